Source: an optimization exercise on an open RTL-to-GDS flow (aim: small area and a short achievable clock period). Production flows keep margins and buffers that such runs may drop.
In this exercise RTL edits were held to simulation tests only and were not proved equivalent to the original.
The runs stand in the order in which they began. Some may have run side by side, so a run need not build on the results above it, and the first need not be the original design.
The series may have gaps, and a smaller design here may also do less where the tests do not look.
Power and IR drop assume default switching activity.

[flow/run.sh]
#!/bin/bash
# synth_recipe.tcl (not shown) runs the flow's synth.tcl, then flattens the netlist and writes it again
# the make line also repeats each setting of config.mk as NAME=value (left out here)
make -C /OpenROAD-flow-scripts/flow DESIGN_CONFIG=/design/flow/config.mk WORK_HOME=/design/flow/orfs CLKGATE_MAP_FILE= SYNTH_SCRIPT=/design/flow/synth_recipe.tcl finish
[flow/config.mk]
export PLATFORM = sky130hd
export DESIGN_NAME = circular_deque
export DESIGN_NICKNAME = circular_deque
export VERILOG_FILES = /design/flow/design.v
export SDC_FILE = /design/flow/constraint.sdc
export NUM_CORES = 4
export LEC_CHECK = 0
export CAP_MARGIN = 20
export CORE_MARGIN = 2
export CORE_UTILIZATION = 40
export SLEW_MARGIN = 20
[flow/constraint.sdc]
create_clock -name core_clock -period 3.2 [get_ports {i_clk}]
set_input_delay 0.6400 -clock core_clock [delete_from_list [all_inputs] [get_ports {i_clk}]]
set_output_delay 0.6400 -clock core_clock [all_outputs]
set_load 0.01 [all_outputs]
[flow/design.v]
package cdq_pkg;
    localparam int SLOTS  = 16;
    localparam int ELEM_W = 32;
    localparam int NCELL  = SLOTS - 1;
    localparam int CNT_W  = $clog2(SLOTS);
    localparam logic [CNT_W-1:0] CNT_MAX = CNT_W'(NCELL);
    localparam logic [2:0] OP_PUSH_BACK  = 3'd0;
    localparam logic [2:0] OP_PUSH_FRONT = 3'd1;
    localparam logic [2:0] OP_POP_FRONT  = 3'd2;
    localparam logic [2:0] OP_POP_BACK   = 3'd3;
    localparam logic [2:0] OP_PEEK_FRONT = 3'd4;
    localparam logic [2:0] OP_PEEK_BACK  = 3'd5;
    localparam logic [2:0] OP_CLEAR      = 3'd6;
    localparam logic [1:0] ST_DONE  = 2'd0;
    localparam logic [1:0] ST_EMPTY = 2'd1;
    localparam logic [1:0] ST_FULL  = 2'd2;
    typedef logic [ELEM_W-1:0] t_elem;
endpackage
module circular_deque (
    input  logic                          i_clk,
    input  logic                          i_rst_n,
    input  logic                          i_valid,
    output logic                          o_ready,
    input  logic [2:0]                    i_opcode,
    input  logic [cdq_pkg::ELEM_W-1:0]    i_value,
    output logic                          o_valid,
    input  logic                          i_ready,
    output logic [1:0]                    o_status,
    output logic [cdq_pkg::ELEM_W-1:0]    o_read_value,
    output logic [cdq_pkg::CNT_W-1:0]     o_count,
    output logic                          o_is_empty,
    output logic                          o_is_full
);
    localparam int N = cdq_pkg::NCELL;
    localparam int W = cdq_pkg::ELEM_W;
    cdq_pkg::t_elem            mem [N];
    logic [N-1:0]              r_head;    
    logic [N-1:0]              r_tail;    
    logic [N-1:0]              head_m1, head_p1, tail_m1, tail_p1;
    logic [cdq_pkg::CNT_W-1:0] r_count;
    logic [cdq_pkg::CNT_W-1:0] n_count;
    logic                      r_empty, r_full;
    logic                      r_valid;
    logic [1:0]                r_status;
    logic [1:0]                n_status;
    cdq_pkg::t_elem            r_rd;
    cdq_pkg::t_elem            n_rd;
    logic [N-1:0]              rd_sel;
    logic                      in_acc;
    logic                      push_b, push_f, pop_f, pop_b, rd_f, rd_b, clr;
    assign o_ready = ~r_valid | i_ready;
    assign in_acc  = i_valid & o_ready;
    assign head_m1 = {r_head[0], r_head[N-1:1]};
    assign head_p1 = {r_head[N-2:0], r_head[N-1]};
    assign tail_m1 = {r_tail[0], r_tail[N-1:1]};
    assign tail_p1 = {r_tail[N-2:0], r_tail[N-1]};
    always_comb begin
        push_b   = 1'b0;
        push_f   = 1'b0;
        pop_f    = 1'b0;
        pop_b    = 1'b0;
        rd_f     = 1'b0;
        rd_b     = 1'b0;
        clr      = 1'b0;
        n_status = cdq_pkg::ST_DONE;
        case (i_opcode)
            cdq_pkg::OP_PUSH_BACK:  if (r_full) n_status = cdq_pkg::ST_FULL; else push_b = 1'b1;
            cdq_pkg::OP_PUSH_FRONT: if (r_full) n_status = cdq_pkg::ST_FULL; else push_f = 1'b1;
            cdq_pkg::OP_POP_FRONT:  if (r_empty) n_status = cdq_pkg::ST_EMPTY; else begin pop_f = 1'b1; rd_f = 1'b1; end
            cdq_pkg::OP_POP_BACK:   if (r_empty) n_status = cdq_pkg::ST_EMPTY; else begin pop_b = 1'b1; rd_b = 1'b1; end
            cdq_pkg::OP_PEEK_FRONT: if (r_empty) n_status = cdq_pkg::ST_EMPTY; else rd_f = 1'b1;
            cdq_pkg::OP_PEEK_BACK:  if (r_empty) n_status = cdq_pkg::ST_EMPTY; else rd_b = 1'b1;
            cdq_pkg::OP_CLEAR:      clr = 1'b1;
            default: ;
        endcase
    end
    always_comb begin
        n_count = r_count;
        if (clr) n_count = '0;
        else if (push_b | push_f) n_count = r_count + 1'b1;
        else if (pop_f | pop_b) n_count = r_count - 1'b1;
    end
    assign rd_sel = ({N{rd_f}} & r_head) | ({N{rd_b}} & tail_m1);
    cdq_pkg::t_elem rd_acc [N+1];
    assign rd_acc[0] = '0;
    for (genvar g = 0; g < N; g++) begin : g_rd
        assign rd_acc[g+1] = rd_acc[g] | (mem[g] & {W{rd_sel[g]}});
    end
    assign n_rd = rd_acc[N];
    for (genvar g = 0; g < N; g++) begin : g_slot
        always_ff @(posedge i_clk) begin
            if (!r_full && (head_m1[g] || r_tail[g])) mem[g] <= i_value;
        end
    end
    always_ff @(posedge i_clk) begin
        if (!i_rst_n) begin
            r_head  <= {{(N-1){1'b0}}, 1'b1};
            r_tail  <= {{(N-1){1'b0}}, 1'b1};
            r_count <= '0;
            r_empty <= 1'b1;
            r_full  <= 1'b0;
            r_valid <= 1'b0;
        end else begin
            if (in_acc) begin
                r_count <= n_count;
                r_empty <= (n_count == '0);
                r_full  <= (n_count == cdq_pkg::CNT_MAX);
                r_valid <= 1'b1;
                if (push_f) r_head <= head_m1;
                else if (pop_f) r_head <= head_p1;
                if (clr) r_tail <= r_head;
                else if (push_b) r_tail <= tail_p1;
                else if (pop_b) r_tail <= tail_m1;
            end else if (i_ready) begin
                r_valid <= 1'b0;
            end
        end
        if (o_ready) begin
            r_status <= n_status;
            r_rd     <= n_rd;
        end
    end
    assign o_valid      = r_valid;
    assign o_status     = r_status;
    assign o_read_value = r_rd;
    assign o_count      = r_count;
    assign o_is_empty   = r_empty;
    assign o_is_full    = r_full;
endmodule
==> impl_summary.txt, run 1 <==
----------------------------------------------------
[Outcome]
  Outcome ... finished clean

[Critical path]
  Classification of the worst setup path ... in -> reg
  Max stage delay cell, worst path ... nor3_2
  Arrival time reported for the critical path endpoint ... between 3 and 4 ns
  Cell repeated most along the worst path ... buf_12
  Slowest stage delay, CP ... slightly below 0.9 ns
  Largest fanout on the critical path ... 23
  Worst setup slack for register-to-register paths ... roughly 0.82 ns
  Critical path endpoint category ... flip-flop
  Required time worst endpoint ... 3.65 ns
  CP startpoint kind ... primary input
  CP cell instances ... clkdlybuf4s50_1, xnor2_4, buf_12, nor3_2, buf_12, a22oi_1, and4_1, nand4_1
  Cell class contributing the biggest share of worst-path delay ... simple AND/OR/NAND/NOR gates
  Crit path buffers/inverters ... 3

[Layout]
  N_diodes ... 0
  Commonest cells after routing, fill and taps aside ... 514 x edfxtp_1, 164 x a22oi_1, 86 x nand2_1, 80 x clkdlybuf4s50_1
  Finished Core Util ... roughly half
  Non-Filler Cell Area, Final ... about 0.025 mm^2
  Layout cell share with drive strength beyond 1 ... 14.36%
  Area delta synth->final ... 20.51%
  Number of standard cells in the layout, taps in and fillers out ... 2037
  Most common cell after layout, fill and taps aside ... edfxtp_1
  Reg area ... around 0.016 mm^2
  Footprint of the multi-input gates ... 0.004049 mm^2
  Number of nets in the layout ... 1360
  Filler cells ... 4147

[CTS]
  Clock edge transition at the registers on the reported setup and hold paths ... ~0.060 ns
  Cell at the root of the clock tree ... clkbuf_16
  Sinks on Clock Net ... ~550
  Setup repair bufs after CTS ... 0
  Number of clock buffers inserted by TritonCTS ... 55
  CTS Hold Bufs ... 0
  CTS tree ... built
  Largest buffer count on any clock path ... 3
  CTS H-Tree Depth ... 2
  Cts repair resizes ... 0
  Skew-Pair Late Insertion Delay ... 0.60 ns

[Pwr]
  Leakage power figure ... between 8 and 9 nW
  Sw frac ... between 20% and 30%
  Cell area power density ... ~640 mW/mm^2
  Share of power burned in registers ... 53.2%
  Share of total power in combinational logic ... 5.0%
  Clock share of power ... a little over two fifths
  Switching Power ... about 3.4 mW
  Cell-internal power ... around 12 mW
  Worst IR Drop VDD ... approximately 0.41 mV

[Logic synthesis]
  Syn Std Cell Area ... between 0.02 and 0.025 mm^2
  Fraction of the yosys area taken by sequential cells ... between 70% and 80%
  Synth Net Count ... roughly 1200
  Yosys cell types ... 46
  #FFs+latches synth ... about 550
  Top FF cell, synth ... edfxtp_1
  Syn_area_per_cell ... 17.24 um^2
  Synthesis Warnings ... 3
  Cells after Synth ... 1180
  Synth async-reset ratio ... 0%
  Number of flops mapped to enable cells by yosys ... roughly 510

[GRT]
  Initial antenna violation count ... 0
  Global-route wire length before repair ... 79980 um
  Largest net degree at the start of global routing ... 35
  Combined global-route utilization of all metal layers ... roughly a fifth
  Via count of the first global-routing pass ... around 12000
  Grt ovf ... 0

[Die]
  Die outline width ... around 230 um
  Number of rows in the core area ... slightly above 80
  Number of top-level pins ... approximately 80
  Floorplan Core Area ... ~0.050 mm^2
  Effective utilization at floorplan ... between 40% and 50%
  Total die area ... ~0.053 mm^2
  Vertical die dimension ... 229.5 um

[Routing]
  Number of design rule violations left after detail routing ... 0
  Met2 WL ... about 27000 um
  Vias after detailed routing ... about 12000
  Number of nets still failing antenna checks after routing ... 0
  Vias/cell ... 5.851
  Total length of routed wires ... ~55000 um
  Met3 routed wirelength ... 3954 um
  Initial DRC count ... between 1000 and 1500
  DR WL/cell ... about 27 um
  Top Metal Used ... met4
  Number of search-and-repair iterations in the first detailed-routing pass ... 6
  M1 wire length ... approximately 23000 um

[Timing]
  Hold violation total from the final report ... 0
  Unrepaired setup endpoints after global routing ... no
  Actual slew at the worst max-slew pin ... 1.129 ns
  Worst clock skew on the final layout ... ~0.019 ns
  Final number of setup-violating endpoints ... 0
  Total negative setup slack ... 0 ns
  Number of max-slew violations in the final report ... 0
  Maximum clock frequency ... ~370 MHz
  Max_slew headroom ... about a quarter
  Min Tclk post-route ... approximately 2.7 ns
  Setup ws final ... between 0.4 and 0.5 ns
  Final worst path period share ... 85.30%

[Placed design]
  Number of cells in the design after placement ... about 1900
  Placer congestion estimate ... ~0.77
  Total cell area at the placement stage ... about 0.023 mm^2
  IO buf count ... 80
  HPWL after DPL ... around 30000 um
  Minimum setup slack after placement ... -0.07249 ns

[Run]
  Max-Cap Viols ... 0

[Min path]
  Worst min path class ... reg -> reg

----------------------------------------------------
==> cell usage after synthesis, types with 2 or more instances <==
cell type / number / area, um^2
a21boi_0: 3 / 22.52
a221oi_1: 15 / 131.4
a222oi_1: 32 / 320.3
a22o_1: 15 / 131.4
a22oi_1: 164 / 1231
and2_1: 3 / 18.77
and3_1: 16 / 100.1
and4_1: 7 / 61.31
buf_2: 38 / 190.2
buf_4: 3 / 22.52
buf_6: 2 / 22.52
clkbuf_1: 27 / 101.4
dfxtp_1: 37 / 740.7
edfxtp_1: 514 / 15430
ha_1: 2 / 25.02
inv_1: 3 / 11.26
mux2i_1: 32 / 320.3
nand2_1: 86 / 322.8
nand2b_1: 2 / 12.51
nand3_1: 28 / 140.1
nand4_1: 22 / 137.6
nor2_1: 33 / 123.9
nor3_1: 9 / 45.04
nor3_2: 9 / 90.09
nor4b_1: 2 / 17.52
o211a_1: 15 / 150.1
o21ai_0: 16 / 80.08
o22ai_1: 15 / 93.84
or3_1: 11 / 68.82
xnor2_1: 3 / 26.28
==> registers in the layout, summed over array words and instances, names as in the netlist <==
| register | flops |
|---|---|
| r_empty | 1 |
| r_count | 4 |
| r_full | 1 |
| r_status | 2 |
| mem | 480 |
| r_valid | 1 |
| r_tail | 15 |
| r_head | 15 |
| r_rd | 32 |
==> power groups by stage <==
stage	clock network, mW	logic [mW]	registers, mW
2_1_floorplan	0	0.276	8.48
3_3_place_gp	0	0.767	8.49
3_5_place_dp	0	0.781	8.49
4_1_cts	6.69	0.783	8.34
5_1_grt	6.95	0.825	8.37
6_report	6.57	0.777	8.34
==> metrics by stage <==
| step | power [mW] | hold WS, ns |
|---|---|---|
| after floorplan | 8.760 | 0.4846 |
| after global placement | 9.256 | 0.4942 |
| after detailed placement | 9.275 | 0.5057 |
| after CTS | 15.81 | 0.5150 |
| after global routing | 16.14 | 0.5463 |
| final | 15.69 | 0.5101 |
==> final timing paths <==
| path | start | endpoint | cells after the start |
|---|---|---|---|
| max | i_opcode[1] | r_rd[8] | 8 |
| min | r_count[3] | r_count[3] | 2 |
| max reg2reg | r_empty | r_rd[8] | 6 |
| min reg2reg | r_count[3] | r_count[3] | 2 |
==> logic make-up after synthesis <==
group	count (synthesis)	synth area share (%)
DFF	551	79.51
muxes	32	1.575
buffers and inverters	74	1.728
AOI/OAI and AO/OA	282	10.94
xor gates and xnor gates	4	0.2645
and+or+nand+nor	235	5.861
adders and majority gates	2	0.1230
==> layout make-up <==
| cell class | instances | area share [%] |
|---|---|---|
| sequential | 551 | 65.99 |
| multi-input combinational | 555 | 16.52 |
| timing repair buffer | 153 | 6.421 |
| clock buffer | 63 | 5.737 |
| tap | 672 | 3.430 |
| clock inverter | 40 | 1.863 |
| inverter | 3 | 0.04593 |
==> per-layer routing <==
| layer | up-vias | GRT usage [%] |
|---|---|---|
| li1 | 5142 | - |
| met1 | 6189 | 28.01 |
| met2 | 515 | 34.74 |
| met3 | 72 | 3.063 |
| met4 | 0 | 6.006 |
| met5 | - | 0 |
==> worst reg2reg max path, cell delays in order, from the launching register on <==
cell and delay, ns:
dfxtp_1 0.30, buf_4 0.22, nor3_2 0.96, buf_12 0.32, a22oi_1 0.13, and4_1 0.24, nand4_1 0.07
==> run 2: changes to the inputs <==
--- a/flow/design.v
+++ b/flow/design.v
@@ -34,26 +34,32 @@
     localparam int N = cdq_pkg::NCELL;
     localparam int W = cdq_pkg::ELEM_W;
     cdq_pkg::t_elem            mem [N];
-    logic [N-1:0]              r_head;    
-    logic [N-1:0]              r_tail;    
-    logic [N-1:0]              head_m1, head_p1, tail_m1, tail_p1;
+    logic [3:0]                r_head;    
+    logic [3:0]                r_tail;    
+    logic [3:0]                head_inc, head_dec, tail_inc, tail_dec;
+    logic [N-1:0]              head_oh, tail_oh, head_m1, tail_m1;
     logic [cdq_pkg::CNT_W-1:0] r_count;
     logic [cdq_pkg::CNT_W-1:0] n_count;
     logic                      r_empty, r_full;
     logic                      r_valid;
     logic [1:0]                r_status;
     logic [1:0]                n_status;
-    cdq_pkg::t_elem            r_rd;
-    cdq_pkg::t_elem            n_rd;
+    logic [N-1:0]              r_rd_ptr;   
     logic [N-1:0]              rd_sel;
     logic                      in_acc;
     logic                      push_b, push_f, pop_f, pop_b, rd_f, rd_b, clr;
     assign o_ready = ~r_valid | i_ready;
     assign in_acc  = i_valid & o_ready;
-    assign head_m1 = {r_head[0], r_head[N-1:1]};
-    assign head_p1 = {r_head[N-2:0], r_head[N-1]};
-    assign tail_m1 = {r_tail[0], r_tail[N-1:1]};
-    assign tail_p1 = {r_tail[N-2:0], r_tail[N-1]};
+    assign head_inc = (r_head == 4'(N - 1)) ? 4'd0 : r_head + 4'd1;
+    assign head_dec = (r_head == 4'd0) ? 4'(N - 1) : r_head - 4'd1;
+    assign tail_inc = (r_tail == 4'(N - 1)) ? 4'd0 : r_tail + 4'd1;
+    assign tail_dec = (r_tail == 4'd0) ? 4'(N - 1) : r_tail - 4'd1;
+    for (genvar g = 0; g < N; g++) begin : g_dec
+        assign head_oh[g] = (r_head == 4'(g));
+        assign tail_oh[g] = (r_tail == 4'(g));
+    end
+    assign head_m1 = {head_oh[0], head_oh[N-1:1]};
+    assign tail_m1 = {tail_oh[0], tail_oh[N-1:1]};
     always_comb begin
         push_b   = 1'b0;
         push_f   = 1'b0;
@@ -80,22 +86,22 @@
         else if (push_b | push_f) n_count = r_count + 1'b1;
         else if (pop_f | pop_b) n_count = r_count - 1'b1;
     end
-    assign rd_sel = ({N{rd_f}} & r_head) | ({N{rd_b}} & tail_m1);
+    assign rd_sel = ({N{rd_f}} & head_oh) | ({N{rd_b}} & tail_m1);
     cdq_pkg::t_elem rd_acc [N+1];
     assign rd_acc[0] = '0;
     for (genvar g = 0; g < N; g++) begin : g_rd
-        assign rd_acc[g+1] = rd_acc[g] | (mem[g] & {W{rd_sel[g]}});
+        assign rd_acc[g+1] = rd_acc[g] | (mem[g] & {W{r_rd_ptr[g]}});
     end
-    assign n_rd = rd_acc[N];
     for (genvar g = 0; g < N; g++) begin : g_slot
         always_ff @(posedge i_clk) begin
-            if (!r_full && (head_m1[g] || r_tail[g])) mem[g] <= i_value;
+            if (!r_full && (head_m1[g] || tail_oh[g]) && (!r_rd_ptr[g] || o_ready))
+                mem[g] <= i_value;
         end
     end
     always_ff @(posedge i_clk) begin
         if (!i_rst_n) begin
-            r_head  <= {{(N-1){1'b0}}, 1'b1};
-            r_tail  <= {{(N-1){1'b0}}, 1'b1};
+            r_head  <= '0;
+            r_tail  <= '0;
             r_count <= '0;
             r_empty <= 1'b1;
             r_full  <= 1'b0;
@@ -106,23 +112,23 @@
                 r_empty <= (n_count == '0);
                 r_full  <= (n_count == cdq_pkg::CNT_MAX);
                 r_valid <= 1'b1;
-                if (push_f) r_head <= head_m1;
-                else if (pop_f) r_head <= head_p1;
+                if (push_f) r_head <= head_dec;
+                else if (pop_f) r_head <= head_inc;
                 if (clr) r_tail <= r_head;
-                else if (push_b) r_tail <= tail_p1;
-                else if (pop_b) r_tail <= tail_m1;
+                else if (push_b) r_tail <= tail_inc;
+                else if (pop_b) r_tail <= tail_dec;
             end else if (i_ready) begin
                 r_valid <= 1'b0;
             end
         end
         if (o_ready) begin
             r_status <= n_status;
-            r_rd     <= n_rd;
+            r_rd_ptr <= rd_sel;
         end
     end
     assign o_valid      = r_valid;
     assign o_status     = r_status;
-    assign o_read_value = r_rd;
+    assign o_read_value = rd_acc[N];
     assign o_count      = r_count;
     assign o_is_empty   = r_empty;
     assign o_is_full    = r_full;
--- a/flow/config.mk
+++ b/flow/config.mk
@@ -8,4 +8,5 @@
 export CAP_MARGIN = 20
 export CORE_MARGIN = 2
 export CORE_UTILIZATION = 40
+export SETUP_SLACK_MARGIN = 1.4
 export SLEW_MARGIN = 20
==> run 2 against run 1 <==
Critical endpoint is now o_read_value[15]. Worst hold slack got worse by 0.029 ns. Highest routed layer is now met5. Count of clock-buffer cells in the layout rose by 2. Sequential power fell by 7.6%. Via count rose by 6.0%. Critical path depth fell by 2. Sequential share of layout area fell by 6.6 points. Cell count fell by 1.0%. Clock power fell by 15%. Combinational power rose by 110%. Non-clock buffer count rose by 159.
==> impl_summary.txt, run 2 <==
----------------------------------------------------
[Outcome]
  Outcome ... finished clean

[Timing]
  Total negative setup slack ... 0 ns
  Number of max-slew violations in the final report ... 0
  Final number of setup-violating endpoints ... 0
  Hold violation total from the final report ... 0
  Min Tclk post-route ... just under 3 ns
  Actual slew at the worst max-slew pin ... 0.5914 ns
  Final worst path period share ... between 90% and 100%
  Unrepaired setup endpoints after global routing ... yes
  Maximum clock frequency ... between 300 and 400 MHz
  Max_slew headroom ... a little over 60%
  Worst Hold Margin ... between 0.4 and 0.5 ns
  Worst clock skew on the final layout ... between 0.01 and 0.015 ns

[Logic synthesis]
  Synth Net Count ... between 1000 and 1500
  Yosys cell types ... 66
  Synth async-reset ratio ... 0%
  Synthesis Warnings ... 3
  Fraction of the yosys area taken by sequential cells ... roughly four fifths
  Most instantiated cells after synthesis ... 497 x edfxtp_1, 137 x a22oi_1, 59 x clkbuf_1
  #FFs+latches synth ... about 500
  Number of flops mapped to enable cells by yosys ... 497
  Syn Std Cell Area ... ~0.019 mm^2
  Cells after Synth ... approximately 1100
  Top cells by area in the synthesized netlist ... edfxtp_1 78%, a22oi_1 5.4%, a221oi_1 1.7%
  Cell with the most instances after synthesis ... edfxtp_1
  Syn_area_per_cell ... ~18 um^2
  Area leader, netlist ... edfxtp_1
  Top FF cell, synth ... edfxtp_1
  Top-area cell type share of the netlist area ... between 70% and 80%

[Routing]
  Number of design rule violations left after detail routing ... 0
  Initial DRC count ... 2012
  DR WL/cell ... between 30 and 40 um
  Number of search-and-repair iterations in the first detailed-routing pass ... 5
  Vias/cell ... 6.268
  Total length of routed wires ... a little over 60000 um
  Vias after detailed routing ... between 10000 and 15000
  Number of nets still failing antenna checks after routing ... 0

[Min path]
  Worst min path class ... reg -> reg
  Worst hold path startpoint ... r_count[3]
  Number of cells traversed by the worst hold path ... 2
  Endpoint, Worst Hold ... r_count[3]

[Layout]
  Filler cells ... 3609
  Commonest cells after routing, fill and taps aside ... 497 x edfxtp_1, 135 x a22oi_1, 106 x buf_4, 64 x clkbuf_16, 52 x buf_12
  Non-Filler Cell Area, Final ... ~0.026 mm^2
  Largest register by flop count ... mem
  Largest register FFs ... 480
  Most common cell after layout, fill and taps aside ... edfxtp_1
  Layout cell share with drive strength beyond 1 ... between 30% and 40%
  Number of nets in the layout ... 1413
  Area delta synth->final ... 34.36%
  Leading registers by flop count ... mem: 480 flops, r_rd_ptr: 15 flops

[CTS]
  Largest buffer count on any clock path ... 3
  CTS tree ... built
  Clock edge transition at the registers on the reported setup and hold paths ... 0.06 ns
  CTS Hold Bufs ... 0
  CTS H-Tree Depth ... 2
  Sinks on Clock Net ... between 500 and 600
  Cell at the root of the clock tree ... clkbuf_16
  Skew-Pair Late Insertion Delay ... around 0.58 ns
  Number of clock buffers inserted by TritonCTS ... 50

[Critical path]
  Worst-case reg-to-reg path depth ... 8
  CP startpoint kind ... flip-flop
  Arrival time reported for the critical path endpoint ... ~2.3 ns
  Required time worst endpoint ... 2.56 ns
  Reg2Reg Launch Point ... r_rd_ptr[3]
  Largest fanout on the critical path ... 7
  Critical register-to-register path endpoint ... mem[3][21]
  Slowest stage delay, CP ... roughly 0.45 ns
  CP cell instances ... buf_12, buf_8, a222oi_1, and3_1, nand4_1, buf_2
  Max stage delay cell, worst path ... edfxtp_1
  Critical path endpoint category ... output pin
  Classification of the worst setup path ... reg -> out
  Crit path buffers/inverters ... 3
  Cell class contributing the biggest share of worst-path delay ... buffers and inverters
  Worst setup slack for register-to-register paths ... between 1 and 1.5 ns

[GRT]
  Met2 usage ... a little under two fifths
  GRT busiest layer ... met2
  Via count of the first global-routing pass ... about 12000
  Largest net degree at the start of global routing ... 34
  Met1 usage in global routing ... approximately a third
  Initial antenna violation count ... 2
  Grt ovf ... 0
  Global Route met3 Usage ... about 4.9%
  Combined global-route utilization of all metal layers ... roughly a quarter
  Global-route wire length before repair ... between 80000 and 90000 um

[Pwr]
  Cell area power density ... 577.4 mW/mm^2
  Worst IR Drop VDD ... ~0.36 mV
  Final Total Pwr ... 14.86 mW
  Leakage power figure ... ~8.5 nW

[Die]
  Effective utilization at floorplan ... 40.30%
  Total die area ... 0.04967 mm^2
  Vertical die dimension ... approximately 220 um
  Floorplan Core Area ... ~0.048 mm^2
  Number of rows in the core area ... 80
  Die outline width ... 222.9 um
  Number of top-level pins ... 81

[Placed design]
  Placer congestion estimate ... ~0.83
  Total cell area at the placement stage ... around 0.021 mm^2
  HPWL after DPL ... 27010 um
  IO buf count ... 80

[Run]
  Max-Cap Viols ... 0

----------------------------------------------------
-- run 2: changes by cell type after synthesis, moves of 22 or more --
cell and delta:
buf_2 -33, a221oi_1 +22, a22oi_1 -27, clkbuf_1 +32
mux2i_1 -29, nand2_1 -65, dfxtp_1 -22
-- run 2: worst reg2reg max path, stage by stage, from the launching register on --
cell      delay [ns]
edfxtp_1        0.47
buf_6           0.19
buf_16          0.17
buf_6           0.13
buf_6           0.12
a211oi_4        0.20
buf_6           0.20
buf_6           0.14
buf_16          0.13
-- run 2: report_power, final --
| group | total (mW) | switching (mW) | internal (mW) |
|---|---|---|---|
| Sequential | 7.71 | 0.0838 | 7.62 |
| Combinational | 1.60 | 0.916 | 0.680 |
| Clock | 5.56 | 2.45 | 3.11 |
| Total | 14.9 | 3.45 | 11.4 |
-- run 2: worst max-delay path by stage --
stage	from	to	slack (ns)	cells past startpoint
floorplan	i_ready	mem[1][0]	0.85	4
global placement	r_rd_ptr[5]	o_read_value[28]	0.47	5
detailed placement	i_opcode[2]	r_rd_ptr[0]	0.45	5
CTS	r_rd_ptr[3]	o_read_value[24]	0.32	6
global route	r_rd_ptr[2]	o_read_value[1]	0.21	6
finish	r_rd_ptr[2]	o_read_value[15]	0.28	6
-- run 2: timing repair --
item,in CTS,in global routing
setup buffers,93,44
resized for setup,345,66
setup endpoints to repair,549,438
cloned,20,15
pin swaps,74,58
-- run 2: kinds of logic after synthesis --
group	after synthesis	share of synthesized area [%]
and+or+nand+nor	142	4.447
DFF	512	79.46
buffers and inverters	86	1.796
muxes	3	0.1567
adders and majority gates	11	0.7183
xor gates and xnor gates	5	0.2286
AOI/OAI and AO/OA	313	13.19
-- run 2: per-stage QoR --
step                std cells  worst slack, ns  utilization [%]
floorplan                1072           0.8528                -
global placement         1754           0.4704            45.00
detailed placement       1754           0.4512            45.00
CTS                      1956           0.3174            52.10
global route             2015           0.2146            54.14
finish                   2016           0.2752            54.14
-- run 2: area by class of cell --
cell class	count	area [um^2]	area share, %
sequential	512	15280	59.34
tap	615	769.5	2.989
antenna	1	2.502	0.009721
timing repair buffer	312	3811	14.81
clock buffer	65	1308	5.079
clock inverter	24	192.7	0.7485
inverter	13	70.07	0.2722
multi-input combinational	474	4313	16.75
-- run 2: routing by layer --
metal	share of wire (%)	wire length, um
met5	0.013	8
met4	3.4	2134
met3	12	7265
met2	48	29670
met1	37	23110
==> run 3: changes to the inputs <==
--- a/flow/config.mk
+++ b/flow/config.mk
@@ -8,5 +8,5 @@
 export CAP_MARGIN = 20
 export CORE_MARGIN = 2
 export CORE_UTILIZATION = 40
-export SETUP_SLACK_MARGIN = 1.4
+export SETUP_SLACK_MARGIN = 1.0
 export SLEW_MARGIN = 20
==> run 3 against run 2 <==
Still clean. Non-clock buffer count shrank 105. Wire length shrank 12%. Clock skew increased by 0.0056 ns. Design area down 7.3%. First-iteration DRC count shrank 27%. Cell count is 5.1% lower. Combinational power decreased by 22%. Core utilization shrank 3.9 points. Register-to-register slack worse by 0.09 ns. Synthesized cell count is the same. Sequential share of layout area grew 4.5 points. Power fell by 1.7%.
==> impl_summary.txt, run 3 <==
----------------------------------------------------
[Logic synthesis]
  XOR/XNOR share of the synthesized area ... less than 1%
  Cells after Synth ... 1072
  Area share of fa/ha/maj cells after synthesis ... less than 1%
  Cell with the most instances after synthesis ... edfxtp_1
  Area fraction in compound gates after synthesis ... 13.19%
  Area leader, netlist ... edfxtp_1
  Number of flops mapped to enable cells by yosys ... approximately 500
  Top FF cell, synth ... edfxtp_1
  Top-area cell type share of the netlist area ... between 70% and 80%
  Combinational family with the most area after synthesis ... compound AO/OA/AOI/OAI gates
  Most instantiated cells after synthesis ... 497 x edfxtp_1, 137 x a22oi_1, 59 x clkbuf_1
  Synth Net Count ... 1122
  Multiplexer share of the synthesized area ... less than 1%
  Top cells by area in the synthesized netlist ... edfxtp_1 78%, a22oi_1 5.4%, a221oi_1 1.7%
  Area share of and/or/nand/nor cells after synthesis ... around 4.4%
  #FFs+latches synth ... between 500 and 600
  Syn_area_per_cell ... roughly 18 um^2
  Yosys cell types ... between 60 and 70
  Fraction of the yosys area taken by sequential cells ... 79.46%
  Synthesis Warnings ... 3
  Synth async-reset ratio ... 0%
  Syn Std Cell Area ... about 0.019 mm^2

[Timing]
  Worst clock skew on the final layout ... 0.01980 ns
  Unrepaired setup endpoints after global routing ... yes
  Max_slew headroom ... approximately three fifths
  Maximum clock frequency ... 336.3 MHz
  Hold violation total from the final report ... 0
  Final worst path period share ... 92.91%
  Min Tclk post-route ... about 3.0 ns
  Total negative setup slack ... 0 ns
  Number of max-slew violations in the final report ... 0
  Setup ws final ... ~0.23 ns
  Worst Hold Margin ... between 0.4 and 0.5 ns
  Actual slew at the worst max-slew pin ... about 0.58 ns
  Final number of setup-violating endpoints ... 0

[Critical path]
  Required time worst endpoint ... around 2.6 ns
  Classification of the worst setup path ... reg -> out
  Largest fanout on the critical path ... 6
  Arrival time reported for the critical path endpoint ... 2.33 ns
  CP startpoint kind ... flip-flop
  Worst setup slack for register-to-register paths ... 1.07 ns
  Critical path endpoint category ... output pin

[Pwr]
  Cell area power density ... around 610 mW/mm^2
  Final Total Pwr ... around 15 mW
  Worst IR Drop VDD ... between 0.3 and 0.4 mV
  Leakage power figure ... around 7.7 nW

[Die]
  Floorplan Core Area ... ~0.048 mm^2
  Vertical die dimension ... 222.9 um
  Total die area ... 0.04967 mm^2
  Number of rows in the core area ... 80
  Number of top-level pins ... between 80 and 90
  Die outline width ... 222.9 um
  Effective utilization at floorplan ... 40.30%

[Layout]
  Area delta synth->final ... 24.60%
  Most common cell after layout, fill and taps aside ... edfxtp_1
  Number of nets in the layout ... around 1300
  Layout cell share with drive strength beyond 1 ... between 20% and 30%
  Largest register FFs ... 480
  Footprint of the multi-input gates ... around 0.004 mm^2
  N_diodes ... 0
  Commonest cells after routing, fill and taps aside ... 497 x edfxtp_1, 137 x a22oi_1, 63 x buf_4, 53 x clkbuf_16, 40 x clkdlybuf4s50_1
  Largest register by flop count ... mem
  Filler cells ... slightly below 4000
  Leading registers by flop count ... mem: 480 flops, r_rd_ptr: 15 flops
  Reg area ... 0.01524 mm^2
  Finished Core Util ... ~50%

[Routing]
  Number of nets still failing antenna checks after routing ... 0
  Initial DRC count ... 1470
  Number of design rule violations left after detail routing ... 0
  Number of search-and-repair iterations in the first detailed-routing pass ... 5
  DR WL/cell ... roughly 29 um
  Total length of routed wires ... roughly 55000 um
  Vias/cell ... between 6 and 7
  Vias after detailed routing ... 11602

[Run]
  Max-Cap Viols ... 0

[Min path]
  Worst min path class ... reg -> reg

[CTS]
  CTS H-Tree Depth ... 2
  Skew-Pair Late Insertion Delay ... around 0.60 ns
  Sinks on Clock Net ... slightly above 500
  Number of clock buffers inserted by TritonCTS ... 51
  CTS Hold Bufs ... 0
  Cell at the root of the clock tree ... clkbuf_16
  Largest buffer count on any clock path ... 3
  Clock edge transition at the registers on the reported setup and hold paths ... approximately 0.06 ns
  CTS tree ... built

[GRT]
  Via count of the first global-routing pass ... around 12000
  Largest net degree at the start of global routing ... 34
  Initial antenna violation count ... 3
  Global-route wire length before repair ... just under 80000 um
  Grt ovf ... 0
  Combined global-route utilization of all metal layers ... between 20% and 30%

[Placed design]
  Placer congestion estimate ... around 0.80
  Minimum setup slack after placement ... roughly 0.29 ns
  HPWL after DPL ... roughly 28000 um
  IO buf count ... 80

[Outcome]
  Outcome ... finished clean

----------------------------------------------------
run 3: cell families after synthesis:
| family | Yosys count |
|---|---|
| simple gates | 142 |
| compound gates | 313 |
| xor+xnor | 5 |
| fa+ha+maj | 11 |
| mux | 3 |
| buf+inv | 86 |
| flops | 512 |
run 3: per-stage QoR:
| stage | cell area [um^2] | std cells |
|---|---|---|
| after floorplan | 19470 | 1072 |
| after CTS | 23690 | 1906 |
| after global routing | 23870 | 1914 |
| after global placement | 21410 | 1758 |
| final | 23870 | 1914 |
| after detailed placement | 21410 | 1758 |
run 3: final timing paths:
kind | start | endpoint | cells after the start
worst min register to register | r_count[2] | r_count[2] | 2
worst max-delay path | r_rd_ptr[2] | o_read_value[11] | 7
worst max register to register | r_head[1] | mem[5][17] | 4
worst min-delay path | r_count[2] | r_count[2] | 2
run 3: what timing repair did:
action                                  in CTS  in global routing
resized for setup                          203                 24
setup buffers                               50                  7
endpoints found under the setup margin     368                229
gates cloned                                 5                  1
pin swaps                                   59                 35
run 3: per-layer routing:
metal / vias to the layer above / part of all wire (%) / GRT usage, %
met5: - / 0.053 / 0
met4: 4 / 1.6 / 5.218
met3: 66 / 8.3 / 4.425
met2: 520 / 48 / 35.15
met1: 6066 / 42 / 31.21
li1: 4946 / - / -
run 3: critical path: stages (launching register included):
cell      delay, ns
edfxtp_1       0.47
buf_12         0.19
buf_6          0.11
buf_8          0.11
a22o_1         0.20
a221oi_2       0.24
nand4_1        0.21
buf_2          0.19
run 3: final cells by class:
type / count / area share [%]
flip-flops and latches: 512 / 63.85
multi-input cells: 474 / 16.75
repair buffers: 207 / 9.476
clock buffers: 69 / 5.718
well taps: 615 / 3.223
clock inverters: 24 / 0.7704
inverters: 13 / 0.2201
run 3: where the power goes:
group / internal [mW] / switching [mW] / total, mW
Sequential: 7.63 / 0.0862 / 7.72
Combinational: 0.476 / 0.769 / 1.25
Clock: 3.15 / 2.50 / 5.65
==> run 4: changes to the inputs <==
==> flow/design.v: back to that of run 1 <==
--- a/flow/config.mk
+++ b/flow/config.mk
@@ -8,5 +8,5 @@
 export CAP_MARGIN = 20
 export CORE_MARGIN = 2
 export CORE_UTILIZATION = 40
-export SETUP_SLACK_MARGIN = 1.0
+export SETUP_SLACK_MARGIN = 1.2
 export SLEW_MARGIN = 20
==> run 4 against run 3 <==
Wire length is 4.9% higher. Combinational power is 32% lower. Critical path depth is 3 higher. Still clean. First-iteration DRC count is 11% higher. Cell count is 11% higher. Sequential cell count is 39 higher. Non-clock buffer count is 31 higher. Power is 7.2% higher. Via count is 5.8% higher. Area after synthesis is 6.2% higher. Clock skew is 0.013 ns higher.
==> impl_summary.txt, run 4 <==
----------------------------------------------------
[Outcome]
  Outcome ... finished clean

[Critical path]
  CP cell instances ... buf_8, xnor2_4, buf_12, buf_4, buf_6, nor3_4, buf_6, a222oi_1, nand3_1, or3_4
  Arrival time reported for the critical path endpoint ... around 2.4 ns
  CP startpoint kind ... primary input
  Largest fanout on the critical path ... 7
  Cell repeated most along the worst path ... buf_6
  Classification of the worst setup path ... in -> reg
  Worst setup slack for register-to-register paths ... about 1.2 ns
  Max stage delay cell, worst path ... a222oi_1
  Worst-case reg-to-reg path depth ... 7
  Reg2Reg Launch Point ... r_empty
  Slowest stage delay, CP ... roughly 0.38 ns
  Critical path endpoint category ... flip-flop
  Crit path from ... i_opcode[2]
  Required time worst endpoint ... ~3.5 ns
  Critical register-to-register path endpoint ... r_rd[10]

[Logic synthesis]
  Top cells by area in the synthesized netlist ... edfxtp_1 76%, a22oi_1 6.1%, dfxtp_1 3.6%
  Cell with the most instances after synthesis ... edfxtp_1
  Most instantiated cells after synthesis ... 514 x edfxtp_1, 164 x a22oi_1, 86 x nand2_1
  Cells after Synth ... roughly 1200
  Synth async-reset ratio ... 0%
  Fraction of the yosys area taken by sequential cells ... 79.51%
  Number of flops mapped to enable cells by yosys ... a little over 500
  Synthesis Warnings ... 3
  Syn Std Cell Area ... around 0.02 mm^2
  Yosys cell types ... 46
  Top FF cell, synth ... edfxtp_1
  Synth Net Count ... 1221
  #FFs+latches synth ... 551
  Syn_area_per_cell ... approximately 17 um^2
  Top-area cell type share of the netlist area ... between 70% and 80%
  Area leader, netlist ... edfxtp_1

[Routing]
  Number of search-and-repair iterations in the first detailed-routing pass ... 8
  Vias after detailed routing ... approximately 12000
  Total length of routed wires ... between 50000 and 60000 um
  Vias/cell ... slightly below 6
  Initial DRC count ... about 1600
  Number of nets still failing antenna checks after routing ... 0
  Number of design rule violations left after detail routing ... 0
  DR WL/cell ... around 27 um

[Placed design]
  Number of cells in the design after placement ... between 1500 and 2000
  Placer congestion estimate ... just under 0.8
  IO buf count ... 80
  HPWL after DPL ... between 30000 and 40000 um

[Timing]
  Worst clock skew on the final layout ... between 0.03 and 0.04 ns
  Maximum clock frequency ... around 500 MHz
  Max_slew headroom ... roughly half
  Min Tclk post-route ... slightly above 2 ns
  Final number of setup-violating endpoints ... 0
  Unrepaired setup endpoints after global routing ... yes
  Actual slew at the worst max-slew pin ... 0.7385 ns
  Number of max-slew violations in the final report ... 0
  Final worst path period share ... ~64%
  Worst Hold Margin ... 0.5143 ns
  Total negative setup slack ... 0 ns
  Hold violation total from the final report ... 0

[Layout]
  Number of nets in the layout ... roughly 1400
  Largest register FFs ... 480
  Largest register by flop count ... mem
  Layout cell share with drive strength beyond 1 ... 22.44%
  N_diodes ... 0
  Commonest cells after routing, fill and taps aside ... 514 x edfxtp_1, 151 x a22oi_1, 107 x buf_4, 86 x nand2_1, 55 x clkbuf_16
  Leading registers by flop count ... mem: 480 flops, r_rd: 32 flops
  Number of standard cells in the layout, taps in and fillers out ... between 2000 and 2500
  Filler cells ... just over 4000
  Most common cell after layout, fill and taps aside ... edfxtp_1
  Area delta synth->final ... 25.88%
  Finished Core Util ... 51.04%

[Min path]
  Number of cells traversed by the worst hold path ... 2
  Worst min path class ... reg -> reg
  Endpoint, Worst Hold ... r_count[3]
  Worst hold path startpoint ... r_count[3]

[Die]
  Die outline width ... 229.5 um
  Total die area ... 0.05268 mm^2
  Number of rows in the core area ... slightly above 80
  Floorplan Core Area ... about 0.050 mm^2
  Number of top-level pins ... a little over 80
  Effective utilization at floorplan ... between 40 and 50%
  Vertical die dimension ... 229.5 um

[Pwr]
  Leakage power figure ... between 8 and 9 nW
  Worst IR Drop VDD ... approximately 0.45 mV
  Cell area power density ... about 610 mW/mm^2
  Final Total Pwr ... 15.67 mW

[CTS]
  Clock edge transition at the registers on the reported setup and hold paths ... roughly 0.060 ns
  Skew-Pair Late Insertion Delay ... ~0.62 ns
  Largest buffer count on any clock path ... 3
  CTS H-Tree Depth ... 2
  CTS tree ... built
  Number of clock buffers inserted by TritonCTS ... 53
  Cell at the root of the clock tree ... clkbuf_16
  Sinks on Clock Net ... about 550

[GRT]
  Combined global-route utilization of all metal layers ... 21.42%
  Largest net degree at the start of global routing ... 35
  Global-route wire length before repair ... a little over 80000 um
  Via count of the first global-routing pass ... between 10000 and 15000
  Initial antenna violation count ... 1
  Grt ovf ... 0

[Run]
  Max-Cap Viols ... 0

----------------------------------------------------
run 4: cell count changes after synthesis, sizes merged, moves of 22 or more:
| cell | change |
|---|---|
| a221oi | -22 |
| a22oi | +26 |
| buf | +30 |
| clkbuf | -32 |
| dfxtp | +22 |
| mux2i | +29 |
| nand2 | +65 |
run 4: metal layers:
layer | vias up | track usage, % | part of all wire (%) | wire [um]
met2 | 553 | 36.00 | 50 | 28400
met5 | - | 0 | 0.019 | 11
met3 | 111 | 3.162 | 7.6 | 4342
li1 | 5305 | - | - | -
met1 | 6308 | 28.72 | 40 | 23000
met4 | 2 | 6.859 | 2.7 | 1573
run 4: what timing repair did:
action | CTS | global route
hold buffers | 0 | 0
pin swaps | 20 | 24
setup endpoints to repair | 107 | 81
setup buffers | 38 | 30
resized for setup | 122 | 43
cloned | 0 | 2
run 4: worst max-delay path, delay by kind of cell:
kind | cells | cell delay (ns)
AO/OA/AOI/OAI | 1 | 0.38
XOR/XNOR | 1 | 0.17
buffers and inverters | 5 | 0.58
AND/OR/NAND/NOR | 3 | 0.60
run 4: worst max-delay path by stage:
stage	endpoint	cells after the start
floorplan	mem[2][0]	3
global placement	r_rd[4]	7
detailed placement	r_rd[11]	8
CTS	r_rd[9]	7
global route	r_rd[10]	10
finish	r_rd[9]	10
run 4: where the power goes:
group	switching, mW	internal, mW	total [mW]
clock network	2.70	3.78	6.48
registers	0.112	8.23	8.34
logic	0.549	0.307	0.856
run 4: area by class of cell:
class | count | area [um^2] | share of cell area [%]
clock buffers | 60 | 1353 | 5.282
clock inverters | 37 | 457.9 | 1.788
inverters | 3 | 11.26 | 0.04398
multi-input cells | 555 | 4342 | 16.95
flip-flops and latches | 551 | 16190 | 63.22
well taps | 672 | 840.8 | 3.283
repair buffers | 238 | 2415 | 9.430
run 4: cell families (layout without fill, tap and decap cells):
family	count (synthesis)	in the layout	share of synthesized area, %
AOI/OAI and AO/OA	282	282	10.94
adders and majority gates	2	2	0.1230
xor gates and xnor gates	4	4	0.2645
and+or+nand+nor	235	235	5.861
muxes	32	32	1.575
DFF	551	551	79.51
buffers and inverters	74	338	1.728
run 4: metrics by stage:
step,area (um^2),setup slack (ns)
6_report,25610,1.156
5_1_grt,25610,1.102
4_1_cts,25150,1.115
3_5_place_dp,22790,-0.2584
3_3_place_gp,22780,-0.2459
2_1_floorplan,20690,0.6810
==> run 5: changes to the inputs <==
--- a/flow/config.mk
+++ b/flow/config.mk
@@ -5,8 +5,10 @@
 export SDC_FILE = /design/flow/constraint.sdc
 export NUM_CORES = 4
 export LEC_CHECK = 0
+export ABC_CLOCK_PERIOD_IN_PS = 1500
 export CAP_MARGIN = 20
 export CORE_MARGIN = 2
-export CORE_UTILIZATION = 40
-export SETUP_SLACK_MARGIN = 1.2
+export CORE_UTILIZATION = 60
+export CTS_CLUSTER_SIZE = 30
+export SETUP_SLACK_MARGIN = 1.5
 export SLEW_MARGIN = 20
==> run 5 against run 4 <==
Design area rose by 3.4%. Combinational power rose by 8.5%. First-iteration DRC count rose by 13%. Highest routed layer is now met4. Largest power group unchanged. Still clean on timing, DRC and antenna. Fmax fell by 4.9%.
==> impl_summary.txt, run 5 <==
----------------------------------------------------
[Layout]
  Finished Core Util ... around four fifths
  Commonest cells after routing, fill and taps aside ... 514 x edfxtp_1, 130 x a22oi_1, 88 x buf_4, 85 x nand2_1, 64 x buf_6
  Largest register by flop count ... mem
  Area delta synth->final ... 30.11%
  Leading registers by flop count ... mem: 480 flops, r_rd: 32 flops
  Number of standard cells in the layout, taps in and fillers out ... approximately 1900
  Most common cell after layout, fill and taps aside ... edfxtp_1
  N_diodes ... 0
  Number of nets in the layout ... ~1500
  Largest register FFs ... 480
  Non-Filler Cell Area, Final ... about 0.026 mm^2
  Layout cell share with drive strength beyond 1 ... between 30 and 40%

[Logic synthesis]
  Synth async-reset ratio ... 0%
  Number of flops mapped to enable cells by yosys ... ~510
  Most instantiated cells after synthesis ... 514 x edfxtp_1, 164 x a22oi_1, 86 x nand2_1
  Cells after Synth ... between 1000 and 1500
  Synth Net Count ... between 1000 and 1500
  Synthesis Warnings ... 3
  Syn_area_per_cell ... ~17 um^2
  Syn Std Cell Area ... between 0.02 and 0.025 mm^2
  Cell with the most instances after synthesis ... edfxtp_1
  Area leader, netlist ... edfxtp_1
  Top FF cell, synth ... edfxtp_1
  Top-area cell type share of the netlist area ... between 70% and 80%
  #FFs+latches synth ... 551
  Fraction of the yosys area taken by sequential cells ... just under 80%
  Top cells by area in the synthesized netlist ... edfxtp_1 76%, a22oi_1 6.1%, dfxtp_1 3.6%
  Yosys cell types ... 46

[Critical path]
  Timing endpoint of the critical path ... r_rd[11]
  Depth of the critical timing path with buffers and inverters included ... 9
  Critical path endpoint category ... flip-flop
  CP cell instances ... buf_6, buf_6, buf_12, mux2i_4, nor3_4, buf_12, a222oi_1, nand3_1, or3_1
  Max stage delay cell, worst path ... a222oi_1
  Reg2Reg Launch Point ... r_empty
  Worst setup slack for register-to-register paths ... between 1 and 1.5 ns
  Crit path from ... i_opcode[0]
  Arrival time reported for the critical path endpoint ... ~2.5 ns
  Required time worst endpoint ... about 3.5 ns
  Crit path buffers/inverters ... 4
  CP startpoint kind ... primary input
  Classification of the worst setup path ... in -> reg
  Critical register-to-register path endpoint ... r_rd[5]
  Slowest stage delay, CP ... approximately 0.50 ns
  Cell class contributing the biggest share of worst-path delay ... simple AND/OR/NAND/NOR gates
  Largest fanout on the critical path ... 8
  Worst-case reg-to-reg path depth ... 7

[CTS]
  CTS tree ... built
  Largest buffer count on any clock path ... 3
  CTS H-Tree Depth ... 2
  CTS Hold Bufs ... 0
  Skew-Pair Late Insertion Delay ... slightly below 0.6 ns
  Number of clock buffers inserted by TritonCTS ... 54
  Clock edge transition at the registers on the reported setup and hold paths ... around 0.06 ns
  Cell at the root of the clock tree ... clkbuf_16
  Sinks on Clock Net ... between 500 and 600

[Run]
  Max-Cap Viols ... 0

[Die]
  Effective utilization at floorplan ... about three fifths
  Number of top-level pins ... between 80 and 90
  Total die area ... between 0.03 and 0.04 mm^2
  Die outline width ... ~190 um
  Vertical die dimension ... between 150 and 200 um
  Number of rows in the core area ... 67
  Floorplan Core Area ... roughly 0.033 mm^2

[Timing]
  Min Tclk post-route ... between 2 and 2.5 ns
  Final worst path period share ... 67.19%
  Final number of setup-violating endpoints ... 0
  Hold violation total from the final report ... 0
  Max_slew headroom ... between 30% and 40%
  Worst clock skew on the final layout ... between 0.02 and 0.03 ns
  Maximum clock frequency ... 465.1 MHz
  Actual slew at the worst max-slew pin ... between 0.9 and 1 ns
  Unrepaired setup endpoints after global routing ... yes
  Number of max-slew violations in the final report ... 0
  Setup ws final ... about 1.0 ns

[GRT]
  Initial antenna violation count ... 0
  Largest net degree at the start of global routing ... 33
  Grt ovf ... 0
  Via count of the first global-routing pass ... ~12000
  Global-route wire length before repair ... around 83000 um
  Combined global-route utilization of all metal layers ... between 30% and 40%

[Routing]
  Top Metal Used ... met4
  Total length of routed wires ... a little under 60000 um
  Number of search-and-repair iterations in the first detailed-routing pass ... 6
  Met2 WL ... between 20000 and 30000 um
  Vias/cell ... between 6 and 7
  Number of design rule violations left after detail routing ... 0
  Initial DRC count ... between 1500 and 2000
  M1 wire length ... about 22000 um
  Number of nets still failing antenna checks after routing ... 0
  DR WL/cell ... about 30 um
  Met3 routed wirelength ... between 6000 and 7000 um
  Vias after detailed routing ... 12940

[Pwr]
  Cell-internal power ... between 10 and 15 mW
  Clock share of power ... 39.7%
  Worst IR Drop VDD ... between 0.5 and 0.6 mV
  Final Total Pwr ... between 15 and 20 mW
  Share of total power in combinational logic ... ~6.0%
  Sw frac ... around a fifth
  Leakage power figure ... roughly 9 nW
  Share of power burned in registers ... a little over half
  Cell area power density ... between 500 and 600 mW/mm^2
  Switching Power ... between 3 and 4 mW

[Placed design]
  HPWL after DPL ... 27980 um
  Number of cells in the design after placement ... between 1500 and 2000
  Minimum setup slack after placement ... -0.2135 ns
  IO buf count ... 80
  Total cell area at the placement stage ... 0.02238 mm^2
  Placer congestion estimate ... around 0.83

[Min path]
  Worst hold path startpoint ... mem[12][28]
  Worst min path class ... reg -> reg

[Outcome]
  Outcome ... finished clean

----------------------------------------------------
run 5: cell types whose count changed in the layout (fill, tap and decap cells not counted), sizes merged, moves of 2 or more:
cell and delta:
clkdlybuf4s15 -9, buf +88, bufinv -4, dlygate4sd2 -28, clkinvlp -3, clkbuf +6
o211a +2
run 5: power groups by stage:
stage	Clock, mW	Sequential (mW)	Combinational [mW]
global placement	0	8.48	0.743
detailed placement	0	8.49	0.752
floorplan	0	8.48	0.301
global route	6.44	8.37	0.974
finish	6.12	8.35	0.929
CTS	6.17	8.34	0.870
run 5: cell type report:
class,instances,area [um^2]
Tap cell,448,560.5
Timing Repair Buffer,288,3261
Multi-Input combinational cell,558,4737
Clock inverter,29,280.3
Sequential cell,551,16200
Inverter,3,11.26
Clock buffer,67,1421
Fill cell,1739,6979
run 5: layer usage:
| layer | vias up | GRT usage, % |
|---|---|---|
| met5 | - | 0 |
| met3 | 137 | 6.569 |
| met4 | 0 | 11.39 |
| met2 | 816 | 50.75 |
| met1 | 6547 | 47.73 |
| li1 | 5440 | - |
run 5: how the worst min path moves through the flow:
stage / endpoint / slack (ns) / cells after the start
floorplan: r_tail[14] / 0.48 / 2
global placement: r_count[3] / 0.49 / 2
detailed placement: r_count[3] / 0.49 / 2
CTS: r_status[1] / 0.53 / 3
global route: r_status[1] / 0.57 / 3
finish: r_rd[28] / 0.55 / 2
run 5: cell families after synthesis:
logic type	count (synthesis)	share of synthesized area, %
flip-flops	551	79.51
AO/OA/AOI/OAI	282	10.94
AND/OR/NAND/NOR	235	5.861
buffers and inverters	74	1.728
multiplexers	32	1.575
XOR/XNOR	4	0.2645
adder cells (fa/ha/maj)	2	0.1230
run 5: what timing repair did:
item                                   4_1_cts  5_1_grt
resized for setup                          368       78
setup buffers                               97       14
cloned                                      15        4
setup endpoints to repair                  395      194
endpoints found under the hold margin        0        0
pin swaps                                   98       66
run 5: stage by stage:
stage	hold WS (ns)	TNS (ns)
finish	0.5467	0
global route	0.5694	0
CTS	0.5257	0
detailed placement	0.4949	-3.206
global placement	0.4876	-2.414
floorplan	0.4846	0
run 5: worst register-to-register path, stage by stage (launching register included):
cell and delay (ns):
dfxtp_4 0.37, buf_4 0.26, nor3_4 0.08, buf_12 0.14, buf_6 0.12, a222oi_1 0.36
nand3_1 0.14, or3_1 0.35
==> run 6: changes to the inputs <==
--- a/flow/design.v
+++ b/flow/design.v
@@ -39,15 +39,18 @@
     logic [N-1:0]              head_m1, head_p1, tail_m1, tail_p1;
     logic [cdq_pkg::CNT_W-1:0] r_count;
     logic [cdq_pkg::CNT_W-1:0] n_count;
+    logic                      n_empty, n_full;
     logic                      r_empty, r_full;
     logic                      r_valid;
     logic [1:0]                r_status;
     logic [1:0]                n_status;
+    logic [cdq_pkg::CNT_W-1:0] r_out_count;
+    logic                      r_out_empty, r_out_full;
     cdq_pkg::t_elem            r_rd;
     cdq_pkg::t_elem            n_rd;
     logic [N-1:0]              rd_sel;
     logic                      in_acc;
-    logic                      push_b, push_f, pop_f, pop_b, rd_f, rd_b, clr;
+    logic                      push_b, push_f, pop_f, pop_b, rd_any, clr;
     assign o_ready = ~r_valid | i_ready;
     assign in_acc  = i_valid & o_ready;
     assign head_m1 = {r_head[0], r_head[N-1:1]};
@@ -59,17 +62,16 @@
         push_f   = 1'b0;
         pop_f    = 1'b0;
         pop_b    = 1'b0;
-        rd_f     = 1'b0;
-        rd_b     = 1'b0;
+        rd_any   = 1'b0;
         clr      = 1'b0;
         n_status = cdq_pkg::ST_DONE;
         case (i_opcode)
             cdq_pkg::OP_PUSH_BACK:  if (r_full) n_status = cdq_pkg::ST_FULL; else push_b = 1'b1;
             cdq_pkg::OP_PUSH_FRONT: if (r_full) n_status = cdq_pkg::ST_FULL; else push_f = 1'b1;
-            cdq_pkg::OP_POP_FRONT:  if (r_empty) n_status = cdq_pkg::ST_EMPTY; else begin pop_f = 1'b1; rd_f = 1'b1; end
-            cdq_pkg::OP_POP_BACK:   if (r_empty) n_status = cdq_pkg::ST_EMPTY; else begin pop_b = 1'b1; rd_b = 1'b1; end
-            cdq_pkg::OP_PEEK_FRONT: if (r_empty) n_status = cdq_pkg::ST_EMPTY; else rd_f = 1'b1;
-            cdq_pkg::OP_PEEK_BACK:  if (r_empty) n_status = cdq_pkg::ST_EMPTY; else rd_b = 1'b1;
+            cdq_pkg::OP_POP_FRONT:  if (r_empty) n_status = cdq_pkg::ST_EMPTY; else begin pop_f = 1'b1; rd_any = 1'b1; end
+            cdq_pkg::OP_POP_BACK:   if (r_empty) n_status = cdq_pkg::ST_EMPTY; else begin pop_b = 1'b1; rd_any = 1'b1; end
+            cdq_pkg::OP_PEEK_FRONT: if (r_empty) n_status = cdq_pkg::ST_EMPTY; else rd_any = 1'b1;
+            cdq_pkg::OP_PEEK_BACK:  if (r_empty) n_status = cdq_pkg::ST_EMPTY; else rd_any = 1'b1;
             cdq_pkg::OP_CLEAR:      clr = 1'b1;
             default: ;
         endcase
@@ -80,13 +82,15 @@
         else if (push_b | push_f) n_count = r_count + 1'b1;
         else if (pop_f | pop_b) n_count = r_count - 1'b1;
     end
-    assign rd_sel = ({N{rd_f}} & r_head) | ({N{rd_b}} & tail_m1);
+    assign n_empty = (n_count == '0);
+    assign n_full  = (n_count == cdq_pkg::CNT_MAX);
+    assign rd_sel = i_opcode[0] ? tail_m1 : r_head;
     cdq_pkg::t_elem rd_acc [N+1];
     assign rd_acc[0] = '0;
     for (genvar g = 0; g < N; g++) begin : g_rd
         assign rd_acc[g+1] = rd_acc[g] | (mem[g] & {W{rd_sel[g]}});
     end
-    assign n_rd = rd_acc[N];
+    assign n_rd = rd_acc[N] & {W{rd_any}};
     for (genvar g = 0; g < N; g++) begin : g_slot
         always_ff @(posedge i_clk) begin
             if (!r_full && (head_m1[g] || r_tail[g])) mem[g] <= i_value;
@@ -103,8 +107,8 @@
         end else begin
             if (in_acc) begin
                 r_count <= n_count;
-                r_empty <= (n_count == '0);
-                r_full  <= (n_count == cdq_pkg::CNT_MAX);
+                r_empty <= n_empty;
+                r_full  <= n_full;
                 r_valid <= 1'b1;
                 if (push_f) r_head <= head_m1;
                 else if (pop_f) r_head <= head_p1;
@@ -116,14 +120,17 @@
             end
         end
         if (o_ready) begin
-            r_status <= n_status;
-            r_rd     <= n_rd;
+            r_status    <= n_status;
+            r_rd        <= n_rd;
+            r_out_count <= n_count;
+            r_out_empty <= n_empty;
+            r_out_full  <= n_full;
         end
     end
     assign o_valid      = r_valid;
     assign o_status     = r_status;
     assign o_read_value = r_rd;
-    assign o_count      = r_count;
-    assign o_is_empty   = r_empty;
-    assign o_is_full    = r_full;
+    assign o_count      = r_out_count;
+    assign o_is_empty   = r_out_empty;
+    assign o_is_full    = r_out_full;
 endmodule
==> flow/config.mk (replaced) <==
export PLATFORM = sky130hd
export DESIGN_NAME = circular_deque
export DESIGN_NICKNAME = circular_deque
export VERILOG_FILES = /design/flow/design.v
export SDC_FILE = /design/flow/constraint.sdc
export NUM_CORES = 4
export LEC_CHECK = 0
export CAP_MARGIN = 20
export CORE_MARGIN = 2
export CORE_UTILIZATION = 40
export CTS_CLUSTER_DIAMETER = 100
export CTS_CLUSTER_SIZE = 25
export SETUP_SLACK_MARGIN = 1.5
export SLEW_MARGIN = 20
==> run 6 against run 5 <==
Still clean on timing, DRC and antenna. Largest power group unchanged. Clock power decreased by 39%. Non-clock buffer count fell by 44. Critical endpoint is now o_read_value[17]. Core utilization fell by 28 points. Area after synthesis up 1.1%. Design area is 2.2% lower. Die area up 50%. Wire length rose by 16%. Count of clock-buffer cells in the layout is 33 lower. Sequential cell count increased by 6. Combinational power increased by about 50%.
==> impl_summary.txt, run 6 <==
----------------------------------------------------
[Die]
  Floorplan Core Area ... between 0.05 and 0.06 mm^2
  Number of rows in the core area ... 83
  Effective utilization at floorplan ... between 40% and 50%
  Die outline width ... 230.8 um
  Number of top-level pins ... just over 80
  Vertical die dimension ... roughly 230 um
  Total die area ... between 0.05 and 0.06 mm^2

[Critical path]
  Max stage delay cell, worst path ... edfxtp_1
  Worst setup slack for register-to-register paths ... roughly 1.3 ns
  Timing endpoint of the critical path ... o_read_value[17]
  Classification of the worst setup path ... reg -> out
  Worst-case reg-to-reg path depth ... 4
  Crit path buffers/inverters ... 1
  Cell class contributing the biggest share of worst-path delay ... flip-flops
  Slowest stage delay, CP ... 0.50 ns
  Critical register-to-register path endpoint ... r_rd[6]
  Reg2Reg Launch Point ... r_tail[1]
  Arrival time reported for the critical path endpoint ... between 1 and 1.5 ns
  Required time worst endpoint ... about 2.6 ns
  Depth of the critical timing path with buffers and inverters included ... 1
  Largest fanout on the critical path ... 1
  Crit path from ... r_rd[17]
  CP cell instances ... buf_2
  Critical path endpoint category ... output pin
  CP startpoint kind ... flip-flop

[Logic synthesis]
  Synth Net Count ... about 1200
  Syn Std Cell Area ... slightly above 0.02 mm^2
  Yosys cell types ... 53
  Cells after Synth ... approximately 1100
  Fraction of the yosys area taken by sequential cells ... a little under 80%
  Syn_area_per_cell ... around 18 um^2
  Top cells by area in the synthesized netlist ... edfxtp_1 76%, dfxtp_1 3.6%, a22oi_1 3.1%
  Number of flops mapped to enable cells by yosys ... between 500 and 600
  Synthesis Warnings ... 3
  Top FF cell, synth ... edfxtp_1
  #FFs+latches synth ... between 500 and 600
  Top-area cell type share of the netlist area ... ~76%
  Area leader, netlist ... edfxtp_1
  Most instantiated cells after synthesis ... 520 x edfxtp_1, 86 x a22oi_1, 67 x a22o_1
  Synth async-reset ratio ... 0%
  Cell with the most instances after synthesis ... edfxtp_1

[Timing]
  Actual slew at the worst max-slew pin ... around 0.66 ns
  Hold violation total from the final report ... 0
  Final worst path period share ... between 60 and 70%
  Min Tclk post-route ... between 1.5 and 2 ns
  Worst clock skew on the final layout ... roughly 0.033 ns
  Total negative setup slack ... 0 ns
  Setup ws final ... 1.277 ns
  Number of max-slew violations in the final report ... 0
  Unrepaired setup endpoints after global routing ... yes
  Final number of setup-violating endpoints ... 0
  Maximum clock frequency ... ~520 MHz
  Max_slew headroom ... 55.93%

[CTS]
  Clock edge transition at the registers on the reported setup and hold paths ... 0.11 ns
  CTS tree ... built
  CTS Hold Bufs ... 0
  Cell at the root of the clock tree ... clkbuf_16
  Largest buffer count on any clock path ... 3
  Number of clock buffers inserted by TritonCTS ... 26
  Sinks on Clock Net ... ~560
  CTS H-Tree Depth ... 1
  Skew-Pair Late Insertion Delay ... 0.61 ns

[Routing]
  Initial DRC count ... about 1800
  Number of nets still failing antenna checks after routing ... 0
  Number of design rule violations left after detail routing ... 0
  Vias/cell ... roughly 6.4
  Number of search-and-repair iterations in the first detailed-routing pass ... 8
  Total length of routed wires ... 67840 um
  Vias after detailed routing ... 13129
  DR WL/cell ... 32.96 um

[Pwr]
  Leakage power figure ... 8.712 nW
  Worst IR Drop VDD ... 0.3446 mV
  Final Total Pwr ... approximately 14 mW
  Cell area power density ... ~530 mW/mm^2

[Layout]
  Most common cell after layout, fill and taps aside ... edfxtp_1
  Leading registers by flop count ... mem: 480 flops, r_rd: 32 flops
  Number of nets in the layout ... about 1400
  Largest register FFs ... 480
  Commonest cells after routing, fill and taps aside ... 520 x edfxtp_1, 78 x buf_4, 73 x a22oi_1, 67 x a22o_1, 52 x buf_6
  Largest register by flop count ... mem
  N_diodes ... 0
  Layout cell share with drive strength beyond 1 ... 31.64%
  Non-Filler Cell Area, Final ... roughly 0.026 mm^2
  Area delta synth->final ... 25.77%

[Placed design]
  Minimum setup slack after placement ... approximately 0.15 ns
  Total cell area at the placement stage ... around 0.023 mm^2
  HPWL after DPL ... about 28000 um
  Placer congestion estimate ... roughly 0.74
  IO buf count ... 80

[GRT]
  Combined global-route utilization of all metal layers ... roughly a quarter
  Global Route met3 Usage ... approximately 4.9%
  Met2 usage ... around 40%
  Initial antenna violation count ... 2
  Grt ovf ... 0
  Via count of the first global-routing pass ... approximately 13000
  GRT busiest layer ... met2
  Largest net degree at the start of global routing ... 38
  Global-route wire length before repair ... around 94000 um
  Met1 usage in global routing ... 33.55%

[Min path]
  Worst min path class ... reg -> reg

[Run]
  Max-Cap Viols ... 0

[Outcome]
  Outcome ... finished clean

----------------------------------------------------
[run 6: cell count changes after synthesis, moves of 14 or more]
cell	before	now
mux2_2	0	15
nor2_1	33	47
clkbuf_1	27	41
a221oi_1	15	53
a22o_1	15	67
a22oi_1	164	86
nand4_1	22	0
a21oi_1	1	16
nand2_1	86	22
o22ai_1	15	0
nand3_1	28	4
a31oi_1	1	33
buf_2	38	19
[run 6: cell families after synthesis]
kind of cell,synth area share [%]
AND/OR/NAND/NOR,3.533
adder cells (fa/ha/maj),0.1216
flip-flops,79.50
XOR/XNOR,0.08516
multiplexers,2.512
AO/OA/AOI/OAI,12.60
buffers and inverters,1.648
[run 6: stage by stage]
stage	utilization, %	hold WS (ns)	cells
global route	50.64	0.5512	2058
finish	50.64	0.5181	2058
CTS	49.55	0.5185	2033
floorplan	-	0.4785	1136
global placement	44.54	0.4894	1872
detailed placement	44.54	0.5032	1872
[run 6: layout make-up]
| class | instances | area, um^2 |
|---|---|---|
| Tap cell | 680 | 850.8 |
| Multi-Input combinational cell | 535 | 5333 |
| Clock inverter | 2 | 36.28 |
| Clock buffer | 34 | 680.7 |
| Timing Repair Buffer | 244 | 2547 |
| Inverter | 6 | 25.02 |
| Sequential cell | 557 | 16400 |
| Fill cell | 4130 | 25220 |
[run 6: power by group]
part / switching, mW / internal, mW / total [mW]
Sequential: 0.154 / 8.32 / 8.47
Combinational: 0.837 / 0.553 / 1.39
Clock: 2.22 / 1.52 / 3.74
Total: 3.21 / 10.4 / 13.6
[run 6: metal layers]
layer  part of all wire, %  wire length (um)
met1                    38             25580
met2                    47             31710
met3                    11              7338
met4                   4.7              3189
met5                 0.032                22
[run 6: worst register-to-register path, stage by stage, from the launching register on]
cell and delay (ns):
dfxtp_1 0.49, mux2_8 0.46, a22o_1 0.24, a221oi_2 0.25, a31oi_4 0.15
[run 6: how the worst min path moves through the flow]
| stage | startpoint | endpoint | slack [ns] | depth (start not counted) |
|---|---|---|---|---|
| final | r_count[3] | r_count[3] | 0.52 | 2 |
| after floorplan | r_count[3] | r_count[3] | 0.48 | 2 |
| after detailed placement | r_count[3] | r_count[3] | 0.50 | 2 |
| after CTS | r_count[3] | r_count[3] | 0.52 | 2 |
| after global routing | r_count[3] | r_count[3] | 0.55 | 2 |
| after global placement | r_count[3] | r_count[3] | 0.49 | 2 |
[run 6: repair_timing]
item	in CTS	in global routing
setup buffers	92	21
gates resized for setup	334	80
pin swaps	78	59
setup endpoints to repair	431	276
cloned	33	4
==> run 7: changes to the inputs <==
--- a/flow/config.mk
+++ b/flow/config.mk
@@ -8,7 +8,5 @@
 export CAP_MARGIN = 20
 export CORE_MARGIN = 2
 export CORE_UTILIZATION = 40
-export CTS_CLUSTER_DIAMETER = 100
-export CTS_CLUSTER_SIZE = 25
 export SETUP_SLACK_MARGIN = 1.5
 export SLEW_MARGIN = 20
==> run 7 against run 6 <==
Still clean on timing, DRC and antenna. Clock skew fell by 0.0023 ns. Core utilization rose by 2.9 points. Register-to-register slack barely moved. Die area did not move. Global-route usage rose by 0.32 points. Critical path type unchanged.
==> impl_summary.txt, run 7 <==
----------------------------------------------------
[Critical path]
  Required time worst endpoint ... 2.56 ns
  Max stage delay cell, worst path ... edfxtp_1
  Slowest stage delay, CP ... 0.47 ns
  Arrival time reported for the critical path endpoint ... around 1.3 ns
  Cell class contributing the biggest share of worst-path delay ... flip-flops
  Critical path endpoint category ... output pin
  Classification of the worst setup path ... reg -> out
  Largest fanout on the critical path ... 1
  Crit path buffers/inverters ... 1
  Reg2Reg Launch Point ... r_head[1]
  Crit path from ... r_rd[17]
  CP cell instances ... buf_2
  CP startpoint kind ... flip-flop

[Layout]
  Non-Filler Cell Area, Final ... between 0.02 and 0.03 mm^2
  Leading registers by flop count ... mem: 480 flops, r_rd: 32 flops
  Number of standard cells in the layout, taps in and fillers out ... ~2200
  Filler cells ... between 3000 and 4000
  N_diodes ... 0
  Commonest cells after routing, fill and taps aside ... 520 x edfxtp_1, 111 x buf_4, 76 x a22oi_1, 67 x a22o_1, 57 x clkbuf_16
  Largest register by flop count ... mem
  Largest register FFs ... 480
  Area delta synth->final ... 32.95%
  Layout cell share with drive strength beyond 1 ... 35.44%
  Number of nets in the layout ... 1479
  Most common cell after layout, fill and taps aside ... edfxtp_1

[Die]
  Number of top-level pins ... between 80 and 90
  Die outline width ... roughly 230 um
  Effective utilization at floorplan ... between 40% and 50%
  Number of rows in the core area ... 83
  Total die area ... 0.05326 mm^2
  Floorplan Core Area ... 0.05109 mm^2
  Vertical die dimension ... 230.8 um

[Logic synthesis]
  Cell with the most instances after synthesis ... edfxtp_1
  Synth Net Count ... 1177
  Synthesis Warnings ... 3
  Most instantiated cells after synthesis ... 520 x edfxtp_1, 86 x a22oi_1, 67 x a22o_1
  #FFs+latches synth ... about 560
  Yosys cell types ... between 50 and 60
  Fraction of the yosys area taken by sequential cells ... between 70% and 80%
  Top-area cell type share of the netlist area ... around 76%
  Number of flops mapped to enable cells by yosys ... 520
  Synth async-reset ratio ... 0%
  Area leader, netlist ... edfxtp_1
  Cells after Synth ... between 1000 and 1500
  Top FF cell, synth ... edfxtp_1
  Top cells by area in the synthesized netlist ... edfxtp_1 76%, dfxtp_1 3.6%, a22oi_1 3.1%
  Syn Std Cell Area ... 0.02057 mm^2
  Syn_area_per_cell ... 18.11 um^2

[Routing]
  Total length of routed wires ... 69070 um
  Number of search-and-repair iterations in the first detailed-routing pass ... 8
  Initial DRC count ... approximately 1900
  Number of nets still failing antenna checks after routing ... 0
  DR WL/cell ... approximately 32 um
  Number of design rule violations left after detail routing ... 0
  Vias after detailed routing ... between 10000 and 15000
  Vias/cell ... about 6.2

[Pwr]
  Switching Power ... between 3 and 4 mW
  Share of total power in combinational logic ... under 10%
  Worst IR Drop VDD ... about 0.36 mV
  Final Total Pwr ... approximately 16 mW
  Share of power burned in registers ... 51.5%
  Cell area power density ... roughly 600 mW/mm^2
  Clock share of power ... approximately two fifths
  Cell-internal power ... around 13 mW
  Leakage power figure ... 9.460 nW
  Sw frac ... a little under a quarter

[Placed design]
  HPWL after DPL ... ~28000 um
  Placer congestion estimate ... around 0.74
  IO buf count ... 80
  Total cell area at the placement stage ... between 0.02 and 0.025 mm^2
  Number of cells in the design after placement ... ~1900

[Min path]
  Worst hold path startpoint ... r_count[3]
  Worst min path class ... reg -> reg

[Timing]
  Final worst path period share ... 59.62%
  Worst clock skew on the final layout ... just over 0.03 ns
  Unrepaired setup endpoints after global routing ... yes
  Max_slew headroom ... a little over half
  Number of max-slew violations in the final report ... 0
  Actual slew at the worst max-slew pin ... about 0.69 ns
  Min Tclk post-route ... roughly 1.9 ns
  Total negative setup slack ... 0 ns
  Final number of setup-violating endpoints ... 0
  Maximum clock frequency ... 524.2 MHz
  Hold violation total from the final report ... 0

[CTS]
  Largest buffer count on any clock path ... 3
  Number of clock buffers inserted by TritonCTS ... 56
  Skew-Pair Late Insertion Delay ... 0.63 ns
  Clock edge transition at the registers on the reported setup and hold paths ... roughly 0.060 ns
  CTS H-Tree Depth ... 2
  Sinks on Clock Net ... about 560
  CTS tree ... built
  Cell at the root of the clock tree ... clkbuf_16

[GRT]
  Grt ovf ... 0
  Initial antenna violation count ... 2
  Via count of the first global-routing pass ... 12916
  Global-route wire length before repair ... 95390 um
  Combined global-route utilization of all metal layers ... between 20% and 30%
  Largest net degree at the start of global routing ... 38

[Run]
  Max-Cap Viols ... 0

[Outcome]
  Outcome ... finished clean

----------------------------------------------------
[run 7: cell families (layout without fill, tap and decap cells)]
logic type | count (synthesis) | after routing | synth area share (%)
XOR/XNOR | 2 | 2 | 0.08516
flip-flops | 557 | 557 | 79.50
multiplexers | 48 | 78 | 2.512
AND/OR/NAND/NOR | 134 | 136 | 3.533
buffers and inverters | 74 | 390 | 1.648
AO/OA/AOI/OAI | 319 | 319 | 12.60
adder cells (fa/ha/maj) | 2 | 2 | 0.1216
[run 7: power groups by stage]
stage / logic [mW] / registers, mW / clock network [mW]
after floorplan: 0.538 / 8.59 / 0
after global placement: 1.05 / 8.60 / 0
after detailed placement: 1.06 / 8.61 / 0
after CTS: 1.30 / 8.45 / 6.58
after global routing: 1.48 / 8.47 / 6.91
final: 1.43 / 8.46 / 6.53
[run 7: final timing paths]
check                     end  slack (ns)  cells after the start
max          o_read_value[17]        1.29                      1
min                r_count[3]        0.51                      2
max reg2reg          r_rd[28]        1.35                      5
min reg2reg        r_count[3]        0.51                      2
[run 7: area by class of cell]
cell class,count,area (um^2),area share (%)
clock buffers,68,1446,5.288
repair buffers,280,2912,10.64
clock inverters,36,369.1,1.349
well taps,680,850.8,3.111
inverters,6,27.53,0.1006
flip-flops and latches,557,16470,60.23
multi-input cells,537,5273,19.28
[run 7: metal layers]
| layer | global-route usage [%] | up-vias | share of wire (%) |
|---|---|---|---|
| li1 | - | 5433 | - |
| met1 | 32.30 | 6936 | 36 |
| met2 | 40.82 | 908 | 47 |
| met3 | 6.583 | 218 | 12 |
| met4 | 11.15 | 4 | 5.1 |
| met5 | 0 | - | 0.030 |
[run 7: tightest hold or removal path: stages, from the launching register on]
cell,delay (ns)
dfxtp_1,0.34
nand2_1,0.07
a21boi_1,0.05
[run 7: timing repair]
item | 4_1_cts | 5_1_grt
hold buffers | 0 | 0
gates resized for setup | 333 | 92
pin swaps | 52 | 59
gates cloned | 33 | 6
setup buffers | 109 | 40
setup endpoints to repair | 431 | 204
[run 7: metrics by stage]
stage	hold slack, ns	setup WS (ns)	utilization [%]
2_1_floorplan	0.4785	1.179	-
6_report	0.5059	1.292	53.53
5_1_grt	0.5441	1.274	53.53
3_5_place_dp	0.5032	0.1505	44.54
4_1_cts	0.5118	1.138	51.93
3_3_place_gp	0.4894	0.1550	44.54
==> run 8: changes to the inputs <==
--- a/flow/design.v
+++ b/flow/design.v
@@ -48,7 +48,6 @@
     logic                      r_out_empty, r_out_full;
     cdq_pkg::t_elem            r_rd;
     cdq_pkg::t_elem            n_rd;
-    logic [N-1:0]              rd_sel;
     logic                      in_acc;
     logic                      push_b, push_f, pop_f, pop_b, rd_any, clr;
     assign o_ready = ~r_valid | i_ready;
@@ -84,13 +83,15 @@
     end
     assign n_empty = (n_count == '0);
     assign n_full  = (n_count == cdq_pkg::CNT_MAX);
-    assign rd_sel = i_opcode[0] ? tail_m1 : r_head;
-    cdq_pkg::t_elem rd_acc [N+1];
-    assign rd_acc[0] = '0;
+    cdq_pkg::t_elem front_acc [N+1];
+    cdq_pkg::t_elem rear_acc  [N+1];
+    assign front_acc[0] = '0;
+    assign rear_acc[0]  = '0;
     for (genvar g = 0; g < N; g++) begin : g_rd
-        assign rd_acc[g+1] = rd_acc[g] | (mem[g] & {W{rd_sel[g]}});
+        assign front_acc[g+1] = front_acc[g] | (mem[g] & {W{r_head[g]}});
+        assign rear_acc[g+1]  = rear_acc[g]  | (mem[g] & {W{tail_m1[g]}});
     end
-    assign n_rd = rd_acc[N] & {W{rd_any}};
+    assign n_rd = (i_opcode[0] ? rear_acc[N] : front_acc[N]) & {W{rd_any}};
     for (genvar g = 0; g < N; g++) begin : g_slot
         always_ff @(posedge i_clk) begin
             if (!r_full && (head_m1[g] || r_tail[g])) mem[g] <= i_value;
@@ -104,6 +105,11 @@
             r_empty <= 1'b1;
             r_full  <= 1'b0;
             r_valid <= 1'b0;
+            r_status    <= cdq_pkg::ST_DONE;
+            r_rd        <= '0;
+            r_out_count <= '0;
+            r_out_empty <= 1'b1;
+            r_out_full  <= 1'b0;
         end else begin
             if (in_acc) begin
                 r_count <= n_count;
@@ -118,13 +124,13 @@
             end else if (i_ready) begin
                 r_valid <= 1'b0;
             end
-        end
-        if (o_ready) begin
-            r_status    <= n_status;
-            r_rd        <= n_rd;
-            r_out_count <= n_count;
-            r_out_empty <= n_empty;
-            r_out_full  <= n_full;
+            if (o_ready) begin
+                r_status    <= n_status;
+                r_rd        <= n_rd;
+                r_out_count <= n_count;
+                r_out_empty <= n_empty;
+                r_out_full  <= n_full;
+            end
         end
     end
     assign o_valid      = r_valid;
--- a/flow/config.mk
+++ b/flow/config.mk
@@ -8,5 +8,7 @@
 export CAP_MARGIN = 20
 export CORE_MARGIN = 2
 export CORE_UTILIZATION = 40
-export SETUP_SLACK_MARGIN = 1.5
+export CTS_CLUSTER_DIAMETER = 100
+export CTS_CLUSTER_SIZE = 25
+export SETUP_SLACK_MARGIN = 1.6
 export SLEW_MARGIN = 20
==> run 8 against run 7 <==
Area after synthesis increased by 14%. Cell count increased by 25%. Register-to-register slack got worse by 0.05 ns. Fmax increased by 0.43%. Clock skew decreased by 0.0062 ns. Power decreased by 13%. Sequential share of layout area decreased by 6.6 points. Critical path depth increased by 5. Non-clock buffer count increased by 90. First-iteration DRC count increased by 85%. Sequential power decreased by 0.6%. Synthesized cell count increased by 49%. Critical path type is now reg -> reg. Critical endpoint is now r_out_empty.
==> impl_summary.txt, run 8 <==
----------------------------------------------------
[GRT]
  Via count of the first global-routing pass ... roughly 18000
  Combined global-route utilization of all metal layers ... 31.26%
  Largest net degree at the start of global routing ... 43
  Grt ovf ... 0
  Global-route wire length before repair ... 134400 um
  Initial antenna violation count ... 2

[Logic synthesis]
  Area leader, netlist ... edfxtp_1
  Top FF cell, synth ... edfxtp_1
  Yosys cell types ... 52
  Cells after Synth ... approximately 1700
  XOR/XNOR share of the synthesized area ... less than 1%
  Syn_area_per_cell ... approximately 14 um^2
  Combinational family with the most area after synthesis ... compound AO/OA/AOI/OAI gates
  Area share of fa/ha/maj cells after synthesis ... less than 1%
  Area fraction in compound gates after synthesis ... between 20% and 30%
  Synth async-reset ratio ... 0%
  Cell with the most instances after synthesis ... edfxtp_1
  Number of flops mapped to enable cells by yosys ... 480
  Most instantiated cells after synthesis ... 480 x edfxtp_1, 246 x a22oi_1, 126 x nand2_1
  Synthesis Warnings ... 4
  Syn Std Cell Area ... approximately 0.023 mm^2
  Top-area cell type share of the netlist area ... about three fifths
  Synth Net Count ... 1728
  Multiplexer share of the synthesized area ... less than 1%
  Top cells by area in the synthesized netlist ... edfxtp_1 61%, a22oi_1 7.9%, dfxtp_1 6.6%
  #FFs+latches synth ... roughly 560
  Fraction of the yosys area taken by sequential cells ... 68.01%
  Area share of and/or/nand/nor cells after synthesis ... 7.077%

[Timing]
  Total negative setup slack ... 0 ns
  Final worst path period share ... ~59%
  Hold violation total from the final report ... 0
  Worst clock skew on the final layout ... 0.02485 ns
  Max_slew headroom ... about half
  Maximum clock frequency ... 526.4 MHz
  Final number of setup-violating endpoints ... 0
  Min Tclk post-route ... around 1.9 ns
  Setup ws final ... roughly 1.3 ns
  Unrepaired setup endpoints after global routing ... yes
  Number of max-slew violations in the final report ... 0
  Actual slew at the worst max-slew pin ... just under 0.8 ns

[CTS]
  CTS tree ... built
  Clock edge transition at the registers on the reported setup and hold paths ... about 0.1 ns
  CTS H-Tree Depth ... 1
  Skew-Pair Late Insertion Delay ... slightly above 0.6 ns
  Number of clock buffers inserted by TritonCTS ... 27
  Sinks on Clock Net ... ~560
  Largest buffer count on any clock path ... 3
  Cell at the root of the clock tree ... clkbuf_16
  CTS Hold Bufs ... 0

[Routing]
  Total length of routed wires ... between 90000 and 100000 um
  Number of nets still failing antenna checks after routing ... 0
  Vias after detailed routing ... about 19000
  DR WL/cell ... roughly 36 um
  Number of design rule violations left after detail routing ... 0
  Vias/cell ... between 7 and 8
  Initial DRC count ... 3498
  Number of search-and-repair iterations in the first detailed-routing pass ... 8

[Pwr]
  Leakage power figure ... ~9.9 nW
  Final Total Pwr ... around 14 mW
  Worst IR Drop VDD ... 0.4401 mV
  Cell area power density ... 473.6 mW/mm^2

[Die]
  Vertical die dimension ... 246.2 um
  Effective utilization at floorplan ... 40.58%
  Die outline width ... 246.2 um
  Number of top-level pins ... 81
  Floorplan Core Area ... between 0.05 and 0.06 mm^2
  Total die area ... 0.06060 mm^2
  Number of rows in the core area ... between 80 and 90

[Layout]
  Finished Core Util ... about 52%
  Commonest cells after routing, fill and taps aside ... 480 x edfxtp_1, 241 x a22oi_1, 165 x buf_4, 113 x nand2_1, 109 x a22o_1
  Layout cell share with drive strength beyond 1 ... a little under a third
  Largest register FFs ... between 400 and 500
  Most common cell after layout, fill and taps aside ... edfxtp_1
  Area delta synth->final ... 28.20%
  Largest register by flop count ... mem
  Leading registers by flop count ... mem: 480 flops, r_rd: 32 flops
  Number of nets in the layout ... between 1500 and 2000
  Filler cells ... roughly 4600
  Number of standard cells in the layout, taps in and fillers out ... between 2000 and 3000

[Critical path]
  Depth of the critical timing path with buffers and inverters included ... 6
  Arrival time reported for the critical path endpoint ... 2.42 ns
  Crit path buffers/inverters ... 1
  Crit path from ... r_count[0]
  Worst-case reg-to-reg path depth ... 6
  Cell class contributing the biggest share of worst-path delay ... simple AND/OR/NAND/NOR gates
  Classification of the worst setup path ... reg -> reg
  Required time worst endpoint ... between 3 and 4 ns
  Reg2Reg Launch Point ... r_count[0]
  CP cell instances ... inv_4, ha_4, or4_4, o221a_4, or3_4, o311ai_2
  Max stage delay cell, worst path ... or4_4
  Slowest stage delay, CP ... 0.41 ns
  CP startpoint kind ... flip-flop
  Critical path endpoint category ... flip-flop
  Largest fanout on the critical path ... 3

[Min path]
  Worst min path class ... reg -> reg
  Number of cells traversed by the worst hold path ... 2
  Worst hold path startpoint ... r_rd[6]

[Run]
  Max-Cap Viols ... 0

[Placed design]
  Number of cells in the design after placement ... approximately 2500
  Minimum setup slack after placement ... 0.3312 ns
  IO buf count ... 80
  HPWL after DPL ... around 46000 um
  Placer congestion estimate ... about 0.85

[Outcome]
  Outcome ... finished clean

----------------------------------------------------
==> run 8: cell types whose count changed after synthesis, sizes merged, moves of 42 or more <==
cell    previous run  this run
nand4              0        81
nand2             22       127
a22o              67       109
a22oi             86       246
buf               27        82
a221oi            53        95
==> run 8: logic make-up after synthesis <==
group,count (synthesis)
AOI/OAI and AO/OA,621
DFF,557
and+or+nand+nor,319
buffers and inverters,168
muxes,19
adders and majority gates,2
xor gates and xnor gates,1
==> run 8: tightest hold or removal path, stage by stage, from the launching register on <==
cell and delay, ns:
dfxtp_2 0.34, nand2_1 0.05, a21boi_1 0.05
==> run 8: what timing repair did <==
item,4_1_cts,5_1_grt
setup buffers,160,36
resized for setup,433,115
cloned,10,2
setup endpoints to repair,588,177
pin swaps,80,80
==> run 8: path summary, 6_finish.rpt <==
check,endpoint,slack (ns)
max reg2reg,r_out_empty,1.30
min,r_rd[6],0.47
max,r_out_empty,1.30
min reg2reg,r_rd[6],0.47
==> run 8: stage by stage <==
stage | instance area (um^2) | hold WS [ns]
3_3_place_gp | 25650 | 0.4524
6_report | 30080 | 0.4650
4_1_cts | 29240 | 0.4649
5_1_grt | 30070 | 0.4846
2_1_floorplan | 24410 | 0.4561
3_5_place_dp | 25650 | 0.4505
==> run 8: final cells by class <==
cell class                 count  area (um^2)  area share, %
clock buffer                  42        732.0          2.434
inverter                       5        23.77        0.07904
clock inverter                 6        83.83         0.2787
tap                          765        957.2          3.182
antenna                        2        5.005        0.01664
sequential                   557        16140          53.65
multi-input combinational    965         7858          26.13
timing repair buffer         370         4282          14.24
==> run 8: power by group <==
group	leakage [nW]	switching, mW	total (mW)	internal [mW]
combinational	4.37	1.07	1.76	0.698
clock	0.393	2.37	4.07	1.70
sequential	5.12	0.209	8.41	8.20
total	9.89	3.65	14.2	10.6
==> run 8: metal layers <==
layer / share of wire (%) / track usage [%] / vias up
li1: - / - / 7471
met1: 35 / 42.28 / 9434
met2: 42 / 45.93 / 1922
met3: 16 / 9.259 / 487
met4: 6.3 / 15.10 / 2
met5: 0.0092 / 0 / -
==> run 9: changes to the inputs <==
--- a/flow/design.v
+++ b/flow/design.v
@@ -48,6 +48,7 @@
     logic                      r_out_empty, r_out_full;
     cdq_pkg::t_elem            r_rd;
     cdq_pkg::t_elem            n_rd;
+    logic [N-1:0]              rd_sel;
     logic                      in_acc;
     logic                      push_b, push_f, pop_f, pop_b, rd_any, clr;
     assign o_ready = ~r_valid | i_ready;
@@ -83,15 +84,13 @@
     end
     assign n_empty = (n_count == '0);
     assign n_full  = (n_count == cdq_pkg::CNT_MAX);
-    cdq_pkg::t_elem front_acc [N+1];
-    cdq_pkg::t_elem rear_acc  [N+1];
-    assign front_acc[0] = '0;
-    assign rear_acc[0]  = '0;
+    assign rd_sel = i_opcode[0] ? tail_m1 : r_head;
+    cdq_pkg::t_elem rd_acc [N+1];
+    assign rd_acc[0] = '0;
     for (genvar g = 0; g < N; g++) begin : g_rd
-        assign front_acc[g+1] = front_acc[g] | (mem[g] & {W{r_head[g]}});
-        assign rear_acc[g+1]  = rear_acc[g]  | (mem[g] & {W{tail_m1[g]}});
+        assign rd_acc[g+1] = rd_acc[g] | (mem[g] & {W{rd_sel[g]}});
     end
-    assign n_rd = (i_opcode[0] ? rear_acc[N] : front_acc[N]) & {W{rd_any}};
+    assign n_rd = rd_acc[N] & {W{rd_any}};
     for (genvar g = 0; g < N; g++) begin : g_slot
         always_ff @(posedge i_clk) begin
             if (!r_full && (head_m1[g] || r_tail[g])) mem[g] <= i_value;
--- a/flow/config.mk
+++ b/flow/config.mk
@@ -10,5 +10,5 @@
 export CORE_UTILIZATION = 40
 export CTS_CLUSTER_DIAMETER = 100
 export CTS_CLUSTER_SIZE = 25
-export SETUP_SLACK_MARGIN = 1.6
+export SETUP_SLACK_MARGIN = 1.3
 export SLEW_MARGIN = 20
==> run 9 against run 8 <==
Critical path type is now reg -> out. Worst hold slack lost 0.14 ns. Global-route usage shrank 7.6 points. Clock skew shrank 0.011 ns. Die area shrank 10%. Still clean. Highest routed layer unchanged. Sequential power shrank 2%. Core utilization shrank 3.5 points. Register-to-register slack gained 0.03 ns. Cell count shrank 21%. Combinational power shrank 36%. Largest power group unchanged. Fmax shrank 1.9%. Critical path depth shrank 3.
==> impl_summary.txt, run 9 <==
----------------------------------------------------
[Min path]
  Endpoint, Worst Hold ... r_tail[0]
  Number of cells traversed by the worst hold path ... 2
  Worst min path class ... in -> reg
  Worst hold path startpoint ... i_rst_n

[Pwr]
  Cell area power density ... between 500 and 600 mW/mm^2
  Leakage power figure ... ~8.5 nW
  Worst IR Drop VDD ... approximately 0.42 mV

[Routing]
  Number of design rule violations left after detail routing ... 0
  DR WL/cell ... 31.25 um
  Vias/cell ... 6.171
  Total length of routed wires ... ~67000 um
  Number of search-and-repair iterations in the first detailed-routing pass ... 7
  Number of nets still failing antenna checks after routing ... 0
  Vias after detailed routing ... 13237
  Initial DRC count ... between 1500 and 2000

[Critical path]
  Worst setup slack for register-to-register paths ... around 1.3 ns
  Largest fanout on the critical path ... 2
  Critical register-to-register path endpoint ... r_rd[26]
  Max stage delay cell, worst path ... dfxtp_2
  Critical path endpoint category ... output pin
  Slowest stage delay, CP ... ~0.33 ns
  Cell class contributing the biggest share of worst-path delay ... flip-flops
  Depth of the critical timing path with buffers and inverters included ... 3
  Required time worst endpoint ... ~2.6 ns
  Crit path buffers/inverters ... 2
  Worst-case reg-to-reg path depth ... 5
  Classification of the worst setup path ... reg -> out
  Reg2Reg Launch Point ... r_tail[12]
  CP startpoint kind ... flip-flop
  Arrival time reported for the critical path endpoint ... roughly 1.3 ns
  CP cell instances ... nor2b_4, clkinv_4, clkbuf_2

[Die]
  Effective utilization at floorplan ... between 40 and 50%
  Die outline width ... around 230 um
  Number of top-level pins ... a little over 80
  Number of rows in the core area ... 83
  Floorplan Core Area ... approximately 0.052 mm^2
  Total die area ... about 0.054 mm^2
  Vertical die dimension ... about 230 um

[Logic synthesis]
  Top FF cell, synth ... edfxtp_1
  Cells after Synth ... 1303
  #FFs+latches synth ... 557
  Cell with the most instances after synthesis ... edfxtp_1
  Top-area cell type share of the netlist area ... a little under 70%
  Area share of and/or/nand/nor cells after synthesis ... approximately 7.2%
  Syn Std Cell Area ... about 0.021 mm^2
  Top cells by area in the synthesized netlist ... edfxtp_1 69%, dfxtp_1 7.4%, a22o_1 3.8%
  Synthesis Warnings ... 3
  Combinational family with the most area after synthesis ... compound AO/OA/AOI/OAI gates
  Area share of fa/ha/maj cells after synthesis ... 0.1194%
  XOR/XNOR share of the synthesized area ... less than 1%
  Most instantiated cells after synthesis ... 480 x edfxtp_1, 127 x nand2_1, 92 x a22o_1
  Yosys cell types ... 48
  Synth async-reset ratio ... 0%
  Fraction of the yosys area taken by sequential cells ... 76.10%
  Multiplexer share of the synthesized area ... 2.584%
  Area fraction in compound gates after synthesis ... between 10% and 20%
  Area leader, netlist ... edfxtp_1
  Syn_area_per_cell ... between 15 and 20 um^2
  Synth Net Count ... 1344
  Number of flops mapped to enable cells by yosys ... between 400 and 500

[Layout]
  Most common cell after layout, fill and taps aside ... edfxtp_1
  Finished Core Util ... 48.54%
  Area delta synth->final ... 19.49%
  Commonest cells after routing, fill and taps aside ... 480 x edfxtp_1, 126 x nand2_1, 92 x a22o_1, 73 x a22oi_1, 61 x buf_4
  Leading registers by flop count ... mem: 480 flops, r_rd: 32 flops
  Number of standard cells in the layout, taps in and fillers out ... around 2100
  Largest register FFs ... 480
  Layout cell share with drive strength beyond 1 ... 21.45%
  Largest register by flop count ... mem
  Non-Filler Cell Area, Final ... between 0.02 and 0.03 mm^2
  Number of nets in the layout ... 1485

[CTS]
  Number of clock buffers inserted by TritonCTS ... 26
  CTS tree ... built
  Sinks on Clock Net ... approximately 560
  Clock edge transition at the registers on the reported setup and hold paths ... 0.10 ns
  CTS Hold Bufs ... 0
  Cell at the root of the clock tree ... clkbuf_16
  Skew-Pair Late Insertion Delay ... ~0.60 ns
  Largest buffer count on any clock path ... 3
  CTS H-Tree Depth ... 1

[GRT]
  Largest net degree at the start of global routing ... 53
  Combined global-route utilization of all metal layers ... 23.70%
  Global-route wire length before repair ... around 90000 um
  Initial antenna violation count ... 1
  Met2 usage ... around 39%
  GRT busiest layer ... met2
  Via count of the first global-routing pass ... between 10000 and 15000
  Global Route met3 Usage ... 3.444%
  Grt ovf ... 0
  Met1 usage in global routing ... roughly 33%

[Outcome]
  Outcome ... finished clean

[Timing]
  Maximum clock frequency ... between 500 and 600 MHz
  Max_slew headroom ... roughly half
  Worst clock skew on the final layout ... 0.01344 ns
  Actual slew at the worst max-slew pin ... between 0.7 and 0.8 ns
  Final worst path period share ... 60.53%
  Final number of setup-violating endpoints ... 0
  Unrepaired setup endpoints after global routing ... yes
  Hold violation total from the final report ... 0
  Min Tclk post-route ... approximately 1.9 ns
  Total negative setup slack ... 0 ns
  Number of max-slew violations in the final report ... 0

[Placed design]
  HPWL after DPL ... roughly 28000 um
  Number of cells in the design after placement ... 2020
  IO buf count ... 80
  Placer congestion estimate ... about 0.74
  Total cell area at the placement stage ... approximately 0.023 mm^2

[Run]
  Max-Cap Viols ... 0

----------------------------------------------------
-- run 9: report_power, final --
part / internal, mW / switching, mW
Combinational: 0.418 / 0.716
Clock: 1.57 / 2.26
Sequential: 8.16 / 0.124
Total: 10.2 / 3.10
-- run 9: metal layers --
metal / vias to the layer above / share of wire, %
li1: 5552 / -
met1: 6754 / 39
met2: 783 / 46
met3: 146 / 11
met4: 2 / 3.8
met5: - / 0.019
-- run 9: worst max-delay path by stage --
stage,end,start
2_1_floorplan,r_rd[28],i_opcode[0]
4_1_cts,o_ready,r_valid
6_report,o_ready,r_valid
5_1_grt,o_ready,r_valid
3_5_place_dp,r_rd[3],i_opcode[0]
3_3_place_gp,r_rd[3],i_opcode[0]
-- run 9: worst reg2reg max path, stage by stage, from the launching register on --
cell and delay [ns]:
dfxtp_1 0.47, mux2_8 0.48, a22o_1 0.23, a221oi_1 0.27, nand4_1 0.14, and3_1 0.18
-- run 9: logic make-up after synthesis --
group	count (synthesis)
AOI/OAI and AO/OA	307
xor gates and xnor gates	2
adders and majority gates	2
buffers and inverters	88
DFF	557
muxes	49
and+or+nand+nor	298
-- run 9: timing repair --
item                                    in CTS  in global routing
setup buffers                               22                 20
cloned                                      23                 11
endpoints found under the setup margin     296                118
pin swaps                                    8                  5
resized for setup                          133                 61
-- run 9: area by class of cell --
| type | count | area [um^2] |
|---|---|---|
| Fill cell | 4277 | 26560 |
| Multi-Input combinational cell | 689 | 5809 |
| Timing Repair Buffer | 163 | 1587 |
| Antenna cell | 1 | 2.502 |
| Clock inverter | 3 | 37.54 |
| Inverter | 7 | 31.28 |
| Tap cell | 680 | 850.8 |
| Sequential cell | 557 | 16010 |
| Clock buffer | 45 | 721.9 |
-- run 9: through the flow --
stage / total power [mW] / worst slack (ns) / hold WS (ns)
2_1_floorplan: 8.957 / 1.187 / 0.4568
3_3_place_gp: 9.377 / 0.1721 / 0.4525
3_5_place_dp: 9.397 / 0.1932 / 0.4649
4_1_cts: 13.22 / 1.083 / 0.3197
5_1_grt: 13.60 / 1.224 / 0.3337
6_report: 13.25 / 1.263 / 0.3242
==> run 10: changes to the inputs <==
--- a/flow/config.mk
+++ b/flow/config.mk
@@ -5,6 +5,7 @@
 export SDC_FILE = /design/flow/constraint.sdc
 export NUM_CORES = 4
 export LEC_CHECK = 0
+export ABC_AREA = 1
 export CAP_MARGIN = 20
 export CORE_MARGIN = 2
 export CORE_UTILIZATION = 40
==> run 10 against run 9 <==
Via count up 25%. Synthesized cell count rose by 55%. Core utilization shrank 2.8 points. Die area grew 7.7%. Count of clock-buffer cells in the layout is 3 lower. Setup slack worse by 0.038 ns. Largest cell class unchanged.
==> impl_summary.txt, run 10 <==
----------------------------------------------------
[Outcome]
  Outcome ... finished clean

[Timing]
  Worst clock skew on the final layout ... between 0.02 and 0.025 ns
  Unrepaired setup endpoints after global routing ... yes
  Maximum clock frequency ... just over 500 MHz
  Final worst path period share ... 61.72%
  Total negative setup slack ... 0 ns
  Number of max-slew violations in the final report ... 0
  Min Tclk post-route ... roughly 2 ns
  Hold violation total from the final report ... 0
  Actual slew at the worst max-slew pin ... 0.7858 ns
  Worst Hold Margin ... 0.4682 ns
  Max_slew headroom ... a little under half
  Final number of setup-violating endpoints ... 0

[Layout]
  Area delta synth->final ... 13.61%
  Commonest cells after routing, fill and taps aside ... 508 x nand3_1, 480 x edfxtp_1, 348 x nand2_1, 180 x nor2_1, 71 x inv_1
  Filler cells ... between 5000 and 6000
  Reg area ... 0.01600 mm^2
  Number of nets in the layout ... 2132
  Layout cell share with drive strength beyond 1 ... around a tenth
  Leading registers by flop count ... mem: 480 flops, r_rd: 32 flops
  Most common cell after layout, fill and taps aside ... nand3_1
  Largest register by flop count ... mem
  Non-Filler Cell Area, Final ... roughly 0.026 mm^2
  Footprint of the multi-input gates ... roughly 0.0059 mm^2
  Largest register FFs ... 480

[Logic synthesis]
  Number of flops mapped to enable cells by yosys ... 480
  Syn_area_per_cell ... about 11 um^2
  Syn Std Cell Area ... about 0.023 mm^2
  #FFs+latches synth ... 557
  Top cells by area in the synthesized netlist ... edfxtp_1 64%, nand3_1 11%, dfxtp_1 6.8%
  Top-area cell type share of the netlist area ... a little under two thirds
  Cell with the most instances after synthesis ... nand3_1
  Synthesis Warnings ... 3
  Synth Net Count ... 2058
  Top FF cell, synth ... edfxtp_1
  Fraction of the yosys area taken by sequential cells ... between 70% and 80%
  Cells after Synth ... about 2000
  Yosys cell types ... 29
  Synth async-reset ratio ... 0%
  Area leader, netlist ... edfxtp_1
  Most instantiated cells after synthesis ... 509 x nand3_1, 480 x edfxtp_1, 350 x nand2_1

[Min path]
  Worst min path class ... reg -> reg

[Placed design]
  Placer congestion estimate ... about 0.83
  HPWL after DPL ... around 41000 um
  IO buf count ... 80
  Total cell area at the placement stage ... ~0.025 mm^2

[Critical path]
  Crit path buffers/inverters ... 2
  CP startpoint kind ... flip-flop
  Critical path endpoint category ... output pin
  Max stage delay cell, worst path ... dfxtp_2
  Cell class contributing the biggest share of worst-path delay ... flip-flops
  Worst setup slack for register-to-register paths ... between 1 and 1.5 ns
  Slowest stage delay, CP ... between 0.3 and 0.4 ns
  Arrival time reported for the critical path endpoint ... 1.34 ns
  CP cell instances ... inv_2, or2_4, buf_6
  Classification of the worst setup path ... reg -> out
  Required time worst endpoint ... 2.56 ns
  Largest fanout on the critical path ... 2

[Routing]
  Vias after detailed routing ... approximately 17000
  DR WL/cell ... between 20 and 30 um
  Number of nets still failing antenna checks after routing ... 0
  Initial DRC count ... 2141
  Number of search-and-repair iterations in the first detailed-routing pass ... 6
  Number of design rule violations left after detail routing ... 0
  Total length of routed wires ... ~73000 um
  Vias/cell ... around 5.8

[CTS]
  Sinks on Clock Net ... approximately 560
  Skew-Pair Late Insertion Delay ... 0.62 ns
  CTS tree ... built
  Largest buffer count on any clock path ... 3
  Cell at the root of the clock tree ... clkbuf_16
  CTS H-Tree Depth ... 1
  Clock edge transition at the registers on the reported setup and hold paths ... 0.10 ns
  Number of clock buffers inserted by TritonCTS ... 27

[Die]
  Vertical die dimension ... ~240 um
  Number of top-level pins ... approximately 80
  Number of rows in the core area ... between 80 and 90
  Die outline width ... approximately 240 um
  Floorplan Core Area ... roughly 0.056 mm^2
  Effective utilization at floorplan ... 40.24%
  Total die area ... 0.05842 mm^2

[Pwr]
  Share of total power in combinational logic ... a little over an eighth
  Cell-internal power ... approximately 11 mW
  Switching Power ... 3.911 mW
  Cell area power density ... about 570 mW/mm^2
  Clock share of power ... between 20 and 30%
  Worst IR Drop VDD ... ~0.38 mV
  Share of power burned in registers ... 58.7%
  Sw frac ... between 20% and 30%
  Leakage power figure ... about 9.5 nW

[GRT]
  Global-route wire length before repair ... around 110000 um
  Via count of the first global-routing pass ... about 16000
  Grt ovf ... 0
  Largest net degree at the start of global routing ... 43
  Combined global-route utilization of all metal layers ... about a quarter
  Initial antenna violation count ... 1

[Run]
  Max-Cap Viols ... 0

----------------------------------------------------
## run 10: cell types whose count changed in the layout (fill, tap and decap cells not counted), moves of 28 or more
cell      previous run  this run
a221oi_2            58         0
mux2_4              28         0
mux2i_1             32         0
o21ai_0             18        64
nand2_1            126       348
a21oi_1              9        61
and3_1              52         1
inv_1                5        71
nand3_1              5       508
a22o_1              92         0
nand4_1             38         3
a22oi_1             73         0
nor2_1              27       180
## run 10: path summary, 6_finish.rpt
kind / startpoint / end / cells after the start
worst min-delay path: r_rd[22] / r_rd[22] / 2
worst max register to register: r_head[2] / r_rd[14] / 8
worst min register to register: r_rd[22] / r_rd[22] / 2
worst max-delay path: r_valid / o_ready / 3
## run 10: stage by stage
| step | cells | util (%) | total power, mW | worst slack (ns) |
|---|---|---|---|---|
| 6_report | 2866 | 45.72 | 14.55 | 1.225 |
| 5_1_grt | 2866 | 45.72 | 15.00 | 1.186 |
| 4_1_cts | 2864 | 45.63 | 14.56 | 1.090 |
| 3_5_place_dp | 2814 | 44.08 | 10.64 | 0.2809 |
| 3_3_place_gp | 2814 | 44.08 | 10.61 | 0.3145 |
| 2_1_floorplan | 2017 | - | 9.688 | 0.7270 |
## run 10: layout make-up
cell class	count	area share, %
diodes	1	0.009745
clock buffers	42	2.850
clock inverters	5	0.3362
inverters	79	1.189
multi-input cells	1259	23.16
flip-flops and latches	557	62.29
well taps	756	3.684
repair buffers	167	6.481
## run 10: timing repair
item,CTS,global route
hold buffers,0,0
endpoints found under the setup margin,131,72
resized for setup,114,33
cloned,1,0
pin swaps,2,1
setup buffers,2,1
## run 10: metal layers
metal	GRT usage [%]	share of wire, %	up-vias
met5	0	0	-
met4	9.749	4.4	0
met3	3.818	9.7	184
met2	38.29	45	931
met1	34.15	41	8129
li1	-	-	7258
## run 10: power by group through the flow
| stage | Clock [mW] | Sequential (mW) | Combinational [mW] |
|---|---|---|---|
| final | 4.03 | 8.55 | 1.97 |
| after global routing | 4.31 | 8.59 | 2.10 |
| after CTS | 4.08 | 8.55 | 1.93 |
| after detailed placement | 0 | 8.71 | 1.93 |
| after global placement | 0 | 8.70 | 1.91 |
| after floorplan | 0 | 8.68 | 1.01 |
## run 10: worst reg2reg max path: stages, from the launching register on
cell	delay [ns]
dfxtp_1	0.43
inv_1	0.17
nand2_2	0.23
nand2_1	0.27
nor2_1	0.28
nor2_1	0.08
nand2_1	0.07
o21ai_1	0.06
a21oi_1	0.14
## run 10: logic make-up after synthesis
family	Yosys count	share of synthesized area, %
buf+inv	202	4.074
fa+ha+maj	2	0.1107
flops	557	70.59
simple gates	1066	20.85
compound gates	190	4.368
==> run 11: changes to the inputs <==
--- a/flow/design.v
+++ b/flow/design.v
@@ -42,6 +42,7 @@
     logic                      n_empty, n_full;
     logic                      r_empty, r_full;
     logic                      r_valid;
+    logic                      r_idle;     
     logic [1:0]                r_status;
     logic [1:0]                n_status;
     logic [cdq_pkg::CNT_W-1:0] r_out_count;
@@ -51,7 +52,7 @@
     logic [N-1:0]              rd_sel;
     logic                      in_acc;
     logic                      push_b, push_f, pop_f, pop_b, rd_any, clr;
-    assign o_ready = ~r_valid | i_ready;
+    assign o_ready = r_idle | i_ready;
     assign in_acc  = i_valid & o_ready;
     assign head_m1 = {r_head[0], r_head[N-1:1]};
     assign head_p1 = {r_head[N-2:0], r_head[N-1]};
@@ -104,6 +105,7 @@
             r_empty <= 1'b1;
             r_full  <= 1'b0;
             r_valid <= 1'b0;
+            r_idle  <= 1'b1;
             r_status    <= cdq_pkg::ST_DONE;
             r_rd        <= '0;
             r_out_count <= '0;
@@ -115,6 +117,7 @@
                 r_empty <= n_empty;
                 r_full  <= n_full;
                 r_valid <= 1'b1;
+                r_idle  <= 1'b0;
                 if (push_f) r_head <= head_m1;
                 else if (pop_f) r_head <= head_p1;
                 if (clr) r_tail <= r_head;
@@ -122,6 +125,7 @@
                 else if (pop_b) r_tail <= tail_m1;
             end else if (i_ready) begin
                 r_valid <= 1'b0;
+                r_idle  <= 1'b1;
             end
             if (o_ready) begin
                 r_status    <= n_status;
--- a/flow/config.mk
+++ b/flow/config.mk
@@ -5,7 +5,6 @@
 export SDC_FILE = /design/flow/constraint.sdc
 export NUM_CORES = 4
 export LEC_CHECK = 0
-export ABC_AREA = 1
 export CAP_MARGIN = 20
 export CORE_MARGIN = 2
 export CORE_UTILIZATION = 40
==> run 11 against run 10 <==
Still clean. Clock power shrank 5.2%. Sequential share of layout area increased by 3.1 points. Fmax grew 3.7%. First-iteration DRC count fell by 34%. Sequential cell count rose by 1. Via count down 22%. Non-clock buffer count decreased by 16. Setup slack better by 0.071 ns. Die area down 7.4%. Largest power group unchanged. Highest routed layer unchanged.
==> impl_summary.txt, run 11 <==
----------------------------------------------------
[Logic synthesis]
  Yosys cell types ... 52
  #FFs+latches synth ... around 560
  Synth Net Count ... about 1300
  Area leader, netlist ... edfxtp_1
  Cell with the most instances after synthesis ... edfxtp_1
  Synth async-reset ratio ... 0%
  Synthesis Warnings ... 3
  Cells after Synth ... about 1300
  Top FF cell, synth ... edfxtp_1
  Top-area cell type share of the netlist area ... 68.93%
  Top cells by area in the synthesized netlist ... edfxtp_1 69%, dfxtp_1 7.5%, a22oi_1 7.3%
  Number of flops mapped to enable cells by yosys ... 480
  Syn_area_per_cell ... 16.15 um^2
  Syn Std Cell Area ... roughly 0.021 mm^2
  Most instantiated cells after synthesis ... 480 x edfxtp_1, 202 x a22oi_1, 78 x dfxtp_1
  Fraction of the yosys area taken by sequential cells ... 76.40%

[Die]
  Die outline width ... 232.6 um
  Floorplan Core Area ... slightly above 0.05 mm^2
  Number of rows in the core area ... between 80 and 90
  Number of top-level pins ... 81
  Vertical die dimension ... ~230 um
  Total die area ... roughly 0.054 mm^2
  Effective utilization at floorplan ... about 41%

[Routing]
  DR WL/cell ... just under 30 um
  Number of search-and-repair iterations in the first detailed-routing pass ... 5
  Vias/cell ... a little over 6
  Vias after detailed routing ... 12791
  Initial DRC count ... 1422
  Total length of routed wires ... ~61000 um
  Number of design rule violations left after detail routing ... 0
  Number of nets still failing antenna checks after routing ... 0

[CTS]
  Number of clock buffers inserted by TritonCTS ... 26
  Cell at the root of the clock tree ... clkbuf_16
  Skew-Pair Late Insertion Delay ... between 0.6 and 0.7 ns
  Clock edge transition at the registers on the reported setup and hold paths ... 0.10 ns
  Largest buffer count on any clock path ... 3
  Sinks on Clock Net ... between 500 and 600
  CTS H-Tree Depth ... 1
  CTS tree ... built

[Critical path]
  Arrival time reported for the critical path endpoint ... 1.26 ns
  CP startpoint kind ... flip-flop
  Crit path from ... r_idle
  Reg2Reg Launch Point ... r_tail[6]
  Worst-case reg-to-reg path depth ... 6
  Critical path endpoint category ... output pin
  Largest fanout on the critical path ... 7
  CP cell instances ... nor2_4, inv_4, buf_2
  Max stage delay cell, worst path ... dfxtp_2
  Timing endpoint of the critical path ... o_ready
  Critical register-to-register path endpoint ... r_rd[31]
  Required time worst endpoint ... 2.56 ns
  Classification of the worst setup path ... reg -> out
  Worst setup slack for register-to-register paths ... roughly 1.3 ns
  Slowest stage delay, CP ... roughly 0.34 ns

[Run]
  Max-Cap Viols ... 0

[Placed design]
  Total cell area at the placement stage ... ~0.023 mm^2
  HPWL after DPL ... between 20000 and 30000 um
  IO buf count ... 80
  Number of cells in the design after placement ... around 2000
  Placer congestion estimate ... between 0.7 and 0.8
  Minimum setup slack after placement ... 0.1798 ns

[Timing]
  Hold violation total from the final report ... 0
  Maximum clock frequency ... 525.3 MHz
  Actual slew at the worst max-slew pin ... between 0.7 and 0.8 ns
  Unrepaired setup endpoints after global routing ... yes
  Worst clock skew on the final layout ... roughly 0.021 ns
  Setup ws final ... 1.296 ns
  Number of max-slew violations in the final report ... 0
  Final worst path period share ... between 50% and 60%
  Final number of setup-violating endpoints ... 0
  Min Tclk post-route ... between 1.5 and 2 ns
  Total negative setup slack ... 0 ns
  Max_slew headroom ... roughly half

[GRT]
  Grt ovf ... 0
  Met1 usage in global routing ... a little under a third
  GRT busiest layer ... met2
  Largest net degree at the start of global routing ... 79
  Combined global-route utilization of all metal layers ... about 22%
  Global-route wire length before repair ... 87390 um
  Met2 usage ... between 30% and 40%
  Global Route met3 Usage ... between 2 and 3%
  Initial antenna violation count ... 0
  Via count of the first global-routing pass ... about 12000

[Pwr]
  Switching Power ... around 3 mW
  Cell-internal power ... roughly 10 mW
  Leakage power figure ... 7.703 nW
  Share of total power in combinational logic ... under 10%
  Clock share of power ... 29.0%
  Cell area power density ... ~540 mW/mm^2
  Worst IR Drop VDD ... between 0.4 and 0.5 mV
  Sw frac ... between 20% and 30%
  Final Total Pwr ... between 10 and 15 mW
  Share of power burned in registers ... 62.9%

[Layout]
  Area delta synth->final ... 17.32%
  Filler cells ... 4376
  Layout cell share with drive strength beyond 1 ... 20.80%
  Footprint of the multi-input gates ... approximately 0.0053 mm^2
  Largest register by flop count ... mem
  Commonest cells after routing, fill and taps aside ... 480 x edfxtp_1, 148 x a22oi_1, 57 x nor2_1, 55 x a21oi_1, 54 x a22oi_2
  Number of standard cells in the layout, taps in and fillers out ... between 2000 and 2500
  Number of nets in the layout ... 1444
  Most common cell after layout, fill and taps aside ... edfxtp_1
  Largest register FFs ... between 400 and 500
  Reg area ... around 0.016 mm^2
  Leading registers by flop count ... mem: 480 flops, r_rd: 32 flops
  Non-Filler Cell Area, Final ... between 0.02 and 0.025 mm^2

[Outcome]
  Outcome ... finished clean

[Min path]
  Worst min path class ... reg -> reg

----------------------------------------------------
-- run 11: cell count changes in the layout (fill, tap and decap cells not counted), moves of 28 or more --
cell / previous run / this run
a22o_1: 0 / 28
a22oi_1: 0 / 148
a22oi_2: 0 / 54
inv_1: 71 / 2
mux2i_1: 0 / 32
nand2_1: 348 / 47
nand3_1: 508 / 8
nor2_1: 180 / 57
nor3_1: 0 / 41
o21ai_0: 64 / 5
-- run 11: cells by family after synthesis --
kind of cell | count (synthesis) | share of synthesized area [%]
DFF | 558 | 76.40
AOI/OAI and AO/OA | 368 | 13.20
and+or+nand+nor | 228 | 5.337
buffers and inverters | 86 | 2.178
muxes | 50 | 2.645
xor gates and xnor gates | 3 | 0.1257
adders and majority gates | 2 | 0.1196
-- run 11: area by class of cell --
| type | count | area share [%] |
|---|---|---|
| clock inverters | 3 | 0.1377 |
| well taps | 680 | 3.468 |
| multi-input cells | 661 | 21.46 |
| diodes | 1 | 0.01020 |
| clock buffers | 45 | 2.983 |
| flip-flops and latches | 558 | 65.35 |
| inverters | 5 | 0.1071 |
| repair buffers | 151 | 6.487 |
-- run 11: power by group through the flow --
stage / Sequential [mW] / Combinational [mW] / Clock, mW
after floorplan: 8.43 / 0.534 / 0
after global placement: 8.44 / 0.964 / 0
after detailed placement: 8.45 / 0.977 / 0
after CTS: 8.29 / 1.05 / 3.85
after global routing: 8.32 / 1.13 / 4.10
final: 8.29 / 1.07 / 3.82
-- run 11: worst max-delay path, delay by kind of cell (launching register included) --
kind / cells / cell delay (ns)
buf+inv: 2 / 0.21
flops: 1 / 0.34
simple gates: 1 / 0.13
-- run 11: what timing repair did --
action,4_1_cts,5_1_grt
endpoints found under the setup margin,174,115
pin swaps,4,2
cloned,11,0
setup buffers,24,6
hold buffers,0,0
resized for setup,138,45
-- run 11: worst min-delay path by stage --
stage | slack [ns] | cells past startpoint | from | to
after floorplan | 0.47 | 2 | r_count[3] | r_count[3]
after global placement | 0.44 | 2 | r_status[1] | r_status[1]
after detailed placement | 0.45 | 2 | r_out_count[3] | r_out_count[3]
after CTS | 0.46 | 2 | r_out_count[3] | r_out_count[3]
after global routing | 0.48 | 2 | r_out_count[3] | r_out_count[3]
final | 0.45 | 2 | r_out_count[3] | r_out_count[3]
-- run 11: per-layer routing --
layer / wire (um) / up-vias
met3: 4314 / 85
met1: 26000 / 6702
met5: 0 / -
met2: 29310 / 548
li1: - / 5456
met4: 1347 / 0
-- run 11: through the flow --
stage / utilization [%] / hold WS [ns]
after floorplan: - / 0.4727
after global placement: 44.70 / 0.4435
after detailed placement: 44.70 / 0.4452
after CTS: 47.32 / 0.4565
after global routing: 47.62 / 0.4754
final: 47.63 / 0.4534
==> run 12: changes to the inputs <==
==> flow/flow/run.sh (new file) <==
#!/bin/bash
# Standard layout, except that the port buffers are plain buffers
# (buf_2) instead of the delay buffer buffer_ports picks by default.
set -o pipefail
export BUFFER_PORTS_ARGS="-buffer_cell sky130_fd_sc_hd__buf_2"
bash standard.sh > standard.log 2>&1
==> flow/standard.sh (new file) <==
#!/bin/bash
# synth_recipe.tcl (not shown) runs the flow's synth.tcl, then flattens the netlist and writes it again
# the make line also repeats each setting of config.mk as NAME=value (left out here)
make -C /OpenROAD-flow-scripts/flow DESIGN_CONFIG=/design/flow/config.mk WORK_HOME=/design/flow/orfs CLKGATE_MAP_FILE= SYNTH_SCRIPT=/design/flow/synth_recipe.tcl "${@:-finish}"
removed: flow/run.sh
==> run 12 against run 11 <==
Clock power grew 2%. Non-clock buffer count decreased by 22. Still clean on timing, DRC and antenna. Highest routed layer is now met5. Cell count decreased by 1.5%. Area after synthesis unchanged. Worst hold slack lost 0.21 ns. Fmax down 1.2%. Die area unchanged. Power shrank 0.21%.
==> impl_summary.txt, run 12 <==
----------------------------------------------------
[Layout]
  Largest register FFs ... 480
  Number of nets in the layout ... roughly 1400
  Footprint of the multi-input gates ... ~0.0052 mm^2
  Largest register by flop count ... mem
  Leading registers by flop count ... mem: 480 flops, r_rd: 32 flops
  Number of standard cells in the layout, taps in and fillers out ... ~2100
  Reg area ... between 0.015 and 0.02 mm^2
  Finished Core Util ... between 40% and 50%
  Most common cell after layout, fill and taps aside ... edfxtp_1
  Layout cell share with drive strength beyond 1 ... just over 20%
  Commonest cells after routing, fill and taps aside ... 480 x edfxtp_1, 150 x a22oi_1, 79 x buf_2, 70 x dfxtp_1, 57 x nor2_1
  Filler cells ... 4447
  Area delta synth->final ... 13.79%

[Die]
  Die outline width ... between 200 and 250 um
  Total die area ... 0.05412 mm^2
  Number of rows in the core area ... just over 80
  Effective utilization at floorplan ... between 40 and 50%
  Vertical die dimension ... 232.6 um
  Number of top-level pins ... 81
  Floorplan Core Area ... between 0.05 and 0.06 mm^2

[Routing]
  Vias after detailed routing ... ~13000
  Initial DRC count ... 1451
  Total length of routed wires ... 58290 um
  Vias/cell ... approximately 6.1
  Number of nets still failing antenna checks after routing ... 0
  DR WL/cell ... 28.13 um
  Number of search-and-repair iterations in the first detailed-routing pass ... 5
  Number of design rule violations left after detail routing ... 0

[Run]
  Max-Cap Viols ... 0

[Timing]
  Worst clock skew on the final layout ... 0.02818 ns
  Total negative setup slack ... 0 ns
  Hold violation total from the final report ... 0
  Max_slew headroom ... between 40 and 50%
  Min Tclk post-route ... just under 2 ns
  Final worst path period share ... roughly 60%
  Actual slew at the worst max-slew pin ... 0.7741 ns
  Final number of setup-violating endpoints ... 0
  Maximum clock frequency ... a little over 500 MHz
  Unrepaired setup endpoints after global routing ... yes
  Setup ws final ... roughly 1.3 ns
  Number of max-slew violations in the final report ... 0

[Logic synthesis]
  Number of flops mapped to enable cells by yosys ... 480
  Syn_area_per_cell ... roughly 16 um^2
  Area leader, netlist ... edfxtp_1
  Synth async-reset ratio ... 0%
  #FFs+latches synth ... approximately 560
  Most instantiated cells after synthesis ... 480 x edfxtp_1, 202 x a22oi_1, 78 x dfxtp_1
  Top FF cell, synth ... edfxtp_1
  Synth Net Count ... roughly 1300
  Top cells by area in the synthesized netlist ... edfxtp_1 69%, dfxtp_1 7.5%, a22oi_1 7.3%
  Syn Std Cell Area ... 0.02091 mm^2
  Cells after Synth ... between 1000 and 1500
  Yosys cell types ... 52
  Top-area cell type share of the netlist area ... just under 70%
  Fraction of the yosys area taken by sequential cells ... between 70% and 80%
  Synthesis Warnings ... 3
  Cell with the most instances after synthesis ... edfxtp_1

[Critical path]
  Critical path endpoint category ... flip-flop
  Classification of the worst setup path ... reg -> reg
  Largest fanout on the critical path ... 18
  Arrival time reported for the critical path endpoint ... roughly 2.2 ns
  Required time worst endpoint ... around 3.5 ns
  CP startpoint kind ... flip-flop

[GRT]
  Combined global-route utilization of all metal layers ... 20.54%
  Initial antenna violation count ... 3
  Via count of the first global-routing pass ... between 10000 and 15000
  Largest net degree at the start of global routing ... 42
  Global-route wire length before repair ... just over 80000 um
  Grt ovf ... 0

[Pwr]
  Worst IR Drop VDD ... 0.4192 mV
  Share of power burned in registers ... ~63%
  Sw frac ... 23.05%
  Clock share of power ... between 20 and 30%
  Leakage power figure ... 7.516 nW
  Cell area power density ... ~550 mW/mm^2
  Switching Power ... approximately 3 mW
  Cell-internal power ... roughly 10 mW
  Share of total power in combinational logic ... under 10%

[Min path]
  Worst min path class ... in -> reg

[CTS]
  Cell at the root of the clock tree ... clkbuf_16
  CTS Hold Bufs ... 0
  Largest buffer count on any clock path ... 3
  CTS tree ... built
  Clock edge transition at the registers on the reported setup and hold paths ... around 0.10 ns
  Number of clock buffers inserted by TritonCTS ... 26
  Skew-Pair Late Insertion Delay ... a little over 0.6 ns
  CTS H-Tree Depth ... 1
  Sinks on Clock Net ... roughly 560

[Placed design]
  Placer congestion estimate ... ~0.78
  Minimum setup slack after placement ... ~0.43 ns
  IO buf count ... 80
  HPWL after DPL ... ~29000 um
  Number of cells in the design after placement ... approximately 2000

[Outcome]
  Outcome ... finished clean

----------------------------------------------------
## run 12: cell counts after synthesis
No cell type changed its count.
## run 12: metrics by stage
step	hold slack, ns	cell area [um^2]	total power [mW]
floorplan	0.4727	21490	8.962
global placement	0.4370	22570	9.345
detailed placement	0.4430	22570	9.371
CTS	0.2281	23490	13.17
global route	0.2389	23790	13.56
finish	0.2466	23790	13.15
## run 12: metal layers
metal / vias up / GRT usage, % / wire, um
met2: 534 / 33.53 / 27360
met5: - / 0 / 13
met3: 86 / 2.721 / 4289
met4: 2 / 5.076 / 1508
li1: 5386 / - / -
met1: 6538 / 29.18 / 25120
## run 12: repair_timing
item | in CTS | in global routing
gates resized for setup | 16 | 24
pin swaps | 3 | 1
setup buffers | 4 | 8
setup endpoints to repair | 128 | 46
cloned | 1 | 4
endpoints found under the hold margin | 0 | 0
## run 12: cell type report
| class | count | area share [%] |
|---|---|---|
| inverter | 5 | 0.09991 |
| clock buffer | 40 | 2.955 |
| multi-input combinational | 655 | 21.80 |
| antenna | 2 | 0.02103 |
| timing repair buffer | 129 | 4.049 |
| tap | 680 | 3.576 |
| sequential | 558 | 67.18 |
| clock inverter | 3 | 0.3208 |
## run 12: power groups by stage
stage	clock, mW	sequential, mW	combinational (mW)
after floorplan	0	8.43	0.534
after global placement	0	8.43	0.913
after detailed placement	0	8.44	0.929
after CTS	3.94	8.28	0.949
after global routing	4.20	8.31	1.05
final	3.88	8.28	0.985
## run 12: cell families (layout without fill, tap and decap cells)
group / Yosys count / in the layout / share of synthesized area, %
flops: 558 / 558 / 76.40
mux: 50 / 54 / 2.645
compound gates: 368 / 368 / 13.20
buf+inv: 86 / 177 / 2.178
other cells: 0 / 2 / 0
xor+xnor: 3 / 3 / 0.1257
simple gates: 228 / 228 / 5.337
fa+ha+maj: 2 / 2 / 0.1196
## run 12: worst max-delay path: stages, from the launching register on
cell	delay, ns
dfxtp_1	0.56
nor2_1	0.15
nor2_4	0.62
buf_12	0.29
## run 12: path summary, 6_finish.rpt
check | from | endpoint | slack [ns] | cells past startpoint
worst max register to register | r_tail[0] | mem[0][16] | 1.27 | 3
worst min register to register | r_status[1] | r_status[1] | 0.45 | 2
worst min-delay path | i_valid | r_idle | 0.25 | 2
worst max-delay path | r_tail[0] | mem[0][16] | 1.27 | 3
==> run 13: changes to the inputs <==
==> flow/run.sh (new file) <==
#!/bin/bash
# synth_recipe.tcl (not shown) runs the flow's synth.tcl, then flattens the netlist and writes it again
# the make line also repeats each setting of config.mk as NAME=value (left out here)
make -C /OpenROAD-flow-scripts/flow DESIGN_CONFIG=/design/flow/config.mk WORK_HOME=/design/flow/orfs CLKGATE_MAP_FILE= SYNTH_SCRIPT=/design/flow/synth_recipe.tcl finish
--- a/flow/config.mk
+++ b/flow/config.mk
@@ -7,7 +7,7 @@
 export LEC_CHECK = 0
 export CAP_MARGIN = 20
 export CORE_MARGIN = 2
-export CORE_UTILIZATION = 40
+export CORE_UTILIZATION = 55
 export CTS_CLUSTER_DIAMETER = 100
 export CTS_CLUSTER_SIZE = 25
 export SETUP_SLACK_MARGIN = 1.3
removed: flow/flow/run.sh
removed: flow/standard.sh
==> run 13 against run 12 <==
Still clean on timing, DRC and antenna. Critical path type is now reg -> out. First-iteration DRC count shrank 4.8%. Worst hold slack gained 0.19 ns. Non-clock buffer count grew 48. Wire length grew 3.3%. Via count grew 2.8%. Combinational power grew 14%. Critical endpoint is now o_ready. Largest power group unchanged. Critical path depth is the same. Register-to-register slack gained 0.08 ns.
==> impl_summary.txt, run 13 <==
----------------------------------------------------
[Timing]
  Hold violation total from the final report ... 0
  Number of max-slew violations in the final report ... 0
  Total negative setup slack ... 0 ns
  Unrepaired setup endpoints after global routing ... yes
  Final number of setup-violating endpoints ... 0
  Actual slew at the worst max-slew pin ... ~0.74 ns
  Min Tclk post-route ... 1.907 ns
  Final worst path period share ... between 50% and 60%
  Max_slew headroom ... roughly half
  Maximum clock frequency ... 524.4 MHz
  Worst Hold Margin ... 0.4367 ns
  Worst clock skew on the final layout ... ~0.025 ns
  Setup ws final ... 1.293 ns

[Critical path]
  Critical path endpoint category ... output pin
  Reg2Reg Launch Point ... r_head[1]
  Required time worst endpoint ... roughly 2.6 ns
  Critical register-to-register path endpoint ... r_rd[3]
  Largest fanout on the critical path ... 7
  Worst-case reg-to-reg path depth ... 6
  CP startpoint kind ... flip-flop
  Worst setup slack for register-to-register paths ... about 1.4 ns
  Arrival time reported for the critical path endpoint ... ~1.3 ns
  Classification of the worst setup path ... reg -> out

[Logic synthesis]
  #FFs+latches synth ... between 500 and 600
  Top-area cell type share of the netlist area ... around 69%
  Syn Std Cell Area ... 0.02091 mm^2
  Synthesis Warnings ... 3
  Synth Net Count ... roughly 1300
  Area leader, netlist ... edfxtp_1
  Top cells by area in the synthesized netlist ... edfxtp_1 69%, dfxtp_1 7.5%, a22oi_1 7.3%
  Top FF cell, synth ... edfxtp_1
  Cell with the most instances after synthesis ... edfxtp_1
  Fraction of the yosys area taken by sequential cells ... about 76%
  Number of flops mapped to enable cells by yosys ... 480
  Syn_area_per_cell ... ~16 um^2
  Most instantiated cells after synthesis ... 480 x edfxtp_1, 202 x a22oi_1, 78 x dfxtp_1
  Yosys cell types ... 52
  Cells after Synth ... around 1300
  Synth async-reset ratio ... 0%

[Layout]
  Leading registers by flop count ... mem: 480 flops, r_rd: 32 flops
  N_diodes ... 0
  Number of nets in the layout ... between 1000 and 1500
  Finished Core Util ... about two thirds
  Area delta synth->final ... 17.58%
  Most common cell after layout, fill and taps aside ... edfxtp_1
  Largest register FFs ... 480
  Commonest cells after routing, fill and taps aside ... 480 x edfxtp_1, 150 x a22oi_1, 68 x buf_4, 57 x nor2_1, 55 x a21oi_1
  Layout cell share with drive strength beyond 1 ... 21.29%
  Number of standard cells in the layout, taps in and fillers out ... 1958
  Largest register by flop count ... mem
  Non-Filler Cell Area, Final ... ~0.025 mm^2

[GRT]
  Via count of the first global-routing pass ... around 12000
  Combined global-route utilization of all metal layers ... a little under a third
  Largest net degree at the start of global routing ... 40
  Global-route wire length before repair ... between 80000 and 90000 um
  Grt ovf ... 0
  Initial antenna violation count ... 0

[Die]
  Total die area ... slightly below 0.04 mm^2
  Vertical die dimension ... a little under 200 um
  Number of top-level pins ... slightly above 80
  Floorplan Core Area ... ~0.038 mm^2
  Die outline width ... ~200 um
  Effective utilization at floorplan ... a little under three fifths
  Number of rows in the core area ... approximately 70

[CTS]
  Number of clock buffers inserted by TritonCTS ... 26
  Cell at the root of the clock tree ... clkbuf_16
  Skew-Pair Late Insertion Delay ... around 0.60 ns
  CTS H-Tree Depth ... 1
  CTS tree ... built
  Clock edge transition at the registers on the reported setup and hold paths ... approximately 0.1 ns
  CTS Hold Bufs ... 0
  Sinks on Clock Net ... about 560
  Largest buffer count on any clock path ... 3

[Min path]
  Worst hold path startpoint ... i_ready
  Number of cells traversed by the worst hold path ... 3
  Worst min path class ... in -> reg
  Endpoint, Worst Hold ... r_valid

[Run]
  Max-Cap Viols ... 0

[Pwr]
  Worst IR Drop VDD ... between 0.4 and 0.5 mV
  Cell area power density ... between 500 and 600 mW/mm^2
  Share of total power in combinational logic ... 8.4%
  Clock share of power ... around 30%
  Cell-internal power ... approximately 10 mW
  Sw frac ... between 20 and 25%
  Final Total Pwr ... about 13 mW
  Leakage power figure ... slightly below 8 nW
  Switching Power ... 3.023 mW
  Share of power burned in registers ... slightly above 60%

[Placed design]
  Minimum setup slack after placement ... 0.1802 ns
  Number of cells in the design after placement ... between 1500 and 2000
  Total cell area at the placement stage ... 0.02287 mm^2
  HPWL after DPL ... just under 30000 um
  Placer congestion estimate ... approximately 0.78
  IO buf count ... 80

[Routing]
  Number of nets still failing antenna checks after routing ... 0
  Initial DRC count ... between 1000 and 1500
  Number of search-and-repair iterations in the first detailed-routing pass ... 5
  Total length of routed wires ... 60240 um
  Vias/cell ... between 6 and 7
  DR WL/cell ... a little over 30 um
  Number of design rule violations left after detail routing ... 0
  Vias after detailed routing ... roughly 13000

[Outcome]
  Outcome ... finished clean

----------------------------------------------------
[run 13: timing repair]
item	CTS	global route
endpoints found under the setup margin	340	108
endpoints found under the hold margin	0	0
resized for setup	128	51
pin swaps	6	4
gates cloned	12	1
setup buffers	25	21
[run 13: how the worst max path moves through the flow]
stage | endpoint | startpoint | slack (ns)
2_1_floorplan | mem[10][0] | r_full | 0.86
3_3_place_gp | r_rd[24] | i_opcode[0] | 0.21
3_5_place_dp | r_rd[27] | i_opcode[0] | 0.18
4_1_cts | o_ready | i_ready | 0.99
5_1_grt | o_ready | r_idle | 1.25
6_report | o_ready | r_idle | 1.29
[run 13: critical path, cell delays in order, from the launching register on]
cell	delay [ns]
dfxtp_2	0.34
nor2_4	0.13
inv_4	0.06
buf_2	0.14
[run 13: power groups by stage]
| stage | sequential (mW) | clock, mW | combinational [mW] |
|---|---|---|---|
| finish | 8.29 | 3.89 | 1.12 |
| global route | 8.31 | 4.17 | 1.19 |
| CTS | 8.29 | 3.93 | 1.09 |
| detailed placement | 8.45 | 0 | 0.982 |
| global placement | 8.44 | 0 | 0.974 |
| floorplan | 8.43 | 0 | 0.534 |
[run 13: cell families after synthesis]
family / after synthesis / share of synthesized area (%)
AO/OA/AOI/OAI: 368 / 13.20
adder cells (fa/ha/maj): 2 / 0.1196
AND/OR/NAND/NOR: 228 / 5.337
buffers and inverters: 86 / 2.178
XOR/XNOR: 3 / 0.1257
multiplexers: 50 / 2.645
flip-flops: 558 / 76.40
[run 13: metal layers]
metal	track usage (%)	part of all wire (%)
met5	0	0
met4	8.430	2.7
met2	50.01	47
met3	4.273	8.4
met1	44.27	42
[run 13: area by class of cell]
class | count | area (um^2)
flip-flops and latches | 558 | 16040
fillers | 2627 | 12990
multi-input cells | 659 | 5201
repair buffers | 177 | 1889
clock buffers | 46 | 747.0
well taps | 511 | 639.4
clock inverters | 2 | 46.29
inverters | 5 | 26.28
==> run 14: changes to the inputs <==
==> flow/flow/run.sh (new file) <==
#!/bin/bash
# Standard layout, except that the port buffers are plain buffers
# (buf_2) instead of the delay buffer buffer_ports picks by default.
set -o pipefail
export BUFFER_PORTS_ARGS="-buffer_cell sky130_fd_sc_hd__buf_2"
bash standard.sh > standard.log 2>&1
==> flow/standard.sh (new file) <==
#!/bin/bash
# synth_recipe.tcl (not shown) runs the flow's synth.tcl, then flattens the netlist and writes it again
# the make line also repeats each setting of config.mk as NAME=value (left out here)
make -C /OpenROAD-flow-scripts/flow DESIGN_CONFIG=/design/flow/config.mk WORK_HOME=/design/flow/orfs CLKGATE_MAP_FILE= SYNTH_SCRIPT=/design/flow/synth_recipe.tcl "${@:-finish}"
--- a/flow/config.mk
+++ b/flow/config.mk
@@ -7,8 +7,8 @@
 export LEC_CHECK = 0
 export CAP_MARGIN = 20
 export CORE_MARGIN = 2
-export CORE_UTILIZATION = 55
+export CORE_UTILIZATION = 40
 export CTS_CLUSTER_DIAMETER = 100
 export CTS_CLUSTER_SIZE = 25
-export SETUP_SLACK_MARGIN = 1.3
+export SETUP_SLACK_MARGIN = 1.45
 export SLEW_MARGIN = 20
removed: flow/run.sh
==> run 14 against run 13 <==
Still clean. Global-route usage fell by 8.2 points. Register-to-register slack improved by 0.10 ns. Via count rose by 3.6%. Cell count rose by 9.8%. Core utilization fell by 17 points. Fmax rose by 4.1%. Largest cell class unchanged.
==> impl_summary.txt, run 14 <==
----------------------------------------------------
[Outcome]
  Outcome ... finished clean

[Logic synthesis]
  #FFs+latches synth ... approximately 560
  Number of flops mapped to enable cells by yosys ... 480
  Top FF cell, synth ... edfxtp_1
  Area leader, netlist ... edfxtp_1
  Top cells by area in the synthesized netlist ... edfxtp_1 69%, dfxtp_1 7.5%, a22oi_1 7.3%
  Cell with the most instances after synthesis ... edfxtp_1
  Syn_area_per_cell ... 16.15 um^2
  Fraction of the yosys area taken by sequential cells ... 76.40%
  Most instantiated cells after synthesis ... 480 x edfxtp_1, 202 x a22oi_1, 78 x dfxtp_1
  Syn Std Cell Area ... between 0.02 and 0.025 mm^2
  Synth Net Count ... between 1000 and 1500
  Synth async-reset ratio ... 0%
  Top-area cell type share of the netlist area ... just under 70%
  Synthesis Warnings ... 3
  Yosys cell types ... 52
  Cells after Synth ... ~1300

[Layout]
  Layout cell share with drive strength beyond 1 ... roughly 30%
  Filler cells ... 4387
  Most common cell after layout, fill and taps aside ... edfxtp_1
  Footprint of the multi-input gates ... roughly 0.0056 mm^2
  Largest register FFs ... 480
  N_diodes ... 0
  Area delta synth->final ... 19.57%
  Largest register by flop count ... mem
  Leading registers by flop count ... mem: 480 flops, r_rd: 32 flops
  Commonest cells after routing, fill and taps aside ... 480 x edfxtp_1, 143 x a22oi_1, 75 x buf_4, 59 x a22oi_2, 57 x nor2_1
  Reg area ... roughly 0.016 mm^2
  Number of nets in the layout ... around 1500

[Timing]
  Final number of setup-violating endpoints ... 0
  Setup ws final ... about 1.4 ns
  Maximum clock frequency ... ~550 MHz
  Actual slew at the worst max-slew pin ... between 0.5 and 0.6 ns
  Total negative setup slack ... 0 ns
  Number of max-slew violations in the final report ... 0
  Hold violation total from the final report ... 0
  Max_slew headroom ... 62.98%
  Min Tclk post-route ... about 1.8 ns
  Worst clock skew on the final layout ... about 0.014 ns
  Worst Hold Margin ... ~0.25 ns
  Unrepaired setup endpoints after global routing ... yes
  Final worst path period share ... a little under three fifths

[CTS]
  Clock edge transition at the registers on the reported setup and hold paths ... 0.10 ns
  Skew-Pair Late Insertion Delay ... about 0.60 ns
  Number of clock buffers inserted by TritonCTS ... 26
  CTS tree ... built
  Largest buffer count on any clock path ... 3
  Cell at the root of the clock tree ... clkbuf_16
  CTS Hold Bufs ... 0
  CTS H-Tree Depth ... 1
  Sinks on Clock Net ... approximately 560

[Critical path]
  Required time worst endpoint ... 2.56 ns
  Largest fanout on the critical path ... 2
  Critical register-to-register path endpoint ... r_rd[25]
  Classification of the worst setup path ... reg -> out
  CP startpoint kind ... flip-flop
  Arrival time reported for the critical path endpoint ... ~1.2 ns
  Reg2Reg Launch Point ... r_tail[11]
  Worst setup slack for register-to-register paths ... approximately 1.5 ns
  Worst-case reg-to-reg path depth ... 4
  Critical path endpoint category ... output pin

[Placed design]
  Placer congestion estimate ... between 0.7 and 0.8
  IO buf count ... 80
  Minimum setup slack after placement ... ~0.43 ns
  HPWL after DPL ... ~27000 um

[Min path]
  Endpoint, Worst Hold ... r_idle
  Number of cells traversed by the worst hold path ... 2
  Worst min path class ... in -> reg
  Worst hold path startpoint ... i_valid

[Pwr]
  Final Total Pwr ... 13.26 mW
  Cell area power density ... roughly 530 mW/mm^2
  Leakage power figure ... around 8 nW
  Worst IR Drop VDD ... ~0.4 mV

[Die]
  Vertical die dimension ... 232.6 um
  Die outline width ... 232.6 um
  Number of rows in the core area ... between 80 and 90
  Number of top-level pins ... 81
  Total die area ... 0.05412 mm^2
  Floorplan Core Area ... 0.05151 mm^2
  Effective utilization at floorplan ... between 40% and 50%

[GRT]
  Global-route wire length before repair ... roughly 88000 um
  Initial antenna violation count ... 2
  Combined global-route utilization of all metal layers ... about 23%
  Via count of the first global-routing pass ... around 12000
  Largest net degree at the start of global routing ... a little under 80
  Grt ovf ... 0

[Routing]
  DR WL/cell ... about 31 um
  Initial DRC count ... 1894
  Number of search-and-repair iterations in the first detailed-routing pass ... 5
  Number of nets still failing antenna checks after routing ... 0
  Vias after detailed routing ... 13363
  Vias/cell ... 6.218
  Number of design rule violations left after detail routing ... 0
  Total length of routed wires ... approximately 67000 um

[Run]
  Max-Cap Viols ... 0

----------------------------------------------------
==> run 14: cell counts after synthesis <==
Identical to the previous run, type by type.
==> run 14: worst max-delay path: stages, from the launching register on <==
cell and delay [ns]:
dfxtp_2 0.34, nor2_4 0.09, inv_2 0.05, buf_6 0.11
==> run 14: repair_timing <==
item | in CTS | in global routing
setup buffers | 35 | 36
cloned | 12 | 13
endpoints found under the setup margin | 472 | 98
gates resized for setup | 116 | 62
pin swaps | 5 | 6
==> run 14: per-stage QoR <==
| step | utilization [%] | instances | cell area (um^2) |
|---|---|---|---|
| 3_5_place_dp | 43.70 | 2006 | 22510 |
| 2_1_floorplan | - | 1295 | 21580 |
| 6_report | 48.54 | 2149 | 25000 |
| 3_3_place_gp | 43.70 | 2006 | 22510 |
| 4_1_cts | 46.96 | 2100 | 24190 |
| 5_1_grt | 48.54 | 2149 | 25000 |
==> run 14: power by group <==
group,internal (mW),switching [mW]
clock,1.56,2.24
sequential,8.17,0.119
combinational,0.408,0.759
==> run 14: cells by family after synthesis <==
family                   synth area share, %
buffers and inverters                  2.178
AO/OA/AOI/OAI                          13.20
flip-flops                             76.40
multiplexers                           2.645
XOR/XNOR                              0.1257
AND/OR/NAND/NOR                        5.337
adder cells (fa/ha/maj)               0.1196
==> run 14: worst max path at each step <==
stage,slack [ns],endpoint,start,depth (start not counted)
5_1_grt,1.32,o_ready,r_idle,3
3_5_place_dp,0.43,r_rd[25],i_opcode[0],5
2_1_floorplan,1.19,r_tail[10],i_opcode[0],8
6_report,1.37,o_ready,r_idle,3
3_3_place_gp,0.43,r_rd[25],i_opcode[0],5
4_1_cts,1.35,o_ready,r_idle,3
==> run 14: final cells by class <==
class | instances | share of cell area (%)
Inverter | 5 | 0.09508
Tap cell | 680 | 3.403
Multi-Input combinational cell | 671 | 22.24
Clock inverter | 3 | 0.1601
Timing Repair Buffer | 188 | 6.921
Clock buffer | 44 | 2.872
Sequential cell | 558 | 64.31
==> run 14: metal layers <==
metal  track usage, %  share of wire (%)  vias up
met2            36.24                 46      769
met3            3.676                 10      106
met4            5.514                2.6        2
met1            32.28                 41     6934
li1                 -                  -     5552
met5                0              0.024        -
==> run 15: changes to the inputs <==
--- a/flow/design.v
+++ b/flow/design.v
@@ -37,6 +37,8 @@
     logic [N-1:0]              r_head;    
     logic [N-1:0]              r_tail;    
     logic [N-1:0]              head_m1, head_p1, tail_m1, tail_p1;
+    logic [N-1:0]              n_head, n_tail;
+    logic [N-1:0]              r_wr_en;   
     logic [cdq_pkg::CNT_W-1:0] r_count;
     logic [cdq_pkg::CNT_W-1:0] n_count;
     logic                      n_empty, n_full;
@@ -92,15 +94,27 @@
         assign rd_acc[g+1] = rd_acc[g] | (mem[g] & {W{rd_sel[g]}});
     end
     assign n_rd = rd_acc[N] & {W{rd_any}};
+    always_comb begin
+        n_head = r_head;
+        n_tail = r_tail;
+        if (in_acc) begin
+            if (push_f) n_head = head_m1;
+            else if (pop_f) n_head = head_p1;
+            if (clr) n_tail = r_head;
+            else if (push_b) n_tail = tail_p1;
+            else if (pop_b) n_tail = tail_m1;
+        end
+    end
     for (genvar g = 0; g < N; g++) begin : g_slot
         always_ff @(posedge i_clk) begin
-            if (!r_full && (head_m1[g] || r_tail[g])) mem[g] <= i_value;
+            if (r_wr_en[g]) mem[g] <= i_value;
         end
     end
     always_ff @(posedge i_clk) begin
         if (!i_rst_n) begin
             r_head  <= {{(N-1){1'b0}}, 1'b1};
             r_tail  <= {{(N-1){1'b0}}, 1'b1};
+            r_wr_en <= {1'b1, {(N-2){1'b0}}, 1'b1};
             r_count <= '0;
             r_empty <= 1'b1;
             r_full  <= 1'b0;
@@ -112,17 +126,16 @@
             r_out_empty <= 1'b1;
             r_out_full  <= 1'b0;
         end else begin
+            r_head  <= n_head;
+            r_tail  <= n_tail;
+            if (in_acc ? n_full : r_full) r_wr_en <= '0;
+            else r_wr_en <= {n_head[0], n_head[N-1:1]} | n_tail;
             if (in_acc) begin
                 r_count <= n_count;
                 r_empty <= n_empty;
                 r_full  <= n_full;
                 r_valid <= 1'b1;
                 r_idle  <= 1'b0;
-                if (push_f) r_head <= head_m1;
-                else if (pop_f) r_head <= head_p1;
-                if (clr) r_tail <= r_head;
-                else if (push_b) r_tail <= tail_p1;
-                else if (pop_b) r_tail <= tail_m1;
             end else if (i_ready) begin
                 r_valid <= 1'b0;
                 r_idle  <= 1'b1;
--- a/flow/config.mk
+++ b/flow/config.mk
@@ -10,5 +10,5 @@
 export CORE_UTILIZATION = 40
 export CTS_CLUSTER_DIAMETER = 100
 export CTS_CLUSTER_SIZE = 25
-export SETUP_SLACK_MARGIN = 1.45
+export SETUP_SLACK_MARGIN = 1.3
 export SLEW_MARGIN = 20
==> run 15 against run 14 <==
Still clean on timing, DRC and antenna. Combinational power shrank 9%. Clock skew is 0.0051 ns higher. Global-route usage up 1.7 points. Cell count is 1.9% higher. Clock power rose by 5%. Sequential power up 4.3%. Register-to-register slack got worse by 0.24 ns.
==> impl_summary.txt, run 15 <==
----------------------------------------------------
[GRT]
  Via count of the first global-routing pass ... ~13000
  Largest net degree at the start of global routing ... 47
  Combined global-route utilization of all metal layers ... between 20 and 25%
  Initial antenna violation count ... 3
  Grt ovf ... 0
  Global-route wire length before repair ... 94790 um

[Pwr]
  Cell-internal power ... between 10 and 15 mW
  Share of total power in combinational logic ... 7.8%
  Clock share of power ... roughly 29%
  Cell area power density ... approximately 550 mW/mm^2
  Sw frac ... a little under a quarter
  Worst IR Drop VDD ... a little over 0.5 mV
  Switching Power ... 3.259 mW
  Leakage power figure ... 8.336 nW
  Share of power burned in registers ... 63.1%

[Run]
  Max-Cap Viols ... 0

[Layout]
  Number of nets in the layout ... around 1500
  Largest register by flop count ... mem
  Filler cells ... approximately 4500
  Area delta synth->final ... 18.41%
  Layout cell share with drive strength beyond 1 ... 27.33%
  Non-Filler Cell Area, Final ... approximately 0.025 mm^2
  Leading registers by flop count ... mem: 480 flops, r_rd: 32 flops
  Largest register FFs ... 480
  Commonest cells after routing, fill and taps aside ... 480 x edfxtp_1, 154 x a22oi_1, 91 x buf_4, 78 x buf_2, 63 x nand3_1
  Most common cell after layout, fill and taps aside ... edfxtp_1

[Critical path]
  CP cell instances ... inv_4, ha_4, nor3_2, a31oi_1, o221ai_2, nor2_2, a32o_2, o21ba_2
  Slowest stage delay, CP ... a little over 0.4 ns
  Critical path endpoint category ... flip-flop
  Max stage delay cell, worst path ... dfxtp_4
  Required time worst endpoint ... about 3.7 ns
  Crit path buffers/inverters ... 1
  Largest fanout on the critical path ... 8
  CP startpoint kind ... flip-flop
  Classification of the worst setup path ... reg -> reg
  Arrival time reported for the critical path endpoint ... about 2.5 ns
  Worst setup slack for register-to-register paths ... 1.21 ns
  Cell class contributing the biggest share of worst-path delay ... compound AO/OA/AOI/OAI gates

[Die]
  Effective utilization at floorplan ... around two fifths
  Number of rows in the core area ... 84
  Number of top-level pins ... 81
  Die outline width ... about 230 um
  Floorplan Core Area ... 0.05245 mm^2
  Total die area ... 0.05481 mm^2
  Vertical die dimension ... roughly 230 um

[Logic synthesis]
  Combinational family with the most area after synthesis ... compound AO/OA/AOI/OAI gates
  Yosys cell types ... 55
  Area fraction in compound gates after synthesis ... 13.61%
  #FFs+latches synth ... between 500 and 600
  Synth async-reset ratio ... 0%
  Top-area cell type share of the netlist area ... 68.06%
  Synth Net Count ... between 1000 and 1500
  Top cells by area in the synthesized netlist ... edfxtp_1 68%, dfxtp_1 8.8%, a22oi_1 5.6%
  Multiplexer share of the synthesized area ... under 10%
  Fraction of the yosys area taken by sequential cells ... just under 80%
  Syn Std Cell Area ... ~0.021 mm^2
  Area share of and/or/nand/nor cells after synthesis ... between 5 and 6%
  Synthesis Warnings ... 3
  Area share of fa/ha/maj cells after synthesis ... less than 1%
  Syn_area_per_cell ... around 16 um^2
  Cell with the most instances after synthesis ... edfxtp_1
  Top FF cell, synth ... edfxtp_1
  XOR/XNOR share of the synthesized area ... less than 1%
  Most instantiated cells after synthesis ... 480 x edfxtp_1, 159 x a22oi_1, 93 x dfxtp_1
  Cells after Synth ... 1316
  Number of flops mapped to enable cells by yosys ... 480
  Area leader, netlist ... edfxtp_1

[Timing]
  Number of max-slew violations in the final report ... 0
  Maximum clock frequency ... about 500 MHz
  Final number of setup-violating endpoints ... 0
  Unrepaired setup endpoints after global routing ... yes
  Min Tclk post-route ... ~2.0 ns
  Worst clock skew on the final layout ... 0.01879 ns
  Actual slew at the worst max-slew pin ... around 1.2 ns
  Hold violation total from the final report ... 0
  Worst Hold Margin ... ~0.28 ns
  Total negative setup slack ... 0 ns
  Final worst path period share ... 62.11%
  Setup ws final ... approximately 1.2 ns
  Max_slew headroom ... roughly 22%

[Placed design]
  Minimum setup slack after placement ... 0.2145 ns
  HPWL after DPL ... around 32000 um
  Total cell area at the placement stage ... approximately 0.023 mm^2
  Placer congestion estimate ... roughly 0.79
  IO buf count ... 80

[Routing]
  Total length of routed wires ... between 60000 and 70000 um
  Vias/cell ... 6.339
  Top Metal Used ... met5
  M1 wire length ... ~27000 um
  Number of nets still failing antenna checks after routing ... 0
  Met3 routed wirelength ... 7651 um
  Vias after detailed routing ... 13882
  Number of search-and-repair iterations in the first detailed-routing pass ... 6
  DR WL/cell ... about 32 um
  Initial DRC count ... between 2000 and 2500
  Number of design rule violations left after detail routing ... 0
  Met2 WL ... 32300 um

[CTS]
  Number of clock buffers inserted by TritonCTS ... 27
  Cell at the root of the clock tree ... clkbuf_16
  Largest buffer count on any clock path ... 3
  CTS H-Tree Depth ... 1
  Sinks on Clock Net ... roughly 570
  CTS Hold Bufs ... 0
  Clock edge transition at the registers on the reported setup and hold paths ... between 0.1 and 0.15 ns
  CTS tree ... built
  Skew-Pair Late Insertion Delay ... between 0.6 and 0.7 ns

[Outcome]
  Outcome ... finished clean

[Min path]
  Worst min path class ... in -> reg

----------------------------------------------------
run 15: power by group through the flow:
| stage | sequential (mW) | clock, mW | combinational, mW |
|---|---|---|---|
| detailed placement | 8.81 | 0 | 0.850 |
| global placement | 8.81 | 0 | 0.831 |
| global route | 8.68 | 4.24 | 1.13 |
| floorplan | 8.74 | 0 | 0.462 |
| finish | 8.65 | 3.98 | 1.07 |
| CTS | 8.65 | 4.01 | 0.989 |
run 15: cell families (layout without fill, tap and decap cells):
family | count (synthesis) | after routing
adders and majority gates | 2 | 2
buffers and inverters | 93 | 259
AOI/OAI and AO/OA | 380 | 381
muxes | 44 | 61
DFF | 573 | 573
xor gates and xnor gates | 2 | 2
and+or+nand+nor | 222 | 222
other | 0 | 2
run 15: path summary, 6_finish.rpt:
kind,cells past startpoint,start,endpoint
worst max-delay path,8,r_count[1],r_wr_en[13]
worst min register to register,2,r_rd[9],r_rd[9]
worst max register to register,8,r_count[1],r_wr_en[13]
worst min-delay path,2,i_valid,r_idle
run 15: layer usage:
layer	GRT usage, %	vias up
li1	-	5692
met1	34.93	7189
met2	38.92	879
met3	3.769	118
met4	6.230	4
met5	0	-
run 15: metrics by stage:
| stage | utilization (%) | std cells | power (mW) |
|---|---|---|---|
| after CTS | 46.73 | 2155 | 13.66 |
| after floorplan | - | 1316 | 9.207 |
| final | 47.82 | 2190 | 13.71 |
| after global placement | 43.13 | 2046 | 9.639 |
| after detailed placement | 43.19 | 2047 | 9.661 |
| after global routing | 47.81 | 2188 | 14.05 |
run 15: layout make-up:
cell class | instances | area (um^2) | area share (%)
Inverter | 9 | 36.28 | 0.1447
Clock inverter | 4 | 52.55 | 0.2095
Sequential cell | 573 | 16380 | 65.33
Multi-Input combinational cell | 668 | 5220 | 20.81
Timing Repair Buffer | 206 | 1774 | 7.074
Antenna cell | 2 | 5.005 | 0.01996
Tap cell | 688 | 860.8 | 3.432
Clock buffer | 40 | 745.7 | 2.973
run 15: timing repair:
| item | CTS | global route |
|---|---|---|
| gates cloned | 16 | 7 |
| gates resized for setup | 71 | 73 |
| setup endpoints to repair | 75 | 54 |
| pin swaps | 18 | 32 |
| setup buffers | 48 | 26 |
==> run 16: changes to the inputs <==
--- a/flow/design.v
+++ b/flow/design.v
@@ -37,8 +37,6 @@
     logic [N-1:0]              r_head;    
     logic [N-1:0]              r_tail;    
     logic [N-1:0]              head_m1, head_p1, tail_m1, tail_p1;
-    logic [N-1:0]              n_head, n_tail;
-    logic [N-1:0]              r_wr_en;   
     logic [cdq_pkg::CNT_W-1:0] r_count;
     logic [cdq_pkg::CNT_W-1:0] n_count;
     logic                      n_empty, n_full;
@@ -94,27 +92,15 @@
         assign rd_acc[g+1] = rd_acc[g] | (mem[g] & {W{rd_sel[g]}});
     end
     assign n_rd = rd_acc[N] & {W{rd_any}};
-    always_comb begin
-        n_head = r_head;
-        n_tail = r_tail;
-        if (in_acc) begin
-            if (push_f) n_head = head_m1;
-            else if (pop_f) n_head = head_p1;
-            if (clr) n_tail = r_head;
-            else if (push_b) n_tail = tail_p1;
-            else if (pop_b) n_tail = tail_m1;
-        end
-    end
     for (genvar g = 0; g < N; g++) begin : g_slot
         always_ff @(posedge i_clk) begin
-            if (r_wr_en[g]) mem[g] <= i_value;
+            if (!r_full && (head_m1[g] || r_tail[g])) mem[g] <= i_value;
         end
     end
     always_ff @(posedge i_clk) begin
         if (!i_rst_n) begin
             r_head  <= {{(N-1){1'b0}}, 1'b1};
             r_tail  <= {{(N-1){1'b0}}, 1'b1};
-            r_wr_en <= {1'b1, {(N-2){1'b0}}, 1'b1};
             r_count <= '0;
             r_empty <= 1'b1;
             r_full  <= 1'b0;
@@ -126,16 +112,17 @@
             r_out_empty <= 1'b1;
             r_out_full  <= 1'b0;
         end else begin
-            r_head  <= n_head;
-            r_tail  <= n_tail;
-            if (in_acc ? n_full : r_full) r_wr_en <= '0;
-            else r_wr_en <= {n_head[0], n_head[N-1:1]} | n_tail;
             if (in_acc) begin
                 r_count <= n_count;
                 r_empty <= n_empty;
                 r_full  <= n_full;
                 r_valid <= 1'b1;
                 r_idle  <= 1'b0;
+                if (push_f) r_head <= head_m1;
+                else if (pop_f) r_head <= head_p1;
+                if (clr) r_tail <= r_head;
+                else if (push_b) r_tail <= tail_p1;
+                else if (pop_b) r_tail <= tail_m1;
             end else if (i_ready) begin
                 r_valid <= 1'b0;
                 r_idle  <= 1'b1;
--- a/flow/config.mk
+++ b/flow/config.mk
@@ -10,5 +10,5 @@
 export CORE_UTILIZATION = 40
 export CTS_CLUSTER_DIAMETER = 100
 export CTS_CLUSTER_SIZE = 25
-export SETUP_SLACK_MARGIN = 1.3
+export SETUP_SLACK_MARGIN = 1.6
 export SLEW_MARGIN = 20
==> run 16 against run 15 <==
Still clean on timing, DRC and antenna. Area after synthesis decreased by 1.3%. Register-to-register slack improved by 0.17 ns. Non-clock buffer count increased by 42. Synthesized cell count decreased by 1.6%. Highest routed layer unchanged.
==> impl_summary.txt, run 16 <==
----------------------------------------------------
[Outcome]
  Outcome ... finished clean

[GRT]
  Initial antenna violation count ... 5
  Combined global-route utilization of all metal layers ... 26.41%
  Met1 usage in global routing ... 36.79%
  Global Route met3 Usage ... roughly 6.3%
  Via count of the first global-routing pass ... about 13000
  GRT busiest layer ... met2
  Met2 usage ... 40.26%
  Grt ovf ... 0
  Largest net degree at the start of global routing ... between 60 and 70
  Global-route wire length before repair ... between 100000 and 150000 um

[Timing]
  Number of max-slew violations in the final report ... 0
  Actual slew at the worst max-slew pin ... ~0.53 ns
  Max_slew headroom ... around two thirds
  Final number of setup-violating endpoints ... 0
  Total negative setup slack ... 0 ns
  Maximum clock frequency ... 536.5 MHz
  Unrepaired setup endpoints after global routing ... yes
  Worst clock skew on the final layout ... 0.03995 ns
  Min Tclk post-route ... 1.864 ns
  Worst Hold Margin ... approximately 0.27 ns
  Final worst path period share ... slightly below 60%
  Hold violation total from the final report ... 0

[Critical path]
  Cell class contributing the biggest share of worst-path delay ... flip-flops
  CP startpoint kind ... flip-flop
  Slowest stage delay, CP ... approximately 0.34 ns
  Arrival time reported for the critical path endpoint ... 1.22 ns
  Critical path endpoint category ... output pin
  Required time worst endpoint ... roughly 2.6 ns
  Largest fanout on the critical path ... 7
  Worst setup slack for register-to-register paths ... between 1 and 1.5 ns
  CP cell instances ... nor2_4, inv_4, buf_6
  Max stage delay cell, worst path ... dfxtp_2
  Crit path buffers/inverters ... 2
  Classification of the worst setup path ... reg -> out

[Layout]
  Area delta synth->final ... 28.22%
  Largest register FFs ... 480
  Layout cell share with drive strength beyond 1 ... between 30 and 40%
  Commonest cells after routing, fill and taps aside ... 480 x edfxtp_1, 129 x a22oi_1, 91 x buf_4, 73 x a22oi_2, 60 x buf_6
  Most common cell after layout, fill and taps aside ... edfxtp_1
  Largest register by flop count ... mem
  Number of nets in the layout ... ~1600
  Leading registers by flop count ... mem: 480 flops, r_rd: 32 flops

[CTS]
  CTS H-Tree Depth ... 1
  Cell at the root of the clock tree ... clkbuf_16
  Number of clock buffers inserted by TritonCTS ... 26
  CTS tree ... built
  Sinks on Clock Net ... 558
  Largest buffer count on any clock path ... 3
  Skew-Pair Late Insertion Delay ... 0.63 ns
  Clock edge transition at the registers on the reported setup and hold paths ... 0.09 ns

[Placed design]
  IO buf count ... 80
  HPWL after DPL ... around 27000 um
  Placer congestion estimate ... approximately 0.76

[Logic synthesis]
  Top-area cell type share of the netlist area ... between 60 and 70%
  Area leader, netlist ... edfxtp_1
  Fraction of the yosys area taken by sequential cells ... between 70% and 80%
  Cell with the most instances after synthesis ... edfxtp_1
  Synthesis Warnings ... 3
  Most instantiated cells after synthesis ... 480 x edfxtp_1, 202 x a22oi_1, 78 x dfxtp_1
  Synth Net Count ... around 1300
  Synth async-reset ratio ... 0%
  Top FF cell, synth ... edfxtp_1
  Yosys cell types ... 52
  Cells after Synth ... 1295
  Syn_area_per_cell ... 16.15 um^2
  #FFs+latches synth ... ~560
  Top cells by area in the synthesized netlist ... edfxtp_1 69%, dfxtp_1 7.5%, a22oi_1 7.3%
  Syn Std Cell Area ... around 0.021 mm^2
  Number of flops mapped to enable cells by yosys ... 480

[Routing]
  Total length of routed wires ... approximately 73000 um
  Number of nets still failing antenna checks after routing ... 0
  Number of design rule violations left after detail routing ... 0
  Number of search-and-repair iterations in the first detailed-routing pass ... 5
  DR WL/cell ... approximately 33 um
  Vias/cell ... between 6 and 7
  Initial DRC count ... ~1900
  Vias after detailed routing ... about 14000

[Die]
  Number of rows in the core area ... between 80 and 90
  Floorplan Core Area ... between 0.05 and 0.06 mm^2
  Vertical die dimension ... roughly 230 um
  Die outline width ... about 230 um
  Total die area ... 0.05412 mm^2
  Effective utilization at floorplan ... 40.60%
  Number of top-level pins ... 81

[Pwr]
  Sw frac ... 24.21%
  Share of total power in combinational logic ... 10.2%
  Clock share of power ... ~28%
  Cell-internal power ... 10.26 mW
  Leakage power figure ... 8.747 nW
  Cell area power density ... 504.9 mW/mm^2
  Worst IR Drop VDD ... 0.4620 mV
  Share of power burned in registers ... 61.2%
  Switching Power ... 3.277 mW

[Min path]
  Worst min path class ... in -> reg

[Run]
  Max-Cap Viols ... 0

----------------------------------------------------
-- run 16: cell types whose count changed after synthesis, sizes merged, moves of 15 or more --
cell,previous run,this run
a222oi,32,0
a22oi,159,202
buf,34,49
clkbuf,50,32
dfxtp,93,78
mux2i,17,32
nand2,66,47
nand3,63,8
nor2,33,73
nor3,12,45
o21ai,50,8
-- run 16: kinds of logic (layout without fill, tap and decap cells) --
logic type	after synthesis	after routing	synth area share (%)
flops	558	558	76.40
buf+inv	86	301	2.178
compound gates	368	368	13.20
xor+xnor	3	3	0.1257
other cells	0	2	0
simple gates	228	229	5.337
mux	50	78	2.645
fa+ha+maj	2	2	0.1196
-- run 16: area by class of cell --
class / instances / area (um^2)
clock inverters: 5 / 56.30
repair buffers: 248 / 2800
diodes: 2 / 5.005
fillers: 4157 / 24700
clock buffers: 43 / 714.4
well taps: 680 / 850.8
flip-flops and latches: 558 / 16160
inverters: 5 / 28.78
multi-input cells: 680 / 6198
-- run 16: what timing repair did --
item | CTS | global route
setup buffers | 96 | 28
endpoints found under the setup margin | 560 | 190
pin swaps | 50 | 69
hold buffers | 0 | 0
gates resized for setup | 266 | 122
cloned | 38 | 4
-- run 16: worst reg2reg max path: stages (launching register included) --
cell and delay (ns):
dfxtp_2 0.35, nor2_4 0.04, buf_4 0.13, buf_12 0.14, buf_16 0.14, nor3_4 0.24
buf_12 0.16, buf_6 0.12, buf_16 0.15, buf_12 0.11, a21oi_1 0.03, nor3_1 0.16
-- run 16: metal layers --
metal | vias to the layer above | share of wire, %
li1 | 5718 | -
met1 | 7284 | 39
met2 | 964 | 44
met3 | 211 | 12
met4 | 8 | 4.8
met5 | - | 0.067
-- run 16: final timing paths --
kind,cells after the start,startpoint,to
min reg2reg,2,r_status[1],r_status[1]
max,3,r_idle,o_ready
max reg2reg,11,r_idle,r_rd[27]
min,2,i_valid,r_idle
-- run 16: power by group through the flow --
| stage | clock network, mW | logic [mW] | registers [mW] |
|---|---|---|---|
| finish | 3.86 | 1.39 | 8.29 |
| global route | 4.12 | 1.44 | 8.31 |
| CTS | 3.89 | 1.24 | 8.28 |
| detailed placement | 0 | 0.917 | 8.45 |
| global placement | 0 | 0.901 | 8.44 |
| floorplan | 0 | 0.545 | 8.43 |
-- run 16: metrics by stage --
stage               instances  total power, mW  instance area, um^2  worst slack, ns  utilization [%]
floorplan                1295            8.971                21630            1.195                -
global placement         2005            9.338                22530           0.4974            43.74
detailed placement       2005            9.365                22530           0.4621            43.74
CTS                      2187            13.42                25980            1.318            50.43
global route             2219            13.87                26810            1.292            52.04
finish                   2221            13.54                26810            1.336            52.05
==> run 17: changes to the inputs <==
--- a/flow/config.mk
+++ b/flow/config.mk
@@ -9,6 +9,6 @@
 export CORE_MARGIN = 2
 export CORE_UTILIZATION = 40
 export CTS_CLUSTER_DIAMETER = 100
-export CTS_CLUSTER_SIZE = 25
-export SETUP_SLACK_MARGIN = 1.6
+export CTS_CLUSTER_SIZE = 20
+export SETUP_SLACK_MARGIN = 1.45
 export SLEW_MARGIN = 20
==> run 17 against run 16 <==
Still clean on timing, DRC and antenna. Power grew 0.99%. Via count shrank 5.7%. Count of clock-buffer cells in the layout grew 14. Setup slack lost 0.032 ns. Fmax shrank 1.7%. Design area shrank 5.9%. Clock skew shrank 0.024 ns. Area after synthesis is the same. Non-clock buffer count shrank 58. Core utilization shrank 3.1 points. Die area is the same. Largest cell class unchanged. Largest power group unchanged.
==> impl_summary.txt, run 17 <==
----------------------------------------------------
[Critical path]
  Required time worst endpoint ... ~3.7 ns
  Arrival time reported for the critical path endpoint ... 2.41 ns
  Slowest stage delay, CP ... 0.73 ns
  Worst-case reg-to-reg path depth ... 4
  Critical register-to-register path endpoint ... r_rd[0]
  Reg2Reg Launch Point ... r_head[14]
  Critical path endpoint category ... flip-flop
  Largest fanout on the critical path ... 9
  Classification of the worst setup path ... reg -> reg
  CP startpoint kind ... flip-flop
  Timing endpoint of the critical path ... r_rd[0]
  Worst setup slack for register-to-register paths ... around 1.3 ns
  Crit path from ... r_head[14]
  Max stage delay cell, worst path ... dfxtp_1
  CP cell instances ... mux2_8, a221oi_1, and3_1, a311oi_1

[Timing]
  Max_slew headroom ... 58.10%
  Final worst path period share ... between 50% and 60%
  Worst Hold Margin ... roughly 0.28 ns
  Number of max-slew violations in the final report ... 0
  Final number of setup-violating endpoints ... 0
  Maximum clock frequency ... roughly 530 MHz
  Worst clock skew on the final layout ... 0.01626 ns
  Total negative setup slack ... 0 ns
  Min Tclk post-route ... 1.896 ns
  Actual slew at the worst max-slew pin ... 0.6277 ns
  Unrepaired setup endpoints after global routing ... yes
  Hold violation total from the final report ... 0

[Die]
  Effective utilization at floorplan ... 40.60%
  Floorplan Core Area ... roughly 0.052 mm^2
  Vertical die dimension ... around 230 um
  Number of rows in the core area ... 83
  Total die area ... roughly 0.054 mm^2
  Number of top-level pins ... 81
  Die outline width ... 232.6 um

[GRT]
  Combined global-route utilization of all metal layers ... 22.39%
  Via count of the first global-routing pass ... roughly 12000
  Initial antenna violation count ... 6
  Largest net degree at the start of global routing ... 79
  Global-route wire length before repair ... 87750 um
  Grt ovf ... 0

[Run]
  Max-Cap Viols ... 0

[Logic synthesis]
  #FFs+latches synth ... 558
  Yosys cell types ... 52
  Top-area cell type share of the netlist area ... between 60% and 70%
  Fraction of the yosys area taken by sequential cells ... about 76%
  Syn Std Cell Area ... between 0.02 and 0.025 mm^2
  Syn_area_per_cell ... 16.15 um^2
  Synth async-reset ratio ... 0%
  Synthesis Warnings ... 3
  Number of flops mapped to enable cells by yosys ... between 400 and 500
  Top cells by area in the synthesized netlist ... edfxtp_1 69%, dfxtp_1 7.5%, a22oi_1 7.3%
  Cell with the most instances after synthesis ... edfxtp_1
  Synth Net Count ... around 1300
  Top FF cell, synth ... edfxtp_1
  Area leader, netlist ... edfxtp_1
  Most instantiated cells after synthesis ... 480 x edfxtp_1, 202 x a22oi_1, 78 x dfxtp_1
  Cells after Synth ... 1295

[Routing]
  Total length of routed wires ... 67220 um
  DR WL/cell ... 31.06 um
  Vias/cell ... around 6
  Vias after detailed routing ... around 13000
  Initial DRC count ... ~1800
  Number of search-and-repair iterations in the first detailed-routing pass ... 5
  Number of nets still failing antenna checks after routing ... 0
  Number of design rule violations left after detail routing ... 0

[Layout]
  Non-Filler Cell Area, Final ... ~0.025 mm^2
  Most common cell after layout, fill and taps aside ... edfxtp_1
  Layout cell share with drive strength beyond 1 ... 29.96%
  Leading registers by flop count ... mem: 480 flops, r_rd: 32 flops
  Largest register by flop count ... mem
  Commonest cells after routing, fill and taps aside ... 480 x edfxtp_1, 145 x a22oi_1, 70 x buf_4, 57 x nor2_1, 57 x a22oi_2
  Number of nets in the layout ... roughly 1500
  Area delta synth->final ... 20.65%
  Largest register FFs ... 480

[Pwr]
  Cell area power density ... 541.9 mW/mm^2
  Leakage power figure ... between 8 and 9 nW
  Worst IR Drop VDD ... approximately 0.45 mV

[Placed design]
  HPWL after DPL ... between 20000 and 30000 um
  Total cell area at the placement stage ... about 0.023 mm^2
  Placer congestion estimate ... approximately 0.78
  IO buf count ... 80

[CTS]
  CTS tree ... built
  Clock edge transition at the registers on the reported setup and hold paths ... ~0.090 ns
  Skew-Pair Late Insertion Delay ... around 0.63 ns
  CTS Hold Bufs ... 0
  Number of clock buffers inserted by TritonCTS ... 31
  Largest buffer count on any clock path ... 3
  CTS H-Tree Depth ... 1
  Sinks on Clock Net ... 558
  Cell at the root of the clock tree ... clkbuf_16

[Min path]
  Worst min path class ... in -> reg

[Outcome]
  Outcome ... finished clean

----------------------------------------------------
## run 17: cell count changes in the layout (fill, tap and decap cells not counted), sizes merged, moves of 2 or more
cell    change
clkbuf     +10
buf        -52
bufbuf      -2
clkinv      -4
mux2       -10
## run 17: stage by stage
| stage | util [%] | std cells | power, mW | setup WS [ns] |
|---|---|---|---|---|
| finish | 48.98 | 2164 | 13.67 | 1.304 |
| global route | 48.97 | 2162 | 14.06 | 1.309 |
| CTS | 47.53 | 2118 | 13.55 | 1.320 |
| detailed placement | 43.70 | 2006 | 9.365 | 0.4341 |
| global placement | 43.70 | 2006 | 9.345 | 0.4325 |
| floorplan | - | 1295 | 8.970 | 1.195 |
## run 17: metal layers
metal / wire length (um) / GRT usage, % / part of all wire (%)
met2: 31090 / 36.57 / 46
met1: 27390 / 31.76 / 41
met5: 25 / 0 / 0.037
met4: 2240 / 4.578 / 3.3
met3: 6475 / 3.640 / 9.6
## run 17: worst min path at each step
stage	end	start	depth (start not counted)	slack (ns)
floorplan	r_count[3]	r_count[3]	2	0.47
global placement	r_status[0]	r_status[0]	2	0.44
detailed placement	r_status[0]	r_status[0]	2	0.44
CTS	r_idle	i_valid	2	0.21
global route	r_head[0]	i_rst_n	2	0.28
finish	r_idle	i_valid	2	0.28
## run 17: final cells by class
cell class	instances	area, um^2
Tap cell	680	850.8
Clock inverter	1	20.02
Antenna cell	2	5.005
Fill cell	4382	26280
Clock buffer	57	883.3
Timing Repair Buffer	190	1836
Inverter	5	23.77
Sequential cell	558	16080
Multi-Input combinational cell	671	5527
## run 17: repair_timing
item                       4_1_cts  5_1_grt
setup buffers                   45       28
cloned                           9       16
pin swaps                        5        5
setup endpoints to repair      528      103
gates resized for setup        132       55
## run 17: worst max-delay path, delay by kind of cell (launching register included)
kind	cells	cell delay, ns
muxes	1	0.40
DFF	1	0.73
and+or+nand+nor	1	0.18
AOI/OAI and AO/OA	2	0.46
## run 17: kinds of logic after synthesis
kind of cell	share of synthesized area, %
DFF	76.40
AOI/OAI and AO/OA	13.20
and+or+nand+nor	5.337
buffers and inverters	2.178
muxes	2.645
xor gates and xnor gates	0.1257
adders and majority gates	0.1196
## run 17: power breakdown
part | internal, mW | total (mW) | switching (mW)
Combinational | 0.421 | 1.19 | 0.766
Clock | 1.87 | 4.19 | 2.32
Sequential | 8.17 | 8.29 | 0.121
==> run 18: changes to the inputs <==
--- a/flow/design.v
+++ b/flow/design.v
@@ -34,9 +34,10 @@
     localparam int N = cdq_pkg::NCELL;
     localparam int W = cdq_pkg::ELEM_W;
     cdq_pkg::t_elem            mem [N];
-    logic [N-1:0]              r_head;    
-    logic [N-1:0]              r_tail;    
-    logic [N-1:0]              head_m1, head_p1, tail_m1, tail_p1;
+    logic [3:0]                r_head;    
+    logic [3:0]                r_tail;    
+    logic [3:0]                head_inc, head_dec, tail_inc, tail_dec;
+    logic [N-1:0]              head_oh, tail_oh, head_m1, tail_m1;
     logic [cdq_pkg::CNT_W-1:0] r_count;
     logic [cdq_pkg::CNT_W-1:0] n_count;
     logic                      n_empty, n_full;
@@ -54,10 +55,16 @@
     logic                      push_b, push_f, pop_f, pop_b, rd_any, clr;
     assign o_ready = r_idle | i_ready;
     assign in_acc  = i_valid & o_ready;
-    assign head_m1 = {r_head[0], r_head[N-1:1]};
-    assign head_p1 = {r_head[N-2:0], r_head[N-1]};
-    assign tail_m1 = {r_tail[0], r_tail[N-1:1]};
-    assign tail_p1 = {r_tail[N-2:0], r_tail[N-1]};
+    assign head_inc = (r_head == 4'(N - 1)) ? 4'd0 : r_head + 4'd1;
+    assign head_dec = (r_head == 4'd0) ? 4'(N - 1) : r_head - 4'd1;
+    assign tail_inc = (r_tail == 4'(N - 1)) ? 4'd0 : r_tail + 4'd1;
+    assign tail_dec = (r_tail == 4'd0) ? 4'(N - 1) : r_tail - 4'd1;
+    for (genvar g = 0; g < N; g++) begin : g_dec
+        assign head_oh[g] = (r_head == 4'(g));
+        assign tail_oh[g] = (r_tail == 4'(g));
+    end
+    assign head_m1 = {head_oh[0], head_oh[N-1:1]};
+    assign tail_m1 = {tail_oh[0], tail_oh[N-1:1]};
     always_comb begin
         push_b   = 1'b0;
         push_f   = 1'b0;
@@ -85,7 +92,7 @@
     end
     assign n_empty = (n_count == '0);
     assign n_full  = (n_count == cdq_pkg::CNT_MAX);
-    assign rd_sel = i_opcode[0] ? tail_m1 : r_head;
+    assign rd_sel = i_opcode[0] ? tail_m1 : head_oh;
     cdq_pkg::t_elem rd_acc [N+1];
     assign rd_acc[0] = '0;
     for (genvar g = 0; g < N; g++) begin : g_rd
@@ -94,13 +101,13 @@
     assign n_rd = rd_acc[N] & {W{rd_any}};
     for (genvar g = 0; g < N; g++) begin : g_slot
         always_ff @(posedge i_clk) begin
-            if (!r_full && (head_m1[g] || r_tail[g])) mem[g] <= i_value;
+            if (!r_full && (head_m1[g] || tail_oh[g])) mem[g] <= i_value;
         end
     end
     always_ff @(posedge i_clk) begin
         if (!i_rst_n) begin
-            r_head  <= {{(N-1){1'b0}}, 1'b1};
-            r_tail  <= {{(N-1){1'b0}}, 1'b1};
+            r_head  <= '0;
+            r_tail  <= '0;
             r_count <= '0;
             r_empty <= 1'b1;
             r_full  <= 1'b0;
@@ -118,11 +125,11 @@
                 r_full  <= n_full;
                 r_valid <= 1'b1;
                 r_idle  <= 1'b0;
-                if (push_f) r_head <= head_m1;
-                else if (pop_f) r_head <= head_p1;
+                if (push_f) r_head <= head_dec;
+                else if (pop_f) r_head <= head_inc;
                 if (clr) r_tail <= r_head;
-                else if (push_b) r_tail <= tail_p1;
-                else if (pop_b) r_tail <= tail_m1;
+                else if (push_b) r_tail <= tail_inc;
+                else if (pop_b) r_tail <= tail_dec;
             end else if (i_ready) begin
                 r_valid <= 1'b0;
                 r_idle  <= 1'b1;
--- a/flow/config.mk
+++ b/flow/config.mk
@@ -9,6 +9,6 @@
 export CORE_MARGIN = 2
 export CORE_UTILIZATION = 40
 export CTS_CLUSTER_DIAMETER = 100
-export CTS_CLUSTER_SIZE = 20
+export CTS_CLUSTER_SIZE = 25
 export SETUP_SLACK_MARGIN = 1.45
 export SLEW_MARGIN = 20
==> run 18 against run 17 <==
Still clean. Worst hold slack worse by 0.011 ns. Die area down 2.4%. Area after synthesis down 2.5%. Sequential cell count down 22. Cell count up 6.5%.
==> impl_summary.txt, run 18 <==
----------------------------------------------------
[Logic synthesis]
  Synth Net Count ... ~1300
  Yosys cell types ... between 60 and 70
  Top FF cell, synth ... edfxtp_1
  Most instantiated cells after synthesis ... 480 x edfxtp_1, 189 x a22oi_1, 155 x nand2_1
  Syn Std Cell Area ... around 0.020 mm^2
  Number of flops mapped to enable cells by yosys ... 480
  Synthesis Warnings ... 3
  Top-area cell type share of the netlist area ... 70.69%
  Synth async-reset ratio ... 0%
  Syn_area_per_cell ... ~16 um^2
  Area leader, netlist ... edfxtp_1
  Cells after Synth ... 1289
  Top cells by area in the synthesized netlist ... edfxtp_1 71%, a22oi_1 7.0%, dfxtp_1 5.5%
  #FFs+latches synth ... 536
  Fraction of the yosys area taken by sequential cells ... between 70% and 80%
  Cell with the most instances after synthesis ... edfxtp_1

[Routing]
  Vias/cell ... roughly 6.3
  Number of design rule violations left after detail routing ... 0
  Number of search-and-repair iterations in the first detailed-routing pass ... 8
  Vias after detailed routing ... roughly 15000
  Initial DRC count ... between 2000 and 2500
  Total length of routed wires ... approximately 74000 um
  Number of nets still failing antenna checks after routing ... 0
  DR WL/cell ... roughly 32 um

[Die]
  Die outline width ... 229.8 um
  Number of top-level pins ... 81
  Vertical die dimension ... roughly 230 um
  Effective utilization at floorplan ... 40.56%
  Floorplan Core Area ... a little over 0.05 mm^2
  Number of rows in the core area ... between 80 and 90
  Total die area ... about 0.053 mm^2

[Timing]
  Max_slew headroom ... between 50 and 60%
  Worst clock skew on the final layout ... 0.03001 ns
  Total negative setup slack ... 0 ns
  Actual slew at the worst max-slew pin ... 0.6624 ns
  Unrepaired setup endpoints after global routing ... yes
  Final worst path period share ... 67.57%
  Maximum clock frequency ... around 460 MHz
  Hold violation total from the final report ... 0
  Setup ws final ... ~1.0 ns
  Final number of setup-violating endpoints ... 0
  Number of max-slew violations in the final report ... 0
  Min Tclk post-route ... between 2 and 2.5 ns

[Critical path]
  Arrival time reported for the critical path endpoint ... 2.66 ns
  Classification of the worst setup path ... reg -> reg
  Critical path endpoint category ... flip-flop
  Reg2Reg Launch Point ... r_head[0]
  Critical register-to-register path endpoint ... r_rd[28]
  Largest fanout on the critical path ... 5
  Worst setup slack for register-to-register paths ... 1.04 ns
  Required time worst endpoint ... approximately 3.7 ns
  Worst-case reg-to-reg path depth ... 8
  CP startpoint kind ... flip-flop

[Pwr]
  Worst IR Drop VDD ... about 0.45 mV
  Leakage power figure ... 9.388 nW
  Cell area power density ... 484.9 mW/mm^2

[Layout]
  Number of standard cells in the layout, taps in and fillers out ... between 2000 and 2500
  Layout cell share with drive strength beyond 1 ... between 30% and 40%
  Filler cells ... roughly 3900
  Most common cell after layout, fill and taps aside ... edfxtp_1
  Leading registers by flop count ... mem: 480 flops, r_rd: 32 flops
  Area delta synth->final ... 35.04%
  Largest register FFs ... 480
  Commonest cells after routing, fill and taps aside ... 480 x edfxtp_1, 151 x nand2_1, 133 x a22oi_1, 111 x buf_4, 75 x buf_6
  Footprint of the multi-input gates ... about 0.0055 mm^2
  Number of nets in the layout ... 1664
  Non-Filler Cell Area, Final ... around 0.028 mm^2
  N_diodes ... 0
  Reg area ... about 0.016 mm^2
  Largest register by flop count ... mem

[Min path]
  Worst hold path startpoint ... i_valid
  Number of cells traversed by the worst hold path ... 2
  Endpoint, Worst Hold ... r_idle
  Worst min path class ... in -> reg

[GRT]
  Initial antenna violation count ... 3
  Combined global-route utilization of all metal layers ... about a quarter
  Largest net degree at the start of global routing ... 33
  Via count of the first global-routing pass ... roughly 13000
  Global-route wire length before repair ... about 95000 um
  Grt ovf ... 0

[Placed design]
  HPWL after DPL ... a little over 30000 um
  Placer congestion estimate ... between 0.8 and 0.9
  Minimum setup slack after placement ... 0.4970 ns
  IO buf count ... 80
  Number of cells in the design after placement ... between 2000 and 2500
  Total cell area at the placement stage ... approximately 0.022 mm^2

[CTS]
  CTS H-Tree Depth ... 1
  Number of clock buffers inserted by TritonCTS ... 26
  Largest buffer count on any clock path ... 3
  Clock edge transition at the registers on the reported setup and hold paths ... roughly 0.10 ns
  Skew-Pair Late Insertion Delay ... ~0.6 ns
  CTS tree ... built
  Cell at the root of the clock tree ... clkbuf_16
  Sinks on Clock Net ... between 500 and 600
  CTS Hold Bufs ... 0

[Outcome]
  Outcome ... finished clean

[Run]
  Max-Cap Viols ... 0

----------------------------------------------------
run 18: cell count changes after synthesis, sizes merged, moves of 31 or more:
cell | previous run | this run
nand2 | 47 | 155
nor3 | 45 | 8
a21boi | 0 | 42
nor2 | 73 | 22
a222oi | 0 | 31
a21oi | 55 | 15
run 18: what timing repair did:
action,4_1_cts,5_1_grt
gates resized for setup,204,120
setup buffers,138,47
endpoints found under the hold margin,0,0
cloned,32,28
pin swaps,60,74
endpoints found under the setup margin,557,512
run 18: how the worst max path moves through the flow:
stage                      from    endpoint  slack [ns]
floorplan           i_opcode[0]    r_rd[10]        1.21
global route          r_head[0]     r_rd[9]        0.96
detailed placement    r_head[3]  mem[8][12]        0.50
CTS                   r_head[1]     r_rd[9]        1.07
finish                r_head[0]    r_rd[28]        1.04
global placement      r_head[3]   mem[8][0]        0.49
run 18: cells by family after synthesis:
logic type	count (synthesis)	share of synthesized area [%]
AND/OR/NAND/NOR	264	6.234
AO/OA/AOI/OAI	377	14.48
buffers and inverters	95	2.123
XOR/XNOR	1	0.04296
multiplexers	4	0.2025
adder cells (fa/ha/maj)	12	0.7363
flip-flops	536	76.19
run 18: cell type report:
type,count,area share [%]
inverter,13,0.2499
clock inverter,4,0.2227
sequential,536,56.78
tap,672,3.054
multi-input combinational,665,19.82
clock buffer,43,2.595
timing repair buffer,371,17.28
run 18: worst max-delay path: stages, from the launching register on:
cell	delay [ns]
dfxtp_4	0.39
buf_12	0.13
ha_4	0.16
nor2b_4	0.15
a32o_4	0.39
clkbuf_16	0.22
a22oi_1	0.15
nand4_1	0.12
o31a_1	0.31
run 18: routing by layer:
| metal | global-route usage (%) | wire [um] |
|---|---|---|
| met5 | 0 | 23 |
| met4 | 7.218 | 3973 |
| met2 | 40.49 | 34070 |
| met3 | 4.241 | 8776 |
| met1 | 34.63 | 27340 |
run 18: power breakdown:
part	internal, mW	switching, mW	total (mW)	leakage (nW)
logic	0.655	0.895	1.55	4.13
registers	7.88	0.0874	7.96	4.89
clock network	1.58	2.26	3.84	0.367
total	10.1	3.24	13.4	9.39
run 18: metrics by stage:
stage / power [mW] / hold slack (ns) / utilization [%]
floorplan: 8.611 / 0.4562 / -
global placement: 9.045 / 0.4489 / 44.48
detailed placement: 9.067 / 0.4573 / 44.48
CTS: 13.05 / 0.2490 / 51.52
global route: 13.64 / 0.2779 / 54.77
finish: 13.35 / 0.2644 / 54.77
==> run 19: changes to the inputs <==
==> flow/design.v: back to that of run 11 <==
--- a/flow/config.mk
+++ b/flow/config.mk
@@ -10,5 +10,6 @@
 export CORE_UTILIZATION = 40
 export CTS_CLUSTER_DIAMETER = 100
 export CTS_CLUSTER_SIZE = 25
+export PLACE_DENSITY = 0.75
 export SETUP_SLACK_MARGIN = 1.45
 export SLEW_MARGIN = 20
==> run 19 against run 18 <==
Still clean on timing, DRC and antenna. Sequential share of layout area increased by 7.8 points. Cell count decreased by 6.4%. Design area decreased by 9.5%. Setup slack improved by 0.30 ns.
==> impl_summary.txt, run 19 <==
----------------------------------------------------
[Layout]
  Layout cell share with drive strength beyond 1 ... a little over 30%
  Area delta synth->final ... 19.17%
  Commonest cells after routing, fill and taps aside ... 480 x edfxtp_1, 146 x a22oi_1, 95 x buf_4, 56 x nor2_1, 56 x a22oi_2
  Number of nets in the layout ... about 1500
  Largest register FFs ... between 400 and 500
  Finished Core Util ... about half
  Largest register by flop count ... mem
  Most common cell after layout, fill and taps aside ... edfxtp_1
  Number of standard cells in the layout, taps in and fillers out ... approximately 2200
  Non-Filler Cell Area, Final ... approximately 0.025 mm^2
  Leading registers by flop count ... mem: 480 flops, r_rd: 32 flops

[Run]
  Max-Cap Viols ... 0

[Critical path]
  Crit path buffers/inverters ... 2
  Largest fanout on the critical path ... 2
  Depth of the critical timing path with buffers and inverters included ... 3
  Max stage delay cell, worst path ... dfxtp_2
  Arrival time reported for the critical path endpoint ... between 1 and 1.5 ns
  Reg2Reg Launch Point ... r_head[4]
  Worst-case reg-to-reg path depth ... 3
  Classification of the worst setup path ... reg -> out
  Critical path endpoint category ... output pin
  CP startpoint kind ... flip-flop
  CP cell instances ... nor2_4, inv_2, buf_6
  Worst setup slack for register-to-register paths ... 1.44 ns
  Cell class contributing the biggest share of worst-path delay ... flip-flops
  Critical register-to-register path endpoint ... mem[3][4]
  Required time worst endpoint ... around 2.6 ns
  Slowest stage delay, CP ... 0.34 ns

[Logic synthesis]
  Top cells by area in the synthesized netlist ... edfxtp_1 69%, dfxtp_1 7.5%, a22oi_1 7.3%
  Syn Std Cell Area ... ~0.021 mm^2
  Area leader, netlist ... edfxtp_1
  Top FF cell, synth ... edfxtp_1
  Cells after Synth ... ~1300
  Most instantiated cells after synthesis ... 480 x edfxtp_1, 202 x a22oi_1, 78 x dfxtp_1
  Yosys cell types ... 52
  #FFs+latches synth ... 558
  Synthesis Warnings ... 3
  Syn_area_per_cell ... approximately 16 um^2
  Cell with the most instances after synthesis ... edfxtp_1
  Top-area cell type share of the netlist area ... between 60% and 70%
  Synth Net Count ... around 1300
  Number of flops mapped to enable cells by yosys ... 480
  Fraction of the yosys area taken by sequential cells ... between 70% and 80%
  Synth async-reset ratio ... 0%

[Min path]
  Worst min path class ... in -> reg
  Endpoint, Worst Hold ... r_idle
  Worst hold path startpoint ... i_valid
  Number of cells traversed by the worst hold path ... 2

[Die]
  Effective utilization at floorplan ... around two fifths
  Die outline width ... roughly 230 um
  Vertical die dimension ... ~230 um
  Number of top-level pins ... between 80 and 90
  Total die area ... approximately 0.054 mm^2
  Number of rows in the core area ... just over 80
  Floorplan Core Area ... 0.05151 mm^2

[Placed design]
  Total cell area at the placement stage ... 0.02257 mm^2
  IO buf count ... 80
  HPWL after DPL ... roughly 28000 um
  Placer congestion estimate ... just under 0.8
  Minimum setup slack after placement ... between 0.3 and 0.4 ns
  Number of cells in the design after placement ... around 2000

[Timing]
  Worst clock skew on the final layout ... ~0.032 ns
  Min Tclk post-route ... 1.864 ns
  Total negative setup slack ... 0 ns
  Final number of setup-violating endpoints ... 0
  Worst Hold Margin ... between 0.2 and 0.3 ns
  Final worst path period share ... just under 60%
  Actual slew at the worst max-slew pin ... around 0.75 ns
  Setup ws final ... ~1.3 ns
  Maximum clock frequency ... ~540 MHz
  Unrepaired setup endpoints after global routing ... yes
  Number of max-slew violations in the final report ... 0
  Hold violation total from the final report ... 0
  Max_slew headroom ... between 50% and 60%

[GRT]
  Largest net degree at the start of global routing ... 79
  Global-route wire length before repair ... 82700 um
  Combined global-route utilization of all metal layers ... between 20% and 30%
  Via count of the first global-routing pass ... 12575
  Initial antenna violation count ... 2
  Grt ovf ... 0

[CTS]
  Cell at the root of the clock tree ... clkbuf_16
  CTS Hold Bufs ... 0
  Skew-Pair Late Insertion Delay ... approximately 0.62 ns
  Number of clock buffers inserted by TritonCTS ... 26
  CTS tree ... built
  Largest buffer count on any clock path ... 3
  Sinks on Clock Net ... ~560
  CTS H-Tree Depth ... 1
  Clock edge transition at the registers on the reported setup and hold paths ... about 0.090 ns

[Routing]
  Vias after detailed routing ... around 13000
  DR WL/cell ... a little under 30 um
  Number of design rule violations left after detail routing ... 0
  Initial DRC count ... approximately 2100
  Number of nets still failing antenna checks after routing ... 0
  Vias/cell ... 6.244
  Number of search-and-repair iterations in the first detailed-routing pass ... 5
  Total length of routed wires ... between 60000 and 70000 um

[Outcome]
  Outcome ... finished clean

[Pwr]
  Leakage power figure ... 8.050 nW
  Final Total Pwr ... 13.21 mW
  Worst IR Drop VDD ... 0.4431 mV
  Cell area power density ... approximately 530 mW/mm^2

----------------------------------------------------
[run 19: logic make-up (layout without fill, tap and decap cells)]
logic type,count (synthesis),after routing,share of synthesized area [%]
mux,50,63,2.645
xor+xnor,3,3,0.1257
simple gates,228,229,5.337
flops,558,558,76.40
other cells,0,3,0
buf+inv,86,250,2.178
fa+ha+maj,2,2,0.1196
compound gates,368,368,13.20
[run 19: cell type report]
cell class	instances	area [um^2]
repair buffers	197	1752
multi-input cells	665	5425
diodes	3	7.507
inverters	5	23.77
clock buffers	45	721.9
flip-flops and latches	558	16090
fillers	4242	26590
clock inverters	3	50.05
well taps	680	850.8
[run 19: how the worst max path moves through the flow]
stage           startpoint    endpoint  slack (ns)
2_1_floorplan  i_opcode[0]  r_tail[10]        1.19
3_3_place_gp   i_opcode[0]     r_rd[9]        0.47
3_5_place_dp   i_opcode[0]     r_rd[1]        0.38
4_1_cts             r_idle     o_ready        1.32
5_1_grt             r_idle     o_ready        1.29
6_report            r_idle     o_ready        1.34
[run 19: report_power, final]
part / total, mW / internal, mW / switching [mW]
Sequential: 8.29 / 8.17 / 0.121
Combinational: 1.12 / 0.392 / 0.724
Clock: 3.80 / 1.58 / 2.22
Total: 13.2 / 10.1 / 3.07
[run 19: routing by layer]
| metal | GRT usage, % | vias up | wire (um) |
|---|---|---|---|
| li1 | - | 5558 | - |
| met4 | 6.111 | 0 | 2344 |
| met3 | 3.505 | 161 | 7777 |
| met5 | 0 | - | 0 |
| met2 | 33.72 | 966 | 28920 |
| met1 | 28.48 | 6776 | 23340 |
[run 19: what timing repair did]
item,4_1_cts,5_1_grt
setup endpoints to repair,349,179
setup buffers,44,36
resized for setup,107,66
cloned,4,11
pin swaps,4,8
==> run 20: changes to the inputs <==
--- a/flow/config.mk
+++ b/flow/config.mk
@@ -8,8 +8,8 @@
 export CAP_MARGIN = 20
 export CORE_MARGIN = 2
 export CORE_UTILIZATION = 40
+export CTS_BUF_LIST = sky130_fd_sc_hd__clkbuf_8
 export CTS_CLUSTER_DIAMETER = 100
-export CTS_CLUSTER_SIZE = 25
-export PLACE_DENSITY = 0.75
+export CTS_CLUSTER_SIZE = 16
 export SETUP_SLACK_MARGIN = 1.45
 export SLEW_MARGIN = 20
==> run 20 against run 19 <==
Die area is the same. Setup slack worse by 0.022 ns. Area after synthesis stayed put.
==> impl_summary.txt, run 20 <==
----------------------------------------------------
[Outcome]
  Outcome ... finished clean

[Logic synthesis]
  Syn Std Cell Area ... around 0.021 mm^2
  Number of flops mapped to enable cells by yosys ... 480
  Fraction of the yosys area taken by sequential cells ... between 70 and 80%
  Syn_area_per_cell ... approximately 16 um^2
  Cell with the most instances after synthesis ... edfxtp_1
  Synth Net Count ... between 1000 and 1500
  Synth async-reset ratio ... 0%
  #FFs+latches synth ... 558
  Top-area cell type share of the netlist area ... 68.93%
  Synthesis Warnings ... 3
  Cells after Synth ... around 1300
  Top FF cell, synth ... edfxtp_1
  Yosys cell types ... 52
  Area leader, netlist ... edfxtp_1
  Most instantiated cells after synthesis ... 480 x edfxtp_1, 202 x a22oi_1, 78 x dfxtp_1
  Top cells by area in the synthesized netlist ... edfxtp_1 69%, dfxtp_1 7.5%, a22oi_1 7.3%

[CTS]
  CTS Hold Bufs ... 0
  CTS tree ... built
  Number of clock buffers inserted by TritonCTS ... 40
  Clock edge transition at the registers on the reported setup and hold paths ... roughly 0.11 ns
  CTS H-Tree Depth ... 2
  Largest buffer count on any clock path ... 3
  Skew-Pair Late Insertion Delay ... ~0.69 ns
  Sinks on Clock Net ... about 560
  Cell at the root of the clock tree ... clkbuf_8

[Min path]
  Number of cells traversed by the worst hold path ... 2
  Worst min path class ... in -> reg

[Layout]
  Filler cells ... around 4400
  Largest register by flop count ... mem
  Leading registers by flop count ... mem: 480 flops, r_rd: 32 flops
  Most common cell after layout, fill and taps aside ... edfxtp_1
  Reg area ... around 0.016 mm^2
  Area delta synth->final ... 19.64%
  Non-Filler Cell Area, Final ... approximately 0.025 mm^2
  Footprint of the multi-input gates ... 0.005394 mm^2
  Largest register FFs ... 480
  Commonest cells after routing, fill and taps aside ... 480 x edfxtp_1, 145 x a22oi_1, 71 x buf_4, 64 x buf_6, 57 x a22oi_2
  Number of nets in the layout ... 1504
  Finished Core Util ... about half
  Number of standard cells in the layout, taps in and fillers out ... between 2000 and 2500
  Layout cell share with drive strength beyond 1 ... 29.96%

[Routing]
  Number of search-and-repair iterations in the first detailed-routing pass ... 5
  Number of design rule violations left after detail routing ... 0
  Vias after detailed routing ... around 13000
  Initial DRC count ... roughly 1700
  Total length of routed wires ... around 65000 um
  DR WL/cell ... roughly 30 um
  Number of nets still failing antenna checks after routing ... 0
  Vias/cell ... between 6 and 7

[Critical path]
  Reg2Reg Launch Point ... r_idle
  Slowest stage delay, CP ... between 0.3 and 0.4 ns
  Worst setup slack for register-to-register paths ... 1.42 ns
  CP cell instances ... nor2_4, inv_2, buf_6
  Worst-case reg-to-reg path depth ... 8
  Arrival time reported for the critical path endpoint ... between 1 and 1.5 ns
  Required time worst endpoint ... 2.56 ns
  Crit path from ... r_idle
  Timing endpoint of the critical path ... o_ready
  CP startpoint kind ... flip-flop
  Critical register-to-register path endpoint ... r_rd[20]
  Max stage delay cell, worst path ... dfxtp_2
  Largest fanout on the critical path ... 2
  Critical path endpoint category ... output pin
  Classification of the worst setup path ... reg -> out

[Die]
  Floorplan Core Area ... 0.05151 mm^2
  Number of top-level pins ... a little over 80
  Die outline width ... approximately 230 um
  Vertical die dimension ... roughly 230 um
  Number of rows in the core area ... between 80 and 90
  Total die area ... about 0.054 mm^2
  Effective utilization at floorplan ... 40.60%

[GRT]
  Initial antenna violation count ... 2
  Via count of the first global-routing pass ... between 10000 and 15000
  Global-route wire length before repair ... between 80000 and 90000 um
  Grt ovf ... 0
  Largest net degree at the start of global routing ... 79
  Combined global-route utilization of all metal layers ... between 20% and 30%

[Timing]
  Worst clock skew on the final layout ... between 0.05 and 0.06 ns
  Final worst path period share ... approximately three fifths
  Min Tclk post-route ... 1.886 ns
  Hold violation total from the final report ... 0
  Total negative setup slack ... 0 ns
  Maximum clock frequency ... about 530 MHz
  Max_slew headroom ... between 60% and 70%
  Final number of setup-violating endpoints ... 0
  Number of max-slew violations in the final report ... 0
  Unrepaired setup endpoints after global routing ... yes
  Actual slew at the worst max-slew pin ... ~0.56 ns
  Worst Hold Margin ... approximately 0.2 ns

[Placed design]
  Placer congestion estimate ... just under 0.8
  IO buf count ... 80
  Total cell area at the placement stage ... 0.02251 mm^2
  Number of cells in the design after placement ... around 2000
  HPWL after DPL ... between 20000 and 30000 um

[Pwr]
  Worst IR Drop VDD ... roughly 0.36 mV
  Leakage power figure ... 8.152 nW
  Cell area power density ... roughly 520 mW/mm^2

[Run]
  Max-Cap Viols ... 0

----------------------------------------------------
## run 20: metal layers
| layer | track usage (%) | part of all wire, % | vias to the layer above |
|---|---|---|---|
| met1 | 31.36 | 40 | 6793 |
| met2 | 35.54 | 47 | 724 |
| li1 | - | - | 5568 |
| met5 | 0 | 0.025 | - |
| met3 | 3.909 | 9.9 | 102 |
| met4 | 6.847 | 2.5 | 2 |
## run 20: report_power, final
group | internal, mW | leakage, nW | switching, mW
sequential | 8.17 | 5.11 | 0.115
clock | 1.24 | 0.457 | 2.30
combinational | 0.413 | 2.59 | 0.738
## run 20: timing repair
action	4_1_cts	5_1_grt
setup endpoints to repair	461	120
pin swaps	5	18
gates resized for setup	148	47
hold endpoints to repair	0	0
cloned	7	10
setup buffers	58	20
## run 20: cells by family (layout without fill, tap and decap cells)
group / after synthesis / after routing / synth area share, %
simple gates: 228 / 228 / 5.337
flops: 558 / 558 / 76.40
mux: 50 / 61 / 2.645
fa+ha+maj: 2 / 2 / 0.1196
other cells: 0 / 1 / 0
xor+xnor: 3 / 3 / 0.1257
compound gates: 368 / 368 / 13.20
buf+inv: 86 / 272 / 2.178
## run 20: worst min path at each step
stage | start | end | slack (ns)
6_report | i_valid | r_idle | 0.19
5_1_grt | i_valid | r_idle | 0.22
4_1_cts | i_valid | r_idle | 0.17
3_5_place_dp | r_status[0] | r_status[0] | 0.44
3_3_place_gp | r_status[0] | r_status[0] | 0.44
2_1_floorplan | r_count[3] | r_count[3] | 0.47
## run 20: critical path: cells and delay by family (launching register included)
kind	cells	cell delay (ns)
buffers and inverters	2	0.16
AND/OR/NAND/NOR	1	0.09
flip-flops	1	0.34
## run 20: cell type report
cell class	count	share of cell area, %
clock buffer	42	2.310
tap	680	3.401
clock inverter	29	0.5051
antenna	1	0.01000
inverter	5	0.09502
sequential	558	64.29
multi-input combinational	662	21.56
timing repair buffer	196	7.832
## run 20: stage by stage
step,power [mW],setup WS [ns]
finish,12.98,1.314
CTS,12.93,1.274
global placement,9.345,0.4325
global route,13.39,1.262
detailed placement,9.365,0.4341
floorplan,8.970,1.195
==> run 21: changes to the inputs <==
--- a/flow/config.mk
+++ b/flow/config.mk
@@ -8,8 +8,7 @@
 export CAP_MARGIN = 20
 export CORE_MARGIN = 2
 export CORE_UTILIZATION = 40
-export CTS_BUF_LIST = sky130_fd_sc_hd__clkbuf_8
 export CTS_CLUSTER_DIAMETER = 100
-export CTS_CLUSTER_SIZE = 16
-export SETUP_SLACK_MARGIN = 1.45
+export CTS_CLUSTER_SIZE = 25
+export SETUP_SLACK_MARGIN = 1.4
 export SLEW_MARGIN = 20
==> run 21 against run 20 <==
Critical path depth did not move. Power up 1.2%. Design area shrank 3.4%. Combinational power is about 10% lower. Global-route usage shrank 1.0 points. Via count decreased by 4.4%. Largest power group unchanged. Sequential share of layout area increased by 2.1 points. Still clean on timing, DRC and antenna. Count of clock-buffer cells in the layout grew 2. Sequential power about the same.
==> impl_summary.txt, run 21 <==
----------------------------------------------------
[Outcome]
  Outcome ... finished clean

[Layout]
  Largest register by flop count ... mem
  Area delta synth->final ... 15.54%
  Most common cell after layout, fill and taps aside ... edfxtp_1
  Filler cells ... around 4500
  Non-Filler Cell Area, Final ... about 0.024 mm^2
  Largest register FFs ... between 400 and 500
  Commonest cells after routing, fill and taps aside ... 480 x edfxtp_1, 146 x a22oi_1, 71 x buf_2, 57 x nor2_1, 56 x a22oi_2
  Leading registers by flop count ... mem: 480 flops, r_rd: 32 flops
  Number of nets in the layout ... about 1400
  Layout cell share with drive strength beyond 1 ... 25.46%

[Timing]
  Min Tclk post-route ... approximately 1.8 ns
  Unrepaired setup endpoints after global routing ... yes
  Final worst path period share ... between 50% and 60%
  Worst Hold Margin ... 0.2770 ns
  Maximum clock frequency ... 547.2 MHz
  Total negative setup slack ... 0 ns
  Final number of setup-violating endpoints ... 0
  Hold violation total from the final report ... 0
  Max_slew headroom ... about half
  Actual slew at the worst max-slew pin ... 0.7571 ns
  Number of max-slew violations in the final report ... 0
  Worst clock skew on the final layout ... between 0.02 and 0.03 ns
  Setup ws final ... about 1.4 ns

[CTS]
  Cell at the root of the clock tree ... clkbuf_16
  CTS H-Tree Depth ... 1
  Number of clock buffers inserted by TritonCTS ... 26
  Largest buffer count on any clock path ... 3
  Skew-Pair Late Insertion Delay ... 0.62 ns
  CTS Hold Bufs ... 0
  Clock edge transition at the registers on the reported setup and hold paths ... 0.10 ns
  Sinks on Clock Net ... roughly 560
  CTS tree ... built

[Die]
  Effective utilization at floorplan ... about two fifths
  Number of top-level pins ... between 80 and 90
  Vertical die dimension ... approximately 230 um
  Floorplan Core Area ... 0.05151 mm^2
  Die outline width ... 232.6 um
  Number of rows in the core area ... 83
  Total die area ... roughly 0.054 mm^2

[GRT]
  Initial antenna violation count ... 3
  Largest net degree at the start of global routing ... between 70 and 80
  Combined global-route utilization of all metal layers ... about a fifth
  Global-route wire length before repair ... around 84000 um
  Grt ovf ... 0
  Via count of the first global-routing pass ... around 12000

[Placed design]
  Minimum setup slack after placement ... approximately 0.48 ns
  Total cell area at the placement stage ... 0.02253 mm^2
  Placer congestion estimate ... ~0.76
  IO buf count ... 80
  HPWL after DPL ... around 28000 um

[Routing]
  Vias after detailed routing ... approximately 13000
  Vias/cell ... 6.001
  DR WL/cell ... roughly 29 um
  Number of design rule violations left after detail routing ... 0
  Number of nets still failing antenna checks after routing ... 0
  Total length of routed wires ... roughly 61000 um
  Initial DRC count ... between 1000 and 1500
  Number of search-and-repair iterations in the first detailed-routing pass ... 5

[Pwr]
  Share of total power in combinational logic ... slightly below 8%
  Share of power burned in registers ... between 60% and 70%
  Worst IR Drop VDD ... slightly above 0.6 mV
  Sw frac ... 23.25%
  Cell area power density ... ~540 mW/mm^2
  Switching Power ... around 3 mW
  Cell-internal power ... a little over 10 mW
  Leakage power figure ... around 7.7 nW
  Final Total Pwr ... about 13 mW
  Clock share of power ... about 29%

[Logic synthesis]
  Fraction of the yosys area taken by sequential cells ... about three quarters
  Top FF cell, synth ... edfxtp_1
  Syn_area_per_cell ... around 16 um^2
  Most instantiated cells after synthesis ... 480 x edfxtp_1, 202 x a22oi_1, 78 x dfxtp_1
  Synth async-reset ratio ... 0%
  Cell with the most instances after synthesis ... edfxtp_1
  Top-area cell type share of the netlist area ... just under 70%
  Cells after Synth ... between 1000 and 1500
  Syn Std Cell Area ... 0.02091 mm^2
  Yosys cell types ... 52
  Area leader, netlist ... edfxtp_1
  Top cells by area in the synthesized netlist ... edfxtp_1 69%, dfxtp_1 7.5%, a22oi_1 7.3%
  Synth Net Count ... 1336
  Synthesis Warnings ... 3
  #FFs+latches synth ... around 560
  Number of flops mapped to enable cells by yosys ... 480

[Run]
  Max-Cap Viols ... 0

[Critical path]
  Worst-case reg-to-reg path depth ... 3
  Critical path endpoint category ... output pin
  Critical register-to-register path endpoint ... mem[13][22]
  Largest fanout on the critical path ... 2
  CP startpoint kind ... flip-flop
  Classification of the worst setup path ... reg -> out
  Worst setup slack for register-to-register paths ... 1.44 ns
  Required time worst endpoint ... about 2.6 ns
  Reg2Reg Launch Point ... r_head[14]
  Arrival time reported for the critical path endpoint ... 1.19 ns

[Min path]
  Endpoint, Worst Hold ... r_idle
  Worst min path class ... in -> reg
  Worst hold path startpoint ... i_valid
  Number of cells traversed by the worst hold path ... 2

----------------------------------------------------
## run 21: cell counts after synthesis
No cell type changed its count.
## run 21: cells by family (layout without fill, tap and decap cells)
logic type      count (synthesis)  in the layout  share of synthesized area [%]
flops                         558            558                          76.40
compound gates                368            368                          13.20
simple gates                  228            228                          5.337
buf+inv                        86            200                          2.178
mux                            50             59                          2.645
xor+xnor                        3              3                         0.1257
fa+ha+maj                       2              2                         0.1196
other cells                     0              2                              0
## run 21: worst max-delay path: stages (launching register included)
cell and delay, ns:
dfxtp_2 0.34, nor2_4 0.09, inv_2 0.06, buf_6 0.11
## run 21: area by class of cell
| cell class | instances | area, um^2 | share of cell area (%) |
|---|---|---|---|
| clock inverters | 4 | 53.80 | 0.2227 |
| repair buffers | 147 | 1144 | 4.733 |
| flip-flops and latches | 558 | 16050 | 66.43 |
| multi-input cells | 660 | 5315 | 22.00 |
| clock buffers | 44 | 718.2 | 2.973 |
| well taps | 680 | 850.8 | 3.521 |
| inverters | 5 | 23.77 | 0.09839 |
| diodes | 2 | 5.005 | 0.02071 |
## run 21: repair_timing
item	in CTS	in global routing
resized for setup	65	49
gates cloned	5	6
setup buffers	13	18
pin swaps	3	6
endpoints found under the hold margin	0	0
endpoints found under the setup margin	303	138
## run 21: power groups by stage
stage,Combinational (mW),Clock (mW),Sequential [mW]
6_report,1.03,3.82,8.29
5_1_grt,1.10,4.11,8.31
4_1_cts,0.967,3.88,8.28
3_5_place_dp,0.913,0,8.44
3_3_place_gp,0.900,0,8.43
2_1_floorplan,0.540,0,8.43
## run 21: stage by stage
stage,instances,util [%]
finish,2100,46.91
global route,2098,46.90
CTS,2074,46.07
detailed placement,2008,43.73
global placement,2008,43.73
floorplan,1295,-
## run 21: worst max-delay path by stage
stage                     start         end  slack, ns
finish                   r_idle     o_ready       1.37
detailed placement  i_opcode[0]    r_rd[25]       0.48
global placement    i_opcode[0]    r_rd[24]       0.52
floorplan           i_opcode[0]  r_tail[10]       1.19
CTS                   r_tail[2]  mem[2][20]       1.25
global route             r_idle     o_ready       1.33
## run 21: routing by layer
layer  track usage [%]  vias up  wire length (um)
li1                  -     5432                 -
met1             30.17     6495             25190
met2             34.31      596             28510
met3             4.326       78              5711
met4             4.120        2              1189
met5                 0        -                16
==> run 22: changes to the inputs <==
--- a/flow/config.mk
+++ b/flow/config.mk
@@ -10,5 +10,5 @@
 export CORE_UTILIZATION = 40
 export CTS_CLUSTER_DIAMETER = 100
 export CTS_CLUSTER_SIZE = 25
-export SETUP_SLACK_MARGIN = 1.4
+export SETUP_SLACK_MARGIN = 1.5
 export SLEW_MARGIN = 20
==> run 22 against run 21 <==
Core utilization up 4.3 points. Die area unchanged. Via count up 12%. Sequential share of layout area down 5.3 points. Fmax down 2.1%. Sequential cell count unchanged. Count of clock-buffer cells in the layout unchanged. Combinational power up 26%. Critical path type unchanged. Largest cell class unchanged.
==> impl_summary.txt, run 22 <==
----------------------------------------------------
[Outcome]
  Outcome ... finished clean

[Critical path]
  Largest fanout on the critical path ... 3
  CP cell instances ... nor2_4, inv_4, buf_6
  Classification of the worst setup path ... reg -> out
  CP startpoint kind ... flip-flop
  Critical path endpoint category ... output pin
  Crit path buffers/inverters ... 2
  Required time worst endpoint ... around 2.6 ns
  Arrival time reported for the critical path endpoint ... ~1.2 ns
  Slowest stage delay, CP ... 0.34 ns
  Max stage delay cell, worst path ... dfxtp_2
  Cell class contributing the biggest share of worst-path delay ... flip-flops

[GRT]
  Grt ovf ... 0
  GRT busiest layer ... met2
  Combined global-route utilization of all metal layers ... between 20% and 30%
  Global Route met3 Usage ... 3.272%
  Global-route wire length before repair ... 89640 um
  Met1 usage in global routing ... 32.32%
  Met2 usage ... 37.61%
  Initial antenna violation count ... 1
  Via count of the first global-routing pass ... about 12000
  Largest net degree at the start of global routing ... 36

[Pwr]
  Worst IR Drop VDD ... 0.3863 mV
  Leakage power figure ... around 8.7 nW
  Cell area power density ... ~500 mW/mm^2
  Final Total Pwr ... between 10 and 15 mW

[CTS]
  Sinks on Clock Net ... approximately 560
  Largest buffer count on any clock path ... 3
  Skew-Pair Late Insertion Delay ... just over 0.6 ns
  CTS Hold Bufs ... 0
  CTS H-Tree Depth ... 1
  Cell at the root of the clock tree ... clkbuf_16
  CTS tree ... built
  Number of clock buffers inserted by TritonCTS ... 26
  Clock edge transition at the registers on the reported setup and hold paths ... around 0.10 ns

[Timing]
  Hold violation total from the final report ... 0
  Actual slew at the worst max-slew pin ... 0.7214 ns
  Final worst path period share ... roughly three fifths
  Min Tclk post-route ... 1.866 ns
  Worst clock skew on the final layout ... around 0.019 ns
  Final number of setup-violating endpoints ... 0
  Maximum clock frequency ... 535.9 MHz
  Total negative setup slack ... 0 ns
  Number of max-slew violations in the final report ... 0
  Worst Hold Margin ... approximately 0.3 ns
  Max_slew headroom ... around half
  Setup ws final ... between 1 and 1.5 ns
  Unrepaired setup endpoints after global routing ... yes

[Logic synthesis]
  Syn Std Cell Area ... 0.02091 mm^2
  #FFs+latches synth ... ~560
  Yosys cell types ... 52
  Synthesis Warnings ... 3
  Fraction of the yosys area taken by sequential cells ... between 70 and 80%
  Top FF cell, synth ... edfxtp_1
  Most instantiated cells after synthesis ... 480 x edfxtp_1, 202 x a22oi_1, 78 x dfxtp_1
  Number of flops mapped to enable cells by yosys ... 480
  Cells after Synth ... 1295
  Synth Net Count ... 1336
  Syn_area_per_cell ... 16.15 um^2
  Synth async-reset ratio ... 0%
  Top cells by area in the synthesized netlist ... edfxtp_1 69%, dfxtp_1 7.5%, a22oi_1 7.3%
  Area leader, netlist ... edfxtp_1
  Top-area cell type share of the netlist area ... 68.93%
  Cell with the most instances after synthesis ... edfxtp_1

[Placed design]
  Placer congestion estimate ... ~0.76
  HPWL after DPL ... ~28000 um
  IO buf count ... 80
  Minimum setup slack after placement ... 0.3612 ns
  Total cell area at the placement stage ... roughly 0.023 mm^2
  Number of cells in the design after placement ... 2009

[Routing]
  Number of search-and-repair iterations in the first detailed-routing pass ... 7
  Total length of routed wires ... 71750 um
  Number of nets still failing antenna checks after routing ... 0
  DR WL/cell ... about 32 um
  Initial DRC count ... 2150
  Vias after detailed routing ... 14065
  Vias/cell ... 6.287
  Number of design rule violations left after detail routing ... 0

[Die]
  Total die area ... between 0.05 and 0.06 mm^2
  Number of rows in the core area ... between 80 and 90
  Effective utilization at floorplan ... between 40% and 50%
  Number of top-level pins ... a little over 80
  Die outline width ... 232.6 um
  Floorplan Core Area ... 0.05151 mm^2
  Vertical die dimension ... around 230 um

[Layout]
  Layout cell share with drive strength beyond 1 ... a little under two fifths
  Area delta synth->final ... 26.11%
  Largest register by flop count ... mem
  Leading registers by flop count ... mem: 480 flops, r_rd: 32 flops
  Number of nets in the layout ... between 1500 and 2000
  Finished Core Util ... approximately half
  Non-Filler Cell Area, Final ... about 0.026 mm^2
  Largest register FFs ... 480
  Most common cell after layout, fill and taps aside ... edfxtp_1
  Number of standard cells in the layout, taps in and fillers out ... 2237
  Commonest cells after routing, fill and taps aside ... 480 x edfxtp_1, 137 x a22oi_1, 123 x buf_4, 68 x buf_6, 65 x a22oi_2
  N_diodes ... 0

[Min path]
  Worst min path class ... in -> reg

[Run]
  Max-Cap Viols ... 0

----------------------------------------------------
## run 22: cell counts after synthesis
No cell type changed its count.
## run 22: cell type report
cell class / count / area [um^2]
repair buffers: 270 / 2760
fillers: 4161 / 25140
clock buffers: 44 / 718.2
multi-input cells: 677 / 5849
inverters: 5 / 26.28
well taps: 680 / 850.8
clock inverters: 3 / 38.79
flip-flops and latches: 558 / 16130
## run 22: path summary, 6_finish.rpt
kind,from,endpoint,slack (ns),cells after the start
worst min-delay path,i_rst_n,r_head[0],0.30,2
worst min register to register,r_out_count[3],r_out_count[3],0.46,2
worst max-delay path,r_idle,o_ready,1.33,3
worst max register to register,r_head[10],mem[9][28],1.46,3
## run 22: power by group
group          internal (mW)  switching (mW)  total [mW]  leakage, nW
Clock                   1.57            2.28        3.85        0.360
Combinational          0.488           0.808        1.30         3.22
Sequential              8.17           0.128        8.29         5.12
## run 22: repair_timing
item	4_1_cts	5_1_grt
endpoints found under the setup margin	385	306
setup buffers	63	82
pin swaps	16	23
gates cloned	14	22
gates resized for setup	174	135
## run 22: worst reg2reg max path: cells and delay by family, from the launching register on
| family | cells | cell delay, ns |
|---|---|---|
| buffers and inverters | 1 | 0.32 |
| AND/OR/NAND/NOR | 2 | 0.56 |
| flip-flops | 1 | 0.56 |
## run 22: metal layers
metal,up-vias,share of wire (%),routed length [um]
met5,-,0.013,9
met4,2,4.3,3051
met3,162,10,7473
met2,872,47,33450
met1,7277,39,27760
li1,5752,-,-
## run 22: cell families after synthesis
family	synth area share (%)
adder cells (fa/ha/maj)	0.1196
XOR/XNOR	0.1257
AND/OR/NAND/NOR	5.337
flip-flops	76.40
AO/OA/AOI/OAI	13.20
multiplexers	2.645
buffers and inverters	2.178
==> run 23: changes to the inputs <==
--- a/flow/config.mk
+++ b/flow/config.mk
@@ -10,5 +10,6 @@
 export CORE_UTILIZATION = 40
 export CTS_CLUSTER_DIAMETER = 100
 export CTS_CLUSTER_SIZE = 25
-export SETUP_SLACK_MARGIN = 1.5
+export PLACE_DENSITY = 0.75
+export SETUP_SLACK_MARGIN = 1.4
 export SLEW_MARGIN = 20
==> run 23 against run 22 <==
Clock power down 1%. First-iteration DRC count is 10% lower. Cell count shrank 5.8%. Count of clock-buffer cells in the layout up 1. Worst hold slack got worse by 0.044 ns. Largest power group unchanged.
==> impl_summary.txt, run 23 <==
----------------------------------------------------
[Critical path]
  Arrival time reported for the critical path endpoint ... 1.19 ns
  CP startpoint kind ... flip-flop
  Largest fanout on the critical path ... 2
  Classification of the worst setup path ... reg -> out
  Critical path endpoint category ... output pin
  Required time worst endpoint ... about 2.6 ns

[Layout]
  Filler cells ... approximately 4300
  Non-Filler Cell Area, Final ... 0.02424 mm^2
  Layout cell share with drive strength beyond 1 ... between 20% and 30%
  Largest register by flop count ... mem
  Number of standard cells in the layout, taps in and fillers out ... roughly 2100
  Area delta synth->final ... 15.90%
  Largest register FFs ... 480
  Leading registers by flop count ... mem: 480 flops, r_rd: 32 flops
  Commonest cells after routing, fill and taps aside ... 480 x edfxtp_1, 146 x a22oi_1, 71 x buf_2, 62 x buf_4
  Number of nets in the layout ... 1445
  Most common cell after layout, fill and taps aside ... edfxtp_1

[Logic synthesis]
  Top-area cell type share of the netlist area ... between 60% and 70%
  Syn Std Cell Area ... 0.02091 mm^2
  Top cells by area in the synthesized netlist ... edfxtp_1 69%, dfxtp_1 7.5%, a22oi_1 7.3%
  Top FF cell, synth ... edfxtp_1
  Yosys cell types ... 52
  Cell with the most instances after synthesis ... edfxtp_1
  Most instantiated cells after synthesis ... 480 x edfxtp_1, 202 x a22oi_1, 78 x dfxtp_1
  #FFs+latches synth ... roughly 560
  Syn_area_per_cell ... around 16 um^2
  Cells after Synth ... ~1300
  Area leader, netlist ... edfxtp_1
  Synthesis Warnings ... 3
  Number of flops mapped to enable cells by yosys ... 480
  Synth async-reset ratio ... 0%
  Synth Net Count ... around 1300
  Fraction of the yosys area taken by sequential cells ... between 70 and 80%

[Routing]
  Number of design rule violations left after detail routing ... 0
  Vias/cell ... roughly 6.1
  Total length of routed wires ... roughly 56000 um
  Vias after detailed routing ... 12857
  DR WL/cell ... roughly 27 um
  Initial DRC count ... slightly below 2000
  Number of search-and-repair iterations in the first detailed-routing pass ... 5
  Number of nets still failing antenna checks after routing ... 0

[Placed design]
  Number of cells in the design after placement ... about 2000
  Placer congestion estimate ... approximately 0.79
  IO buf count ... 80
  Total cell area at the placement stage ... between 0.02 and 0.025 mm^2
  HPWL after DPL ... between 20000 and 30000 um
  Minimum setup slack after placement ... 0.2944 ns

[Outcome]
  Outcome ... finished clean

[GRT]
  Combined global-route utilization of all metal layers ... 20.12%
  Global-route wire length before repair ... 80300 um
  Initial antenna violation count ... 5
  Met2 usage ... 31.79%
  GRT busiest layer ... met2
  Met1 usage in global routing ... between 20% and 30%
  Largest net degree at the start of global routing ... 79
  Via count of the first global-routing pass ... around 12000
  Grt ovf ... 0
  Global Route met3 Usage ... 5.306%

[Die]
  Total die area ... around 0.054 mm^2
  Floorplan Core Area ... about 0.05 mm^2
  Effective utilization at floorplan ... approximately 41%
  Vertical die dimension ... roughly 230 um
  Number of top-level pins ... 81
  Die outline width ... 232.6 um
  Number of rows in the core area ... 83

[CTS]
  Largest buffer count on any clock path ... 3
  Clock edge transition at the registers on the reported setup and hold paths ... ~0.10 ns
  Skew-Pair Late Insertion Delay ... 0.62 ns
  Cell at the root of the clock tree ... clkbuf_16
  Sinks on Clock Net ... ~560
  Number of clock buffers inserted by TritonCTS ... 26
  CTS tree ... built
  CTS Hold Bufs ... 0
  CTS H-Tree Depth ... 1

[Timing]
  Unrepaired setup endpoints after global routing ... yes
  Total negative setup slack ... 0 ns
  Actual slew at the worst max-slew pin ... 0.7494 ns
  Maximum clock frequency ... approximately 550 MHz
  Max_slew headroom ... between 50 and 60%
  Number of max-slew violations in the final report ... 0
  Worst clock skew on the final layout ... 0.02701 ns
  Final number of setup-violating endpoints ... 0
  Min Tclk post-route ... 1.832 ns
  Setup ws final ... 1.368 ns
  Final worst path period share ... 57.25%
  Hold violation total from the final report ... 0

[Pwr]
  Cell area power density ... between 500 and 600 mW/mm^2
  Share of power burned in registers ... approximately 63%
  Clock share of power ... 29.0%
  Leakage power figure ... 7.722 nW
  Cell-internal power ... slightly above 10 mW
  Worst IR Drop VDD ... roughly 0.45 mV
  Sw frac ... ~23%
  Switching Power ... between 3 and 4 mW
  Final Total Pwr ... between 10 and 15 mW
  Share of total power in combinational logic ... 7.8%

[Run]
  Max-Cap Viols ... 0

[Min path]
  Worst min path class ... in -> reg

----------------------------------------------------
## run 23: cell counts after synthesis
Identical to the previous run, type by type.
## run 23: metrics by stage
stage	hold slack, ns	util [%]
2_1_floorplan	0.4727	-
3_3_place_gp	0.4383	43.64
3_5_place_dp	0.4494	43.64
4_1_cts	0.2315	46.06
5_1_grt	0.2706	47.04
6_report	0.2575	47.05
## run 23: timing repair
item                                    4_1_cts  5_1_grt
pin swaps                                     5        7
endpoints found under the hold margin         0        0
endpoints found under the setup margin      226      101
cloned                                        3        4
gates resized for setup                      54       55
setup buffers                                19       27
## run 23: critical path: stages (launching register included)
cell and delay [ns]:
dfxtp_2 0.34, nor2_4 0.10, inv_2 0.05, buf_6 0.11
## run 23: layout make-up
| cell class | instances | area (um^2) | area share [%] |
|---|---|---|---|
| timing repair buffer | 156 | 1259 | 5.194 |
| clock buffer | 45 | 721.9 | 2.979 |
| antenna | 4 | 10.01 | 0.04130 |
| multi-input combinational | 657 | 5260 | 21.70 |
| tap | 680 | 850.8 | 3.511 |
| inverter | 5 | 23.77 | 0.09809 |
| sequential | 558 | 16060 | 66.26 |
| clock inverter | 3 | 51.30 | 0.2117 |
## run 23: cell families after synthesis
| logic type | synth area share (%) |
|---|---|
| DFF | 76.40 |
| AOI/OAI and AO/OA | 13.20 |
| and+or+nand+nor | 5.337 |
| buffers and inverters | 2.178 |
| muxes | 2.645 |
| xor gates and xnor gates | 0.1257 |
| adders and majority gates | 0.1196 |
## run 23: layer usage
layer	wire [um]	part of all wire, %
met5	8	0.014
met4	1530	2.7
met3	6717	12
met2	26420	47
met1	21820	39
## run 23: path summary, 6_finish.rpt
kind,startpoint,end,slack [ns],cells after the start
setup / recovery,r_idle,o_ready,1.37,3
hold / removal,i_valid,r_idle,0.26,2
setup reg to reg,r_count[1],r_full,1.39,7
hold reg to reg,r_status[1],r_status[1],0.46,2
## run 23: power by group through the flow
stage	clock [mW]	sequential (mW)	combinational, mW
2_1_floorplan	0	8.43	0.540
3_3_place_gp	0	8.43	0.874
3_5_place_dp	0	8.44	0.897
4_1_cts	3.81	8.28	0.955
5_1_grt	4.06	8.30	1.09
6_report	3.80	8.28	1.02
==> run 24: changes to the inputs <==
--- a/flow/config.mk
+++ b/flow/config.mk
@@ -10,6 +10,5 @@
 export CORE_UTILIZATION = 40
 export CTS_CLUSTER_DIAMETER = 100
 export CTS_CLUSTER_SIZE = 25
-export PLACE_DENSITY = 0.75
-export SETUP_SLACK_MARGIN = 1.4
+export SETUP_SLACK_MARGIN = 1.35
 export SLEW_MARGIN = 20
==> run 24 against run 23 <==
Critical path type unchanged. Worst hold slack improved by 0.034 ns. Critical path depth is the same. Combinational power down 4%. Clock skew decreased by 0.0087 ns. Wire length up 2.7%. Cell count decreased by 1.3%. Sequential cell count unchanged. Register-to-register slack worse by 0.02 ns. Sequential share of layout area up 1.0 points. Area after synthesis unchanged. Via count down 3.5%.
==> impl_summary.txt, run 24 <==
----------------------------------------------------
[Layout]
  Largest register FFs ... 480
  Commonest cells after routing, fill and taps aside ... 480 x edfxtp_1, 147 x a22oi_1, 77 x buf_2, 60 x dfxtp_1, 56 x nor2_1
  Area delta synth->final ... 13.80%
  Layout cell share with drive strength beyond 1 ... between 20% and 30%
  Number of nets in the layout ... approximately 1400
  Most common cell after layout, fill and taps aside ... edfxtp_1
  Number of standard cells in the layout, taps in and fillers out ... roughly 2100
  Leading registers by flop count ... mem: 480 flops, r_rd: 32 flops
  Largest register by flop count ... mem
  Filler cells ... around 4500

[Routing]
  Total length of routed wires ... 58030 um
  Number of design rule violations left after detail routing ... 0
  Number of search-and-repair iterations in the first detailed-routing pass ... 5
  Number of nets still failing antenna checks after routing ... 0
  Initial DRC count ... 1347
  Vias/cell ... ~6.0
  Vias after detailed routing ... 12410
  DR WL/cell ... roughly 28 um

[Critical path]
  Crit path buffers/inverters ... 2
  CP startpoint kind ... flip-flop
  Max stage delay cell, worst path ... dfxtp_2
  Critical path endpoint category ... output pin
  CP cell instances ... nor2_4, inv_4, buf_6
  Cell class contributing the biggest share of worst-path delay ... flip-flops
  Classification of the worst setup path ... reg -> out
  Slowest stage delay, CP ... 0.34 ns
  Required time worst endpoint ... 2.56 ns
  Arrival time reported for the critical path endpoint ... approximately 1.2 ns
  Largest fanout on the critical path ... 2

[CTS]
  CTS H-Tree Depth ... 1
  Cell at the root of the clock tree ... clkbuf_16
  CTS Hold Bufs ... 0
  Largest buffer count on any clock path ... 3
  Clock edge transition at the registers on the reported setup and hold paths ... about 0.10 ns
  Skew-Pair Late Insertion Delay ... 0.60 ns
  Number of clock buffers inserted by TritonCTS ... 26
  Sinks on Clock Net ... 558
  CTS tree ... built

[Logic synthesis]
  Top FF cell, synth ... edfxtp_1
  Syn Std Cell Area ... approximately 0.021 mm^2
  Area share of fa/ha/maj cells after synthesis ... less than 1%
  Area share of and/or/nand/nor cells after synthesis ... under 10%
  Synth async-reset ratio ... 0%
  Cell with the most instances after synthesis ... edfxtp_1
  Yosys cell types ... 52
  Synth Net Count ... ~1300
  Fraction of the yosys area taken by sequential cells ... between 70% and 80%
  Most instantiated cells after synthesis ... 480 x edfxtp_1, 202 x a22oi_1, 78 x dfxtp_1
  Area fraction in compound gates after synthesis ... between 10% and 20%
  Area leader, netlist ... edfxtp_1
  Combinational family with the most area after synthesis ... compound AO/OA/AOI/OAI gates
  Synthesis Warnings ... 3
  Top-area cell type share of the netlist area ... ~69%
  Top cells by area in the synthesized netlist ... edfxtp_1 69%, dfxtp_1 7.5%, a22oi_1 7.3%
  Syn_area_per_cell ... between 15 and 20 um^2
  Number of flops mapped to enable cells by yosys ... between 400 and 500
  #FFs+latches synth ... 558
  Cells after Synth ... 1295
  Multiplexer share of the synthesized area ... 2.645%
  XOR/XNOR share of the synthesized area ... less than 1%

[Timing]
  Unrepaired setup endpoints after global routing ... yes
  Final number of setup-violating endpoints ... 0
  Total negative setup slack ... 0 ns
  Final worst path period share ... about 58%
  Max_slew headroom ... roughly 43%
  Number of max-slew violations in the final report ... 0
  Worst clock skew on the final layout ... 0.01829 ns
  Worst Hold Margin ... about 0.29 ns
  Maximum clock frequency ... around 540 MHz
  Min Tclk post-route ... about 1.8 ns
  Actual slew at the worst max-slew pin ... ~0.85 ns
  Setup ws final ... about 1.4 ns
  Hold violation total from the final report ... 0

[Pwr]
  Worst IR Drop VDD ... roughly 0.38 mV
  Share of total power in combinational logic ... between 7 and 8%
  Cell area power density ... about 550 mW/mm^2
  Switching Power ... approximately 3 mW
  Clock share of power ... ~30%
  Final Total Pwr ... approximately 13 mW
  Cell-internal power ... about 10 mW
  Share of power burned in registers ... between 60% and 70%
  Leakage power figure ... 7.530 nW
  Sw frac ... 22.88%

[Die]
  Effective utilization at floorplan ... between 40 and 50%
  Die outline width ... about 230 um
  Number of rows in the core area ... 83
  Vertical die dimension ... 232.6 um
  Total die area ... between 0.05 and 0.06 mm^2
  Number of top-level pins ... 81
  Floorplan Core Area ... 0.05151 mm^2

[Placed design]
  Placer congestion estimate ... approximately 0.76
  IO buf count ... 80
  Minimum setup slack after placement ... approximately 0.39 ns
  Number of cells in the design after placement ... about 2000
  HPWL after DPL ... 27790 um

[GRT]
  Global-route wire length before repair ... between 80000 and 90000 um
  Grt ovf ... 0
  Initial antenna violation count ... 4
  Largest net degree at the start of global routing ... 63
  Combined global-route utilization of all metal layers ... slightly above 20%
  Via count of the first global-routing pass ... ~12000

[Min path]
  Worst min path class ... in -> reg

[Run]
  Max-Cap Viols ... 0

[Outcome]
  Outcome ... finished clean

----------------------------------------------------
run 24: cell counts after synthesis:
No cell type changed its count.
run 24: repair_timing:
| item | in CTS | in global routing |
|---|---|---|
| setup buffers | 4 | 17 |
| endpoints found under the hold margin | 0 | 0 |
| endpoints found under the setup margin | 197 | 154 |
| gates resized for setup | 29 | 31 |
| gates cloned | 0 | 3 |
| pin swaps | 3 | 3 |
run 24: metal layers:
| metal | wire length [um] | vias up | global-route usage, % |
|---|---|---|---|
| li1 | - | 5388 | - |
| met1 | 24690 | 6407 | 29.53 |
| met2 | 27560 | 541 | 33.53 |
| met3 | 4481 | 72 | 3.113 |
| met4 | 1290 | 2 | 4.200 |
| met5 | 12 | - | 0 |
run 24: kinds of logic after synthesis:
logic type | after synthesis
AO/OA/AOI/OAI | 368
XOR/XNOR | 3
adder cells (fa/ha/maj) | 2
buffers and inverters | 86
flip-flops | 558
multiplexers | 50
AND/OR/NAND/NOR | 228
run 24: final cells by class:
type | instances | area [um^2] | area share [%]
timing repair buffer | 134 | 974.7 | 4.096
inverter | 5 | 26.28 | 0.1104
multi-input combinational | 654 | 5155 | 21.66
clock inverter | 4 | 63.81 | 0.2682
sequential | 558 | 16010 | 67.26
clock buffer | 44 | 718.2 | 3.018
tap | 680 | 850.8 | 3.575
antenna | 1 | 2.502 | 0.01052
run 24: worst register-to-register path: cells and delay by family (launching register included):
family | cells | cell delay [ns]
AOI/OAI and AO/OA | 1 | 0.17
buffers and inverters | 1 | 0.19
DFF | 1 | 0.47
muxes | 1 | 0.46
and+or+nand+nor | 3 | 0.45
run 24: path summary, 6_finish.rpt:
path | startpoint | cells past startpoint | slack, ns | endpoint
max | r_idle | 3 | 1.35 | o_ready
min | i_valid | 2 | 0.29 | r_idle
max reg2reg | r_tail[6] | 6 | 1.37 | r_rd[18]
min reg2reg | r_status[0] | 2 | 0.46 | r_status[0]
run 24: power groups by stage:
stage               clock network [mW]  registers, mW  logic (mW)
finish                            3.87           8.28       0.981
global route                      4.16           8.30        1.05
CTS                               3.91           8.28       0.946
detailed placement                   0           8.44       0.928
global placement                     0           8.43       0.910
floorplan                            0           8.43       0.535
run 24: through the flow:
stage	area (um^2)	utilization [%]
after global routing	23790	46.19
final	23800	46.20
after floorplan	21500	-
after global placement	22540	43.76
after detailed placement	22540	43.76
after CTS	23480	45.58

[static timing again, ports no longer ideal]
Ports are ideal in the flow. The routed layouts listed here were re-timed in OpenROAD.
Step 1: set_driving_cell puts a clkbuf_16 on i_clk and a buf_2 on each other input, an assumption about the parent block.
Step 2 moves the port delays by t, midway between the first and last clock arrival at a register: inputs arrive t later, outputs are due t later. That takes back most of the time a late clock gives input paths.
Slacks: ideal / step 1 / step 2; pairs: ideal / step 1.
| run | t, ns | slack for setup (ns) | latest minus earliest clock arrival (ns) | cell pins on the clock port's net |
|---|---|---|---|---|
| run 1 | 0.639 | 0.470 / 0.438 / -0.140 | 0.021 / 0.021 | 1 |
| run 2 | 0.631 | 0.275 / 0.219 / 0.850 | 0.015 / 0.015 | 1 |
| run 3 | 0.654 | 0.227 / 0.167 / 0.510 | 0.020 / 0.020 | 1 |
| run 4 | 0.664 | 1.156 / 1.172 / 0.508 | 0.033 / 0.032 | 1 |
| run 5 | 0.633 | 1.050 / 1.061 / 0.428 | 0.031 / 0.031 | 1 |
| run 6 | 0.649 | 1.277 / 1.224 / 0.655 | 0.045 / 0.045 | 1 |
| run 7 | 0.667 | 1.292 / 1.240 / 0.654 | 0.036 / 0.036 | 1 |
| run 8 | 0.674 | 1.300 / 1.239 / 0.851 | 0.029 / 0.029 | 1 |
| run 9 | 0.655 | 1.263 / 1.207 / 0.663 | 0.016 / 0.017 | 1 |
| run 10 | 0.662 | 1.225 / 1.167 / 0.796 | 0.023 / 0.022 | 1 |
| run 11 | 0.653 | 1.296 / 1.236 / 0.735 | 0.027 / 0.027 | 1 |
| run 12 | 0.659 | 1.272 / 1.272 / 0.685 | 0.031 / 0.031 | 1 |
| run 13 | 0.649 | 1.293 / 1.235 / 0.708 | 0.025 / 0.025 | 1 |
| run 14 | 0.657 | 1.369 / 1.311 / 0.800 | 0.019 / 0.020 | 1 |
| run 15 | 0.663 | 1.212 / 1.200 / 0.537 | 0.021 / 0.021 | 1 |
| run 16 | 0.668 | 1.336 / 1.280 / 0.637 | 0.042 / 0.042 | 1 |
| run 17 | 0.678 | 1.304 / 1.290 / 0.741 | 0.019 / 0.019 | 1 |
| run 18 | 0.657 | 1.038 / 1.038 / 0.444 | 0.035 / 0.035 | 1 |
| run 19 | 0.658 | 1.336 / 1.282 / 0.688 | 0.036 / 0.036 | 1 |
| run 20 | 0.713 | 1.314 / 1.259 / 0.803 | 0.057 / 0.057 | 1 |
| run 21 | 0.660 | 1.372 / 1.315 / 0.758 | 0.030 / 0.030 | 1 |
| run 22 | 0.652 | 1.334 / 1.279 / 0.806 | 0.020 / 0.020 | 1 |
| run 23 | 0.653 | 1.368 / 1.316 / 0.800 | 0.031 / 0.031 | 1 |
| run 24 | 0.649 | 1.352 / 1.295 / 0.754 | 0.020 / 0.021 | 1 |
Met with ideal ports but missed after step 2: setup timing in run 1. The setup slack of run 16, which loses most, moves by -0.056 ns with the drivers and by -0.699 ns with both steps.
